Source: an optimization exercise on an open RTL-to-GDS flow (aim: small area, a short achievable clock period and few clock cycles). Production flows keep margins and buffers that such runs may drop. Where RTL was checked, it was by simulation tests only, not by an equivalence proof against the original. The runs stand in the order in which they began. Some may have run side by side, so a run need not build on the results above it, and the first need not be the original design. The series may have gaps, and a smaller design here may also do less where the tests do not look. No functional check of the RTL was part of runs 2 and 4 to 6. Power is estimated from default activity; no workload was simulated.

**design/flow/config.mk**
```make
export PLATFORM = sky130hd
export DESIGN_NAME = midi_note_sequencer
export DESIGN_NICKNAME = midi_note_sequencer
export VERILOG_FILES = /design/flow/design.v
export SDC_FILE = /design/flow/constraint.sdc
export NUM_CORES = 4
export LEC_CHECK = 0
export CAP_MARGIN = 20
export CORE_MARGIN = 2
export CORE_UTILIZATION = 30
export PLACE_DENSITY = 0.45
export SLEW_MARGIN = 20
export SYNTH_MEMORY_MAX_BITS = 8192
```
**design/flow/constraint.sdc**
```tcl
create_clock -name core_clock -period 8.0 [get_ports {clk}]
set_input_delay 1.6000 -clock core_clock [delete_from_list [all_inputs] [get_ports {clk}]]
set_output_delay 1.6000 -clock core_clock [all_outputs]
set_load 0.01 [all_outputs]
```
**design/flow/design.v**
```verilog
`timescale 1ns / 1ps
`default_nettype none
package mns_pkg;
	localparam int TBL_AW      = 8;
	localparam int TABLE_DEPTH = 1 << TBL_AW;
	localparam int MSG_AW    = 2;
	localparam int MSG_DEPTH = 1 << MSG_AW;
	localparam logic [7:0] MAX_DATA = 8'd127;
	localparam logic [3:0] MIDI_CHANNEL = 4'h0;
	localparam logic [7:0] ST_CTRL = {4'hB, MIDI_CHANNEL};
	localparam logic [7:0] ST_PROG = {4'hC, MIDI_CHANNEL};
	localparam logic [7:0] ST_ON   = {4'h9, MIDI_CHANNEL};
	localparam logic [7:0] ST_OFF  = {4'h8, MIDI_CHANNEL};
	localparam logic [7:0] CC_BANK    = 8'h00;
	localparam logic [7:0] CC_VOLUME  = 8'h07;
	localparam logic [7:0] CC_ALL_OFF = 8'h7B;
	localparam int CFG_IW = 3;
	localparam int CFG_DW = 16;
	localparam logic [CFG_IW-1:0] REG_LOOP_ENABLE     = 3'd0;
	localparam logic [CFG_IW-1:0] REG_REVERSE_ORDER   = 3'd1;
	localparam logic [CFG_IW-1:0] REG_TRANSPOSE       = 3'd2;
	localparam logic [CFG_IW-1:0] REG_DUR_OFFSET      = 3'd3;
	localparam logic [CFG_IW-1:0] REG_PROGRAM_NUMBER  = 3'd4;
	localparam logic [CFG_IW-1:0] REG_CHANNEL_VOLUME  = 3'd5;
	localparam logic [CFG_IW-1:0] REG_BANK_NUMBER     = 3'd6;
	localparam logic [CFG_IW-1:0] REG_SEQUENCE_LENGTH = 3'd7;
	typedef enum logic [1:0] {
		CMD_TICK  = 2'd0,
		CMD_LOAD  = 2'd1,
		CMD_START = 2'd2,
		CMD_STOP  = 2'd3
	} cmd_t;
	typedef struct packed {
		cmd_t        command;
		logic [7:0]  entry_index;
		logic [7:0]  entry_note;
		logic [15:0] entry_duration;
	} req_t;
	typedef struct packed {
		logic [7:0] midi_byte;
		logic       last;
	} res_t;
	typedef struct packed {
		logic        loop_enable;
		logic        reverse_order;
		logic [7:0]  transpose;
		logic [15:0] dur_offset;
		logic [7:0]  program_number;
		logic [7:0]  channel_volume;
		logic [7:0]  bank_number;
		logic [8:0]  sequence_length;
	} cfg_t;
	typedef struct packed {
		logic [7:0] b0;
		logic [7:0] b1;
		logic [7:0] b2;
		logic       two_byte;
		logic       last;
	} msg_t;
	typedef struct packed {
		logic [7:0]  note;
		logic [15:0] duration;
	} entry_t;
endpackage
`default_nettype wire
`timescale 1ns / 1ps
`default_nettype none
import mns_pkg::*;
module mns_front (
	input  wire logic                       clk,
	input  wire logic                       arst_n,
	input  wire logic                       take,
	input  wire mns_pkg::req_t              request,
	input  wire logic                       cfg_we,
	input  wire logic [mns_pkg::CFG_IW-1:0] cfg_index,
	input  wire logic [mns_pkg::CFG_DW-1:0] cfg_wdata,
	input  wire logic                       q_full,
	output logic                            q_push,
	output mns_pkg::msg_t                   q_msg,
	output logic                            front_busy
);
	typedef enum logic [1:0] {
		F_IDLE,
		F_READ,
		F_EMIT
	} fst_t;
	localparam int M_VOL  = 0;
	localparam int M_BANK = 1;
	localparam int M_PROG = 2;
	localparam int M_ON   = 3;
	localparam int M_OFF  = 4;
	localparam int M_AOFF = 5;
	fst_t        state_q;
	mns_pkg::cfg_t        cfg_q;
	logic        playing_q;
	logic        setup_sent_q;
	logic        sounding_q;
	logic [8:0]  pos_q;
	logic [15:0] ticks_q;
	logic [5:0]  mask_q;
	logic [7:0]  note_q;
	logic [23:0] tbl_mem [0:TABLE_DEPTH-1];   
	mns_pkg::entry_t      tbl_rd_q;
	logic              setup_now;
	logic [8:0]        pos_a;
	logic              at_end;
	logic [8:0]        pos_b;
	logic [8:0]        slot_raw;
	logic [TBL_AW-1:0] rd_addr;
	logic [7:0]        prog_m1;
	logic [5:0]        setup_mask;
	logic [5:0]        aoff_mask;
	logic [7:0]        note_sum;
	logic [15:0]       dur_sum;
	logic [15:0]       t_cur;
	logic [15:0]       t_dec;
	logic              note_ok;
	logic [5:0]        read_mask;
	logic [5:0]        low_bit;
	logic              load_we;
	always_ff @(posedge clk or negedge arst_n) begin
		if (!arst_n) begin
			cfg_q.loop_enable     <= 1'b0;
			cfg_q.reverse_order   <= 1'b0;
			cfg_q.transpose       <= 8'd0;
			cfg_q.dur_offset      <= 16'd0;
			cfg_q.program_number  <= 8'd0;
			cfg_q.channel_volume  <= 8'd0;
			cfg_q.bank_number     <= 8'd0;
			cfg_q.sequence_length <= 9'd1;
		end else if (cfg_we) begin
			unique case (cfg_index)
				REG_LOOP_ENABLE:     cfg_q.loop_enable     <= cfg_wdata[0];
				REG_REVERSE_ORDER:   cfg_q.reverse_order   <= cfg_wdata[0];
				REG_TRANSPOSE:       cfg_q.transpose       <= cfg_wdata[7:0];
				REG_DUR_OFFSET:      cfg_q.dur_offset      <= cfg_wdata[15:0];
				REG_PROGRAM_NUMBER:  cfg_q.program_number  <= cfg_wdata[7:0];
				REG_CHANNEL_VOLUME:  cfg_q.channel_volume  <= cfg_wdata[7:0];
				REG_BANK_NUMBER:     cfg_q.bank_number     <= cfg_wdata[7:0];
				REG_SEQUENCE_LENGTH: cfg_q.sequence_length <= cfg_wdata[8:0];
				default: ;
			endcase
		end
	end
	always_comb begin
		setup_now = !setup_sent_q;
		pos_a     = setup_now ? 9'd0 : pos_q;
		at_end    = !sounding_q && (pos_a >= cfg_q.sequence_length);
		pos_b     = at_end ? 9'd0 : pos_a;
		slot_raw  = cfg_q.reverse_order ? (cfg_q.sequence_length - pos_b - 9'd1) : pos_b;
		rd_addr   = slot_raw[TBL_AW-1:0];
		prog_m1   = cfg_q.program_number - 8'd1;
		setup_mask         = '0;
		setup_mask[M_VOL]  = setup_now && (cfg_q.channel_volume <= MAX_DATA);
		setup_mask[M_BANK] = setup_now && (cfg_q.bank_number <= MAX_DATA);
		setup_mask[M_PROG] = setup_now && (prog_m1 <= MAX_DATA);
		aoff_mask          = '0;
		aoff_mask[M_AOFF]  = playing_q && sounding_q;
	end
	always_comb begin
		note_sum = tbl_rd_q.note + cfg_q.transpose;
		dur_sum  = tbl_rd_q.duration + cfg_q.dur_offset;
		t_cur    = sounding_q ? ticks_q : dur_sum;
		t_dec    = t_cur - 16'd1;
		note_ok  = (note_sum <= MAX_DATA) && (cfg_q.channel_volume <= MAX_DATA);
		read_mask        = '0;
		read_mask[M_ON]  = !sounding_q && note_ok;
		read_mask[M_OFF] = (t_dec == 16'd0) && note_ok;
	end
	assign load_we = take && (state_q == F_IDLE) && (request.command == CMD_LOAD);
	always_ff @(posedge clk) begin
		if (load_we) begin
			tbl_mem[request.entry_index[TBL_AW-1:0]] <= {request.entry_note, request.entry_duration};
		end
		tbl_rd_q <= tbl_mem[rd_addr];
	end
	always_comb begin
		low_bit = mask_q & (~mask_q + 6'd1);
		q_msg.b0       = ST_CTRL;
		q_msg.b1       = CC_ALL_OFF;
		q_msg.b2       = 8'h00;
		q_msg.two_byte = 1'b0;
		q_msg.last     = 1'b0;
		priority if (low_bit[M_VOL]) begin
			q_msg.b1 = CC_VOLUME;
			q_msg.b2 = cfg_q.channel_volume;
		end else if (low_bit[M_BANK]) begin
			q_msg.b1 = CC_BANK;
			q_msg.b2 = cfg_q.bank_number;
		end else if (low_bit[M_PROG]) begin
			q_msg.b0       = ST_PROG;
			q_msg.b1       = prog_m1;
			q_msg.two_byte = 1'b1;
		end else if (low_bit[M_ON]) begin
			q_msg.b0 = ST_ON;
			q_msg.b1 = note_q;
			q_msg.b2 = cfg_q.channel_volume;
		end else if (low_bit[M_OFF]) begin
			q_msg.b0 = ST_OFF;
			q_msg.b1 = note_q;
			q_msg.b2 = cfg_q.channel_volume;
		end else begin
		end
		q_msg.last = ((mask_q & ~low_bit) == 6'd0);
	end
	assign q_push     = (state_q == F_EMIT) && (mask_q != 6'd0) && !q_full;
	assign front_busy = (state_q != F_IDLE);
	always_ff @(posedge clk or negedge arst_n) begin
		if (!arst_n) begin
			state_q      <= F_IDLE;
			playing_q    <= 1'b0;
			setup_sent_q <= 1'b0;
			sounding_q   <= 1'b0;
			pos_q        <= 9'd0;
			ticks_q      <= 16'd0;
			mask_q       <= 6'd0;
			note_q       <= 8'd0;
		end else begin
			unique case (state_q)
				F_IDLE: begin
					if (take) begin
						unique case (request.command)
							CMD_TICK: begin
								if (playing_q) begin
									mask_q <= setup_mask;
									pos_q  <= pos_b;
									if (at_end && !cfg_q.loop_enable) begin
										playing_q    <= 1'b0;
										setup_sent_q <= 1'b0;
										sounding_q   <= 1'b0;
										state_q      <= F_EMIT;
									end else begin
										setup_sent_q <= 1'b1;
										state_q      <= F_READ;
									end
								end
							end
							CMD_LOAD: begin
							end
							CMD_START: begin
								mask_q       <= aoff_mask;
								playing_q    <= 1'b1;
								setup_sent_q <= 1'b0;
								sounding_q   <= 1'b0;
								pos_q        <= 9'd0;
								state_q      <= F_EMIT;
							end
							CMD_STOP: begin
								mask_q       <= aoff_mask;
								playing_q    <= 1'b0;
								setup_sent_q <= 1'b0;
								sounding_q   <= 1'b0;
								state_q      <= F_EMIT;
							end
							default: ;
						endcase
					end
				end
				F_READ: begin
					note_q  <= note_sum;
					ticks_q <= t_dec;
					mask_q  <= mask_q | read_mask;
					if (t_dec == 16'd0) begin
						sounding_q <= 1'b0;
						pos_q      <= pos_q + 9'd1;
					end else begin
						sounding_q <= 1'b1;
					end
					state_q <= F_EMIT;
				end
				F_EMIT: begin
					if (mask_q == 6'd0) begin
						state_q <= F_IDLE;
					end else if (!q_full) begin
						mask_q <= mask_q & ~low_bit;
						if (q_msg.last) begin
							state_q <= F_IDLE;
						end
					end
				end
				default: state_q <= F_IDLE;
			endcase
		end
	end
endmodule
`default_nettype wire
`timescale 1ns / 1ps
`default_nettype none
import mns_pkg::*;
module mns_msg_fifo (
	input  wire logic          clk,
	input  wire logic          arst_n,
	input  wire logic          push,
	input  wire mns_pkg::msg_t push_msg,
	input  wire logic          pop,
	output mns_pkg::msg_t      head_msg,
	output logic               full,
	output logic               empty
);
	logic [25:0]       fifo_mem [0:MSG_DEPTH-1];   
	logic [MSG_AW-1:0] wr_ptr_q;
	logic [MSG_AW-1:0] rd_ptr_q;
	logic [MSG_AW:0]   count_q;
	assign full     = (count_q == (MSG_AW + 1)'(MSG_DEPTH));
	assign empty    = (count_q == '0);
	assign head_msg = fifo_mem[rd_ptr_q];
	always_ff @(posedge clk) begin
		if (push) begin
			fifo_mem[wr_ptr_q] <= push_msg;
		end
	end
	always_ff @(posedge clk or negedge arst_n) begin
		if (!arst_n) begin
			wr_ptr_q <= '0;
			rd_ptr_q <= '0;
			count_q  <= '0;
		end else begin
			if (push) begin
				wr_ptr_q <= wr_ptr_q + 1'b1;
			end
			if (pop) begin
				rd_ptr_q <= rd_ptr_q + 1'b1;
			end
			unique case ({push, pop})
				2'b10:   count_q <= count_q + 1'b1;
				2'b01:   count_q <= count_q - 1'b1;
				default: count_q <= count_q;
			endcase
		end
	end
endmodule
`default_nettype wire
`timescale 1ns / 1ps
`default_nettype none
import mns_pkg::*;
module mns_tx (
	input  wire logic          clk,
	input  wire logic          arst_n,
	input  wire mns_pkg::msg_t head_msg,
	input  wire logic          empty,
	output logic               pop,
	output logic               strobe,
	output mns_pkg::res_t      result
);
	mns_pkg::msg_t       msg_q;
	logic [1:0] cnt_q;
	logic       act_q;
	logic       at_end;
	assign at_end = (cnt_q == (msg_q.two_byte ? 2'd1 : 2'd2));
	assign pop    = !empty && (!act_q || at_end);
	assign strobe = act_q;
	always_comb begin
		unique case (cnt_q)
			2'd0:    result.midi_byte = msg_q.b0;
			2'd1:    result.midi_byte = msg_q.b1;
			2'd2:    result.midi_byte = msg_q.b2;
			default: result.midi_byte = msg_q.b2;
		endcase
		result.last = msg_q.last && at_end;
	end
	always_ff @(posedge clk or negedge arst_n) begin
		if (!arst_n) begin
			act_q <= 1'b0;
			cnt_q <= 2'd0;
		end else if (act_q && !at_end) begin
			cnt_q <= cnt_q + 2'd1;
		end else if (pop) begin
			act_q <= 1'b1;
			cnt_q <= 2'd0;
		end else begin
			act_q <= 1'b0;
		end
	end
	always_ff @(posedge clk) begin
		if (pop) begin
			msg_q <= head_msg;
		end
	end
endmodule
`default_nettype wire
`timescale 1ns / 1ps
`default_nettype none
import mns_pkg::*;
module midi_note_sequencer (
	input  wire logic                       clk,
	input  wire logic                       arst_n,
	input  wire logic                       start,
	output logic                            busy,
	input  wire logic [33:0]                  request,
	output logic                            strobe,
	output logic [8:0]                   result,
	input  wire logic                       cfg_we,
	input  wire logic [mns_pkg::CFG_IW-1:0] cfg_index,
	input  wire logic [mns_pkg::CFG_DW-1:0] cfg_wdata
);
	logic take;
	logic q_push;
	logic q_pop;
	logic q_full;
	logic q_empty;
	logic front_busy;
	mns_pkg::msg_t q_msg;
	mns_pkg::msg_t head_msg;
	assign take = start && !busy;
	assign busy = front_busy || !q_empty || strobe;
	mns_front u_front (
		.clk        (clk),
		.arst_n     (arst_n),
		.take       (take),
		.request    (request),
		.cfg_we     (cfg_we),
		.cfg_index  (cfg_index),
		.cfg_wdata  (cfg_wdata),
		.q_full     (q_full),
		.q_push     (q_push),
		.q_msg      (q_msg),
		.front_busy (front_busy)
	);
	mns_msg_fifo u_fifo (
		.clk      (clk),
		.arst_n   (arst_n),
		.push     (q_push),
		.push_msg (q_msg),
		.pop      (q_pop),
		.head_msg (head_msg),
		.full     (q_full),
		.empty    (q_empty)
	);
	mns_tx u_tx (
		.clk      (clk),
		.arst_n   (arst_n),
		.head_msg (head_msg),
		.empty    (q_empty),
		.pop      (q_pop),
		.strobe   (strobe),
		.result   (result)
	);
endmodule
`default_nettype wire
```
**design/flow/run.sh**
```bash
#!/bin/bash
# synth_recipe.tcl (not shown) runs the flow's synth.tcl, then flattens the netlist and writes it again
# the make line also repeats each setting of config.mk as NAME=value (left out here)
make -C /OpenROAD-flow-scripts/flow DESIGN_CONFIG=/design/flow/config.mk WORK_HOME=/design/flow/orfs CLKGATE_MAP_FILE= SYNTH_SCRIPT=/design/flow/synth_recipe.tcl finish
```
==> impl_metrics.env, run 1 <==
export IMPL_synthArstFlopShare=0.0177
export IMPL_crit_buf_inv=2
export IMPL_relSlewSlack=0.115
export IMPL_first_pass_iters=6
export IMPL_gp_congestion=0.831
export IMPL_dieWidth_um=920
export IMPL_yosys_top_cells_count="edfxtp_1 (6244), nand2_1 (4632), nand3_1 (1454)"
export IMPL_area_growth_pct=16.1
export IMPL_rrSetupSlack_ns=0.30
export IMPL_endpoint_kind="flop"
export IMPL_fillers=80752
export IMPL_synth_area_mm2=0.252
export IMPL_die_area_mm2=0.847
export IMPL_cap_violations=0
export IMPL_critPathKind="reg -> reg"
export IMPL_finalHoldViolCount=0
export IMPL_numPortBuffers=67
export IMPL_vdd_ir_drop_worst_v=0.000248
export IMPL_wl_per_cell_um=29.5
export IMPL_outcome="timing/DRC/antenna clean"
export IMPL_rsz0062_at_grt="false"
export IMPL_start_kind="flop"
export IMPL_fmax_ghz=0.130
export IMPL_crit_arrival_ns=8.74
export IMPL_grt_max_degree=150
export IMPL_drive_above_1_share=0.116
export IMPL_synth_most_common_cell="edfxtp_1"
export IMPL_synth_enable_flop_cells=6244
export IMPL_fin_worst_skew_ns=0.0958
export IMPL_ys_flop_type="edfxtp_1"
export IMPL_wirelength_um=890000
export IMPL_p_per_area_mw_per_mm2=317
export IMPL_vias=159639
export IMPL_fin_nets=18542
export IMPL_cpPeakStageDelay_ns=0.93
export IMPL_path_cells="and2_1 > ha_1 > a21oi_1 > o21ai_1 > a21oi_1 > and3_1 > nand2_1 > ha_1 > fa_1 > and2_1 > a21oi_4 > buf_4 > nor2_4 > buf_4 > a22oi_1 > o21ai_0 > o21ai_0 > o21ai_0 > nand3_1 > o22ai_1"
export IMPL_synth_cell_types=86
export IMPL_hold_buffers=0
export IMPL_cts_buffer_depth=4
export IMPL_drt_initial_drc_count=18825
export IMPL_p_leak_nw=95.6
export IMPL_setup_viol=0
export IMPL_finalCritPeriodShare=0.962
export IMPL_slew_violations=0
export IMPL_clockRootBuffer="clkbuf_16"
export IMPL_path_max_fanout=30
export IMPL_synth_area_leader_cell="edfxtp_1"
export IMPL_cpMaxStageDelayCell="o21ai_0"
export IMPL_syn_area_per_cell_um2=13.9
export IMPL_clock_latency_ns=1.18
export IMPL_htreeDepth=6
export IMPL_numCtsBuffers=693
export IMPL_dp_hpwl_um=526000
export IMPL_crit_start="u_front.setup_sent_q$_DFFE_PN0P_"
export IMPL_grt_pass1_wl_um=1230000
export IMPL_period_needed_ns=7.70
export IMPL_rr_startpoint="u_front.setup_sent_q$_DFFE_PN0P_"
export IMPL_ioPinCount=68
export IMPL_start_util=0.301
export IMPL_row_count=336
export IMPL_r2r_end="u_front.tbl_rd_q[8]$_DFF_P_"
export IMPL_grt_use_total=0.202
export IMPL_final_setup_tns_ns=0
export IMPL_cpMostUsedCell="o21ai_0"
export IMPL_netlist_area_leader_share=0.744
export IMPL_antenna_found_initial=72
export IMPL_path_clk_slew_ns=0.06
export IMPL_hp_class="in -> async"
export IMPL_crit_required_ns=9.04
export IMPL_drc=0
export IMPL_tightest_slew_ns=1.33
export IMPL_coreArea_mm2=0.837
export IMPL_ys_warn_count=3
export IMPL_reg2reg_depth=20
export IMPL_synthTopCellsByArea="edfxtp_1 (74%), nand2_1 (6.9%), nand3_1 (2.9%), mux2i_1 (1.6%), clkbuf_1 (1.5%)"
export IMPL_cts_tree="built"
export IMPL_utilization=0.350
export IMPL_endpoint="u_front.tbl_rd_q[8]$_DFF_P_"
export IMPL_antenna_left=0
export IMPL_grt_overflow=0
export IMPL_viasPerCell=5.29
export IMPL_ys_seq_elements=6381
export IMPL_cts_sinks=6381
export IMPL_crit_cells=20
export IMPL_die_height_um=920
export IMPL_grt_pass1_vias=150839
export IMPL_syn_inst=18103
export IMPL_crit_family="simple AND/OR/NAND/NOR gates"
export IMPL_yosysSeqAreaShare=0.757
## layout by cell type, fill, tap and decap left out, types with 124 or more instances in the layout
| cell | count |
|---|---|
| edfxtp_1 | 6244 |
| nand2_1 | 4615 |
| nand3_1 | 1447 |
| clkbuf_16 | 701 |
| buf_4 | 681 |
| a21oi_1 | 621 |
| mux2i_1 | 415 |
| and3_1 | 380 |
| a32oi_1 | 310 |
| a31oi_1 | 291 |
| o21ai_0 | 275 |
| nor2_2 | 220 |
| clkbuf_1 | 191 |
| clkinv_1 | 186 |
| o211ai_1 | 145 |
| a311oi_1 | 142 |
| o22ai_1 | 129 |
| buf_12 | 125 |
| a221oi_1 | 124 |
## cell families (layout without fill, tap and decap cells)
logic type	count (synthesis)	count (layout)	synth area share
mux	532	532	0.0237
xor+xnor	40	40	0.00139
fa+ha+maj	58	58	0.00299
other cells	0	44	0
simple gates	6993	6993	0.117
buf+inv	1299	2186	0.0195
flops	6381	6381	0.757
compound gates	2800	2800	0.0779
## per-layer routing
layer / part of all wire / vias to the layer above / GRT usage
li1: - / 69292 / -
met1: 0.45 / 83524 / 0.295
met2: 0.45 / 5761 / 0.312
met3: 0.068 / 1050 / 0.0285
met4: 0.033 / 12 / 0.0604
met5: 0.000083 / - / 0
## state kept, by name (all words and copies together) (netlist names)
register              count
u_fifo.fifo_mem          80
u_front.state_q           2
u_tx.msg_q               20
u_front.pos_q             9
u_fifo.rd_ptr_q           2
u_tx.cnt_q                2
u_front.setup_sent_q      1
u_front.ticks_q          16
u_tx.act_q                1
u_front.sounding_q        1
u_fifo.count_q            3
u_front.playing_q         1
u_fifo.wr_ptr_q           2
u_front.cfg_q            59
u_front.mask_q            6
u_front.tbl_rd_q         24
u_front.note_q            8
u_front.tbl_mem        6144
## power by group
| part | switching, mW | internal, mW |
|---|---|---|
| clock | 13.7 | 17.1 |
| sequential | 0.526 | 37.2 |
| combinational | 17.8 | 6.39 |
| total | 32.0 | 60.7 |
## metrics by stage
| step | hold slack, ns | instance area (um^2) | power, mW | instances | setup WS [ns] |
|---|---|---|---|---|---|
| floorplan | 0.451 | 252000 | 49.8 | 18103 | 2.89 |
| global route | 0.502 | 293000 | 95.8 | 30153 | 0.0900 |
| detailed placement | 0.494 | 271000 | 62.6 | 28885 | 0.184 |
| CTS | 0.451 | 293000 | 93.4 | 30142 | 0.125 |
| global placement | 0.488 | 271000 | 62.5 | 28873 | 0.0712 |
| finish | 0.485 | 293000 | 92.7 | 30188 | 0.303 |
## area by class of cell
class | instances | area (um^2) | area share
antenna | 44 | 110 | 0.000376
tap | 11154 | 14000 | 0.0477
clock inverter | 356 | 3000 | 0.0103
multi-input combinational | 10423 | 57700 | 0.197
sequential | 6381 | 191000 | 0.652
inverter | 49 | 184 | 0.000629
clock buffer | 901 | 18400 | 0.0628
timing repair buffer | 880 | 8510 | 0.0291
## worst min-delay path by stage
stage                                      endpoint  cells after the start
CTS                   u_front.cfg_q[46]$_DFFE_PN0P_                      1
floorplan           u_front.ticks_q[12]$_DFFE_PN0P_                      2
detailed placement    u_front.cfg_q[12]$_DFFE_PN0P_                      1
finish                u_front.cfg_q[46]$_DFFE_PN0P_                      1
global route          u_front.cfg_q[46]$_DFFE_PN0P_                      1
global placement      u_front.cfg_q[13]$_DFFE_PN0P_                      1
## what timing repair did
item                                    4_1_cts  5_1_grt
gates resized for setup                       0        1
hold endpoints to repair                      0        0
endpoints found under the setup margin        0        3
setup buffers                                 0        2
Testbench counts, summed over its fixed seeds: cycles 26,393.
==> inputs of run 2 (changes only) <==
==> design/flow/design.v (replaced) <==
`timescale 1ns / 1ps
`default_nettype none
package mns_pkg;
	localparam int CFG_IW = 3;
	localparam int CFG_DW = 16;
	localparam logic [CFG_IW-1:0] REG_LOOP_ENABLE     = 3'd0;
	localparam logic [CFG_IW-1:0] REG_REVERSE_ORDER   = 3'd1;
	localparam logic [CFG_IW-1:0] REG_TRANSPOSE       = 3'd2;
	localparam logic [CFG_IW-1:0] REG_DUR_OFFSET      = 3'd3;
	localparam logic [CFG_IW-1:0] REG_PROGRAM_NUMBER  = 3'd4;
	localparam logic [CFG_IW-1:0] REG_CHANNEL_VOLUME  = 3'd5;
	localparam logic [CFG_IW-1:0] REG_BANK_NUMBER     = 3'd6;
	localparam logic [CFG_IW-1:0] REG_SEQUENCE_LENGTH = 3'd7;
	localparam logic [1:0] CMD_TICK  = 2'd0;
	localparam logic [1:0] CMD_LOAD  = 2'd1;
	localparam logic [1:0] CMD_START = 2'd2;
	localparam logic [1:0] CMD_STOP  = 2'd3;
	localparam int NSLOT  = 17;
	localparam int S_AOFF = 0;
	localparam int S_VOL  = 3;
	localparam int S_BANK = 6;
	localparam int S_PROG = 9;
	localparam int S_ON   = 11;
	localparam int S_OFF  = 14;
endpackage
`default_nettype wire
`timescale 1ns / 1ps
`default_nettype none
import mns_pkg::*;
module mns_front (
	input  wire logic                       clk,
	input  wire logic                       arst_n,
	input  wire logic                       take,
	input  wire logic [33:0]                request,
	input  wire logic                       cfg_we,
	input  wire logic [CFG_IW-1:0]          cfg_index,
	input  wire logic [CFG_DW-1:0]          cfg_wdata,
	output logic      [NSLOT-1:0]           take_bits,
	output logic      [NSLOT-1:0]           add_bits,
	output logic                            pend_q,
	output logic                            pend_d,
	output logic      [7:0]                 vol,
	output logic      [7:0]                 bank,
	output logic      [7:0]                 prog_m1,
	output logic      [7:0]                 note
);
	logic        loop_q;
	logic        rev_q;
	logic [7:0]  transpose_q;
	logic [15:0] offm1_q;       
	logic [7:0]  prog_q;
	logic [7:0]  vol_q;
	logic [7:0]  bank_q;
	logic [8:0]  len_q;
	logic        playing_q;
	logic        setup_q;
	logic        sounding_q;
	logic [8:0]  pos_q;
	logic [15:0] left_q;        
	logic [7:0]  note_q;
	logic [1:0]  age_q;         
	logic        ld_q;
	logic [7:0]  ld_idx_q;
	logic [23:0] ld_data_q;
	logic [7:0]  rd_addr_q;
	logic [23:0] ent;
	mns_table u_table (
		.clk   (clk),
		.we    (ld_q),
		.waddr (ld_idx_q),
		.wdata (ld_data_q),
		.raddr (rd_addr_q),
		.rdata (ent)
	);
	logic [1:0]  cmd;
	assign cmd = request[33:32];
	always_ff @(posedge clk or negedge arst_n) begin
		if (!arst_n) begin
			loop_q      <= 1'b0;
			rev_q       <= 1'b0;
			transpose_q <= 8'd0;
			offm1_q     <= 16'hFFFF;
			prog_q      <= 8'd0;
			vol_q       <= 8'd0;
			bank_q      <= 8'd0;
			len_q       <= 9'd1;
		end else if (cfg_we) begin
			unique case (cfg_index)
				REG_LOOP_ENABLE:     loop_q      <= cfg_wdata[0];
				REG_REVERSE_ORDER:   rev_q       <= cfg_wdata[0];
				REG_TRANSPOSE:       transpose_q <= cfg_wdata[7:0];
				REG_DUR_OFFSET:      offm1_q     <= cfg_wdata[15:0] - 16'd1;
				REG_PROGRAM_NUMBER:  prog_q      <= cfg_wdata[7:0];
				REG_CHANNEL_VOLUME:  vol_q       <= cfg_wdata[7:0];
				REG_BANK_NUMBER:     bank_q      <= cfg_wdata[7:0];
				REG_SEQUENCE_LENGTH: len_q       <= cfg_wdata[8:0];
				default: ;
			endcase
		end
	end
	assign vol     = vol_q;
	assign bank    = bank_q;
	assign prog_m1 = prog_q - 8'd1;
	assign note    = note_q;
	logic vol_ok;
	logic bank_ok;
	logic prog_ok;
	assign vol_ok  = !vol_q[7];
	assign bank_ok = !bank_q[7];
	assign prog_ok = !prog_m1[7];
	logic [8:0] pos_a;
	logic       at_end;
	logic [8:0] pos_b;
	logic [8:0] slot;
	logic       stop_now;
	always_comb begin
		pos_a    = setup_q ? pos_q : 9'd0;
		at_end   = !sounding_q && (pos_a >= len_q);
		pos_b    = at_end ? 9'd0 : pos_a;
		slot     = rev_q ? (len_q - pos_b - 9'd1) : pos_b;
		stop_now = at_end && !loop_q;
	end
	logic [7:0]  note_sum;
	logic        note_ok;
	logic [15:0] dsum;
	logic        dzero;
	logic        t_zero;
	logic [15:0] left_new;
	logic        ev_on;
	logic        ev_off;
	logic        ev_move;       
	logic        ent_ok;
	logic [NSLOT-1:0] ev_bits;
	logic [15:0] dur;
	logic [15:0] zc;
	assign dur = ent[15:0];
	always_comb begin
		note_sum = ent[23:16] + transpose_q;
		note_ok  = !note_sum[7] && vol_ok;
		dsum     = dur + offm1_q;
		zc       = {(dur[14:0] | offm1_q[14:0]), 1'b0};
		dzero    = ((dur ^ offm1_q) == zc);
		t_zero   = sounding_q ? (left_q == 16'd1) : dzero;
		left_new = sounding_q ? (left_q - 16'd1) : dsum;
		ev_on    = !stop_now && !sounding_q && note_ok;
		ev_off   = !stop_now && t_zero && note_ok;
		ev_move  = stop_now || at_end || t_zero;
		ev_bits  = '0;
		ev_bits[S_ON]    = ev_on;
		ev_bits[S_ON+1]  = ev_on;
		ev_bits[S_ON+2]  = ev_on;
		ev_bits[S_OFF]   = ev_off;
		ev_bits[S_OFF+1] = ev_off;
		ev_bits[S_OFF+2] = ev_off;
		ent_ok   = age_q[1];
	end
	logic [NSLOT-1:0] setup_bits;
	logic [NSLOT-1:0] aoff_bits;
	logic             aoff;
	always_comb begin
		setup_bits = '0;
		setup_bits[S_VOL]    = !setup_q && vol_ok;
		setup_bits[S_VOL+1]  = !setup_q && vol_ok;
		setup_bits[S_VOL+2]  = !setup_q && vol_ok;
		setup_bits[S_BANK]   = !setup_q && bank_ok;
		setup_bits[S_BANK+1] = !setup_q && bank_ok;
		setup_bits[S_BANK+2] = !setup_q && bank_ok;
		setup_bits[S_PROG]   = !setup_q && prog_ok;
		setup_bits[S_PROG+1] = !setup_q && prog_ok;
		aoff = playing_q && sounding_q;
		aoff_bits = '0;
		aoff_bits[S_AOFF]   = aoff;
		aoff_bits[S_AOFF+1] = aoff;
		aoff_bits[S_AOFF+2] = aoff;
	end
	logic fire;       
	assign fire = pend_q && ent_ok;
	always_comb begin
		take_bits = '0;
		if (cmd == CMD_TICK) begin
			if (playing_q) begin
				take_bits = setup_bits | (ent_ok ? ev_bits : '0);
			end
		end else if (cmd != CMD_LOAD) begin
			take_bits = aoff_bits;
		end
		add_bits = fire ? ev_bits : '0;
		if (take) begin
			pend_d = (cmd == CMD_TICK) && playing_q && !ent_ok;
		end else begin
			pend_d = pend_q && !ent_ok;
		end
	end
	logic tick_eval;
	logic event_now;
	assign tick_eval = (take && (cmd == CMD_TICK) && playing_q && ent_ok) || fire;
	always_comb begin
		event_now = cfg_we || ev_move && tick_eval;
		if (take && (cmd != CMD_TICK)) event_now = 1'b1;
		if (take && (cmd == CMD_TICK) && playing_q && !setup_q) event_now = 1'b1;
	end
	always_ff @(posedge clk or negedge arst_n) begin
		if (!arst_n) begin
			playing_q  <= 1'b0;
			setup_q    <= 1'b0;
			sounding_q <= 1'b0;
			pos_q      <= 9'd0;
			pend_q     <= 1'b0;
			age_q      <= 2'd0;
			ld_q       <= 1'b0;
		end else begin
			pend_q <= pend_d;
			ld_q   <= take && (cmd == CMD_LOAD);
			if (event_now)        age_q <= 2'd0;
			else if (!age_q[1])   age_q <= age_q + 2'd1;
			if (take && (cmd == CMD_START)) begin
				playing_q  <= 1'b1;
				setup_q    <= 1'b0;
				sounding_q <= 1'b0;
				pos_q      <= 9'd0;
			end else if (take && (cmd == CMD_STOP)) begin
				playing_q  <= 1'b0;
				setup_q    <= 1'b0;
				sounding_q <= 1'b0;
			end else begin
				if (take && (cmd == CMD_TICK) && playing_q && !setup_q) begin
					setup_q <= 1'b1;
					pos_q   <= 9'd0;
				end
				if (tick_eval) begin
					if (stop_now) begin
						playing_q  <= 1'b0;
						setup_q    <= 1'b0;
						sounding_q <= 1'b0;
					end else begin
						setup_q    <= 1'b1;
						sounding_q <= !t_zero;
						pos_q      <= t_zero ? (pos_b + 9'd1) : pos_b;
					end
				end
			end
		end
	end
	always_ff @(posedge clk) begin
		if (tick_eval && !stop_now) begin
			note_q <= note_sum;
			left_q <= left_new;
		end
		if (take && (cmd == CMD_LOAD)) begin
			ld_idx_q  <= request[31:24];
			ld_data_q <= request[23:0];
		end
		rd_addr_q <= slot[7:0];
	end
endmodule
`default_nettype wire
`timescale 1ns / 1ps
`default_nettype none
module mns_table (
	input  wire logic        clk,
	input  wire logic        we,
	input  wire logic [7:0]  waddr,
	input  wire logic [23:0] wdata,
	input  wire logic [7:0]  raddr,
	output logic      [23:0] rdata
);
	logic [255:0][23:0] mem_q;
	logic [255:0]       rsel;
	logic [255:0]       wsel;
	logic [23:0]        rd;
	always_comb begin
		for (int r = 0; r < 256; r++) begin
			rsel[r] = (raddr == 8'(r));
			wsel[r] = we && (waddr == 8'(r));
		end
		rd = '0;
		for (int r = 0; r < 256; r++) begin
			rd = rd | (mem_q[r] & {24{rsel[r]}});
		end
	end
	always_ff @(posedge clk) begin
		for (int r = 0; r < 256; r++) begin
			if (wsel[r]) begin
				mem_q[r] <= wdata;
			end
		end
		rdata <= rd;
	end
endmodule
`default_nettype wire
`timescale 1ns / 1ps
`default_nettype none
import mns_pkg::*;
module mns_tx (
	input  wire logic             clk,
	input  wire logic             arst_n,
	input  wire logic             take,         
	input  wire logic [NSLOT-1:0] take_bits,    
	input  wire logic [NSLOT-1:0] add_bits,     
	input  wire logic             pend_q,       
	input  wire logic             pend_d,
	input  wire logic [7:0]       vol,
	input  wire logic [7:0]       bank,
	input  wire logic [7:0]       prog_m1,
	input  wire logic [7:0]       note,
	output logic                  busy,
	output logic                  strobe,
	output logic [8:0]            result
);
	logic [NSLOT-1:0] left_q;
	logic [NSLOT-1:0] t_low;
	logic [NSLOT-1:0] h_low;
	logic [7:0]       t_byte;
	logic [7:0]       h_byte;
	logic             h_stall;
	logic [NSLOT-1:0] h_left;
	logic [NSLOT-1:0] t_left;
	logic             h_busy;
	logic             t_busy;
	logic             busy_q;
	function automatic logic [7:0] slot_byte(input logic [NSLOT-1:0] s,
		input logic [7:0] vol_v, input logic [7:0] bank_v,
		input logic [7:0] prog_v, input logic [7:0] note_v);
		logic [7:0] b;
		b = 8'h00;
		if (s[S_AOFF] | s[S_VOL] | s[S_BANK]) b = b | 8'hB0;
		if (s[S_AOFF+1])                      b = b | 8'h7B;
		if (s[S_VOL+1])                       b = b | 8'h07;
		if (s[S_VOL+2] | s[S_ON+2] | s[S_OFF+2]) b = b | vol_v;
		if (s[S_BANK+2])                      b = b | bank_v;
		if (s[S_PROG])                        b = b | 8'hC0;
		if (s[S_PROG+1])                      b = b | prog_v;
		if (s[S_ON])                          b = b | 8'h90;
		if (s[S_OFF])                         b = b | 8'h80;
		if (s[S_ON+1] | s[S_OFF+1])           b = b | note_v;
		slot_byte = b;
	endfunction
	assign t_low  = take_bits & (~take_bits + 1'b1);
	assign t_byte = slot_byte(t_low, vol, bank, prog_m1, note);
	assign t_left = take_bits & ~t_low;
	assign t_busy = (t_left != '0) || pend_d;
	assign h_low   = left_q & (~left_q + 1'b1);
	assign h_byte  = slot_byte(h_low, vol, bank, prog_m1, note);
	assign h_stall = pend_q && ((left_q & ~h_low) == '0);
	assign h_left  = (h_stall ? left_q : (left_q & ~h_low)) | add_bits;
	assign h_busy  = (h_left != '0) || pend_d;
	assign busy = busy_q;
	always_ff @(posedge clk or negedge arst_n) begin
		if (!arst_n) begin
			left_q <= '0;
			strobe <= 1'b0;
			busy_q <= 1'b0;
		end else if (take) begin
			left_q <= t_left;
			strobe <= (take_bits != '0);
			busy_q <= t_busy;
		end else begin
			left_q <= h_left;
			strobe <= (left_q != '0) && !h_stall;
			busy_q <= h_busy;
		end
	end
	always_ff @(posedge clk) begin
		if (take) begin
			result <= {t_byte, 1'b0};
		end else begin
			result <= {h_byte, !pend_q && ((left_q & ~h_low) == '0)};
		end
	end
endmodule
`default_nettype wire
`timescale 1ns / 1ps
`default_nettype none
import mns_pkg::*;
module midi_note_sequencer (
	input  wire logic                       clk,
	input  wire logic                       arst_n,
	input  wire logic                       start,
	output logic                            busy,
	input  wire logic [33:0]                request,
	output logic                            strobe,
	output logic [8:0]                      result,
	input  wire logic                       cfg_we,
	input  wire logic [mns_pkg::CFG_IW-1:0] cfg_index,
	input  wire logic [mns_pkg::CFG_DW-1:0] cfg_wdata
);
	logic             take;
	logic [NSLOT-1:0] take_bits;
	logic [NSLOT-1:0] add_bits;
	logic             pend_q;
	logic             pend_d;
	logic [7:0]       vol;
	logic [7:0]       bank;
	logic [7:0]       prog_m1;
	logic [7:0]       note;
	assign take = start && !busy;
	mns_front u_front (
		.clk       (clk),
		.arst_n    (arst_n),
		.take      (take),
		.request   (request),
		.cfg_we    (cfg_we),
		.cfg_index (cfg_index),
		.cfg_wdata (cfg_wdata),
		.take_bits (take_bits),
		.add_bits  (add_bits),
		.pend_q    (pend_q),
		.pend_d    (pend_d),
		.vol       (vol),
		.bank      (bank),
		.prog_m1   (prog_m1),
		.note      (note)
	);
	mns_tx u_tx (
		.clk       (clk),
		.arst_n    (arst_n),
		.take      (take),
		.take_bits (take_bits),
		.add_bits  (add_bits),
		.pend_q    (pend_q),
		.pend_d    (pend_d),
		.vol       (vol),
		.bank      (bank),
		.prog_m1   (prog_m1),
		.note      (note),
		.busy      (busy),
		.strobe    (strobe),
		.result    (result)
	);
endmodule
`default_nettype wire
--- a/design/flow/config.mk
+++ b/design/flow/config.mk
@@ -6,8 +6,10 @@
 export NUM_CORES = 4
 export LEC_CHECK = 0
+export ABC_CLOCK_PERIOD_IN_PS = 3500
 export CAP_MARGIN = 20
 export CORE_MARGIN = 2
-export CORE_UTILIZATION = 30
-export PLACE_DENSITY = 0.45
+export CORE_UTILIZATION = 55
+export PLACE_DENSITY = 0.65
+export SETUP_SLACK_MARGIN = 4.5
 export SLEW_MARGIN = 20
 export SYNTH_MEMORY_MAX_BITS = 8192
==> impl_metrics.env, run 2 <==
export IMPL_error_line="[ERROR GRT-0116] Global routing finished with congestion. Check the congestion regions in the DRC Viewer."
export IMPL_clockRootBuffer="clkbuf_16"
export IMPL_yosys_top_cells_count="edfxtp_1 (6200), a22oi_1 (2727), nand2_1 (864)"
export IMPL_netlist_area_leader_share=0.802
export IMPL_ys_warn_count=3
export IMPL_place_ws_ns=1.42
export IMPL_ioPinCount=68
export IMPL_haltStage="global routing"
export IMPL_yosysSeqAreaShare=0.816
export IMPL_die_height_um=653
export IMPL_synthTopCellsByArea="edfxtp_1 (80%), a22oi_1 (8.8%), nand2_1 (1.4%), nor2_1 (1.1%), dfrtp_1 (0.83%)"
export IMPL_syn_inst=13218
export IMPL_numCtsBuffers=639
export IMPL_outcome="did not finish"
export IMPL_cts_buffer_depth=4
export IMPL_cts_sinks=6335
export IMPL_htreeDepth=6
export IMPL_grt_pass1_wl_um=2680000
export IMPL_grt_overflow=12241
export IMPL_synth_cell_types=84
export IMPL_grt_max_degree=157
export IMPL_synth_most_common_cell="edfxtp_1"
export IMPL_grt_pass1_vias=220258
export IMPL_start_util=0.552
export IMPL_gp_congestion=1.37
export IMPL_ys_seq_elements=6335
export IMPL_synth_area_mm2=0.232
export IMPL_syn_area_per_cell_um2=17.6
export IMPL_dieWidth_um=653
export IMPL_row_count=238
export IMPL_synth_area_leader_cell="edfxtp_1"
export IMPL_place_area_mm2=0.253
export IMPL_synth_enable_flop_cells=6200
export IMPL_dp_hpwl_um=1190000
export IMPL_numPortBuffers=67
export IMPL_synthArstFlopShare=0.0148
export IMPL_grt_use_total=0.968
export IMPL_ys_flop_type="edfxtp_1"
==> run 2: power by group through the flow <==
| stage | registers, mW | logic (mW) | clock network [mW] |
|---|---|---|---|
| 2_1_floorplan | 37.8 | 2.63 | 0 |
| 3_3_place_gp | 37.9 | 8.07 | 0 |
| 3_5_place_dp | 37.9 | 8.15 | 0 |
| 4_1_cts | 37.2 | 9.79 | 29.5 |
==> run 2: metrics by stage <==
stage / instances / power [mW]
2_1_floorplan: 13218 / 40.5
4_1_cts: 21270 / 76.5
3_5_place_dp: 19462 / 46.0
3_3_place_gp: 19360 / 45.9
==> run 2: how the worst min path moves through the flow <==
stage | startpoint | end | slack (ns) | cells past startpoint
3_3_place_gp | u_front.vol_q[3]$_DFFE_PN0P_ | u_front.vol_q[3]$_DFFE_PN0P_ | 0.49 | 1
4_1_cts | arst_n | u_tx.strobe$_DFF_PN0_ | 0.43 | 1
2_1_floorplan | u_front.pos_q[2]$_DFFE_PN0P_ | u_front.pos_q[2]$_DFFE_PN0P_ | 0.44 | 2
3_5_place_dp | u_front.bank_q[0]$_DFFE_PN0P_ | u_front.bank_q[0]$_DFFE_PN0P_ | 0.49 | 2
==> run 2: per-layer routing <==
metal  track usage  GRT overflow
met4         0.948          2702
met1         0.959          2060
met3         0.940          1842
met2          1.02          5378
met5         0.867           259
==> run 2: what timing repair did <==
item / CTS
gates resized for setup: 1487
setup buffers: 619
gates cloned: 23
hold buffers: 0
endpoints found under the setup margin: 1491
endpoints found under the hold margin: 0
pin swaps: 505
==> run 2: kinds of logic after synthesis <==
logic type                 synth area share
xor gates and xnor gates            0.00287
DFF                                   0.816
and+or+nand+nor                      0.0493
buffers and inverters                0.0134
adders and majority gates           0.00361
AOI/OAI and AO/OA                     0.113
muxes                               0.00183
==> inputs of run 3 (changes only) <==
--- a/design/flow/design.v
+++ b/design/flow/design.v
@@ -63,5 +63,4 @@
 	logic [7:0]  ld_idx_q;
 	logic [23:0] ld_data_q;
-	logic [7:0]  rd_addr_q;
 	logic [23:0] ent;
 	mns_table u_table (
@@ -70,5 +69,5 @@
 		.waddr (ld_idx_q),
 		.wdata (ld_data_q),
-		.raddr (rd_addr_q),
+		.raddr (slot[7:0]),
 		.rdata (ent)
 	);
@@ -247,9 +246,6 @@
 			left_q <= left_new;
 		end
-		if (take && (cmd == CMD_LOAD)) begin
-			ld_idx_q  <= request[31:24];
-			ld_data_q <= request[23:0];
-		end
-		rd_addr_q <= slot[7:0];
+		ld_idx_q  <= request[31:24];
+		ld_data_q <= request[23:0];
 	end
 endmodule
@@ -257,4 +253,11 @@
 `timescale 1ns / 1ps
 `default_nettype none
+module mns_aoi3 (
+	input  wire logic [2:0] s,
+	input  wire logic [2:0] d,
+	output logic            y
+);
+	assign y = !((s[0] && d[0]) || (s[1] && d[1]) || (s[2] && d[2]));
+endmodule
 module mns_table (
 	input  wire logic        clk,
@@ -265,17 +268,25 @@
 	output logic      [23:0] rdata
 );
+	localparam int NG = 85;     
 	logic [255:0][23:0] mem_q;
-	logic [255:0]       rsel;
+	logic [255:0]       rsel_q;
 	logic [255:0]       wsel;
+	logic [23:0][NG:0]  term_n;    
 	logic [23:0]        rd;
 	always_comb begin
 		for (int r = 0; r < 256; r++) begin
-			rsel[r] = (raddr == 8'(r));
 			wsel[r] = we && (waddr == 8'(r));
 		end
-		rd = '0;
-		for (int r = 0; r < 256; r++) begin
-			rd = rd | (mem_q[r] & {24{rsel[r]}});
+	end
+	for (genvar c = 0; c < 24; c++) begin : g_col
+		for (genvar g = 0; g < NG; g++) begin : g_grp
+			mns_aoi3 u_aoi (
+				.s (rsel_q[3*g+2:3*g]),
+				.d ({mem_q[3*g+2][c], mem_q[3*g+1][c], mem_q[3*g][c]}),
+				.y (term_n[c][g])
+			);
 		end
+		assign term_n[c][NG] = !(rsel_q[255] && mem_q[255][c]);
+		assign rd[c] = !(&term_n[c]);
 	end
 	always_ff @(posedge clk) begin
@@ -285,4 +296,7 @@
 			end
 		end
+		for (int r = 0; r < 256; r++) begin
+			rsel_q[r] <= (raddr == 8'(r));
+		end
 		rdata <= rd;
 	end
--- a/design/flow/config.mk
+++ b/design/flow/config.mk
@@ -6,10 +6,14 @@
 export NUM_CORES = 4
 export LEC_CHECK = 0
-export ABC_CLOCK_PERIOD_IN_PS = 3500
 export CAP_MARGIN = 20
 export CORE_MARGIN = 2
-export CORE_UTILIZATION = 55
-export PLACE_DENSITY = 0.65
+export CORE_UTILIZATION = 42
+export CTS_BUF_LIST = sky130_fd_sc_hd__clkbuf_16
+export CTS_CLUSTER_DIAMETER = 100
+export CTS_CLUSTER_SIZE = 25
+export PLACE_DENSITY = 0.5
 export SETUP_SLACK_MARGIN = 4.5
 export SLEW_MARGIN = 20
+export SYNTH_HIERARCHICAL = 1
 export SYNTH_MEMORY_MAX_BITS = 8192
+export SYNTH_MINIMUM_KEEP_SIZE = 0
==> impl_metrics.env, run 3 <==
export IMPL_path_clk_slew_ns=0.11
export IMPL_coreArea_mm2=0.541
export IMPL_relSlewSlack=0.174
export IMPL_grt_max_degree=161
export IMPL_hp_class="reg -> reg"
export IMPL_netlist_area_leader_share=0.813
export IMPL_drt_initial_drc_count=27439
export IMPL_dp_cells=18717
export IMPL_start_kind="flop"
export IMPL_switchingPower_mw=15.8
export IMPL_crit_arrival_ns=5.24
export IMPL_grt_use_total=0.266
export IMPL_clockRootBuffer="clkbuf_16"
export IMPL_period_needed_ns=4.29
export IMPL_mostFrequentLayoutCell="edfxtp_1"
export IMPL_synthArstFlopShare=0.0143
export IMPL_synth_area_mm2=0.228
export IMPL_yosysSeqAreaShare=0.851
export IMPL_yosys_top_cells_count="edfxtp_1 (6168), a222oi_1 (2041), nor2_1 (600)"
export IMPL_ys_flop_type="edfxtp_1"
export IMPL_dp_hpwl_um=436000
export IMPL_ys_warn_count=9
export IMPL_grt_overflow=0
export IMPL_hold_start="u_front.offm1_q[12]$_DFFE_PN1P_"
export IMPL_vias=128701
export IMPL_final_cell_mix="edfxtp_1 (6168), a222oi_1 (2041), buf_4 (645), nand4_1 (518), clkbuf_16 (316)"
export IMPL_yosys_area_share_adder=0.00372
export IMPL_numCtsBuffers=308
export IMPL_grt_pass1_vias=121392
export IMPL_rsz0062_at_grt="true"
export IMPL_wirelength_um=760000
export IMPL_outcome="timing/DRC/antenna clean"
export IMPL_synth_most_common_cell="edfxtp_1"
export IMPL_synth_compound_area_frac=0.0984
export IMPL_crit_start="u_front.setup_q$_DFFE_PN0P_"
export IMPL_setup_viol=0
export IMPL_syn_area_per_cell_um2=20.8
export IMPL_fmax_ghz=0.233
export IMPL_path_max_fanout=16
export IMPL_setup_ws_ns=3.71
export IMPL_row_count=270
export IMPL_fin_nets=12154
export IMPL_cap_violations=0
export IMPL_final_setup_tns_ns=0
export IMPL_p_sw_frac=0.251
export IMPL_pwr_share_seq=0.607
export IMPL_vdd_ir_drop_worst_v=0.000202
export IMPL_internal_power_mw=47.2
export IMPL_slew_violations=0
export IMPL_die_area_mm2=0.549
export IMPL_first_pass_iters=10
export IMPL_cts_tree="built"
export IMPL_crit_buf_inv=5
export IMPL_die_height_um=741
export IMPL_synth_area_leader_cell="edfxtp_1"
export IMPL_utilization=0.477
export IMPL_antenna_found_initial=51
export IMPL_crit_required_ns=8.96
export IMPL_dieWidth_um=741
export IMPL_synth_xor_xnor_area_share=0.00273
export IMPL_p_leak_nw=78.0
export IMPL_gp_congestion=0.825
export IMPL_cpMaxStageDelayCell="dfrtp_2"
export IMPL_synthTopCellsByArea="edfxtp_1 (81%), a222oi_1 (9.0%), dfxtp_1 (2.8%), nand4_1 (1.4%), nor2_1 (0.99%)"
export IMPL_cts_buffer_depth=4
export IMPL_finalCritPeriodShare=0.536
export IMPL_synthMuxAreaShare=0.00199
export IMPL_fin_cells=19392
export IMPL_cpMostUsedCell="buf_6"
export IMPL_synth_simple_area_share=0.0378
export IMPL_hold_buffers=0
export IMPL_cpPeakStageDelay_ns=0.50
export IMPL_crit_family="compound AO/OA/AOI/OAI gates"
export IMPL_fin_worst_skew_ns=0.0539
export IMPL_area_growth_pct=13.1
export IMPL_htreeDepth=5
export IMPL_numPortBuffers=67
export IMPL_cts_sinks=6583
export IMPL_power_frac_clock=0.284
export IMPL_drc=0
export IMPL_power_mw=62.9
export IMPL_wl_per_cell_um=39.2
export IMPL_antenna_left=0
export IMPL_start_util=0.422
export IMPL_endpoint_kind="flop"
export IMPL_rr_startpoint="u_front.setup_q$_DFFE_PN0P_"
export IMPL_tightest_slew_ns=1.23
export IMPL_synth_comb_area_leader="compound AO/OA/AOI/OAI gates"
export IMPL_pwr_share_comb=0.109
export IMPL_syn_inst=10978
export IMPL_synth_enable_flop_cells=6168
export IMPL_critPathKind="reg -> reg"
export IMPL_clock_latency_ns=1.04
export IMPL_place_ws_ns=2.20
export IMPL_ys_seq_elements=6583
export IMPL_p_per_area_mw_per_mm2=244
export IMPL_finalHoldViolCount=0
export IMPL_viasPerCell=6.64
export IMPL_grt_pass1_wl_um=1020000
export IMPL_synth_cell_types=88
export IMPL_largest_register_ffs=6144
export IMPL_path_cells="buf_6 > nand2_4 > ha_4 > nand2b_4 > a2111oi_4 > o31ai_4 > nand2_4 > nand2_4 > ha_4 > a21o_1 > a21oi_4 > o221ai_4 > buf_6 > and4_1 > a31oi_4 > xnor2_4 > buf_6 > nor2_4 > buf_6 > nand3_4 > buf_12 > nor2_2"
export IMPL_ioPinCount=68
export IMPL_drive_above_1_share=0.170
run 3: Yosys stat by module, one instance, submodules excluded:
module	cells	copies in the design	cell area (um^2)
midi_note_sequencer	1	1	13.8
mns_aoi3	1	2040	10.0
mns_front	816	1	7900
mns_table	7796	1	197000
mns_tx	325	1	2370
run 3: timing repair:
item / CTS / global route
pin swaps: 121 / 100
endpoints found under the hold margin: 0 / 0
cloned: 20 / 10
setup endpoints to repair: 729 / 674
setup buffers: 141 / 42
resized for setup: 365 / 265
run 3: stage by stage:
step	hold WS, ns	cell area (um^2)
5_1_grt	0.518	258000
6_report	0.491	258000
3_5_place_dp	0.483	244000
2_1_floorplan	0.448	229000
4_1_cts	0.449	256000
3_3_place_gp	0.474	244000
run 3: per-layer routing:
| layer | routed length (um) | vias up | global-route usage |
|---|---|---|---|
| li1 | - | 51734 | - |
| met1 | 300000 | 68211 | 0.379 |
| met2 | 347000 | 7827 | 0.417 |
| met3 | 83800 | 913 | 0.0480 |
| met4 | 29000 | 16 | 0.0873 |
| met5 | 147 | - | 0 |
run 3: kinds of logic (layout without fill, tap and decap cells):
logic type	count (synthesis)	after routing
compound gates	2340	2340
xor+xnor	71	71
fa+ha+maj	67	67
buf+inv	215	1368
flops	6583	6583
mux	41	41
other cells	1	33
simple gates	1660	1681
run 3: worst paths after layout:
path | endpoint | slack, ns | cells past startpoint
worst max-delay path | u_front.u_table.rsel_q[58]$_DFF_P_ | 3.71 | 22
worst min-delay path | u_front.offm1_q[12]$_DFFE_PN1P_ | 0.49 | 2
worst max register to register | u_front.u_table.rsel_q[58]$_DFF_P_ | 3.71 | 22
worst min register to register | u_front.offm1_q[12]$_DFFE_PN1P_ | 0.49 | 2
max in group asynchronous | u_front.len_q[0]$_DFFE_PN1P_ | 6.26 | 3
min in group asynchronous | u_front.vol_q[2]$_DFFE_PN0P_ | 0.51 | 1
run 3: power groups by stage:
stage                     logic (mW)  registers (mW)  clock network [mW]
final                           6.88            38.2                17.9
after floorplan                 1.90            39.1                   0
after global placement          5.42            39.0                   0
after CTS                       6.37            38.2                18.2
after global routing            7.02            38.2                19.3
after detailed placement        5.50            39.0                   0
run 3: worst reg2reg max path, cell delays in order, from the launching register on:
cell and delay [ns]:
dfrtp_2 0.50, buf_6 0.15, nand2_4 0.06, ha_4 0.20, nand2b_4 0.14, a2111oi_4 0.40
o31ai_4 0.14, nand2_4 0.17, nand2_4 0.08, ha_4 0.21, a21o_1 0.21, a21oi_4 0.21
o221ai_4 0.15, buf_6 0.15, and4_1 0.19, a31oi_4 0.22, xnor2_4 0.17, buf_6 0.19
nor2_4 0.18, buf_6 0.13, nand3_4 0.09, buf_12 0.17, nor2_2 0.13
run 3: cell type report:
cell class | count | area [um^2]
clock buffer | 315 | 7880
timing repair buffer | 853 | 7920
fill | 44417 | 283000
multi-input combinational | 4211 | 37300
antenna | 22 | 55.1
clock inverter | 121 | 876
tap | 7208 | 9020
sequential | 6583 | 194000
timing repair inverter | 1 | 7.51
inverter | 78 | 297
Testbench counts for the RTL of run 3, summed over its fixed seeds: cycles 11,884.
==> inputs of run 4 (changes only) <==
--- a/design/flow/design.v
+++ b/design/flow/design.v
@@ -36,6 +36,8 @@
 	input  wire logic [CFG_IW-1:0]          cfg_index,
 	input  wire logic [CFG_DW-1:0]          cfg_wdata,
-	output logic      [NSLOT-1:0]           take_bits,
-	output logic      [NSLOT-1:0]           add_bits,
+	output logic      [NSLOT-1:0]           take_bits,   
+	output logic                            take_any,    
+	output logic      [7:0]                 take_byte,   
+	output logic      [NSLOT-1:0]           add_bits,    
 	output logic                            pend_q,
 	output logic                            pend_d,
@@ -60,4 +62,5 @@
 	logic [7:0]  note_q;
 	logic [1:0]  age_q;         
+	logic [7:0]  slot_q;        
 	logic        ld_q;
 	logic [7:0]  ld_idx_q;
@@ -69,5 +72,5 @@
 		.waddr (ld_idx_q),
 		.wdata (ld_data_q),
-		.raddr (slot[7:0]),
+		.raddr (slot_q),
 		.rdata (ent)
 	);
@@ -108,15 +111,27 @@
 	assign bank_ok = !bank_q[7];
 	assign prog_ok = !prog_m1[7];
-	logic [8:0] pos_a;
 	logic       at_end;
-	logic [8:0] pos_b;
-	logic [8:0] slot;
+	logic [8:0] pos_b;        
+	logic [8:0] pos_n;        
 	logic       stop_now;
+	logic [8:0] s_zero;
+	logic [8:0] s_cur;
+	logic [8:0] s_nxt;
+	logic [8:0] r_cur;
+	logic [8:0] r_nxt;
+	logic       end_a;
+	logic       end_n;
 	always_comb begin
-		pos_a    = setup_q ? pos_q : 9'd0;
-		at_end   = !sounding_q && (pos_a >= len_q);
-		pos_b    = at_end ? 9'd0 : pos_a;
-		slot     = rev_q ? (len_q - pos_b - 9'd1) : pos_b;
+		end_a    = setup_q ? (pos_q >= len_q) : (len_q == 9'd0);
+		at_end   = !sounding_q && end_a;
+		pos_b    = (setup_q && !at_end) ? pos_q : 9'd0;
+		pos_n    = pos_b + 9'd1;
+		end_n    = (pos_n >= len_q);
 		stop_now = at_end && !loop_q;
+		r_cur    = len_q + ~pos_b;
+		r_nxt    = len_q + ~pos_n;
+		s_zero   = rev_q ? (len_q - 9'd1) : 9'd0;
+		s_cur    = rev_q ? r_cur : pos_b;
+		s_nxt    = end_n ? s_zero : (rev_q ? r_nxt : pos_n);
 	end
 	logic [7:0]  note_sum;
@@ -128,5 +143,4 @@
 	logic        ev_on;
 	logic        ev_off;
-	logic        ev_move;       
 	logic        ent_ok;
 	logic [NSLOT-1:0] ev_bits;
@@ -144,5 +158,4 @@
 		ev_on    = !stop_now && !sounding_q && note_ok;
 		ev_off   = !stop_now && t_zero && note_ok;
-		ev_move  = stop_now || at_end || t_zero;
 		ev_bits  = '0;
 		ev_bits[S_ON]    = ev_on;
@@ -152,9 +165,11 @@
 		ev_bits[S_OFF+1] = ev_off;
 		ev_bits[S_OFF+2] = ev_off;
-		ent_ok   = age_q[1];
+		ent_ok   = (age_q == 2'd3);
 	end
 	logic [NSLOT-1:0] setup_bits;
 	logic [NSLOT-1:0] aoff_bits;
 	logic             aoff;
+	logic             setup_cc;     
+	logic             setup_any;
 	always_comb begin
 		setup_bits = '0;
@@ -167,4 +182,6 @@
 		setup_bits[S_PROG]   = !setup_q && prog_ok;
 		setup_bits[S_PROG+1] = !setup_q && prog_ok;
+		setup_cc  = !setup_q && (vol_ok || bank_ok);
+		setup_any = !setup_q && (vol_ok || bank_ok || prog_ok);
 		aoff = playing_q && sounding_q;
 		aoff_bits = '0;
@@ -177,25 +194,55 @@
 	always_comb begin
 		take_bits = '0;
-		if (cmd == CMD_TICK) begin
-			if (playing_q) begin
-				take_bits = setup_bits | (ent_ok ? ev_bits : '0);
+		take_any  = 1'b0;
+		take_byte = 8'hB0;
+		pend_d    = 1'b0;
+		unique case (cmd)
+			CMD_TICK: begin
+				if (playing_q) begin
+					take_bits = setup_bits | (ent_ok ? ev_bits : '0);
+					take_any  = setup_any || (ent_ok && (ev_on || ev_off));
+					if (setup_cc)           take_byte = 8'hB0;
+					else if (setup_any)     take_byte = 8'hC0;
+					else if (ev_on)         take_byte = 8'h90;
+					else                    take_byte = 8'h80;
+					pend_d    = !ent_ok;
+				end
 			end
-		end else if (cmd != CMD_LOAD) begin
-			take_bits = aoff_bits;
-		end
-		add_bits = fire ? ev_bits : '0;
-		if (take) begin
-			pend_d = (cmd == CMD_TICK) && playing_q && !ent_ok;
-		end else begin
+			CMD_LOAD: ;
+			default: begin
+				take_bits = aoff_bits;
+				take_any  = aoff;
+			end
+		endcase
+		if (!take) begin
 			pend_d = pend_q && !ent_ok;
 		end
+		add_bits = fire ? ev_bits : '0;
 	end
 	logic tick_eval;
-	logic event_now;
-	assign tick_eval = (take && (cmd == CMD_TICK) && playing_q && ent_ok) || fire;
+	logic tick_take;
+	logic [8:0] slot_d;
+	logic [1:0] age_d;
+	assign tick_take = take && (cmd == CMD_TICK) && playing_q;
+	assign tick_eval = (tick_take && ent_ok) || fire;
 	always_comb begin
-		event_now = cfg_we || ev_move && tick_eval;
-		if (take && (cmd != CMD_TICK)) event_now = 1'b1;
-		if (take && (cmd == CMD_TICK) && playing_q && !setup_q) event_now = 1'b1;
+		slot_d = s_cur;
+		age_d  = (age_q == 2'd3) ? 2'd3 : (age_q + 2'd1);
+		if (take && ((cmd == CMD_START) || (cmd == CMD_STOP))) begin
+			slot_d = s_zero;
+			age_d  = 2'd1;
+		end else if (tick_eval && stop_now) begin
+			slot_d = s_zero;
+			age_d  = 2'd1;
+		end else if (tick_eval && t_zero) begin
+			slot_d = s_nxt;
+			age_d  = 2'd1;
+		end
+		if (take && (cmd == CMD_LOAD)) begin
+			age_d = 2'd1;
+		end
+		if (cfg_we) begin
+			age_d = 2'd0;
+		end
 	end
 	always_ff @(posedge clk or negedge arst_n) begin
@@ -211,6 +258,5 @@
 			pend_q <= pend_d;
 			ld_q   <= take && (cmd == CMD_LOAD);
-			if (event_now)        age_q <= 2'd0;
-			else if (!age_q[1])   age_q <= age_q + 2'd1;
+			age_q  <= age_d;
 			if (take && (cmd == CMD_START)) begin
 				playing_q  <= 1'b1;
@@ -223,5 +269,5 @@
 				sounding_q <= 1'b0;
 			end else begin
-				if (take && (cmd == CMD_TICK) && playing_q && !setup_q) begin
+				if (tick_take && !setup_q) begin
 					setup_q <= 1'b1;
 					pos_q   <= 9'd0;
@@ -235,5 +281,5 @@
 						setup_q    <= 1'b1;
 						sounding_q <= !t_zero;
-						pos_q      <= t_zero ? (pos_b + 9'd1) : pos_b;
+						pos_q      <= t_zero ? pos_n : pos_b;
 					end
 				end
@@ -248,4 +294,5 @@
 		ld_idx_q  <= request[31:24];
 		ld_data_q <= request[23:0];
+		slot_q    <= slot_d[7:0];
 	end
 endmodule
@@ -260,4 +307,28 @@
 	assign y = !((s[0] && d[0]) || (s[1] && d[1]) || (s[2] && d[2]));
 endmodule
+module mns_nand4 (
+	input  wire logic [3:0] a,
+	output logic            y
+);
+	assign y = !(&a);
+endmodule
+module mns_nand2 (
+	input  wire logic [1:0] a,
+	output logic            y
+);
+	assign y = !(&a);
+endmodule
+module mns_nor4 (
+	input  wire logic [3:0] a,
+	output logic            y
+);
+	assign y = !(|a);
+endmodule
+module mns_nor2 (
+	input  wire logic [1:0] a,
+	output logic            y
+);
+	assign y = !(|a);
+endmodule
 module mns_table (
 	input  wire logic        clk,
@@ -268,9 +339,10 @@
 	output logic      [23:0] rdata
 );
-	localparam int NG = 85;     
 	logic [255:0][23:0] mem_q;
 	logic [255:0]       rsel_q;
 	logic [255:0]       wsel;
-	logic [23:0][NG:0]  term_n;    
+	logic [23:0][85:0]  t1_n;      
+	logic [23:0][21:0]  t2;        
+	logic [23:0][5:0]   t3_n;      
 	logic [23:0]        rd;
 	always_comb begin
@@ -280,13 +352,33 @@
 	end
 	for (genvar c = 0; c < 24; c++) begin : g_col
-		for (genvar g = 0; g < NG; g++) begin : g_grp
+		for (genvar g = 0; g < 85; g++) begin : g_t1
 			mns_aoi3 u_aoi (
 				.s (rsel_q[3*g+2:3*g]),
 				.d ({mem_q[3*g+2][c], mem_q[3*g+1][c], mem_q[3*g][c]}),
-				.y (term_n[c][g])
+				.y (t1_n[c][g])
+			);
+		end
+		assign t1_n[c][85] = !(rsel_q[255] && mem_q[255][c]);
+		for (genvar g = 0; g < 21; g++) begin : g_t2
+			mns_nand4 u_nand (
+				.a (t1_n[c][4*g+3:4*g]),
+				.y (t2[c][g])
 			);
 		end
-		assign term_n[c][NG] = !(rsel_q[255] && mem_q[255][c]);
-		assign rd[c] = !(&term_n[c]);
+		mns_nand2 u_nand_l (
+			.a (t1_n[c][85:84]),
+			.y (t2[c][21])
+		);
+		for (genvar g = 0; g < 5; g++) begin : g_t3
+			mns_nor4 u_nor (
+				.a (t2[c][4*g+3:4*g]),
+				.y (t3_n[c][g])
+			);
+		end
+		mns_nor2 u_nor_l (
+			.a (t2[c][21:20]),
+			.y (t3_n[c][5])
+		);
+		assign rd[c] = !(&t3_n[c]);
 	end
 	always_ff @(posedge clk) begin
@@ -295,6 +387,4 @@
 				mem_q[r] <= wdata;
 			end
-		end
-		for (int r = 0; r < 256; r++) begin
 			rsel_q[r] <= (raddr == 8'(r));
 		end
@@ -311,4 +401,6 @@
 	input  wire logic             take,         
 	input  wire logic [NSLOT-1:0] take_bits,    
+	input  wire logic             take_any,     
+	input  wire logic [7:0]       take_byte,    
 	input  wire logic [NSLOT-1:0] add_bits,     
 	input  wire logic             pend_q,       
@@ -351,7 +443,7 @@
 	endfunction
 	assign t_low  = take_bits & (~take_bits + 1'b1);
-	assign t_byte = slot_byte(t_low, vol, bank, prog_m1, note);
+	assign t_byte = take_byte;
 	assign t_left = take_bits & ~t_low;
-	assign t_busy = (t_left != '0) || pend_d;
+	assign t_busy = take_any || pend_d;
 	assign h_low   = left_q & (~left_q + 1'b1);
 	assign h_byte  = slot_byte(h_low, vol, bank, prog_m1, note);
@@ -367,5 +459,5 @@
 		end else if (take) begin
 			left_q <= t_left;
-			strobe <= (take_bits != '0);
+			strobe <= take_any;
 			busy_q <= t_busy;
 		end else begin
@@ -401,4 +493,6 @@
 	logic             take;
 	logic [NSLOT-1:0] take_bits;
+	logic             take_any;
+	logic [7:0]       take_byte;
 	logic [NSLOT-1:0] add_bits;
 	logic             pend_q;
@@ -418,4 +512,6 @@
 		.cfg_wdata (cfg_wdata),
 		.take_bits (take_bits),
+		.take_any  (take_any),
+		.take_byte (take_byte),
 		.add_bits  (add_bits),
 		.pend_q    (pend_q),
@@ -431,4 +527,6 @@
 		.take      (take),
 		.take_bits (take_bits),
+		.take_any  (take_any),
+		.take_byte (take_byte),
 		.add_bits  (add_bits),
 		.pend_q    (pend_q),
==> impl_metrics.env, run 4 <==
export IMPL_outcome="timing/DRC/antenna clean"
export IMPL_cap_violations=0
export IMPL_vdd_ir_drop_worst_v=0.000176
export IMPL_p_sw_frac=0.248
export IMPL_coreArea_mm2=0.545
export IMPL_p_leak_nw=78.3
export IMPL_yosys_top_cells_count="edfxtp_1 (6168), a222oi_1 (2040), nand4_1 (520)"
export IMPL_rr_startpoint="u_front.transpose_q[1]$_DFFE_PN0P_"
export IMPL_die_area_mm2=0.554
export IMPL_area_growth_pct=11.3
export IMPL_mostFrequentLayoutCell="edfxtp_1"
export IMPL_synth_most_common_cell="edfxtp_1"
export IMPL_final_setup_tns_ns=0
export IMPL_gp_congestion=0.850
export IMPL_start_util=0.422
export IMPL_wirelength_um=735000
export IMPL_vias=127896
export IMPL_cpMaxStageDelayCell="dfrtp_1"
export IMPL_hold_start="u_front.offm1_q[15]$_DFFE_PN1P_"
export IMPL_cts_tree="built"
export IMPL_crit_arrival_ns=5.13
export IMPL_htreeDepth=5
export IMPL_fin_worst_skew_ns=0.0467
export IMPL_largest_register_ffs=6144
export IMPL_start_kind="flop"
export IMPL_dp_hpwl_um=424000
export IMPL_cpPeakStageDelay_ns=0.40
export IMPL_setup_viol=0
export IMPL_crit_family="compound AO/OA/AOI/OAI gates"
export IMPL_dieWidth_um=744
export IMPL_path_clk_slew_ns=0.10
export IMPL_synthArstFlopShare=0.0143
export IMPL_final_cell_mix="edfxtp_1 (6168), a222oi_1 (2040), buf_4 (685), nand4_1 (520), nor2_1 (352)"
export IMPL_fin_nets=12126
export IMPL_first_pass_iters=10
export IMPL_holdWs_ns=0.491
export IMPL_endpoint_kind="flop"
export IMPL_crit_start="u_front.transpose_q[1]$_DFFE_PN0P_"
export IMPL_cpMostUsedCell="a2111oi_2"
export IMPL_synth_cell_types=89
export IMPL_rsz0062_at_grt="true"
export IMPL_cts_buffer_depth=4
export IMPL_finalCritPeriodShare=0.532
export IMPL_clock_latency_ns=1.03
export IMPL_ys_warn_count=9
export IMPL_drt_initial_drc_count=26580
export IMPL_drive_above_1_share=0.136
export IMPL_yosysSeqAreaShare=0.844
export IMPL_critPathKind="reg -> reg"
export IMPL_internal_power_mw=46.6
export IMPL_syn_area_per_cell_um2=20.7
export IMPL_pwr_share_comb=0.095
export IMPL_hp_class="reg -> reg"
export IMPL_clockRootBuffer="clkbuf_16"
export IMPL_pwr_share_seq=0.615
export IMPL_p_per_area_mw_per_mm2=242
export IMPL_switchingPower_mw=15.4
export IMPL_die_height_um=744
export IMPL_tightest_slew_ns=1.21
export IMPL_crit_required_ns=8.88
export IMPL_viasPerCell=6.56
export IMPL_path_max_fanout=3
export IMPL_grt_pass1_wl_um=995000
export IMPL_drc=0
export IMPL_antenna_left=0
export IMPL_synthTopCellsByArea="edfxtp_1 (81%), a222oi_1 (8.9%), dfxtp_1 (2.9%), nand4_1 (1.4%), dfrtp_1 (0.84%)"
export IMPL_power_frac_clock=0.289
export IMPL_row_count=271
export IMPL_finalHoldViolCount=0
export IMPL_period_needed_ns=4.25
export IMPL_netlist_area_leader_share=0.805
export IMPL_crit_buf_inv=1
export IMPL_numCtsBuffers=306
export IMPL_wl_per_cell_um=37.7
export IMPL_synth_enable_flop_cells=6168
export IMPL_synth_area_mm2=0.230
export IMPL_numPortBuffers=67
export IMPL_syn_inst=11108
export IMPL_ys_flop_type="edfxtp_1"
export IMPL_path_cells="ha_1 > a21o_1 > a21oi_2 > nor2b_1 > o21a_1 > o41a_1 > xnor2_2 > buf_6 > nor4_4 > nor3b_4 > nor4_2 > nand3_1 > a221o_1 > a2111oi_2 > or3b_1 > a2111oi_2 > and4b_1 > a31oi_1"
export IMPL_relSlewSlack=0.190
export IMPL_grt_use_total=0.257
export IMPL_antenna_found_initial=57
export IMPL_grt_max_degree=154
export IMPL_grt_pass1_vias=121060
export IMPL_synth_area_leader_cell="edfxtp_1"
export IMPL_cts_sinks=6591
export IMPL_fillers=45379
export IMPL_ioPinCount=68
export IMPL_slew_violations=0
export IMPL_fmax_ghz=0.235
export IMPL_grt_overflow=0
export IMPL_ys_seq_elements=6591
## run 4: cell count changes after synthesis, sizes merged, moves of 12 or more
cell / delta
nor3: +250
nor2: -245
clkbuf: +50
nor4: +46
or4: -44
nand2: -34
buf: +29
a2111oi: -23
nand4bb: +18
ha: +14
nand4b: +12
o21ai: +12
or4b: +12
## run 4: final cells by class
type                       instances  area (um^2)  share of cell area
tap                             7234         9050              0.0354
clock inverter                   222         1120             0.00437
clock buffer                     314         7860              0.0307
timing repair buffer             778         6220              0.0243
inverter                          85          332             0.00130
antenna                           32         80.1            0.000313
sequential                      6591       194000               0.759
multi-input combinational       4231        37000               0.145
## run 4: logic make-up (layout without fill, tap and decap cells)
family | Yosys count | after routing | share of synthesized area
flip-flops | 6591 | 6591 | 0.844
AO/OA/AOI/OAI | 2327 | 2327 | 0.0969
AND/OR/NAND/NOR | 1678 | 1679 | 0.0435
buffers and inverters | 301 | 1399 | 0.00566
XOR/XNOR | 90 | 90 | 0.00343
adder cells (fa/ha/maj) | 78 | 78 | 0.00435
multiplexers | 41 | 41 | 0.00198
other | 2 | 48 | 0.0000326
## run 4: worst reg2reg max path: stages, from the launching register on
cell and delay, ns:
dfrtp_1 0.40, ha_1 0.31, a21o_1 0.17, a21oi_2 0.14, nor2b_1 0.06, o21a_1 0.19, o41a_1 0.36, xnor2_2 0.18
buf_6 0.14, nor4_4 0.05, nor3b_4 0.18, nor4_2 0.24, nand3_1 0.12, a221o_1 0.31, a2111oi_2 0.21, or3b_1 0.39
a2111oi_2 0.34, and4b_1 0.24, a31oi_1 0.08
## run 4: final timing paths
check                      slack (ns)                              end  cells past startpoint
setup / recovery                 3.75            u_tx.busy_q$_DFF_PN0_                     18
hold reg to reg                  0.49  u_front.offm1_q[15]$_DFFE_PN1P_                      2
hold / removal                   0.49  u_front.offm1_q[15]$_DFFE_PN1P_                      2
setup reg to reg                 3.75            u_tx.busy_q$_DFF_PN0_                     18
max in group asynchronous        6.15     u_front.len_q[4]$_DFFE_PN0P_                      2
min in group asynchronous        0.51    u_front.bank_q[6]$_DFFE_PN0P_                      1
## run 4: what timing repair did
action / 4_1_cts / 5_1_grt
resized for setup: 118 / 58
setup endpoints to repair: 158 / 127
setup buffers: 33 / 16
cloned: 1 / 0
hold buffers: 0 / 0
pin swaps: 41 / 39
## run 4: layer usage
| metal | global-route usage | up-vias | part of all wire |
|---|---|---|---|
| met1 | 0.355 | 68234 | 0.39 |
| met4 | 0.0742 | 10 | 0.033 |
| li1 | - | 52080 | - |
| met5 | 0 | - | 0.000076 |
| met2 | 0.422 | 6795 | 0.48 |
| met3 | 0.0418 | 777 | 0.094 |
## run 4: power by group through the flow
| stage | sequential, mW | clock [mW] | combinational, mW |
|---|---|---|---|
| final | 38.2 | 17.9 | 5.91 |
| after global routing | 38.2 | 19.4 | 6.02 |
| after CTS | 38.2 | 18.3 | 5.75 |
| after detailed placement | 39.0 | 0 | 5.58 |
| after global placement | 38.9 | 0 | 5.54 |
| after floorplan | 39.1 | 0 | 1.86 |
## run 4: Yosys stat by module (local to each module, per instance)
module / cells / area [um^2] / times used / flip-flops and latches
mns_front: 945 / 8860 / 1 / 139
mns_nand2: 1 / 3.75 / 24 / 0
mns_table: 7213 / 194000 / 1 / 6424
mns_nand4: 1 / 6.26 / 504 / 0
mns_nor2: 1 / 3.75 / 24 / 0
mns_tx: 237 / 1910 / 1 / 28
mns_aoi3: 1 / 10.0 / 2040 / 0
midi_note_sequencer: 1 / 13.8 / 1 / 0
mns_nor4: 1 / 12.5 / 120 / 0
## run 4: per-stage QoR
stage	worst slack, ns	instance area [um^2]	power, mW	utilization	instances
6_report	3.75	256000	62.0	0.470	19487
2_1_floorplan	3.56	230000	41.0	-	11122
4_1_cts	3.67	255000	62.2	0.469	19435
3_5_place_dp	2.89	246000	44.5	0.451	18865
5_1_grt	3.56	256000	63.6	0.469	19459
3_3_place_gp	2.85	246000	44.5	0.450	18863
==> inputs of run 5 (changes only) <==
--- a/design/flow/design.v
+++ b/design/flow/design.v
@@ -39,4 +39,5 @@
 	output logic                            take_any,    
 	output logic      [7:0]                 take_byte,   
+	output logic      [NSLOT-1:0]           take_left,   
 	output logic      [NSLOT-1:0]           add_bits,    
 	output logic                            pend_q,
@@ -196,4 +197,5 @@
 		take_any  = 1'b0;
 		take_byte = 8'hB0;
+		take_left = '0;
 		pend_d    = 1'b0;
 		unique case (cmd)
@@ -202,8 +204,19 @@
 					take_bits = setup_bits | (ent_ok ? ev_bits : '0);
 					take_any  = setup_any || (ent_ok && (ev_on || ev_off));
-					if (setup_cc)           take_byte = 8'hB0;
-					else if (setup_any)     take_byte = 8'hC0;
-					else if (ev_on)         take_byte = 8'h90;
-					else                    take_byte = 8'h80;
+					take_left = take_bits;
+					if (setup_cc) begin
+						take_byte = 8'hB0;
+						if (vol_ok) take_left[S_VOL]  = 1'b0;
+						else        take_left[S_BANK] = 1'b0;
+					end else if (setup_any) begin
+						take_byte = 8'hC0;
+						take_left[S_PROG] = 1'b0;
+					end else if (ev_on) begin
+						take_byte = 8'h90;
+						take_left[S_ON] = 1'b0;
+					end else begin
+						take_byte = 8'h80;
+						take_left[S_OFF] = 1'b0;
+					end
 					pend_d    = !ent_ok;
 				end
@@ -213,4 +226,6 @@
 				take_bits = aoff_bits;
 				take_any  = aoff;
+				take_left = aoff_bits;
+				take_left[S_AOFF] = 1'b0;
 			end
 		endcase
@@ -345,9 +360,12 @@
 	logic [23:0][21:0]  t2;        
 	logic [23:0][5:0]   t3_n;      
-	logic [23:0]        rd;
+	logic [23:0][5:0]   part_n_q;
 	always_comb begin
 		for (int r = 0; r < 256; r++) begin
 			wsel[r] = we && (waddr == 8'(r));
 		end
+		for (int c = 0; c < 24; c++) begin
+			rdata[c] = !(&part_n_q[c]);
+		end
 	end
 	for (genvar c = 0; c < 24; c++) begin : g_col
@@ -380,5 +398,4 @@
 			.y (t3_n[c][5])
 		);
-		assign rd[c] = !(&t3_n[c]);
 	end
 	always_ff @(posedge clk) begin
@@ -389,5 +406,5 @@
 			rsel_q[r] <= (raddr == 8'(r));
 		end
-		rdata <= rd;
+		part_n_q <= t3_n;
 	end
 endmodule
@@ -400,7 +417,7 @@
 	input  wire logic             arst_n,
 	input  wire logic             take,         
-	input  wire logic [NSLOT-1:0] take_bits,    
 	input  wire logic             take_any,     
 	input  wire logic [7:0]       take_byte,    
+	input  wire logic [NSLOT-1:0] take_left,    
 	input  wire logic [NSLOT-1:0] add_bits,     
 	input  wire logic             pend_q,       
@@ -415,5 +432,4 @@
 );
 	logic [NSLOT-1:0] left_q;
-	logic [NSLOT-1:0] t_low;
 	logic [NSLOT-1:0] h_low;
 	logic [7:0]       t_byte;
@@ -442,7 +458,6 @@
 		slot_byte = b;
 	endfunction
-	assign t_low  = take_bits & (~take_bits + 1'b1);
 	assign t_byte = take_byte;
-	assign t_left = take_bits & ~t_low;
+	assign t_left = take_left;
 	assign t_busy = take_any || pend_d;
 	assign h_low   = left_q & (~left_q + 1'b1);
@@ -493,4 +508,5 @@
 	logic             take;
 	logic [NSLOT-1:0] take_bits;
+	logic [NSLOT-1:0] take_left;
 	logic             take_any;
 	logic [7:0]       take_byte;
@@ -514,4 +530,5 @@
 		.take_any  (take_any),
 		.take_byte (take_byte),
+		.take_left (take_left),
 		.add_bits  (add_bits),
 		.pend_q    (pend_q),
@@ -526,7 +543,7 @@
 		.arst_n    (arst_n),
 		.take      (take),
-		.take_bits (take_bits),
 		.take_any  (take_any),
 		.take_byte (take_byte),
+		.take_left (take_left),
 		.add_bits  (add_bits),
 		.pend_q    (pend_q),
==> impl_metrics.env, run 5 <==
export IMPL_slew_violations=0
export IMPL_die_area_mm2=0.560
export IMPL_switchingPower_mw=15.8
export IMPL_p_per_area_mw_per_mm2=245
export IMPL_syn_area_per_cell_um2=20.6
export IMPL_p_sw_frac=0.249
export IMPL_crit_start="u_front.len_q[2]$_DFFE_PN0P_"
export IMPL_hold_buffers=0
export IMPL_grt_use_total=0.258
export IMPL_coreArea_mm2=0.552
export IMPL_place_area_mm2=0.249
export IMPL_gp_congestion=0.830
export IMPL_row_count=273
export IMPL_pwr_share_comb=0.098
export IMPL_endpoint_kind="flop"
export IMPL_dieWidth_um=748
export IMPL_grt_pass1_wl_um=1020000
export IMPL_cts_sinks=6711
export IMPL_power_frac_clock=0.290
export IMPL_crit_required_ns=8.92
export IMPL_dp_hpwl_um=440000
export IMPL_synth_area_mm2=0.233
export IMPL_mostFrequentLayoutCell="edfxtp_1"
export IMPL_pwr_share_seq=0.612
export IMPL_viasPerCell=6.54
export IMPL_tightest_slew_ns=1.41
export IMPL_start_util=0.421
export IMPL_vdd_ir_drop_worst_v=0.000186
export IMPL_cap_violations=0
export IMPL_wirelength_um=749000
export IMPL_antenna_found_initial=87
export IMPL_area_growth_pct=11.5
export IMPL_wl_per_cell_um=37.7
export IMPL_clock_latency_ns=1.04
export IMPL_fillers=45706
export IMPL_critPathKind="reg -> reg"
export IMPL_fin_nets=12295
export IMPL_finalHoldViolCount=0
export IMPL_p_leak_nw=79.5
export IMPL_hp_class="in -> async"
export IMPL_internal_power_mw=47.8
export IMPL_cpMostUsedCell="ha_4"
export IMPL_path_max_fanout=5
export IMPL_final_cell_area_mm2=0.260
export IMPL_antenna_left=0
export IMPL_grt_overflow=0
export IMPL_start_kind="flop"
export IMPL_final_setup_tns_ns=0
export IMPL_rr_startpoint="u_front.len_q[2]$_DFFE_PN0P_"
export IMPL_vias=129874
export IMPL_fin_worst_skew_ns=0.0547
export IMPL_setup_viol=0
export IMPL_drc=0
export IMPL_cpMaxStageDelayCell="dfrtp_2"
export IMPL_crit_family="compound AO/OA/AOI/OAI gates"
export IMPL_drive_above_1_share=0.136
export IMPL_largest_register_ffs=6144
export IMPL_cts_buffer_depth=4
export IMPL_cts_tree="built"
export IMPL_clockRootBuffer="clkbuf_16"
export IMPL_cpPeakStageDelay_ns=0.45
export IMPL_syn_inst=11276
export IMPL_finalCritPeriodShare=0.503
export IMPL_path_clk_slew_ns=0.10
export IMPL_drt_initial_drc_count=26225
export IMPL_fmax_ghz=0.249
export IMPL_crit_arrival_ns=4.94
export IMPL_htreeDepth=5
export IMPL_first_pass_iters=10
export IMPL_numPortBuffers=67
export IMPL_ys_warn_count=9
export IMPL_die_height_um=748
export IMPL_crit_buf_inv=2
export IMPL_relSlewSlack=0.0576
export IMPL_grt_max_degree=177
export IMPL_ioPinCount=68
export IMPL_path_cells="inv_4 > ha_4 > a211o_1 > a31oi_4 > o21ai_4 > nand2_4 > nand2_4 > inv_4 > ha_4 > nand3_2 > xor2_2 > a21oi_4 > ha_4 > o21a_1 > o2111ai_4 > a21oi_4 > nor2_4 > and4_1 > a311o_1 > a211o_1"
export IMPL_final_cell_mix="edfxtp_1 (6168), a222oi_1 (2042), buf_4 (672), nand4_1 (521), dfxtp_1 (413)"
export IMPL_numCtsBuffers=316
export IMPL_outcome="timing/DRC/antenna clean"
export IMPL_period_needed_ns=4.02
export IMPL_rsz0062_at_grt="true"
export IMPL_grt_pass1_vias=121968
-- run 5: through the flow --
step | utilization | hold WS, ns | power, mW | worst slack (ns) | std cells
finish | 0.470 | 0.486 | 63.7 | 3.98 | 19861
global placement | 0.450 | 0.500 | 45.6 | 3.03 | 19068
floorplan | - | 0.451 | 42.2 | 4.02 | 11292
CTS | 0.468 | 0.425 | 63.9 | 3.92 | 19673
global route | 0.470 | 0.476 | 65.4 | 3.81 | 19819
detailed placement | 0.450 | 0.501 | 45.7 | 3.13 | 19076
-- run 5: worst paths after layout --
check                                                 end  slack, ns  cells past startpoint
setup / recovery                u_front.slot_q[7]$_DFF_P_       3.98                     20
hold / removal              u_front.prog_q[3]$_DFFE_PN0P_       0.49                      1
setup reg to reg                u_front.slot_q[7]$_DFF_P_       3.98                     20
hold reg to reg            u_front.offm1_q[2]$_DFFE_PN1P_       0.52                      2
max in group asynchronous  u_front.offm1_q[2]$_DFFE_PN1P_       6.31                      3
min in group core_clock    u_front.offm1_q[2]$_DFFE_PN1P_       0.52                      2
-- run 5: power groups by stage --
stage | sequential [mW] | combinational [mW] | clock, mW
2_1_floorplan | 39.9 | 2.35 | 0
3_3_place_gp | 39.8 | 5.86 | 0
3_5_place_dp | 39.8 | 5.91 | 0
4_1_cts | 39.0 | 6.06 | 18.8
5_1_grt | 39.0 | 6.41 | 20.0
6_report | 39.0 | 6.23 | 18.5
-- run 5: layout make-up --
class | count | area (um^2) | share of cell area
repair buffers | 778 | 6380 | 0.0246
multi-input cells | 4257 | 37200 | 0.143
clock inverters | 244 | 1300 | 0.00502
clock buffers | 324 | 8110 | 0.0312
well taps | 7287 | 9120 | 0.0351
diodes | 162 | 405 | 0.00156
inverters | 98 | 384 | 0.00148
flip-flops and latches | 6711 | 197000 | 0.758
-- run 5: metal layers --
layer  wire length (um)  global-route usage
met1             304000               0.373
met2             350000               0.408
met3              71800              0.0387
met4              23900              0.0800
met5                121                   0
-- run 5: repair_timing --
action / in CTS / in global routing
pin swaps: 29 / 26
setup endpoints to repair: 409 / 231
hold endpoints to repair: 0 / 0
gates resized for setup: 74 / 38
cloned: 1 / 0
setup buffers: 28 / 16
==> inputs of run 6 (changes only) <==
--- a/design/flow/design.v
+++ b/design/flow/design.v
@@ -62,14 +62,16 @@
 	logic [15:0] left_q;        
 	logic [7:0]  note_q;
-	logic [1:0]  age_q;         
+	logic [9:0]  rs_q;          
+	logic [9:0]  lenm1_q;       
+	logic [2:0]  age_q;         
 	logic [7:0]  slot_q;        
-	logic        ld_q;
-	logic [7:0]  ld_idx_q;
+	logic [15:0] ld_hi_q;
+	logic [15:0] ld_lo_q;
 	logic [23:0] ld_data_q;
 	logic [23:0] ent;
 	mns_table u_table (
 		.clk   (clk),
-		.we    (ld_q),
-		.waddr (ld_idx_q),
+		.whi   (ld_hi_q),
+		.wlo   (ld_lo_q),
 		.wdata (ld_data_q),
 		.raddr (slot_q),
@@ -88,4 +90,5 @@
 			bank_q      <= 8'd0;
 			len_q       <= 9'd1;
+			lenm1_q     <= 10'd0;
 		end else if (cfg_we) begin
 			unique case (cfg_index)
@@ -97,5 +100,8 @@
 				REG_CHANNEL_VOLUME:  vol_q       <= cfg_wdata[7:0];
 				REG_BANK_NUMBER:     bank_q      <= cfg_wdata[7:0];
-				REG_SEQUENCE_LENGTH: len_q       <= cfg_wdata[8:0];
+				REG_SEQUENCE_LENGTH: begin
+					len_q   <= cfg_wdata[8:0];
+					lenm1_q <= {1'b0, cfg_wdata[8:0]} - 10'd1;
+				end
 				default: ;
 			endcase
@@ -113,26 +119,26 @@
 	assign prog_ok = !prog_m1[7];
 	logic       at_end;
+	logic       sel;          
 	logic [8:0] pos_b;        
+	logic [9:0] rs_b;         
 	logic [8:0] pos_n;        
-	logic       stop_now;
-	logic [8:0] s_zero;
-	logic [8:0] s_cur;
-	logic [8:0] s_nxt;
-	logic [8:0] r_cur;
-	logic [8:0] r_nxt;
-	logic       end_a;
+	logic [9:0] rs_n;
 	logic       end_n;
+	logic       stop_now;
+	logic [7:0] s_zero;
+	logic [7:0] s_cur;
+	logic [7:0] s_nxt;
 	always_comb begin
-		end_a    = setup_q ? (pos_q >= len_q) : (len_q == 9'd0);
-		at_end   = !sounding_q && end_a;
-		pos_b    = (setup_q && !at_end) ? pos_q : 9'd0;
-		pos_n    = pos_b + 9'd1;
-		end_n    = (pos_n >= len_q);
+		at_end   = !sounding_q && (setup_q ? rs_q[9] : lenm1_q[9]);
+		sel      = setup_q && !at_end;
+		pos_b    = sel ? pos_q : 9'd0;
+		rs_b     = sel ? rs_q : lenm1_q;
+		pos_n    = sel ? (pos_q + 9'd1) : 9'd1;
+		rs_n     = sel ? (rs_q - 10'd1) : (lenm1_q - 10'd1);
+		end_n    = rs_n[9];
 		stop_now = at_end && !loop_q;
-		r_cur    = len_q + ~pos_b;
-		r_nxt    = len_q + ~pos_n;
-		s_zero   = rev_q ? (len_q - 9'd1) : 9'd0;
-		s_cur    = rev_q ? r_cur : pos_b;
-		s_nxt    = end_n ? s_zero : (rev_q ? r_nxt : pos_n);
+		s_zero   = rev_q ? lenm1_q[7:0] : 8'd0;
+		s_cur    = rev_q ? rs_b[7:0] : pos_b[7:0];
+		s_nxt    = end_n ? s_zero : (rev_q ? rs_n[7:0] : pos_n[7:0]);
 	end
 	logic [7:0]  note_sum;
@@ -166,5 +172,5 @@
 		ev_bits[S_OFF+1] = ev_off;
 		ev_bits[S_OFF+2] = ev_off;
-		ent_ok   = (age_q == 2'd3);
+		ent_ok   = age_q[2];
 	end
 	logic [NSLOT-1:0] setup_bits;
@@ -237,26 +243,31 @@
 	logic tick_eval;
 	logic tick_take;
-	logic [8:0] slot_d;
-	logic [1:0] age_d;
+	logic [7:0] slot_d;
+	logic [2:0] age_d;
 	assign tick_take = take && (cmd == CMD_TICK) && playing_q;
 	assign tick_eval = (tick_take && ent_ok) || fire;
+	logic age_hit;     
 	always_comb begin
-		slot_d = s_cur;
-		age_d  = (age_q == 2'd3) ? 2'd3 : (age_q + 2'd1);
+		slot_d  = s_cur;
+		age_hit = 1'b0;
 		if (take && ((cmd == CMD_START) || (cmd == CMD_STOP))) begin
-			slot_d = s_zero;
-			age_d  = 2'd1;
+			slot_d  = s_zero;
+			age_hit = 1'b1;
 		end else if (tick_eval && stop_now) begin
-			slot_d = s_zero;
-			age_d  = 2'd1;
+			slot_d  = s_zero;
+			age_hit = 1'b1;
 		end else if (tick_eval && t_zero) begin
-			slot_d = s_nxt;
-			age_d  = 2'd1;
+			slot_d  = s_nxt;
+			age_hit = 1'b1;
 		end
 		if (take && (cmd == CMD_LOAD)) begin
-			age_d = 2'd1;
+			age_hit = 1'b1;
+		end
+		age_d = age_q[2] ? 3'd4 : (age_q + 3'd1);
+		if (age_hit && (age_q >= 3'd1)) begin
+			age_d = 3'd2;
 		end
 		if (cfg_we) begin
-			age_d = 2'd0;
+			age_d = 3'd0;
 		end
 	end
@@ -268,9 +279,11 @@
 			pos_q      <= 9'd0;
 			pend_q     <= 1'b0;
-			age_q      <= 2'd0;
-			ld_q       <= 1'b0;
+			age_q      <= 3'd0;
+			ld_hi_q    <= 16'd0;
 		end else begin
 			pend_q <= pend_d;
-			ld_q   <= take && (cmd == CMD_LOAD);
+			for (int h = 0; h < 16; h++) begin
+				ld_hi_q[h] <= take && (cmd == CMD_LOAD) && (request[31:28] == 4'(h));
+			end
 			age_q  <= age_d;
 			if (take && (cmd == CMD_START)) begin
@@ -307,7 +320,18 @@
 			left_q <= left_new;
 		end
-		ld_idx_q  <= request[31:24];
+		for (int l = 0; l < 16; l++) begin
+			ld_lo_q[l] <= (request[27:24] == 4'(l));
+		end
 		ld_data_q <= request[23:0];
-		slot_q    <= slot_d[7:0];
+		slot_q    <= slot_d;
+		if (take && (cmd == CMD_START)) begin
+			rs_q <= lenm1_q;
+		end else if (tick_eval && !stop_now) begin
+			rs_q <= t_zero ? rs_n : rs_b;
+		end else if (tick_take && !setup_q) begin
+			rs_q <= lenm1_q;
+		end else begin
+			rs_q <= {1'b0, len_q} + ~{1'b0, pos_q};
+		end
 	end
 endmodule
@@ -348,6 +372,6 @@
 module mns_table (
 	input  wire logic        clk,
-	input  wire logic        we,
-	input  wire logic [7:0]  waddr,
+	input  wire logic [15:0] whi,     
+	input  wire logic [15:0] wlo,     
 	input  wire logic [23:0] wdata,
 	input  wire logic [7:0]  raddr,
@@ -355,5 +379,5 @@
 );
 	logic [255:0][23:0] mem_q;
-	logic [255:0]       rsel_q;
+	logic [255:0]       rsel;
 	logic [255:0]       wsel;
 	logic [23:0][85:0]  t1_n;      
@@ -363,5 +387,6 @@
 	always_comb begin
 		for (int r = 0; r < 256; r++) begin
-			wsel[r] = we && (waddr == 8'(r));
+			wsel[r] = whi[r / 16] && wlo[r % 16];
+			rsel[r] = (raddr == 8'(r));
 		end
 		for (int c = 0; c < 24; c++) begin
@@ -372,10 +397,10 @@
 		for (genvar g = 0; g < 85; g++) begin : g_t1
 			mns_aoi3 u_aoi (
-				.s (rsel_q[3*g+2:3*g]),
+				.s (rsel[3*g+2:3*g]),
 				.d ({mem_q[3*g+2][c], mem_q[3*g+1][c], mem_q[3*g][c]}),
 				.y (t1_n[c][g])
 			);
 		end
-		assign t1_n[c][85] = !(rsel_q[255] && mem_q[255][c]);
+		assign t1_n[c][85] = !(rsel[255] && mem_q[255][c]);
 		for (genvar g = 0; g < 21; g++) begin : g_t2
 			mns_nand4 u_nand (
@@ -404,5 +429,4 @@
 				mem_q[r] <= wdata;
 			end
-			rsel_q[r] <= (raddr == 8'(r));
 		end
 		part_n_q <= t3_n;
--- a/design/flow/config.mk
+++ b/design/flow/config.mk
@@ -13,5 +13,5 @@
 export CTS_CLUSTER_SIZE = 25
 export PLACE_DENSITY = 0.5
-export SETUP_SLACK_MARGIN = 4.5
+export SETUP_SLACK_MARGIN = 4.7
 export SLEW_MARGIN = 20
 export SYNTH_HIERARCHICAL = 1
==> impl_metrics.env, run 6 <==
export IMPL_outcome="timing/DRC/antenna clean"
export IMPL_finalCritPeriodShare=0.507
export IMPL_place_area_mm2=0.243
export IMPL_syn_inst=11031
export IMPL_grt_use_met3=0.0434
export IMPL_numPortBuffers=67
export IMPL_clockRootBuffer="clkbuf_16"
export IMPL_grt_max_degree=175
export IMPL_final_setup_tns_ns=0
export IMPL_numCtsBuffers=307
export IMPL_critPathKind="reg -> reg"
export IMPL_drive_above_1_share=0.149
export IMPL_cap_violations=0
export IMPL_path_max_fanout=3
export IMPL_setup_viol=0
export IMPL_first_pass_iters=13
export IMPL_crit_arrival_ns=4.94
export IMPL_die_height_um=742
export IMPL_cts_sinks=6499
export IMPL_crit_required_ns=8.89
export IMPL_syn_area_per_cell_um2=20.7
export IMPL_mostFrequentLayoutCell="edfxtp_1"
export IMPL_start_util=0.422
export IMPL_holdWs_ns=0.491
export IMPL_relSlewSlack=0.140
export IMPL_vias=128940
export IMPL_drc=0
export IMPL_ys_warn_count=9
export IMPL_endpoint_kind="flop"
export IMPL_path_cells="and4_4 > nand3_4 > ha_4 > a21o_1 > a21oi_2 > nor2b_1 > o21a_1 > o41a_1 > xnor2_2 > or3b_4 > nor2_4 > buf_6 > buf_6 > buf_6 > nand2b_4 > nand4b_1 > a21oi_2 > nand4b_1 > o31a_1"
export IMPL_largest_register_ffs=6144
export IMPL_row_count=270
export IMPL_dieWidth_um=742
export IMPL_hold_start="u_front.len_q[0]$_DFFE_PN1P_"
export IMPL_die_area_mm2=0.550
export IMPL_hp_class="reg -> reg"
export IMPL_viasPerCell=6.63
export IMPL_use_met2=0.410
export IMPL_drt_initial_drc_count=26712
export IMPL_dp_hpwl_um=445000
export IMPL_rr_startpoint="u_front.u_table.part_n_q[99]$_DFF_P_"
export IMPL_grt_use_total=0.263
export IMPL_coreArea_mm2=0.542
export IMPL_power_mw=60.1
export IMPL_p_per_area_mw_per_mm2=235
export IMPL_wirelength_um=749000
export IMPL_utilization=0.472
export IMPL_slew_violations=0
export IMPL_cts_buffer_depth=4
export IMPL_busiest_layer="met2"
export IMPL_area_growth_pct=11.9
export IMPL_final_cell_mix="edfxtp_1 (6170), a222oi_1 (2042), buf_4 (572), nand4_1 (516), clkbuf_16 (316)"
export IMPL_fillers=44619
export IMPL_tightest_slew_ns=1.29
export IMPL_grt_pass1_vias=120341
export IMPL_gp_congestion=0.848
export IMPL_cts_tree="built"
export IMPL_start_kind="flop"
export IMPL_fin_nets=12034
export IMPL_fmax_ghz=0.247
export IMPL_vdd_ir_drop_worst_v=0.000165
export IMPL_htreeDepth=5
export IMPL_clock_latency_ns=1.02
export IMPL_antenna_found_initial=74
export IMPL_crit_buf_inv=3
export IMPL_cpMostUsedCell="buf_6"
export IMPL_crit_family="compound AO/OA/AOI/OAI gates"
export IMPL_grt_overflow=0
export IMPL_path_clk_slew_ns=0.10
export IMPL_gr_usage_met1=0.380
export IMPL_antenna_left=0
export IMPL_cpMaxStageDelayCell="o41a_1"
export IMPL_crit_start="u_front.u_table.part_n_q[99]$_DFF_P_"
export IMPL_hold_buffers=0
export IMPL_fin_worst_skew_ns=0.0660
export IMPL_ioPinCount=68
export IMPL_rsz0062_at_grt="true"
export IMPL_grt_pass1_wl_um=1010000
export IMPL_synth_area_mm2=0.229
export IMPL_finalHoldViolCount=0
export IMPL_final_cell_area_mm2=0.256
export IMPL_period_needed_ns=4.06
export IMPL_p_leak_nw=78.1
export IMPL_cpPeakStageDelay_ns=0.48
export IMPL_wl_per_cell_um=38.5
## run 6: area by class of cell
class	instances	area, um^2	share of cell area
repair buffers	749	6760	0.0264
inverters	76	294	0.00115
repair inverters	1	7.51	0.0000294
clock buffers	315	7880	0.0308
flip-flops and latches	6499	193000	0.754
multi-input cells	4286	37500	0.147
well taps	7208	9020	0.0353
clock inverters	195	1230	0.00480
diodes	126	315	0.00123
## run 6: stage by stage
| stage | cells | setup slack [ns] |
|---|---|---|
| final | 19455 | 3.94 |
| after global routing | 19357 | 3.79 |
| after CTS | 19283 | 3.99 |
| after detailed placement | 18703 | 2.82 |
| after global placement | 18687 | 2.03 |
| after floorplan | 11047 | 4.57 |
## run 6: worst register-to-register path: cells and delay by family, from the launching register on
kind                     cells  cell delay (ns)
adder cells (fa/ha/maj)      1             0.19
XOR/XNOR                     1             0.23
buffers and inverters        3             0.32
AO/OA/AOI/OAI                6             1.42
AND/OR/NAND/NOR              8             1.28
flip-flops                   1             0.47
## run 6: power by group
part | leakage [nW] | total [mW] | internal, mW | switching (mW)
registers | 58.6 | 38.1 | 37.5 | 0.623
logic | 14.5 | 4.05 | 1.40 | 2.64
clock network | 4.99 | 18.0 | 7.41 | 10.6
## run 6: per-layer routing
metal  part of all wire  up-vias
met3               0.10      823
met5            0.00010        -
met1               0.40    68695
met2               0.46     7698
met4              0.032       12
li1                   -    51712
## run 6: worst paths after layout
| kind | cells after the start | to | slack [ns] |
|---|---|---|---|
| max | 19 | u_tx.busy_q$_DFF_PN0_ | 3.94 |
| min | 2 | u_front.len_q[0]$_DFFE_PN1P_ | 0.49 |
| max reg2reg | 19 | u_tx.busy_q$_DFF_PN0_ | 3.94 |
| min reg2reg | 2 | u_front.len_q[0]$_DFFE_PN1P_ | 0.49 |
| max in group asynchronous | 2 | u_front.ld_hi_q[10]$_DFF_PN0_ | 5.99 |
| min in group asynchronous | 1 | u_tx.left_q[1]$_DFF_PN0_ | 0.59 |
## run 6: what timing repair did
| action | 4_1_cts | 5_1_grt |
|---|---|---|
| setup endpoints to repair | 204 | 86 |
| cloned | 3 | 2 |
| resized for setup | 356 | 133 |
| setup buffers | 67 | 42 |
| pin swaps | 85 | 86 |
==> inputs of run 7 (changes only) <==
--- a/design/flow/design.v
+++ b/design/flow/design.v
@@ -379,5 +379,5 @@
 );
 	logic [255:0][23:0] mem_q;
-	logic [255:0]       rsel;
+	logic [255:0]       rsel_q;
 	logic [255:0]       wsel;
 	logic [23:0][85:0]  t1_n;      
@@ -388,5 +388,4 @@
 		for (int r = 0; r < 256; r++) begin
 			wsel[r] = whi[r / 16] && wlo[r % 16];
-			rsel[r] = (raddr == 8'(r));
 		end
 		for (int c = 0; c < 24; c++) begin
@@ -397,10 +396,10 @@
 		for (genvar g = 0; g < 85; g++) begin : g_t1
 			mns_aoi3 u_aoi (
-				.s (rsel[3*g+2:3*g]),
+				.s (rsel_q[3*g+2:3*g]),
 				.d ({mem_q[3*g+2][c], mem_q[3*g+1][c], mem_q[3*g][c]}),
 				.y (t1_n[c][g])
 			);
 		end
-		assign t1_n[c][85] = !(rsel[255] && mem_q[255][c]);
+		assign t1_n[c][85] = !(rsel_q[255] && mem_q[255][c]);
 		for (genvar g = 0; g < 21; g++) begin : g_t2
 			mns_nand4 u_nand (
@@ -429,4 +428,5 @@
 				mem_q[r] <= wdata;
 			end
+			rsel_q[r] <= (raddr == 8'(r));
 		end
 		part_n_q <= t3_n;
==> impl_metrics.env, run 7 <==
export IMPL_met2_length_um=351000
export IMPL_ioPinCount=68
export IMPL_grt_max_degree=166
export IMPL_vdd_ir_drop_worst_v=0.000238
export IMPL_rsz0062_at_grt="true"
export IMPL_wl_per_cell_um=37.9
export IMPL_setup_viol=0
export IMPL_area_growth_pct=10.6
export IMPL_cap_violations=0
export IMPL_syn_area_per_cell_um2=20.7
export IMPL_die_height_um=750
export IMPL_crit_required_ns=8.91
export IMPL_reg2reg_depth=18
export IMPL_p_leak_nw=79.6
export IMPL_r2r_end="u_tx.busy_q$_DFF_PN0_"
export IMPL_antenna_left=0
export IMPL_synth_area_mm2=0.234
export IMPL_grt_overflow=0
export IMPL_gp_congestion=0.832
export IMPL_viasPerCell=6.51
export IMPL_drt_initial_drc_count=25522
export IMPL_coreArea_mm2=0.554
export IMPL_fillers=46134
export IMPL_antenna_found_initial=98
export IMPL_hp_class="reg -> reg"
export IMPL_hold_start="u_front.age_q[0]$_DFF_PN0_"
export IMPL_multi_input_area_mm2=0.0361
export IMPL_numPortBuffers=67
export IMPL_outcome="timing/DRC/antenna clean"
export IMPL_syn_inst=11282
export IMPL_path_max_fanout=5
export IMPL_hold_buffers=0
export IMPL_cts_buffer_depth=4
export IMPL_clockRootBuffer="clkbuf_16"
export IMPL_ys_warn_count=9
export IMPL_switchingPower_mw=14.2
export IMPL_clock_latency_ns=1.03
export IMPL_crit_arrival_ns=4.52
export IMPL_drc=0
export IMPL_path_clk_slew_ns=0.11
export IMPL_p_sw_frac=0.230
export IMPL_fin_nets=12192
export IMPL_start_kind="flop"
export IMPL_period_needed_ns=3.61
export IMPL_numCtsBuffers=316
export IMPL_endpoint_kind="flop"
export IMPL_final_setup_tns_ns=0
export IMPL_maxUsedRoutingLayer="met5"
export IMPL_pwr_share_seq=0.634
export IMPL_htreeDepth=5
export IMPL_hold_path_depth=1
export IMPL_tightest_slew_ns=1.38
export IMPL_start_util=0.422
export IMPL_row_count=273
export IMPL_cts_tree="built"
export IMPL_pwr_share_comb=0.066
export IMPL_rr_startpoint="u_front.u_table.part_n_q[101]$_DFF_P_"
export IMPL_regArea_mm2=0.198
export IMPL_grt_pass1_wl_um=1020000
export IMPL_first_pass_iters=13
export IMPL_largest_register_ffs=6144
export IMPL_power_frac_clock=0.300
export IMPL_drive_above_1_share=0.117
export IMPL_finalCritPeriodShare=0.451
export IMPL_cts_sinks=6755
export IMPL_final_cell_mix="edfxtp_1 (6170), a222oi_1 (2042), buf_4 (548), nand4_1 (516), dfxtp_1 (413)"
export IMPL_slew_violations=0
export IMPL_grt_use_total=0.259
export IMPL_grt_pass1_vias=121891
export IMPL_critPathKind="reg -> reg"
export IMPL_internal_power_mw=47.5
export IMPL_fmax_ghz=0.277
export IMPL_mostFrequentLayoutCell="edfxtp_1"
export IMPL_dieWidth_um=750
export IMPL_m1WireLength_um=305000
export IMPL_die_area_mm2=0.562
export IMPL_p_per_area_mw_per_mm2=239
export IMPL_wl_met3_um=76100
export IMPL_vias=129524
export IMPL_rrSetupSlack_ns=4.39
export IMPL_fin_worst_skew_ns=0.0531
export IMPL_holdWs_ns=0.495
export IMPL_finalHoldViolCount=0
export IMPL_power_mw=61.7
export IMPL_relSlewSlack=0.0831
export IMPL_hold_end="u_front.age_q[0]$_DFF_PN0_"
export IMPL_wirelength_um=754000
export IMPL_dp_hpwl_um=439000
run 7: cell types whose count changed in the layout (fill, tap and decap cells not counted), sizes merged, moves of 3 or more:
cell | before | now
dfxtp | 209 | 465
buf | 680 | 584
inv | 246 | 289
nand2 | 156 | 180
nand3 | 72 | 48
diode | 126 | 147
dlygate4sd2 | 7 | 0
clkbuf | 318 | 322
bufinv | 3 | 0
run 7: power by group through the flow:
stage	sequential [mW]	combinational [mW]	clock, mW
detailed placement	39.9	3.69	0
global route	39.2	4.29	20.0
finish	39.1	4.08	18.5
floorplan	40.0	1.53	0
global placement	39.9	3.66	0
CTS	39.1	3.87	18.9
run 7: routing by layer:
layer	GRT usage	vias up
li1	-	52313
met1	0.373	68982
met2	0.407	7383
met3	0.0444	810
met4	0.0752	36
met5	0	-
run 7: critical path, stage by stage (launching register included):
cell and delay (ns):
dfxtp_1 0.34, and4_1 0.19, nand3_1 0.13, ha_2 0.22
a21o_1 0.19, a21oi_2 0.17, nor2b_1 0.06, o21a_1 0.18
o41a_1 0.44, xnor2_2 0.23, or3b_4 0.19, nor2_4 0.05
nor4_2 0.13, nand4_1 0.13, a221oi_2 0.20, nand4b_1 0.13
a21oi_1 0.15, nand4b_1 0.11, o31a_1 0.25
run 7: worst max-delay path by stage:
| stage | end | cells past startpoint | slack (ns) | startpoint |
|---|---|---|---|---|
| after floorplan | u_tx.busy_q$_DFF_PN0_ | 19 | 4.57 | u_front.u_table.part_n_q[105]$_DFF_P_ |
| after global placement | u_front.rs_q[9]$_DFFE_PP_ | 11 | 3.28 | start |
| after detailed placement | u_front.rs_q[9]$_DFFE_PP_ | 11 | 3.21 | start |
| after CTS | u_tx.busy_q$_DFF_PN0_ | 18 | 4.35 | u_front.u_table.part_n_q[107]$_DFF_P_ |
| after global routing | u_tx.busy_q$_DFF_PN0_ | 18 | 4.12 | u_front.u_table.part_n_q[101]$_DFF_P_ |
| final | u_tx.busy_q$_DFF_PN0_ | 18 | 4.39 | u_front.u_table.part_n_q[101]$_DFF_P_ |
run 7: cell type report:
cell class,count,share of cell area
clock buffers,322,0.0312
diodes,147,0.00142
well taps,7425,0.0359
repair inverters,1,0.0000291
repair buffers,643,0.0203
inverters,76,0.00112
flip-flops and latches,6755,0.765
multi-input cells,4285,0.140
clock inverters,231,0.00502
run 7: timing repair:
action,in CTS,in global routing
cloned,2,1
pin swaps,22,22
endpoints found under the setup margin,49,45
gates resized for setup,106,67
setup buffers,15,15
run 7: metrics by stage:
step                utilization  setup WS (ns)  area (um^2)  instances
floorplan                     -           4.57       234000      11298
global placement          0.447           3.28       248000      19143
detailed placement        0.447           3.21       248000      19145
CTS                       0.465           4.35       258000      19715
global route              0.466           4.12       258000      19762
finish                    0.467           4.39       258000      19885
Testbench counts for the RTL of run 7, summed over its fixed seeds: cycles 11,884.
==> inputs of run 8 (changes only) <==
--- a/design/flow/design.v
+++ b/design/flow/design.v
@@ -153,12 +153,18 @@
 	logic [NSLOT-1:0] ev_bits;
 	logic [15:0] dur;
-	logic [15:0] zc;
 	assign dur = ent[15:0];
+	logic [7:0]  xnote_q;
+	logic [15:0] xdsum_q;
+	logic        xdzero_q;
+	always_ff @(posedge clk) begin
+		xnote_q  <= ent[23:16] + transpose_q;
+		xdsum_q  <= dur + offm1_q;
+		xdzero_q <= ((dur ^ offm1_q) == {(dur[14:0] | offm1_q[14:0]), 1'b0});
+	end
 	always_comb begin
-		note_sum = ent[23:16] + transpose_q;
-		note_ok  = !note_sum[7] && vol_ok;
-		dsum     = dur + offm1_q;
-		zc       = {(dur[14:0] | offm1_q[14:0]), 1'b0};
-		dzero    = ((dur ^ offm1_q) == zc);
+		note_sum = xnote_q;
+		note_ok  = !xnote_q[7] && vol_ok;
+		dsum     = xdsum_q;
+		dzero    = xdzero_q;
 		t_zero   = sounding_q ? (left_q == 16'd1) : dzero;
 		left_new = sounding_q ? (left_q - 16'd1) : dsum;
@@ -247,23 +253,27 @@
 	assign tick_take = take && (cmd == CMD_TICK) && playing_q;
 	assign tick_eval = (tick_take && ent_ok) || fire;
-	logic age_hit;     
+	logic row_hit;     
+	logic ld_hit;      
+	logic [2:0] age_inc;
 	always_comb begin
 		slot_d  = s_cur;
-		age_hit = 1'b0;
+		row_hit = 1'b0;
+		ld_hit  = take && (cmd == CMD_LOAD);
 		if (take && ((cmd == CMD_START) || (cmd == CMD_STOP))) begin
 			slot_d  = s_zero;
-			age_hit = 1'b1;
+			row_hit = 1'b1;
 		end else if (tick_eval && stop_now) begin
 			slot_d  = s_zero;
-			age_hit = 1'b1;
+			row_hit = 1'b1;
 		end else if (tick_eval && t_zero) begin
 			slot_d  = s_nxt;
-			age_hit = 1'b1;
+			row_hit = 1'b1;
 		end
-		if (take && (cmd == CMD_LOAD)) begin
-			age_hit = 1'b1;
+		age_inc = age_q[2] ? 3'd4 : (age_q + 3'd1);
+		age_d   = age_inc;
+		if (ld_hit && (age_inc > 3'd1)) begin
+			age_d = 3'd1;
 		end
-		age_d = age_q[2] ? 3'd4 : (age_q + 3'd1);
-		if (age_hit && (age_q >= 3'd1)) begin
+		if (row_hit && (age_inc > 3'd2)) begin
 			age_d = 3'd2;
 		end
@@ -358,10 +368,4 @@
 	assign y = !(&a);
 endmodule
-module mns_nor4 (
-	input  wire logic [3:0] a,
-	output logic            y
-);
-	assign y = !(|a);
-endmodule
 module mns_nor2 (
 	input  wire logic [1:0] a,
@@ -379,16 +383,18 @@
 );
 	logic [255:0][23:0] mem_q;
-	logic [255:0]       rsel_q;
+	logic [255:0]       rsel;
 	logic [255:0]       wsel;
 	logic [23:0][85:0]  t1_n;      
 	logic [23:0][21:0]  t2;        
-	logic [23:0][5:0]   t3_n;      
-	logic [23:0][5:0]   part_n_q;
+	logic [23:0][10:0]  t3_n;      
+	logic [23:0][4:0]   t4;        
+	logic [23:0][5:0]   part_q;    
 	always_comb begin
 		for (int r = 0; r < 256; r++) begin
 			wsel[r] = whi[r / 16] && wlo[r % 16];
+			rsel[r] = (raddr == 8'(r));
 		end
 		for (int c = 0; c < 24; c++) begin
-			rdata[c] = !(&part_n_q[c]);
+			rdata[c] = (|part_q[c][4:0]) || !part_q[c][5];
 		end
 	end
@@ -396,10 +402,10 @@
 		for (genvar g = 0; g < 85; g++) begin : g_t1
 			mns_aoi3 u_aoi (
-				.s (rsel_q[3*g+2:3*g]),
+				.s (rsel[3*g+2:3*g]),
 				.d ({mem_q[3*g+2][c], mem_q[3*g+1][c], mem_q[3*g][c]}),
 				.y (t1_n[c][g])
 			);
 		end
-		assign t1_n[c][85] = !(rsel_q[255] && mem_q[255][c]);
+		assign t1_n[c][85] = !(rsel[255] && mem_q[255][c]);
 		for (genvar g = 0; g < 21; g++) begin : g_t2
 			mns_nand4 u_nand (
@@ -412,14 +418,16 @@
 			.y (t2[c][21])
 		);
-		for (genvar g = 0; g < 5; g++) begin : g_t3
-			mns_nor4 u_nor (
-				.a (t2[c][4*g+3:4*g]),
+		for (genvar g = 0; g < 11; g++) begin : g_t3
+			mns_nor2 u_nor (
+				.a (t2[c][2*g+1:2*g]),
 				.y (t3_n[c][g])
 			);
 		end
-		mns_nor2 u_nor_l (
-			.a (t2[c][21:20]),
-			.y (t3_n[c][5])
-		);
+		for (genvar g = 0; g < 5; g++) begin : g_t4
+			mns_nand2 u_nand (
+				.a (t3_n[c][2*g+1:2*g]),
+				.y (t4[c][g])
+			);
+		end
 	end
 	always_ff @(posedge clk) begin
@@ -428,7 +436,8 @@
 				mem_q[r] <= wdata;
 			end
-			rsel_q[r] <= (raddr == 8'(r));
 		end
-		part_n_q <= t3_n;
+		for (int c = 0; c < 24; c++) begin
+			part_q[c] <= {t3_n[c][10], t4[c]};
+		end
 	end
 endmodule
==> impl_metrics.env, run 8 <==
export IMPL_rsz0062_at_grt="true"
export IMPL_drc=0
export IMPL_crit_start="u_front.slot_q[5]$_DFF_P_"
export IMPL_path_max_fanout=24
export IMPL_gp_congestion=0.836
export IMPL_cap_violations=0
export IMPL_multi_input_area_mm2=0.0368
export IMPL_fin_nets=12200
export IMPL_cts_tree="built"
export IMPL_rrSetupSlack_ns=4.60
export IMPL_final_cell_mix="edfxtp_1 (6170), a222oi_1 (2041), nand4_1 (516), buf_4 (490), nor2_1 (377)"
export IMPL_power_mw=61.0
export IMPL_finalHoldViolCount=0
export IMPL_die_height_um=742
export IMPL_cts_buffer_depth=4
export IMPL_tightest_slew_ns=1.29
export IMPL_place_area_mm2=0.243
export IMPL_final_cell_area_mm2=0.254
export IMPL_wl_per_cell_um=37.7
export IMPL_grt_overflow=0
export IMPL_largest_register_ffs=6144
export IMPL_ys_warn_count=9
export IMPL_antenna_left=0
export IMPL_endpoint_kind="flop"
export IMPL_vdd_ir_drop_worst_v=0.000176
export IMPL_ioPinCount=68
export IMPL_outcome="timing/DRC/antenna clean"
export IMPL_hold_path_depth=0
export IMPL_fillers=45374
export IMPL_fin_worst_skew_ns=0.0775
export IMPL_cts_sinks=6524
export IMPL_die_area_mm2=0.551
export IMPL_cpPeakStageDelay_ns=0.63
export IMPL_relSlewSlack=0.142
export IMPL_finalCritPeriodShare=0.425
export IMPL_clockRootBuffer="clkbuf_16"
export IMPL_hp_class="reg -> reg"
export IMPL_rr_startpoint="u_front.slot_q[5]$_DFF_P_"
export IMPL_syn_area_per_cell_um2=20.3
export IMPL_cpMostUsedCell="buf_4"
export IMPL_drive_above_1_share=0.123
export IMPL_fmax_ghz=0.294
export IMPL_htreeDepth=5
export IMPL_setup_viol=0
export IMPL_utilization=0.467
export IMPL_crit_required_ns=8.87
export IMPL_viasPerCell=6.56
export IMPL_hold_end="u_front.note_q[2]$_DFFE_PP_"
export IMPL_grt_pass1_wl_um=997000
export IMPL_grt_use_total=0.258
export IMPL_clock_latency_ns=1.03
export IMPL_row_count=271
export IMPL_regArea_mm2=0.193
export IMPL_area_growth_pct=10.9
export IMPL_crit_arrival_ns=4.27
export IMPL_start_util=0.421
export IMPL_dp_hpwl_um=426000
export IMPL_mostFrequentLayoutCell="edfxtp_1"
export IMPL_dieWidth_um=742
export IMPL_drt_initial_drc_count=26884
export IMPL_cpMaxStageDelayCell="a222oi_1"
export IMPL_numCtsBuffers=305
export IMPL_path_clk_slew_ns=0.10
export IMPL_synth_area_mm2=0.229
export IMPL_slew_violations=0
export IMPL_critPathKind="reg -> reg"
export IMPL_antenna_found_initial=84
export IMPL_p_per_area_mw_per_mm2=240
export IMPL_period_needed_ns=3.40
export IMPL_reg2reg_depth=9
export IMPL_coreArea_mm2=0.544
export IMPL_hold_buffers=0
export IMPL_path_cells="buf_4 > nand4b_1 > buf_6 > nor2_2 > buf_4 > a222oi_1 > nand4_1 > nor2_1 > nand2_1"
export IMPL_p_leak_nw=77.8
export IMPL_syn_inst=11293
export IMPL_vias=128476
export IMPL_final_setup_tns_ns=0
export IMPL_hold_start="u_front.xnote_q[2]$_DFF_P_"
export IMPL_numPortBuffers=67
export IMPL_grt_max_degree=207
export IMPL_r2r_end="u_front.u_table.part_q[76]$_DFF_P_"
export IMPL_grt_pass1_vias=121099
export IMPL_start_kind="flop"
export IMPL_first_pass_iters=11
export IMPL_wirelength_um=738000
-- run 8: critical path, delay by kind of cell (launching register included) --
family / cells / cell delay, ns
flops: 1 / 0.35
simple gates: 5 / 1.39
compound gates: 1 / 0.63
buf+inv: 3 / 0.84
-- run 8: final cells by class --
type	instances	area share
Antenna cell	82	0.000808
Clock buffer	313	0.0308
Clock inverter	181	0.00399
Inverter	80	0.00120
Multi-Input combinational cell	4545	0.145
Sequential cell	6524	0.760
Tap cell	7234	0.0356
Timing Repair Buffer	630	0.0221
Timing Repair inverter	1	0.0000197
-- run 8: worst max path at each step --
stage | end | slack, ns | cells past startpoint
CTS | u_front.u_table.part_q[49]$_DFF_P_ | 4.63 | 8
floorplan | u_front.rs_q[9]$_DFFE_PP_ | 4.34 | 7
global placement | u_front.rs_q[9]$_DFFE_PP_ | 2.92 | 8
detailed placement | u_front.rs_q[9]$_DFFE_PP_ | 3.01 | 9
global route | u_front.rs_q[8]$_DFFE_PP_ | 4.58 | 9
finish | u_front.u_table.part_q[76]$_DFF_P_ | 4.60 | 9
-- run 8: through the flow --
stage / hold WS (ns) / worst slack [ns] / std cells
finish: 0.414 / 4.60 / 19590
global route: 0.428 / 4.58 / 19528
CTS: 0.414 / 4.63 / 19483
detailed placement: 0.389 / 3.01 / 18929
global placement: 0.395 / 2.92 / 18911
floorplan: 0.386 / 4.34 / 11309
-- run 8: where the power goes --
part           leakage (nW)  switching, mW  internal, mW
clock network          4.84           10.5          7.26
registers              58.8          0.715          37.7
logic                  14.2           3.38          1.49
-- run 8: layer usage --
layer	routed length (um)	global-route usage
met1	296000	0.370
met2	342000	0.406
met3	77600	0.0482
met4	22400	0.0706
met5	164	0
-- run 8: what timing repair did --
item | 4_1_cts | 5_1_grt
resized for setup | 186 | 54
setup endpoints to repair | 188 | 91
gates cloned | 19 | 8
pin swaps | 44 | 26
setup buffers | 41 | 13
Testbench counts for the RTL of run 8, summed over its fixed seeds: cycles 11,884.
==> inputs of run 9 (changes only) <==
--- a/design/flow/design.v
+++ b/design/flow/design.v
@@ -65,5 +65,6 @@
 	logic [9:0]  lenm1_q;       
 	logic [2:0]  age_q;         
-	logic [7:0]  slot_q;        
+	logic [15:0] slot_hi_q;     
+	logic [15:0] slot_lo_q;     
 	logic [15:0] ld_hi_q;
 	logic [15:0] ld_lo_q;
@@ -75,5 +76,6 @@
 		.wlo   (ld_lo_q),
 		.wdata (ld_data_q),
-		.raddr (slot_q),
+		.rhi   (slot_hi_q),
+		.rlo   (slot_lo_q),
 		.rdata (ent)
 	);
@@ -249,5 +251,4 @@
 	logic tick_eval;
 	logic tick_take;
-	logic [7:0] slot_d;
 	logic [2:0] age_d;
 	assign tick_take = take && (cmd == CMD_TICK) && playing_q;
@@ -256,17 +257,25 @@
 	logic ld_hit;      
 	logic [2:0] age_inc;
+	logic sel_zero;
+	logic sel_nxt;
+	logic [15:0] hi_d;
+	logic [15:0] lo_d;
 	always_comb begin
-		slot_d  = s_cur;
-		row_hit = 1'b0;
-		ld_hit  = take && (cmd == CMD_LOAD);
-		if (take && ((cmd == CMD_START) || (cmd == CMD_STOP))) begin
-			slot_d  = s_zero;
-			row_hit = 1'b1;
-		end else if (tick_eval && stop_now) begin
-			slot_d  = s_zero;
-			row_hit = 1'b1;
-		end else if (tick_eval && t_zero) begin
-			slot_d  = s_nxt;
-			row_hit = 1'b1;
+		sel_zero = (take && ((cmd == CMD_START) || (cmd == CMD_STOP))) ||
+		           (tick_eval && stop_now);
+		sel_nxt  = tick_eval && t_zero;
+		row_hit  = sel_zero || sel_nxt;
+		ld_hit   = take && (cmd == CMD_LOAD);
+		for (int h = 0; h < 16; h++) begin
+			if (sel_zero) begin
+				hi_d[h] = (s_zero[7:4] == 4'(h));
+				lo_d[h] = (s_zero[3:0] == 4'(h));
+			end else if (sel_nxt) begin
+				hi_d[h] = (s_nxt[7:4] == 4'(h));
+				lo_d[h] = (s_nxt[3:0] == 4'(h));
+			end else begin
+				hi_d[h] = (s_cur[7:4] == 4'(h));
+				lo_d[h] = (s_cur[3:0] == 4'(h));
+			end
 		end
 		age_inc = age_q[2] ? 3'd4 : (age_q + 3'd1);
@@ -334,5 +343,6 @@
 		end
 		ld_data_q <= request[23:0];
-		slot_q    <= slot_d;
+		slot_hi_q <= hi_d;
+		slot_lo_q <= lo_d;
 		if (take && (cmd == CMD_START)) begin
 			rs_q <= lenm1_q;
@@ -379,5 +389,6 @@
 	input  wire logic [15:0] wlo,     
 	input  wire logic [23:0] wdata,
-	input  wire logic [7:0]  raddr,
+	input  wire logic [15:0] rhi,     
+	input  wire logic [15:0] rlo,     
 	output logic      [23:0] rdata
 );
@@ -393,5 +404,5 @@
 		for (int r = 0; r < 256; r++) begin
 			wsel[r] = whi[r / 16] && wlo[r % 16];
-			rsel[r] = (raddr == 8'(r));
+			rsel[r] = rhi[r / 16] && rlo[r % 16];
 		end
 		for (int c = 0; c < 24; c++) begin
--- a/design/flow/config.mk
+++ b/design/flow/config.mk
@@ -8,9 +8,9 @@
 export CAP_MARGIN = 20
 export CORE_MARGIN = 2
-export CORE_UTILIZATION = 42
+export CORE_UTILIZATION = 50
 export CTS_BUF_LIST = sky130_fd_sc_hd__clkbuf_16
 export CTS_CLUSTER_DIAMETER = 100
 export CTS_CLUSTER_SIZE = 25
-export PLACE_DENSITY = 0.5
+export PLACE_DENSITY = 0.6
 export SETUP_SLACK_MARGIN = 4.7
 export SLEW_MARGIN = 20
==> impl_metrics.env, run 9 <==
export IMPL_cts_buffer_depth=4
export IMPL_relSlewSlack=0.177
export IMPL_rr_startpoint="u_front.slot_lo_q[12]$_DFF_P_"
export IMPL_fin_nets=12254
export IMPL_die_area_mm2=0.466
export IMPL_gp_congestion=0.850
export IMPL_antenna_found_initial=92
export IMPL_use_met2=0.446
export IMPL_gr_usage_met1=0.402
export IMPL_row_count=249
export IMPL_dieWidth_um=682
export IMPL_fmax_ghz=0.293
export IMPL_rsz0062_at_grt="true"
export IMPL_crit_start="u_front.slot_lo_q[12]$_DFF_P_"
export IMPL_grt_max_degree=199
export IMPL_mostFrequentLayoutCell="edfxtp_1"
export IMPL_fillers=34843
export IMPL_clock_latency_ns=1.03
export IMPL_drive_above_1_share=0.102
export IMPL_period_needed_ns=3.41
export IMPL_grt_pass1_vias=121652
export IMPL_numCtsBuffers=305
export IMPL_syn_inst=11361
export IMPL_grt_overflow=0
export IMPL_final_cell_mix="edfxtp_1 (6170), a222oi_1 (2041), buf_4 (541), nand4_1 (519), and2_1 (413)"
export IMPL_grt_use_total=0.285
export IMPL_wirelength_um=683000
export IMPL_slew_violations=0
export IMPL_vdd_ir_drop_worst_v=0.000177
export IMPL_finalHoldViolCount=0
export IMPL_cts_sinks=6548
export IMPL_critPathKind="reg -> reg"
export IMPL_endpoint_kind="flop"
export IMPL_area_growth_pct=9.67
export IMPL_setup_ws_ns=4.59
export IMPL_drc=0
export IMPL_finalCritPeriodShare=0.426
export IMPL_cts_tree="built"
export IMPL_utilization=0.550
export IMPL_final_setup_tns_ns=0
export IMPL_crit_required_ns=8.78
export IMPL_clockRootBuffer="clkbuf_16"
export IMPL_path_max_fanout=24
export IMPL_syn_area_per_cell_um2=20.3
export IMPL_htreeDepth=5
export IMPL_p_leak_nw=78.4
export IMPL_hp_class="reg -> reg"
export IMPL_coreArea_mm2=0.459
export IMPL_antenna_left=0
export IMPL_cap_violations=0
export IMPL_path_clk_slew_ns=0.09
export IMPL_place_area_mm2=0.242
export IMPL_outcome="timing/DRC/antenna clean"
export IMPL_first_pass_iters=10
export IMPL_synth_area_mm2=0.230
export IMPL_p_per_area_mw_per_mm2=236
export IMPL_die_height_um=682
export IMPL_tightest_slew_ns=1.23
export IMPL_grt_pass1_wl_um=937000
export IMPL_largest_register_ffs=6144
export IMPL_start_util=0.501
export IMPL_fin_worst_skew_ns=0.0974
export IMPL_numPortBuffers=67
export IMPL_grt_use_met3=0.0591
export IMPL_hold_start="u_front.xnote_q[0]$_DFF_P_"
export IMPL_viasPerCell=6.94
export IMPL_start_kind="flop"
export IMPL_ioPinCount=68
export IMPL_drt_initial_drc_count=29451
export IMPL_final_cell_area_mm2=0.252
export IMPL_hold_buffers=0
export IMPL_vias=129535
export IMPL_busiest_layer="met2"
export IMPL_ys_warn_count=9
export IMPL_dp_hpwl_um=398000
export IMPL_setup_viol=0
export IMPL_wl_per_cell_um=36.6
export IMPL_crit_arrival_ns=4.19
export IMPL_place_ws_ns=2.64
[run 9: per-layer routing]
metal / up-vias / share of wire
li1: 52429 / -
met1: 67091 / 0.38
met2: 9001 / 0.47
met3: 996 / 0.12
met4: 18 / 0.033
met5: - / 0.00021
[run 9: per-stage QoR]
| step | cells | hold slack, ns | power (mW) |
|---|---|---|---|
| finish | 18673 | 0.411 | 59.5 |
| global route | 18514 | 0.434 | 61.0 |
| CTS | 18463 | 0.409 | 59.7 |
| detailed placement | 17958 | 0.391 | 42.5 |
| global placement | 17956 | 0.392 | 42.4 |
| floorplan | 11377 | 0.386 | 40.5 |
[run 9: path summary, 6_finish.rpt]
check	to	depth (start not counted)	slack [ns]
max	u_front.u_table.part_q[104]$_DFF_P_	7	4.59
min reg2reg	u_front.note_q[0]$_DFFE_PP_	0	0.41
min	u_front.note_q[0]$_DFFE_PP_	0	0.41
min in group asynchronous	u_front.vol_q[6]$_DFFE_PN0P_	1	0.56
max reg2reg	u_front.u_table.part_q[104]$_DFF_P_	7	4.59
max in group asynchronous	u_front.lenm1_q[3]$_DFFE_PN0P_	2	5.94
[run 9: final cells by class]
type,instances,area (um^2),area share
Antenna cell,193,483,0.00191
Clock buffer,316,7910,0.0313
Clock inverter,181,991,0.00393
Inverter,83,338,0.00134
Multi-Input combinational cell,4583,36400,0.144
Sequential cell,6548,194000,0.767
Tap cell,6149,7690,0.0305
Timing Repair Buffer,619,4930,0.0196
Timing Repair inverter,1,8.76,0.0000347
[run 9: worst max-delay path: stages (launching register included)]
cell and delay (ns):
dfxtp_2 0.58, buf_4 0.39, and2_1 0.19, buf_4 0.24, a222oi_1 0.44, nand4_1 0.32, nor2_1 0.62, nand2_1 0.32
[run 9: report_power, final]
group	switching (mW)	internal [mW]
sequential	0.561	37.8
clock	10.4	7.31
combinational	2.51	1.02
total	13.4	46.1
[run 9: repair_timing]
item / CTS / global route
resized for setup: 63 / 51
endpoints found under the setup margin: 101 / 57
cloned: 3 / 1
pin swaps: 4 / 11
setup buffers: 5 / 16
hold endpoints to repair: 0 / 0
Testbench counts for the RTL of run 9, summed over its fixed seeds: cycles 11,884.
==> inputs of run 10 (changes only) <==
--- a/design/flow/config.mk
+++ b/design/flow/config.mk
@@ -8,10 +8,10 @@
 export CAP_MARGIN = 20
 export CORE_MARGIN = 2
-export CORE_UTILIZATION = 50
+export CORE_UTILIZATION = 60
 export CTS_BUF_LIST = sky130_fd_sc_hd__clkbuf_16
 export CTS_CLUSTER_DIAMETER = 100
 export CTS_CLUSTER_SIZE = 25
-export PLACE_DENSITY = 0.6
-export SETUP_SLACK_MARGIN = 4.7
+export PLACE_DENSITY = 0.7
+export SETUP_SLACK_MARGIN = 4.8
 export SLEW_MARGIN = 20
 export SYNTH_HIERARCHICAL = 1
==> impl_metrics.env, run 10 <==
export IMPL_outcome="finished with violations"
export IMPL_failed_checks="antenna rules"
export IMPL_critPathKind="reg -> reg"
export IMPL_final_cell_area_mm2=0.251
export IMPL_viasPerCell=7.48
export IMPL_numCtsBuffers=302
export IMPL_slew_violations=0
export IMPL_cts_tree="built"
export IMPL_area_growth_pct=9.03
export IMPL_vdd_ir_drop_worst_v=0.000225
export IMPL_ys_warn_count=9
export IMPL_crit_buf_inv=1
export IMPL_syn_inst=11361
export IMPL_wirelength_um=657000
export IMPL_antenna_left=2
export IMPL_fin_worst_skew_ns=0.0607
export IMPL_rsz0062_at_grt="true"
export IMPL_clock_latency_ns=1.00
export IMPL_period_needed_ns=3.40
export IMPL_relSlewSlack=0.126
export IMPL_crit_family="simple AND/OR/NAND/NOR gates"
export IMPL_gp_congestion=0.894
export IMPL_htreeDepth=5
export IMPL_wl_per_cell_um=37.5
export IMPL_p_per_area_mw_per_mm2=236
export IMPL_cts_buffer_depth=4
export IMPL_vias=131167
export IMPL_place_area_mm2=0.241
export IMPL_coreArea_mm2=0.382
export IMPL_finalCritPeriodShare=0.425
export IMPL_setup_viol=0
export IMPL_final_cell_mix="edfxtp_1 (6170), a222oi_1 (2041), buf_4 (525), nand4_1 (519), and2_1 (432)"
export IMPL_cpPeakStageDelay_ns=0.75
export IMPL_cap_violations=0
export IMPL_fmax_ghz=0.294
export IMPL_tightest_slew_ns=1.31
export IMPL_dp_cells=16827
export IMPL_antenna_found_initial=73
export IMPL_grt_use_total=0.329
export IMPL_grt_pass1_vias=121241
export IMPL_ioPinCount=68
export IMPL_grt_pass1_wl_um=906000
export IMPL_crit_required_ns=8.77
export IMPL_hp_class="reg -> reg"
export IMPL_final_setup_tns_ns=0
export IMPL_start_kind="flop"
export IMPL_dp_hpwl_um=374000
export IMPL_drt_initial_drc_count=31048
export IMPL_row_count=227
export IMPL_drive_above_1_share=0.101
export IMPL_clockRootBuffer="clkbuf_16"
export IMPL_start_util=0.602
export IMPL_place_ws_ns=2.73
export IMPL_cts_sinks=6548
export IMPL_path_cells="and2_1 > buf_4 > a222oi_1 > nand4_1 > nor2_1 > nand2_1"
export IMPL_synth_area_mm2=0.230
export IMPL_die_height_um=623
export IMPL_path_max_fanout=18
export IMPL_numPortBuffers=67
export IMPL_largest_register_ffs=6144
export IMPL_syn_area_per_cell_um2=20.3
export IMPL_die_area_mm2=0.388
export IMPL_setup_ws_ns=4.60
export IMPL_crit_arrival_ns=4.17
export IMPL_p_leak_nw=78.3
export IMPL_finalHoldViolCount=0
export IMPL_fin_nets=12247
export IMPL_dieWidth_um=623
export IMPL_cpMaxStageDelayCell="dfxtp_1"
export IMPL_grt_max_degree=197
export IMPL_fin_cells=17530
export IMPL_grt_overflow=0
export IMPL_path_clk_slew_ns=0.10
export IMPL_mostFrequentLayoutCell="edfxtp_1"
export IMPL_drc=0
export IMPL_first_pass_iters=11
export IMPL_endpoint_kind="flop"
[run 10: power by group]
part / internal, mW / total (mW) / switching, mW / leakage, nW
Clock: 7.11 / 17.1 / 10.0 / 4.69
Combinational: 1.05 / 3.67 / 2.62 / 14.6
Sequential: 37.8 / 38.3 / 0.569 / 59.0
[run 10: worst paths after layout]
path                                                    start                                  to  slack, ns  depth (start not counted)
max in group asynchronous                              arst_n      u_front.lenm1_q[2]$_DFFE_PN0P_       6.15                          2
worst max-delay path            u_front.slot_hi_q[13]$_DFF_P_  u_front.u_table.part_q[34]$_DFF_P_       4.60                          6
worst max register to register  u_front.slot_hi_q[13]$_DFF_P_  u_front.u_table.part_q[34]$_DFF_P_       4.60                          6
worst min-delay path               u_front.xnote_q[0]$_DFF_P_         u_front.note_q[0]$_DFFE_PP_       0.42                          0
worst min register to register     u_front.xnote_q[0]$_DFF_P_         u_front.note_q[0]$_DFFE_PP_       0.42                          0
min in group asynchronous                              arst_n       u_front.prog_q[3]$_DFFE_PN0P_       0.64                          1
[run 10: per-stage QoR]
stage / util / power, mW / hold WS (ns)
floorplan: - / 40.5 / 0.386
global placement: 0.630 / 42.4 / 0.397
detailed placement: 0.630 / 42.5 / 0.398
CTS: 0.654 / 59.1 / 0.422
global route: 0.656 / 60.5 / 0.428
finish: 0.657 / 59.2 / 0.421
[run 10: worst register-to-register path, stage by stage, from the launching register on]
cell and delay, ns:
dfxtp_1 0.75, and2_1 0.57, buf_4 0.30, a222oi_1 0.41, nand4_1 0.19, nor2_1 0.73
nand2_1 0.26
[run 10: routing by layer]
metal	GRT usage	vias to the layer above	share of wire
met5	0	-	0.00042
met4	0.144	30	0.045
met3	0.0832	1310	0.14
met2	0.497	10745	0.46
met1	0.459	66713	0.35
li1	-	52369	-
[run 10: layout make-up]
class	count	area, um^2
multi-input combinational	4584	36600
fill	24695	131000
inverter	83	328
clock buffer	310	7760
sequential	6548	194000
timing repair inverter	1	8.76
tap	5038	6300
clock inverter	162	778
antenna	190	475
timing repair buffer	614	5070
[run 10: what timing repair did]
item	4_1_cts	5_1_grt
setup buffers	16	14
hold buffers	0	0
endpoints found under the hold margin	0	0
pin swaps	8	20
cloned	4	1
resized for setup	132	54
endpoints found under the setup margin	107	70
==> inputs of run 11 (changes only) <==
--- a/design/flow/config.mk
+++ b/design/flow/config.mk
@@ -13,5 +13,5 @@
 export CTS_CLUSTER_SIZE = 25
 export PLACE_DENSITY = 0.7
-export SETUP_SLACK_MARGIN = 4.8
+export SETUP_SLACK_MARGIN = 5.0
 export SLEW_MARGIN = 20
 export SYNTH_HIERARCHICAL = 1
==> impl_metrics.env, run 11 <==
export IMPL_die_height_um=623
export IMPL_crit_buf_inv=1
export IMPL_crit_arrival_ns=1.57
export IMPL_die_area_mm2=0.388
export IMPL_drive_above_1_share=0.113
export IMPL_numPortBuffers=67
export IMPL_fin_cells=17603
export IMPL_p_sw_frac=0.226
export IMPL_path_clk_slew_ns=0.10
export IMPL_ioPinCount=68
export IMPL_antenna_left=2
export IMPL_outcome="finished with violations"
export IMPL_cts_tree="built"
export IMPL_grt_pass1_vias=121639
export IMPL_gp_congestion=0.895
export IMPL_slew_violations=0
export IMPL_largest_register_ffs=6144
export IMPL_crit_start="u_tx.busy_q$_DFF_PN0_"
export IMPL_area_growth_pct=9.43
export IMPL_pwr_share_comb=0.065
export IMPL_cpPeakStageDelay_ns=0.45
export IMPL_start_util=0.602
export IMPL_path_cells="buf_6"
export IMPL_crit_required_ns=6.40
export IMPL_crit_family="flip-flops"
export IMPL_grt_max_degree=209
export IMPL_setup_viol=0
export IMPL_dp_hpwl_um=378000
export IMPL_start_kind="flop"
export IMPL_vdd_ir_drop_worst_v=0.000211
export IMPL_cts_sinks=6548
export IMPL_path_max_fanout=2
export IMPL_clock_latency_ns=0.99
export IMPL_fin_nets=12267
export IMPL_grt_use_total=0.328
export IMPL_period_needed_ns=3.17
export IMPL_gr_usage_met1=0.470
export IMPL_finalHoldViolCount=0
export IMPL_hold_start="u_front.xnote_q[0]$_DFF_P_"
export IMPL_wirelength_um=656000
export IMPL_mostFrequentLayoutCell="edfxtp_1"
export IMPL_tightest_slew_ns=1.26
export IMPL_internal_power_mw=46.1
export IMPL_cpMaxStageDelayCell="dfrtp_2"
export IMPL_coreArea_mm2=0.382
export IMPL_numCtsBuffers=304
export IMPL_wl_per_cell_um=37.3
export IMPL_fin_worst_skew_ns=0.0532
export IMPL_vias=131887
export IMPL_dp_cells=16809
export IMPL_critPathKind="reg -> out"
export IMPL_grt_overflow=0
export IMPL_antenna_found_initial=75
export IMPL_row_count=227
export IMPL_first_pass_iters=14
export IMPL_switchingPower_mw=13.4
export IMPL_clockRootBuffer="clkbuf_16"
export IMPL_final_setup_tns_ns=0
export IMPL_cts_buffer_depth=4
export IMPL_drc=0
export IMPL_setup_ws_ns=4.83
export IMPL_viasPerCell=7.49
export IMPL_power_frac_clock=0.291
export IMPL_p_per_area_mw_per_mm2=237
export IMPL_rsz0062_at_grt="true"
export IMPL_hold_buffers=0
export IMPL_place_ws_ns=3.00
export IMPL_drt_initial_drc_count=32809
export IMPL_finalCritPeriodShare=0.397
export IMPL_htreeDepth=5
export IMPL_synth_area_mm2=0.230
export IMPL_fillers=24488
export IMPL_failed_checks="antenna rules"
export IMPL_ys_warn_count=9
export IMPL_dieWidth_um=623
export IMPL_endpoint_kind="output pin"
export IMPL_hp_class="reg -> reg"
export IMPL_relSlewSlack=0.162
export IMPL_final_cell_mix="edfxtp_1 (6170), a222oi_1 (2041), buf_4 (532), nand4_1 (519), and2_1 (390)"
export IMPL_use_met2=0.492
export IMPL_grt_use_met3=0.0766
export IMPL_syn_inst=11361
export IMPL_pwr_share_seq=0.643
export IMPL_fmax_ghz=0.315
export IMPL_grt_pass1_wl_um=906000
export IMPL_syn_area_per_cell_um2=20.3
export IMPL_p_leak_nw=78.7
export IMPL_cap_violations=0
export IMPL_rr_startpoint="u_front.slot_lo_q[1]$_DFF_P_"
export IMPL_busiest_layer="met2"
[run 11: cell count changes in the layout (fill, tap and decap cells not counted), moves of 11 or more]
| cell | change |
|---|---|
| and2_1 | -42 |
| and2_2 | +36 |
| diode_2 | +30 |
| nor2_1 | -21 |
| buf_6 | +15 |
| nor2_2 | +13 |
| inv_1 | +11 |
[run 11: path summary, 6_finish.rpt]
kind	to	slack (ns)	cells past startpoint
max in group asynchronous	u_front.lenm1_q[7]$_DFFE_PN0P_	6.28	2
worst min register to register	u_front.note_q[0]$_DFFE_PP_	0.41	0
worst max-delay path	busy	4.83	1
worst max register to register	u_front.u_table.part_q[136]$_DFF_P_	4.85	8
min in group asynchronous	u_front.prog_q[4]$_DFFE_PN0P_	0.52	1
worst min-delay path	u_front.note_q[0]$_DFFE_PP_	0.41	0
[run 11: power groups by stage]
stage               clock (mW)  combinational (mW)  sequential, mW
floorplan                    0                1.57            38.9
detailed placement           0                3.49            39.1
global route              18.5                4.01            38.3
finish                    17.3                3.90            38.3
global placement             0                3.40            39.1
CTS                       17.4                3.63            38.3
[run 11: what timing repair did]
action,4_1_cts,5_1_grt
pin swaps,29,30
gates resized for setup,220,120
cloned,6,0
hold endpoints to repair,0,0
setup buffers,42,23
setup endpoints to repair,149,102
[run 11: through the flow]
stage / power, mW / hold slack (ns) / utilization / instance area [um^2]
floorplan: 40.5 / 0.386 / - / 230000
global placement: 42.5 / 0.395 / 0.630 / 241000
detailed placement: 42.6 / 0.395 / 0.630 / 241000
CTS: 59.4 / 0.412 / 0.656 / 250000
global route: 60.9 / 0.422 / 0.658 / 251000
finish: 59.6 / 0.406 / 0.659 / 252000
[run 11: layer usage]
layer | vias to the layer above | share of wire
met5 | - | 0.00047
met4 | 12 | 0.043
met3 | 1250 | 0.15
met2 | 11056 | 0.46
met1 | 67077 | 0.36
li1 | 52492 | -
[run 11: layout make-up]
class                      instances  area [um^2]  area share
clock inverter                   183          901     0.00358
clock buffer                     314         7860      0.0312
timing repair inverter             1         8.76   0.0000348
multi-input combinational       4585        37000       0.147
antenna                          220          551     0.00219
sequential                      6548       194000       0.769
inverter                          83          328     0.00130
tap                             5038         6300      0.0250
timing repair buffer             631         5260      0.0209
==> inputs of run 12 (changes only) <==
--- a/design/flow/config.mk
+++ b/design/flow/config.mk
@@ -8,9 +8,9 @@
 export CAP_MARGIN = 20
 export CORE_MARGIN = 2
-export CORE_UTILIZATION = 60
+export CORE_UTILIZATION = 50
 export CTS_BUF_LIST = sky130_fd_sc_hd__clkbuf_16
 export CTS_CLUSTER_DIAMETER = 100
 export CTS_CLUSTER_SIZE = 25
-export PLACE_DENSITY = 0.7
+export PLACE_DENSITY = 0.6
 export SETUP_SLACK_MARGIN = 5.0
 export SLEW_MARGIN = 20
==> impl_metrics.env, run 12 <==
export IMPL_rsz0062_at_grt="true"
export IMPL_wirelength_um=684000
export IMPL_drive_above_1_share=0.115
export IMPL_p_per_area_mw_per_mm2=235
export IMPL_path_max_fanout=13
export IMPL_row_count=249
export IMPL_die_height_um=682
export IMPL_dp_hpwl_um=395000
export IMPL_cts_buffer_depth=4
export IMPL_grt_use_total=0.284
export IMPL_crit_family="simple AND/OR/NAND/NOR gates"
export IMPL_first_pass_iters=10
export IMPL_start_kind="flop"
export IMPL_numCtsBuffers=305
export IMPL_synth_area_mm2=0.230
export IMPL_area_growth_pct=10.1
export IMPL_p_leak_nw=78.9
export IMPL_setup_viol=0
export IMPL_die_area_mm2=0.466
export IMPL_start_util=0.501
export IMPL_dieWidth_um=682
export IMPL_final_setup_tns_ns=0
export IMPL_tightest_slew_ns=1.32
export IMPL_fillers=34757
export IMPL_antenna_left=1
export IMPL_drc=0
export IMPL_grt_overflow=0
export IMPL_cpPeakStageDelay_ns=0.63
export IMPL_finalHoldViolCount=0
export IMPL_outcome="finished with violations"
export IMPL_fin_cells=18749
export IMPL_fin_nets=12310
export IMPL_cts_tree="built"
export IMPL_syn_inst=11361
export IMPL_vias=129968
export IMPL_grt_pass1_vias=120709
export IMPL_slew_violations=0
export IMPL_antenna_found_initial=97
export IMPL_ioPinCount=68
export IMPL_regArea_mm2=0.194
export IMPL_critPathKind="reg -> reg"
export IMPL_hold_buffers=0
export IMPL_gp_congestion=0.856
export IMPL_hp_class="reg -> reg"
export IMPL_ys_warn_count=9
export IMPL_cpMostUsedCell="nand4b_1"
export IMPL_cap_violations=0
export IMPL_clock_latency_ns=1.03
export IMPL_endpoint_kind="flop"
export IMPL_crit_buf_inv=0
export IMPL_clockRootBuffer="clkbuf_16"
export IMPL_grt_max_degree=196
export IMPL_largest_register_ffs=6144
export IMPL_period_needed_ns=3.21
export IMPL_drt_initial_drc_count=28301
export IMPL_relSlewSlack=0.119
export IMPL_fin_worst_skew_ns=0.0530
export IMPL_final_cell_mix="edfxtp_1 (6170), a222oi_1 (2041), buf_4 (575), nand4_1 (519), and2_1 (407)"
export IMPL_vdd_ir_drop_worst_v=0.000211
export IMPL_crit_required_ns=8.91
export IMPL_finalCritPeriodShare=0.401
export IMPL_path_clk_slew_ns=0.10
export IMPL_multi_input_area_mm2=0.0368
export IMPL_crit_arrival_ns=4.12
export IMPL_numPortBuffers=67
export IMPL_wl_per_cell_um=36.5
export IMPL_dp_cells=17953
export IMPL_failed_checks="antenna rules"
export IMPL_syn_area_per_cell_um2=20.3
export IMPL_grt_pass1_wl_um=933000
export IMPL_coreArea_mm2=0.459
export IMPL_mostFrequentLayoutCell="edfxtp_1"
export IMPL_cts_sinks=6548
export IMPL_cpMaxStageDelayCell="dfrtp_2"
export IMPL_fmax_ghz=0.312
export IMPL_rrSetupSlack_ns=4.79
export IMPL_htreeDepth=5
export IMPL_path_cells="mux2i_1 > nor3_2 > or4_4 > nor2_4 > nor4_1 > nand4_1 > a221oi_1 > nand4b_1 > a21oi_1 > nand4b_1 > o31a_1"
export IMPL_viasPerCell=6.93
[run 12: final cells by class]
cell class | count | area share
sequential | 6548 | 0.764
multi-input combinational | 4585 | 0.145
clock buffer | 310 | 0.0306
tap | 6149 | 0.0304
timing repair buffer | 673 | 0.0217
clock inverter | 195 | 0.00416
antenna | 205 | 0.00202
inverter | 83 | 0.00129
timing repair inverter | 1 | 0.0000346
[run 12: metal layers]
| metal | global-route usage | up-vias | part of all wire |
|---|---|---|---|
| met3 | 0.0634 | 915 | 0.12 |
| met1 | 0.403 | 67806 | 0.39 |
| met2 | 0.436 | 8652 | 0.46 |
| met4 | 0.101 | 14 | 0.033 |
| met5 | 0.00302 | - | 0.00014 |
| li1 | - | 52581 | - |
[run 12: final timing paths]
check	start	to	cells past startpoint
max in group asynchronous	arst_n	u_front.lenm1_q[7]$_DFFE_PN0P_	2
worst min register to register	u_front.xnote_q[6]$_DFF_P_	u_front.note_q[6]$_DFFE_PP_	0
min in group asynchronous	arst_n	u_front.pos_q[6]$_DFFE_PN0P_	1
worst min-delay path	u_front.xnote_q[6]$_DFF_P_	u_front.note_q[6]$_DFFE_PP_	0
worst max-delay path	u_front.setup_q$_DFFE_PN0P_	u_tx.busy_q$_DFF_PN0_	11
worst max register to register	u_front.setup_q$_DFFE_PN0P_	u_tx.busy_q$_DFF_PN0_	11
[run 12: what timing repair did]
item	CTS	global route
cloned	6	2
endpoints found under the setup margin	249	229
setup buffers	30	46
gates resized for setup	212	92
pin swaps	20	33
[run 12: stage by stage]
step	hold WS [ns]	power [mW]	instance area, um^2	setup WS [ns]	util
floorplan	0.386	40.5	230000	4.55	-
global placement	0.393	42.4	242000	3.06	0.527
detailed placement	0.393	42.5	242000	3.09	0.528
CTS	0.416	59.7	252000	4.78	0.549
global route	0.430	61.1	253000	4.70	0.551
finish	0.413	59.6	253000	4.79	0.552
[run 12: where the power goes]
group	switching (mW)	internal (mW)	total (mW)
logic	2.63	1.11	3.74
clock network	10.3	7.23	17.6
registers	0.566	37.8	38.3

==> afterwards: timing with drivers on the ports <==
The results above use ideal ports. As a check the final layouts listed here were re-extracted and re-timed, cells and wires unchanged.
Step 1, drivers: a clkbuf_16 drives clk and a buf_2 each remaining input, both assumed.
Step 2 adds t to the input delays and takes it off the output delays; t is the mean of the earliest and latest rising clock arrival at the registers after step 1. Input paths then give back, and output paths get back, about the clock's delay inside the block.
Slacks: no drivers / after step 1 / after step 2; pairs: no drivers / after step 1.
run	t (ns)	slack for setup (ns)	clock arrival spread, ns	slew at the worst register clock pin (ns)	cell pins on the clock port's net
run 1	1.275	0.303 / 0.303 / 0.303	0.099 / 0.099	0.07 / 0.07	1
run 3	1.135	3.712 / 3.712 / 2.841	0.056 / 0.056	0.11 / 0.11	1
run 4	1.132	3.745 / 3.745 / 3.340	0.064 / 0.064	0.12 / 0.12	1
run 5	1.147	3.980 / 3.980 / 3.643	0.057 / 0.056	0.11 / 0.11	1
run 6	1.131	3.945 / 3.945 / 3.362	0.084 / 0.083	0.11 / 0.11	1
run 7	1.129	4.392 / 4.392 / 3.735	0.057 / 0.057	0.11 / 0.11	1
run 8	1.112	4.603 / 4.603 / 3.730	0.081 / 0.082	0.11 / 0.11	1
run 9	1.117	4.591 / 4.591 / 3.735	0.101 / 0.101	0.11 / 0.11	1
run 10	1.080	4.597 / 4.597 / 3.823	0.063 / 0.062	0.11 / 0.11	1
run 11	1.097	4.828 / 4.694 / 4.038	0.060 / 0.061	0.11 / 0.11	1
run 12	1.122	4.794 / 4.714 / 3.940	0.054 / 0.054	0.11 / 0.11	1
The setup slack of run 8, which loses most, moves by 0.000 ns with the drivers and by -0.873 ns with both steps.
